This is an optimization exercise on Yosys and OpenROAD, whose aim is small area and few clock cycles per item, not a production implementation.
At most, simulation tests tie the RTL to the original design; equivalence was not proved.
Runs are listed by start time; runs that overlapped did not see each other's results, and the first one shown may already differ from the original design.
Not every run is shown, and edits may drop behaviour that the tests do not exercise.
No functional check of the RTL was part of runs 3, 4, 6, 7 and 14.

===== flow/config.mk =====
export PLATFORM = sky130hd
export DESIGN_NAME = view_tag_record_scanner
export DESIGN_NICKNAME = view_tag_record_scanner
export VERILOG_FILES = /design/flow/design.v
export SDC_FILE = /design/flow/constraint.sdc
export NUM_CORES = 4
export LEC_CHECK = 0
export CAP_MARGIN = 20
export CORE_MARGIN = 2
export CORE_UTILIZATION = 40
export SLEW_MARGIN = 20

===== flow/run.sh =====
#!/bin/bash
# synth_recipe.tcl (not shown) runs the flow's synth.tcl, then flattens the netlist and writes it again
# the make line also repeats each setting of config.mk as NAME=value (left out here)
make -C /OpenROAD-flow-scripts/flow DESIGN_CONFIG=/design/flow/config.mk WORK_HOME=/design/flow/orfs CLKGATE_MAP_FILE= SYNTH_SCRIPT=/design/flow/synth_recipe.tcl finish

===== flow/design.v =====
package vtrs_pkg;
  localparam logic [7:0] CH_SLASH = 8'h2F;
  localparam logic [7:0] CH_COLON = 8'h3A;
  localparam logic [7:0] CH_QUOTE = 8'h27;
  localparam logic [7:0] CH_SPACE = 8'h20;
  localparam logic [7:0] CH_TAB   = 8'h09;
  localparam logic [7:0] CH_LF    = 8'h0A;
  localparam logic [7:0] CH_CR    = 8'h0D;
  localparam logic [7:0] CH_ZERO  = 8'h30;
  localparam logic [7:0] CH_NINE  = 8'h39;
  localparam logic [1:0] KIND_NAME  = 2'd0;
  localparam logic [1:0] KIND_PARAM = 2'd1;
  localparam logic [1:0] KIND_END   = 2'd2;
  localparam logic [1:0] ORG_SVC = 2'd0;
  localparam logic [1:0] ORG_G   = 2'd1;
  localparam logic [1:0] ORG_O   = 2'd2;
  localparam logic [1:0] ORG_R   = 2'd3;
  typedef enum logic [18:0] {
    ST_BEGIN    = 19'h00001,
    ST_SVC      = 19'h00002,
    ST_I        = 19'h00004,
    ST_E        = 19'h00008,
    ST_W        = 19'h00010,
    ST_COLON    = 19'h00020,
    ST_NAME     = 19'h00040,
    ST_SKIP     = 19'h00080,
    ST_PARAM    = 19'h00100,
    ST_NUMBER   = 19'h00200,
    ST_G        = 19'h00400,
    ST_N        = 19'h00800,
    ST_O        = 19'h01000,
    ST_T        = 19'h02000,
    ST_R        = 19'h04000,
    ST_L        = 19'h08000,
    ST_EM_NAME  = 19'h10000,
    ST_EM_PARAM = 19'h20000,
    ST_EM_END   = 19'h40000
  } state_e;
  typedef struct packed {
    logic rec_clear;
    logic name_wr;
    logic param_wr;
    logic num_digit;
    logic num_bad;
    logic emit_start;
    logic emit_name;
    logic emit_param;
    logic emit_end;
    logic sgn;
    logic intg;
  } cmd_t;
  typedef struct packed {
    logic slash;
    logic colon;
    logic quote;
    logic delim;
    logic digit;
    logic let_v;
    logic let_s;
    logic let_c;
    logic let_i;
    logic let_e;
    logic let_w;
    logic let_g;
    logic let_n;
    logic let_o;
    logic let_t;
    logic let_r;
    logic let_l;
    logic rec_ok;
    logic out_free;
    logic name_last;
    logic param_last;
    logic param_empty;
  } status_t;
  function automatic logic is_letter(input logic [7:0] b, input logic [7:0] lower);
    is_letter = (b == lower) || (b == (lower - 8'd32));
  endfunction
endpackage
module vtrs_ctrl (
  input  logic              clk_i,
  input  logic              rst_ni,
  input  logic              in_valid_i,
  input  logic              end_of_data_i,
  output logic              in_ready_o,
  input  vtrs_pkg::status_t status_i,
  output vtrs_pkg::cmd_t    cmd_o
);
  vtrs_pkg::state_e state_q, state_d;
  logic [1:0]       org_q, org_d;
  logic             after_q, after_d;
  logic             pend_q, pend_d;
  logic             sgn_q, sgn_d;
  logic             intg_q, intg_d;
  logic             accept;
  assign in_ready_o = (state_q != vtrs_pkg::ST_EM_NAME) &&
                      (state_q != vtrs_pkg::ST_EM_PARAM) &&
                      (state_q != vtrs_pkg::ST_EM_END);
  assign accept = in_valid_i && in_ready_o;
  always_comb begin
    state_d = state_q;
    org_d   = org_q;
    after_d = after_q;
    pend_d  = pend_q;
    sgn_d   = sgn_q;
    intg_d  = intg_q;
    cmd_o      = '0;
    cmd_o.sgn  = sgn_q;
    cmd_o.intg = intg_q;
    unique case (state_q)
      vtrs_pkg::ST_EM_NAME: begin
        if (status_i.out_free) begin
          cmd_o.emit_name = 1'b1;
          if (status_i.name_last) begin
            state_d = status_i.param_empty ? vtrs_pkg::ST_EM_END : vtrs_pkg::ST_EM_PARAM;
          end
        end
      end
      vtrs_pkg::ST_EM_PARAM: begin
        if (status_i.out_free) begin
          cmd_o.emit_param = 1'b1;
          if (status_i.param_last) begin
            state_d = vtrs_pkg::ST_EM_END;
          end
        end
      end
      vtrs_pkg::ST_EM_END: begin
        if (status_i.out_free) begin
          cmd_o.emit_end = 1'b1;
          state_d = vtrs_pkg::ST_BEGIN;
        end
      end
      vtrs_pkg::ST_SVC: begin
        if (accept) begin
          if (status_i.let_v) begin
            sgn_d = 1'b0; intg_d = 1'b0; state_d = vtrs_pkg::ST_I;
          end else if (status_i.let_s) begin
            sgn_d = 1'b1; intg_d = 1'b0; state_d = vtrs_pkg::ST_I;
          end else if (status_i.let_c) begin
            sgn_d = 1'b0; intg_d = 1'b1;
            org_d = vtrs_pkg::ORG_SVC; state_d = vtrs_pkg::ST_O;
          end else begin
            state_d = vtrs_pkg::ST_BEGIN;
          end
        end
      end
      vtrs_pkg::ST_I: begin
        if (accept) begin
          if (status_i.let_i) begin
            state_d = sgn_q ? vtrs_pkg::ST_G : vtrs_pkg::ST_E;
          end else begin
            state_d = vtrs_pkg::ST_BEGIN;
          end
        end
      end
      vtrs_pkg::ST_E: begin
        if (accept) begin
          state_d = status_i.let_e ? vtrs_pkg::ST_W : vtrs_pkg::ST_BEGIN;
        end
      end
      vtrs_pkg::ST_W: begin
        if (accept) begin
          state_d = status_i.let_w ? vtrs_pkg::ST_COLON : vtrs_pkg::ST_BEGIN;
        end
      end
      vtrs_pkg::ST_G: begin
        if (accept) begin
          if (status_i.let_g) begin
            state_d = vtrs_pkg::ST_N; org_d = vtrs_pkg::ORG_G;
          end else begin
            state_d = vtrs_pkg::ST_BEGIN;
          end
        end
      end
      vtrs_pkg::ST_N: begin
        if (accept) begin
          if (status_i.let_n) begin
            state_d = (org_q == vtrs_pkg::ORG_G) ? vtrs_pkg::ST_COLON : vtrs_pkg::ST_T;
          end else begin
            state_d = vtrs_pkg::ST_BEGIN;
          end
        end
      end
      vtrs_pkg::ST_O: begin
        if (accept) begin
          if (status_i.let_o) begin
            if (org_q == vtrs_pkg::ORG_R) begin
              state_d = vtrs_pkg::ST_L;
            end else begin
              state_d = vtrs_pkg::ST_N; org_d = vtrs_pkg::ORG_O;
            end
          end else begin
            state_d = vtrs_pkg::ST_BEGIN;
          end
        end
      end
      vtrs_pkg::ST_T: begin
        if (accept) begin
          state_d = status_i.let_t ? vtrs_pkg::ST_R : vtrs_pkg::ST_BEGIN;
        end
      end
      vtrs_pkg::ST_R: begin
        if (accept) begin
          if (status_i.let_r) begin
            state_d = vtrs_pkg::ST_O; org_d = vtrs_pkg::ORG_R;
          end else begin
            state_d = vtrs_pkg::ST_BEGIN;
          end
        end
      end
      vtrs_pkg::ST_L: begin
        if (accept) begin
          state_d = status_i.let_l ? vtrs_pkg::ST_COLON : vtrs_pkg::ST_BEGIN;
        end
      end
      vtrs_pkg::ST_COLON: begin
        if (accept) begin
          if (status_i.colon) begin
            state_d = vtrs_pkg::ST_NAME;
            cmd_o.rec_clear = 1'b1;
            pend_d = 1'b0;
          end else begin
            state_d = vtrs_pkg::ST_BEGIN;
          end
        end
      end
      vtrs_pkg::ST_NAME: begin
        if (accept) begin
          if (status_i.delim) begin
            state_d = vtrs_pkg::ST_SKIP;
            pend_d  = 1'b0;
            after_d = intg_q;
          end else begin
            cmd_o.name_wr = 1'b1;
          end
        end
      end
      vtrs_pkg::ST_SKIP: begin
        if (accept && status_i.quote) begin
          if (pend_q) begin
            pend_d = 1'b0;
          end else begin
            state_d = after_q ? vtrs_pkg::ST_NUMBER : vtrs_pkg::ST_PARAM;
          end
        end
      end
      vtrs_pkg::ST_PARAM: begin
        if (accept) begin
          if (status_i.delim) begin
            state_d = vtrs_pkg::ST_SKIP;
            after_d = 1'b1;
            pend_d  = !status_i.quote;
          end else begin
            cmd_o.param_wr = 1'b1;
          end
        end
      end
      vtrs_pkg::ST_NUMBER: begin
        if (accept) begin
          if (status_i.quote) begin
            if (status_i.rec_ok) begin
              cmd_o.emit_start = 1'b1;
              state_d = vtrs_pkg::ST_EM_NAME;
            end else begin
              state_d = vtrs_pkg::ST_BEGIN;
            end
          end else if (status_i.digit) begin
            cmd_o.num_digit = 1'b1;
          end else begin
            cmd_o.num_bad = 1'b1;
          end
        end
      end
      default: begin
        if (accept) begin
          state_d = status_i.slash ? vtrs_pkg::ST_SVC : vtrs_pkg::ST_BEGIN;
        end
      end
    endcase
    if (accept && end_of_data_i) begin
      org_d   = vtrs_pkg::ORG_SVC;
      after_d = 1'b0;
      pend_d  = 1'b0;
      sgn_d   = 1'b0;
      intg_d  = 1'b0;
      cmd_o.rec_clear = 1'b1;
      if (state_d != vtrs_pkg::ST_EM_NAME) begin
        state_d = vtrs_pkg::ST_BEGIN;
      end
    end
  end
  always_ff @(posedge clk_i or negedge rst_ni) begin
    if (!rst_ni) begin
      state_q <= vtrs_pkg::ST_BEGIN;
      org_q   <= vtrs_pkg::ORG_SVC;
      after_q <= 1'b0;
      pend_q  <= 1'b0;
      sgn_q   <= 1'b0;
      intg_q  <= 1'b0;
    end else begin
      state_q <= state_d;
      org_q   <= org_d;
      after_q <= after_d;
      pend_q  <= pend_d;
      sgn_q   <= sgn_d;
      intg_q  <= intg_d;
    end
  end
endmodule
module vtrs_dp #(
  parameter int TEXT_MAX = 31
) (
  input  logic              clk_i,
  input  logic              rst_ni,
  input  logic [7:0]        text_byte_i,
  input  vtrs_pkg::cmd_t    cmd_i,
  output vtrs_pkg::status_t status_o,
  input  logic              out_ready_i,
  output logic              out_valid_o,
  output logic [1:0]        item_kind_o,
  output logic [7:0]        char_code_o,
  output logic [31:0]       channel_o,
  output logic              is_signed_o,
  output logic              is_integer_o,
  output logic              last_o
);
  localparam int LenW = $clog2(TEXT_MAX + 1);
  localparam int IdxW = (TEXT_MAX > 1) ? $clog2(TEXT_MAX) : 1;
  localparam logic [LenW-1:0] LenMax = LenW'(TEXT_MAX);
  logic [7:0]      name_mem [TEXT_MAX];
  logic [7:0]      param_mem [TEXT_MAX];
  logic [LenW-1:0] name_len_q, name_eff_q, param_len_q, param_eff_q;
  logic            name_zero_q, param_zero_q;
  logic [31:0]     acc_q;
  logic            bad_q, seen_q;
  logic [LenW-1:0] em_nl_q, em_pl_q, em_idx_q;
  logic [31:0]     em_chan_q;
  logic            em_sgn_q, em_intg_q;
  logic            ov_q;
  logic [1:0]      kind_q;
  logic [7:0]      char_q;
  logic [31:0]     chan_q;
  logic            sgn_q, intg_q, last_q;
  logic [35:0]     acc_next;
  logic [31:0]     chan_val;
  logic            name_room, param_room;
  assign chan_val = (bad_q || !seen_q) ? 32'd0 : acc_q;
  assign acc_next = {1'b0, acc_q, 3'b000} + {3'b000, acc_q, 1'b0} + {32'd0, text_byte_i[3:0]};
  assign name_room  = name_len_q < LenMax;
  assign param_room = param_len_q < LenMax;
  always_comb begin
    status_o.slash  = text_byte_i == vtrs_pkg::CH_SLASH;
    status_o.colon  = text_byte_i == vtrs_pkg::CH_COLON;
    status_o.quote  = text_byte_i == vtrs_pkg::CH_QUOTE;
    status_o.delim  = (text_byte_i == vtrs_pkg::CH_SPACE) || (text_byte_i == vtrs_pkg::CH_TAB) ||
                      (text_byte_i == vtrs_pkg::CH_LF) || (text_byte_i == vtrs_pkg::CH_CR) ||
                      (text_byte_i == vtrs_pkg::CH_QUOTE);
    status_o.digit  = (text_byte_i >= vtrs_pkg::CH_ZERO) && (text_byte_i <= vtrs_pkg::CH_NINE);
    status_o.let_v  = vtrs_pkg::is_letter(text_byte_i, 8'h76);
    status_o.let_s  = vtrs_pkg::is_letter(text_byte_i, 8'h73);
    status_o.let_c  = vtrs_pkg::is_letter(text_byte_i, 8'h63);
    status_o.let_i  = vtrs_pkg::is_letter(text_byte_i, 8'h69);
    status_o.let_e  = vtrs_pkg::is_letter(text_byte_i, 8'h65);
    status_o.let_w  = vtrs_pkg::is_letter(text_byte_i, 8'h77);
    status_o.let_g  = vtrs_pkg::is_letter(text_byte_i, 8'h67);
    status_o.let_n  = vtrs_pkg::is_letter(text_byte_i, 8'h6E);
    status_o.let_o  = vtrs_pkg::is_letter(text_byte_i, 8'h6F);
    status_o.let_t  = vtrs_pkg::is_letter(text_byte_i, 8'h74);
    status_o.let_r  = vtrs_pkg::is_letter(text_byte_i, 8'h72);
    status_o.let_l  = vtrs_pkg::is_letter(text_byte_i, 8'h6C);
    status_o.rec_ok      = (name_eff_q != '0) && (chan_val != 32'd0);
    status_o.out_free    = !ov_q || out_ready_i;
    status_o.name_last   = em_idx_q == (em_nl_q - LenW'(1));
    status_o.param_last  = em_idx_q == (em_pl_q - LenW'(1));
    status_o.param_empty = em_pl_q == '0;
  end
  always_ff @(posedge clk_i) begin
    if (cmd_i.name_wr && name_room) begin
      name_mem[name_len_q[IdxW-1:0]] <= text_byte_i;
    end
    if (cmd_i.param_wr && param_room) begin
      param_mem[param_len_q[IdxW-1:0]] <= text_byte_i;
    end
  end
  always_ff @(posedge clk_i or negedge rst_ni) begin
    if (!rst_ni) begin
      name_len_q   <= '0;
      name_eff_q   <= '0;
      name_zero_q  <= 1'b0;
      param_len_q  <= '0;
      param_eff_q  <= '0;
      param_zero_q <= 1'b0;
      acc_q        <= '0;
      bad_q        <= 1'b0;
      seen_q       <= 1'b0;
    end else if (cmd_i.rec_clear) begin
      name_len_q   <= '0;
      name_eff_q   <= '0;
      name_zero_q  <= 1'b0;
      param_len_q  <= '0;
      param_eff_q  <= '0;
      param_zero_q <= 1'b0;
      acc_q        <= '0;
      bad_q        <= 1'b0;
      seen_q       <= 1'b0;
    end else begin
      if (cmd_i.name_wr && name_room) begin
        name_len_q <= name_len_q + LenW'(1);
        if (!name_zero_q) begin
          if (text_byte_i == 8'd0) begin
            name_zero_q <= 1'b1;
          end else begin
            name_eff_q <= name_eff_q + LenW'(1);
          end
        end
      end
      if (cmd_i.param_wr && param_room) begin
        param_len_q <= param_len_q + LenW'(1);
        if (!param_zero_q) begin
          if (text_byte_i == 8'd0) begin
            param_zero_q <= 1'b1;
          end else begin
            param_eff_q <= param_eff_q + LenW'(1);
          end
        end
      end
      if (cmd_i.num_digit) begin
        acc_q  <= acc_next[31:0];
        seen_q <= 1'b1;
        if (acc_next[35:32] != 4'd0) begin
          bad_q <= 1'b1;
        end
      end
      if (cmd_i.num_bad) begin
        bad_q <= 1'b1;
      end
    end
  end
  always_ff @(posedge clk_i or negedge rst_ni) begin
    if (!rst_ni) begin
      em_nl_q   <= '0;
      em_pl_q   <= '0;
      em_idx_q  <= '0;
      em_chan_q <= '0;
      em_sgn_q  <= 1'b0;
      em_intg_q <= 1'b0;
    end else if (cmd_i.emit_start) begin
      em_nl_q   <= name_eff_q;
      em_pl_q   <= param_eff_q;
      em_idx_q  <= '0;
      em_chan_q <= chan_val;
      em_sgn_q  <= cmd_i.sgn;
      em_intg_q <= cmd_i.intg;
    end else if (cmd_i.emit_name) begin
      em_idx_q <= status_o.name_last ? '0 : em_idx_q + LenW'(1);
    end else if (cmd_i.emit_param) begin
      em_idx_q <= em_idx_q + LenW'(1);
    end
  end
  always_ff @(posedge clk_i or negedge rst_ni) begin
    if (!rst_ni) begin
      ov_q <= 1'b0;
    end else if (cmd_i.emit_name || cmd_i.emit_param || cmd_i.emit_end) begin
      ov_q <= 1'b1;
    end else if (out_ready_i) begin
      ov_q <= 1'b0;
    end
  end
  always_ff @(posedge clk_i) begin
    if (cmd_i.emit_name) begin
      kind_q <= vtrs_pkg::KIND_NAME;
      char_q <= name_mem[em_idx_q[IdxW-1:0]];
      chan_q <= '0;
      sgn_q  <= em_sgn_q;
      intg_q <= em_intg_q;
      last_q <= 1'b0;
    end else if (cmd_i.emit_param) begin
      kind_q <= vtrs_pkg::KIND_PARAM;
      char_q <= param_mem[em_idx_q[IdxW-1:0]];
      chan_q <= '0;
      sgn_q  <= em_sgn_q;
      intg_q <= em_intg_q;
      last_q <= 1'b0;
    end else if (cmd_i.emit_end) begin
      kind_q <= vtrs_pkg::KIND_END;
      char_q <= '0;
      chan_q <= em_chan_q;
      sgn_q  <= em_sgn_q;
      intg_q <= em_intg_q;
      last_q <= 1'b1;
    end
  end
  assign out_valid_o  = ov_q;
  assign item_kind_o  = kind_q;
  assign char_code_o  = char_q;
  assign channel_o    = chan_q;
  assign is_signed_o  = sgn_q;
  assign is_integer_o = intg_q;
  assign last_o       = last_q;
endmodule
module view_tag_record_scanner #(
  parameter int TEXT_MAX = 31
) (
  input  logic        clk_i,
  input  logic        rst_ni,
  input  logic        in_valid_i,
  output logic        in_ready_o,
  input  logic [7:0]  in_text_byte_i,
  input  logic        in_end_of_data_i,
  output logic        out_valid_o,
  input  logic        out_ready_i,
  output logic [1:0]  out_item_kind_o,
  output logic [7:0]  out_char_code_o,
  output logic [31:0] out_channel_o,
  output logic        out_is_signed_o,
  output logic        out_is_integer_o,
  output logic        out_last_o
);
  vtrs_pkg::cmd_t    cmd;
  vtrs_pkg::status_t status;
  vtrs_ctrl u_ctrl (
    .clk_i         (clk_i),
    .rst_ni        (rst_ni),
    .in_valid_i    (in_valid_i),
    .end_of_data_i (in_end_of_data_i),
    .in_ready_o    (in_ready_o),
    .status_i      (status),
    .cmd_o         (cmd)
  );
  vtrs_dp #(
    .TEXT_MAX (TEXT_MAX)
  ) u_dp (
    .clk_i        (clk_i),
    .rst_ni       (rst_ni),
    .text_byte_i  (in_text_byte_i),
    .cmd_i        (cmd),
    .status_o     (status),
    .out_ready_i  (out_ready_i),
    .out_valid_o  (out_valid_o),
    .item_kind_o  (out_item_kind_o),
    .char_code_o  (out_char_code_o),
    .channel_o    (out_channel_o),
    .is_signed_o  (out_is_signed_o),
    .is_integer_o (out_is_integer_o),
    .last_o       (out_last_o)
  );
endmodule

===== flow/constraint.sdc =====
create_clock -name core_clock -period 5.0 [get_ports {clk_i}]
set_input_delay 1.0000 -clock core_clock [delete_from_list [all_inputs] [get_ports {clk_i}]]
set_output_delay 1.0000 -clock core_clock [all_outputs]
set_load 0.01 [all_outputs]

==> impl_metrics.env, run 1 <==
export IMPL_crit_required_ns=4.00
export IMPL_die_w_um=278
export IMPL_synth_top_area_share_pct=50.5
export IMPL_cts_resized=0
export IMPL_dp_cells=3113
export IMPL_synth_cells=2128
export IMPL_ys_ff_latch=671
export IMPL_cts_setup_buffers=0
export IMPL_layout_nets=2308
export IMPL_drtIter0Drc=1835
export IMPL_drive_gt1_share_pct=16.5
export IMPL_clock_sinks=671
export IMPL_cts_tree="built"
export IMPL_antenna_cells=0
export IMPL_crit_path_end_kind="output port"
export IMPL_yosysWarnings=2
export IMPL_h_tree_depth=3
export IMPL_drc_errors=0
export IMPL_path_class="reg2out"
export IMPL_ys_seq_area_share_pct=63.7
export IMPL_clock_path_buffers=3
export IMPL_worstHoldStart="u_dp.chan_q[11]"
export IMPL_synth_ff_type="edfxtp_1"
export IMPL_hold_buffers=0
export IMPL_wl_um=75100
export IMPL_final_area_mm2=0.0343
export IMPL_synth_top_area_cell="edfxtp_1"
export IMPL_hold_ws_ns=0.449
export IMPL_first_pass_iters=7
export IMPL_r2r_start="u_ctrl.state_q[1]"
export IMPL_grt_overflow_total=0
export IMPL_syn_cell_area_mm2=0.0301
export IMPL_io_buffers=59
export IMPL_synth_distinct_cells=87
export IMPL_route_met2_wl_um=35500
export IMPL_die_h_um=278
export IMPL_hold_viol=0
export IMPL_rsz0062_at_grt="false"
export IMPL_grt_pass1_wl_um=115000
export IMPL_grt_max_degree=106
export IMPL_startpoint="u_ctrl.state_q[13]"
export IMPL_detail_route_antenna_nets=0
export IMPL_clock_skew_ns=0.0283
export IMPL_synth_edf_count=506
export IMPL_clk_latency_ns=0.62
export IMPL_met3_length_um=4770
export IMPL_drv_cap=0
export IMPL_max_slew_margin_rel_pct=30.3
export IMPL_path_clk_slew_ns=0.06
export IMPL_top_layer="met5"
export IMPL_area_delta_synth_final_pct=14.1
export IMPL_synthArstFlopShare_pct=19.5
export IMPL_vias_per_cell=5.67
export IMPL_max_freq_mhz=231
export IMPL_coreArea_mm2=0.0744
export IMPL_fin_crit_sh_pct=86.6
export IMPL_grt_pass1_vias=18482
export IMPL_gp_congestion=0.855
export IMPL_num_vias=18398
export IMPL_hpwlAfterDp_um=49500
export IMPL_fp_dieArea_mm2=0.0774
export IMPL_clockRootBuffer="clkbuf_16"
export IMPL_wl_met1_um=32800
export IMPL_crit_path_start_kind="register"
export IMPL_grt_use_total_pct=19.5
export IMPL_antenna_found_initial=5
export IMPL_hp_class="reg2reg"
export IMPL_row_count=100
export IMPL_drv_slew=0
export IMPL_setup_tns_ns=0
export IMPL_fin_cells=3242
export IMPL_start_util_pct=40.4
export IMPL_ys_top_cells_by_area="edfxtp_1, dfrtp_1, mux4_2"
export IMPL_pin_count=60
export IMPL_avgSynthCellArea_um2=14.1
export IMPL_status="finished clean"
export IMPL_routedWlPerCell_um=23.2
export IMPL_finalCriticalPeriod_ns=4.33
export IMPL_synth_fp_nets=2220
export IMPL_placedInstanceArea_mm2=0.0320
export IMPL_worstMarginPinSlew_ns=1.04
export IMPL_synth_common_cells="edfxtp_1, nand2_1, nor2_1"
export IMPL_cts_made_buffers=70
export IMPL_cp_max_fo=10
export IMPL_cp_arrival_ns=3.33
export IMPL_setup_viol=0
export IMPL_yosysMostFrequentCell="edfxtp_1"
[routing by layer]
layer,track usage [%],up-vias
li1,-,8316
met1,27.1,9356
met2,31.0,593
met3,3.63,129
met4,6.68,4
met5,0,-
[worst max-delay path, stage by stage, from the launching register on]
cell and delay [ns]:
dfrtp_1 0.51, nor4_4 0.56, nand3_1 0.25, nor3_1 0.56, a21oi_1 0.30, clkdlybuf4s50_1 0.55
[registers in the layout (all words and copies together), names as in the netlist, 2 cells and up]
| signal | count |
|---|---|
| u_dp.name_mem | 248 |
| u_ctrl.org_q | 2 |
| u_dp.param_len_q | 5 |
| u_dp.em_idx_q | 5 |
| u_dp.name_eff_q | 5 |
| u_dp.name_len_q | 5 |
| u_ctrl.state_q | 19 |
| u_dp.acc_q | 32 |
| u_dp.em_chan_q | 32 |
| u_dp.kind_q | 2 |
| u_dp.chan_q | 32 |
| u_dp.char_q | 8 |
| u_dp.em_nl_q | 5 |
| u_dp.param_mem | 248 |
| u_dp.em_pl_q | 5 |
| u_dp.param_eff_q | 5 |
[cell type report]
| cell class | count | area [um2] |
|---|---|---|
| fillers | 6477 | 40100 |
| flip-flops and latches | 671 | 19200 |
| repair buffers | 130 | 1120 |
| clock inverters | 48 | 473 |
| well taps | 969 | 1210 |
| multi-input cells | 1312 | 10400 |
| clock buffers | 81 | 1860 |
| inverters | 31 | 116 |
[logic make-up after synthesis]
group | Yosys count | synth area share (%)
multiplexers | 183 | 12.1
AO/OA/AOI/OAI | 269 | 5.63
buffers and inverters | 145 | 1.93
flip-flops | 671 | 63.7
adder cells (fa/ha/maj) | 79 | 3.34
AND/OR/NAND/NOR | 725 | 11.7
XOR/XNOR | 56 | 1.63
[cell usage in the layout, fill, tap and decap left out, drive strengths merged, types with 10 or more instances in the layout]
cell type	count
a21o	18
a21oi	101
and2	10
and3	13
buf	79
clkbuf	82
clkdlybuf4s50	50
clkinv	30
dfrtp	130
dfxtp	34
edfxtp	506
ha	77
inv	37
mux2i	38
mux4	144
nand2	291
nand2b	14
nand3	67
nand3b	10
nand4	29
nor2	161
nor2b	16
nor3	30
nor4	32
o21ai	52
o22ai	12
or3	11
or4	11
xnor2	30
xor2	26
[per-stage QoR]
step	util [%]	setup WS, ns
floorplan	-	1.19
global placement	43.0	0.571
detailed placement	43.0	0.433
CTS	46.1	0.701
global route	46.1	0.539
finish	46.1	0.668
[final timing paths]
check                                   endpoint  slack (ns)  depth (start not counted)
max                                   in_ready_o        0.67                          5
min                              u_dp.chan_q[11]        0.45                          2
max reg2reg                u_dp.param_mem[23][4]        1.01                          6
min reg2reg                      u_dp.chan_q[11]        0.45                          2
max in group asynchronous         u_dp.acc_q[11]        3.50                          2
min in group asynchronous      u_ctrl.state_q[3]        0.52                          1
Testbench counts, summed over its fixed seeds: cycles 54,031, bytes 40,918.
Power of run 1 is not shown: the default activity estimate is doubtful for this run.
==> run 2: changes to the inputs <==
==> flow/design.v (replaced) <==
package vtrs_pkg;
  localparam logic [7:0] CH_SLASH = 8'h2F;
  localparam logic [7:0] CH_COLON = 8'h3A;
  localparam logic [7:0] CH_QUOTE = 8'h27;
  localparam logic [7:0] CH_SPACE = 8'h20;
  localparam logic [7:0] CH_TAB   = 8'h09;
  localparam logic [7:0] CH_LF    = 8'h0A;
  localparam logic [7:0] CH_CR    = 8'h0D;
  localparam logic [7:0] CH_ZERO  = 8'h30;
  localparam logic [7:0] CH_NINE  = 8'h39;
endpackage
module vtrs_ring (
  input  logic       clk_i,
  input  logic       wr_i,
  input  logic [7:0] byte_i,
  input  logic [4:0] rd_pos_i,
  output logic [7:0] rd_byte_o
);
  logic [30:0][7:0] ring_q;
  always_ff @(posedge clk_i) begin
    ring_q <= {ring_q[29:0], wr_i ? byte_i : ring_q[30]};
  end
  assign rd_byte_o = ring_q[rd_pos_i];
endmodule
module view_tag_record_scanner (
  input  logic        clk_i,
  input  logic        rst_ni,
  input  logic        in_valid_i,
  output logic        in_ready_o,
  input  logic [7:0]  in_text_byte_i,
  input  logic        in_end_of_data_i,
  output logic        out_valid_o,
  input  logic        out_ready_i,
  output logic [1:0]  out_item_kind_o,
  output logic [7:0]  out_char_code_o,
  output logic [31:0] out_channel_o,
  output logic        out_is_signed_o,
  output logic        out_is_integer_o,
  output logic        out_last_o
);
  localparam logic [3:0] S_IDLE  = 4'd0;
  localparam logic [3:0] S_T1    = 4'd1;
  localparam logic [3:0] S_T2    = 4'd2;
  localparam logic [3:0] S_T3    = 4'd3;
  localparam logic [3:0] S_T4    = 4'd4;
  localparam logic [3:0] S_T5    = 4'd5;
  localparam logic [3:0] S_T6    = 4'd6;
  localparam logic [3:0] S_SL    = 4'd7;
  localparam logic [3:0] S_COLON = 4'd8;
  localparam logic [3:0] S_NAME  = 4'd9;
  localparam logic [3:0] S_SKA   = 4'd10;   
  localparam logic [3:0] S_SKN   = 4'd11;   
  localparam logic [3:0] S_SK2   = 4'd12;   
  localparam logic [3:0] S_PARAM = 4'd13;
  localparam logic [3:0] S_NUM   = 4'd14;
  logic [7:0] b;
  assign b = in_text_byte_i;
  logic [3:0]  st_q;
  logic        sgn_q, intg_q;
  logic [4:0]  nlen_q, nfpos_q, plen_q, pfpos_q;
  logic        nstop_q, pstop_q;
  logic [31:0] acc_q;
  logic        bad_q;
  logic        ev_q, ek1_q, ek0_q;
  logic [4:0]  epos_q, ecnt_q;
  logic        esgn_q, eintg_q;
  logic is_quote, is_sep, is_digit, is_zero, let_ok;
  logic [7:0] lc, exp_let;
  assign is_quote = b == vtrs_pkg::CH_QUOTE;
  assign is_sep   = is_quote || (b == vtrs_pkg::CH_SPACE) || (b == vtrs_pkg::CH_TAB) ||
                    (b == vtrs_pkg::CH_LF) || (b == vtrs_pkg::CH_CR);
  assign is_digit = (b >= vtrs_pkg::CH_ZERO) && (b <= vtrs_pkg::CH_NINE);
  assign is_zero  = b == 8'h00;
  assign lc       = b | 8'h20;
  always_comb begin
    unique case (st_q[2:0])
      3'd1:    exp_let = intg_q ? 8'h6F : 8'h69;
      3'd2:    exp_let = intg_q ? 8'h6E : (sgn_q ? 8'h67 : 8'h65);
      3'd3:    exp_let = intg_q ? 8'h74 : (sgn_q ? 8'h6E : 8'h77);
      3'd4:    exp_let = 8'h72;
      3'd5:    exp_let = 8'h6F;
      default: exp_let = 8'h6C;
    endcase
  end
  assign let_ok = lc == exp_let;
  logic [4:0] epos_rot, nfpos_rot, pfpos_rot;
  logic       hand, e_name, e_param, e_end, coll;
  assign epos_rot  = (epos_q == 5'd30) ? 5'd0 : epos_q + 5'd1;
  assign nfpos_rot = (nfpos_q == 5'd30) ? 5'd0 : nfpos_q + 5'd1;
  assign pfpos_rot = (pfpos_q == 5'd30) ? 5'd0 : pfpos_q + 5'd1;
  assign hand    = ev_q && out_ready_i;
  assign e_name  = ev_q && !ek1_q && !ek0_q;
  assign e_param = ev_q && ek0_q;
  assign e_end   = ev_q && ek1_q;
  assign coll    = epos_rot < ecnt_q;
  logic rec_ok, n_take, p_take, n_wr, p_wr, hold, accept, start;
  assign rec_ok = (nlen_q != 5'd0) && !bad_q && (acc_q != 32'd0);
  assign n_take = (st_q == S_NAME) && !is_sep && !nstop_q && !is_zero;
  assign p_take = (st_q == S_PARAM) && !is_sep && !pstop_q && !is_zero;
  always_comb begin
    hold = 1'b0;
    if (n_take) begin
      hold = ((nlen_q != 5'd0) && (nfpos_q + 5'd1 != nlen_q)) || (e_name && coll);
    end
    if (p_take) begin
      hold = ((plen_q != 5'd0) && (pfpos_q + 5'd1 != plen_q)) || (e_param && coll);
    end
    if ((st_q == S_SKA) && is_quote && !intg_q && e_name) begin
      hold = 1'b1;
    end
    if ((st_q == S_NUM) && (is_digit || is_quote) && ev_q) begin
      hold = 1'b1;
    end
  end
  assign in_ready_o = !hold;
  assign accept = in_valid_i && !hold;
  assign n_wr   = accept && n_take;
  assign p_wr   = accept && p_take;
  assign start  = accept && (st_q == S_NUM) && is_quote && rec_ok;
  logic [35:0] acc_next;
  assign acc_next = {4'd0, acc_q} * 36'd10 + {32'd0, b[3:0]};
  always_ff @(posedge clk_i or negedge rst_ni) begin
    if (!rst_ni) begin
      st_q <= S_IDLE;
    end else if (accept) begin
      if (in_end_of_data_i) begin
        st_q <= S_IDLE;
      end else begin
        unique case (st_q)
          S_IDLE:  st_q <= (b == vtrs_pkg::CH_SLASH) ? S_SL : S_IDLE;
          S_SL:    st_q <= ((lc == 8'h76) || (lc == 8'h73) || (lc == 8'h63)) ? S_T1 : S_IDLE;
          S_COLON: st_q <= (b == vtrs_pkg::CH_COLON) ? S_NAME : S_IDLE;
          S_NAME:  st_q <= is_sep ? S_SKA : S_NAME;
          S_SKA:   st_q <= !is_quote ? S_SKA : (intg_q ? S_NUM : S_PARAM);
          S_PARAM: st_q <= !is_sep ? S_PARAM : (is_quote ? S_SKN : S_SK2);
          S_SK2:   st_q <= is_quote ? S_SKN : S_SK2;
          S_SKN:   st_q <= is_quote ? S_NUM : S_SKN;
          S_NUM:   st_q <= is_quote ? S_IDLE : S_NUM;
          default: begin
            if (!let_ok) begin
              st_q <= S_IDLE;
            end else if (intg_q ? (st_q[2:0] == 3'd6) : (st_q[2:0] == 3'd3)) begin
              st_q <= S_COLON;
            end else begin
              st_q <= st_q + 4'd1;
            end
          end
        endcase
      end
    end
  end
  always_ff @(posedge clk_i) begin
    if (accept && (st_q == S_SL)) begin
      sgn_q  <= lc == 8'h73;
      intg_q <= lc == 8'h63;
    end
    if (st_q == S_COLON) begin
      nlen_q  <= 5'd0;
      nstop_q <= 1'b0;
    end else if (accept && n_take) begin
      nlen_q  <= nlen_q + 5'd1;
      nstop_q <= nlen_q == 5'd30;
    end else if (accept && (st_q == S_NAME) && is_zero) begin
      nstop_q <= 1'b1;
    end
    nfpos_q <= (n_wr && (nlen_q == 5'd0)) ? 5'd0 : nfpos_rot;
    if (accept && (st_q == S_SKA) && is_quote && !intg_q) begin
      plen_q  <= 5'd0;
      pstop_q <= 1'b0;
    end else if (accept && p_take) begin
      plen_q  <= plen_q + 5'd1;
      pstop_q <= plen_q == 5'd30;
    end else if (accept && (st_q == S_PARAM) && is_zero) begin
      pstop_q <= 1'b1;
    end
    pfpos_q <= (p_wr && (plen_q == 5'd0)) ? 5'd0 : pfpos_rot;
    if ((!ev_q && (st_q != S_NUM)) || (e_end && out_ready_i)) begin
      acc_q <= 32'd0;
    end else if (accept && (st_q == S_NUM) && is_digit) begin
      acc_q <= acc_next[31:0];
    end
    if (st_q != S_NUM) begin
      bad_q <= 1'b0;
    end else if (accept && !is_quote && (!is_digit || (acc_next[35:32] != 4'd0))) begin
      bad_q <= 1'b1;
    end
  end
  logic [7:0] n_byte, p_byte;
  vtrs_ring u_name (
    .clk_i     (clk_i),
    .wr_i      (n_wr),
    .byte_i    (b),
    .rd_pos_i  (epos_q),
    .rd_byte_o (n_byte)
  );
  vtrs_ring u_param (
    .clk_i     (clk_i),
    .wr_i      (p_wr),
    .byte_i    (b),
    .rd_pos_i  (epos_q),
    .rd_byte_o (p_byte)
  );
  always_ff @(posedge clk_i or negedge rst_ni) begin
    if (!rst_ni) begin
      ev_q <= 1'b0;
    end else if (start) begin
      ev_q <= 1'b1;
    end else if (e_end && out_ready_i) begin
      ev_q <= 1'b0;
    end
  end
  always_ff @(posedge clk_i) begin
    if (start) begin
      ek1_q   <= 1'b0;
      ek0_q   <= 1'b0;
      epos_q  <= nfpos_rot;
      ecnt_q  <= nlen_q;
      esgn_q  <= sgn_q;
      eintg_q <= intg_q;
    end else if (hand) begin
      if (ecnt_q != 5'd1) begin
        ecnt_q <= ecnt_q - 5'd1;
      end else if (e_name && !eintg_q && (plen_q != 5'd0)) begin
        ek0_q  <= 1'b1;
        epos_q <= pfpos_rot;
        ecnt_q <= plen_q;
      end else begin
        ek1_q <= 1'b1;
        ek0_q <= 1'b0;
      end
    end else begin
      epos_q <= epos_rot;
    end
  end
  assign out_valid_o      = ev_q;
  assign out_item_kind_o  = {ek1_q, ek0_q};
  assign out_char_code_o  = ek1_q ? 8'h00 : (ek0_q ? p_byte : n_byte);
  assign out_channel_o    = ek1_q ? acc_q : 32'd0;
  assign out_is_signed_o  = esgn_q;
  assign out_is_integer_o = eintg_q;
  assign out_last_o       = ek1_q;
endmodule
==> run 2 against run 1 <==
Non-clock buffer count is 24 lower. Synthesized cell count is 14% lower. Final cell count is 17% lower. Setup slack worse by 0.52 ns. Global-route usage is 1.3 points lower. Clock-buffer cell count is 1 higher. First-iteration DRC count is 49% lower. Area after synthesis is 26% lower.
==> impl_metrics.env, run 2 <==
export IMPL_grt_pass1_vias=14542
export IMPL_hold_viol=0
export IMPL_reg2reg_slack_ns=0.72
export IMPL_cts_tree="built"
export IMPL_drive_gt1_share_pct=16.8
export IMPL_cpMaxStageDelayCell="clkdlybuf4s50_1"
export IMPL_synth_common_cells="dfxtp_1, mux4_2, nand2_1"
export IMPL_cp_max_fo=14
export IMPL_yosysWarnings=2
export IMPL_synth_cells=1838
export IMPL_status="finished clean"
export IMPL_cp_arrival_ns=3.85
export IMPL_crit_path_end_kind="output port"
export IMPL_synth_top_area_cell="dfxtp_1"
export IMPL_synth_edf_count=14
export IMPL_finalCriticalPeriod_ns=4.85
export IMPL_fill_cells=4880
export IMPL_drv_cap=0
export IMPL_rsz0062_at_grt="false"
export IMPL_routedWlPerCell_um=19.3
export IMPL_setup_viol=0
export IMPL_cts_resized=0
export IMPL_pin_count=60
export IMPL_post_route_util_pct=46.6
export IMPL_grt_pass1_wl_um=82400
export IMPL_clk_latency_ns=0.61
export IMPL_clock_path_buffers=3
export IMPL_final_cell_mix="dfxtp_1, mux4_2, nand2_1, nor2_1, ha_1"
export IMPL_io_buffers=59
export IMPL_detail_route_antenna_nets=0
export IMPL_row_count=86
export IMPL_ys_top_cells_by_area="dfxtp_1, mux4_2, ha_1"
export IMPL_drtIter0Drc=935
export IMPL_grt_use_total_pct=18.2
export IMPL_cts_made_buffers=54
export IMPL_critPathBufInv=2
export IMPL_vias_per_cell=5.39
export IMPL_worstMarginPinSlew_ns=1.06
export IMPL_coreArea_mm2=0.0550
export IMPL_max_slew_margin_rel_pct=29.6
export IMPL_area_delta_synth_final_pct=15.4
export IMPL_antenna_found_initial=0
export IMPL_fin_cells=2694
export IMPL_synthArstFlopShare_pct=0.874
export IMPL_max_freq_mhz=206
export IMPL_grt_max_degree=46
export IMPL_synth_distinct_cells=95
export IMPL_hpwlAfterDp_um=36000
export IMPL_drc_errors=0
export IMPL_grt_overflow_total=0
export IMPL_synth_ff_type="dfxtp_1"
export IMPL_crit_required_ns=4.00
export IMPL_clock_skew_ns=0.0251
export IMPL_wl_um=51900
export IMPL_start_util_pct=40.3
export IMPL_clockRootBuffer="clkbuf_16"
export IMPL_path_clk_slew_ns=0.06
export IMPL_synth_fp_nets=1942
export IMPL_path_class="reg2out"
export IMPL_crit_path_start_kind="register"
export IMPL_die_h_um=239
export IMPL_h_tree_depth=2
export IMPL_max_stage_delay_ns=0.63
export IMPL_dp_cells=2589
export IMPL_setup_tns_ns=0
export IMPL_hold_buffers=0
export IMPL_final_common_cell="dfxtp_1"
export IMPL_cpLargestDelayFamily="buffers and inverters"
export IMPL_gp_congestion=0.881
export IMPL_syn_cell_area_mm2=0.0222
export IMPL_layout_nets=2007
export IMPL_cp_cell_sequence="buf_4 -> ha_1 -> o21ai_0 -> nand2_1 -> o21ai_0 -> ha_1 -> o2111ai_1 -> a31oi_1 -> nor2_1 -> nor3_1 -> clkdlybuf4s50_1"
export IMPL_fin_crit_sh_pct=97.1
export IMPL_fp_dieArea_mm2=0.0574
export IMPL_avgSynthCellArea_um2=12.1
export IMPL_yosysMostFrequentCell="dfxtp_1"
export IMPL_ys_ff_latch=572
export IMPL_first_pass_iters=7
export IMPL_hp_class="reg2reg"
export IMPL_die_w_um=239
export IMPL_num_vias=14514
export IMPL_ys_seq_area_share_pct=52.4
export IMPL_clock_sinks=572
export IMPL_synth_top_area_share_pct=49.9
export IMPL_drv_slew=0
run 2: changes by cell type in the layout (fill, tap and decap cells not counted), moves of 18 or more:
cell	before	now
and2_1	10	50
edfxtp_1	506	14
buf_4	68	39
nand2_1	289	113
dfxtp_1	34	551
nand3_1	67	41
nor2_1	158	92
a21oi_1	101	71
a211oi_1	8	33
dfrtp_1	126	5
clkbuf_16	72	54
mux2_2	1	23
run 2: kinds of logic (layout without fill, tap and decap cells):
| kind of cell | count (synthesis) | after routing | share of synthesized area [%] |
|---|---|---|---|
| and+or+nand+nor | 460 | 460 | 10.9 |
| muxes | 196 | 196 | 16.2 |
| xor gates and xnor gates | 69 | 69 | 2.96 |
| AOI/OAI and AO/OA | 315 | 315 | 9.69 |
| buffers and inverters | 135 | 242 | 2.65 |
| other | 0 | 1 | 0 |
| adders and majority gates | 91 | 91 | 5.20 |
| DFF | 572 | 572 | 52.4 |
run 2: final cells by class:
cell class / instances / area (um2) / area share, %
Inverter: 38 / 144 / 0.562
Clock inverter: 16 / 240 / 0.939
Clock buffer: 82 / 1620 / 6.32
Multi-Input combinational cell: 1131 / 9990 / 39.0
Antenna cell: 1 / 2.50 / 0.00978
Timing Repair Buffer: 106 / 1050 / 4.11
Tap cell: 748 / 936 / 3.66
Sequential cell: 572 / 11600 / 45.4
run 2: path summary, 6_finish.rpt:
kind / startpoint / endpoint / cells after the start
max: epos_q[1] / in_ready_o / 11
min: u_param.ring_q[170] / u_param.ring_q[178] / 0
max reg2reg: acc_q[1] / acc_q[30] / 13
min reg2reg: u_param.ring_q[170] / u_param.ring_q[178] / 0
max in group asynchronous: rst_ni / st_q[2] / 1
min in group asynchronous: rst_ni / st_q[3] / 1
run 2: repair_timing:
| action | CTS | global route |
|---|---|---|
| endpoints found under the hold margin | 0 | 0 |
| endpoints found under the setup margin | 1 | 2 |
| setup buffers | 4 | 2 |
run 2: metal layers:
layer	GRT usage, %	wire length, um	vias to the layer above
met5	0	0	-
met4	5.17	1200	0
met3	2.73	2640	81
met2	29.1	23700	391
met1	25.7	24400	7132
li1	-	-	6910
run 2: per-stage QoR:
stage	setup slack, ns	instance area, um2	hold WS [ns]
after floorplan	0.906	22200	0.326
after global placement	0.361	23700	0.329
after detailed placement	0.340	23700	0.332
after CTS	0.0448	25600	0.322
after global routing	0.0216	25600	0.328
final	0.145	25600	0.332
run 2: worst register-to-register path: stages, from the launching register on:
cell      delay [ns]
dfxtp_1         0.46
ha_1            0.29
ha_1            0.24
fa_1            0.44
a211oi_1        0.38
o21ai_4         0.16
nand3_1         0.22
a21oi_1         0.12
o21ai_0         0.37
nand2_1         0.32
nor4_4          0.38
or4b_1          0.49
xor2_1          0.17
a211oi_2        0.18
Testbench counts for the RTL of run 2, summed over its fixed seeds: cycles 41,501, bytes 40,918.
Power of run 2 is not shown: the default activity estimate is doubtful for this run.
==> run 3: changes to the inputs <==
--- a/flow/design.v
+++ b/flow/design.v
@@ -119,5 +119,5 @@
   assign start  = accept && (st_q == S_NUM) && is_quote && rec_ok;
   logic [35:0] acc_next;
-  assign acc_next = {4'd0, acc_q} * 36'd10 + {32'd0, b[3:0]};
+  assign acc_next = {1'b0, acc_q, 3'b000} + {3'b000, acc_q, 1'b0} + {32'd0, b[3:0]};
   always_ff @(posedge clk_i or negedge rst_ni) begin
     if (!rst_ni) begin
--- a/flow/config.mk
+++ b/flow/config.mk
@@ -9,3 +9,5 @@
 export CORE_MARGIN = 2
 export CORE_UTILIZATION = 40
+export CTS_BUF_LIST = sky130_fd_sc_hd__clkbuf_4 sky130_fd_sc_hd__clkbuf_8
+export CTS_CLUSTER_SIZE = 30
 export SLEW_MARGIN = 20
==> run 3 against run 2 <==
Non-clock buffer count down 8. Die area decreased by 5.1%. Fmax increased by 0.79%. Highest routed layer is now met5. Area after synthesis down 5.2%. Still clean on timing, DRC and antenna. Via count down 7.6%. Sequential share of layout area grew 1.7 points. Critical path depth fell by 2. Synthesized cell count down 7.9%. Cell area shrank 3.7%. First-iteration DRC count decreased by 6.5%. Critical path type is now in2out. Register-to-register slack improved by 0.64 ns.
==> impl_metrics.env, run 3 <==
export IMPL_ys_seq_area_share_pct=55.2
export IMPL_grt_pass1_wl_um=73900
export IMPL_crit_path_end_kind="output port"
export IMPL_grt_overflow_total=0
export IMPL_pin_count=60
export IMPL_multi_input_area_mm2=0.00896
export IMPL_grt_max_degree=88
export IMPL_synth_top_area_share_pct=52.6
export IMPL_final_cell_mix="dfxtp_1, mux4_2, nand2_1, clkbuf_8, ha_1"
export IMPL_synth_cells=1692
export IMPL_drc_errors=0
export IMPL_hpwlAfterDp_um=28900
export IMPL_setup_tns_ns=0
export IMPL_synth_edf_count=14
export IMPL_finalCriticalPeriod_ns=4.82
export IMPL_synthArstFlopShare_pct=0.874
export IMPL_max_freq_mhz=208
export IMPL_crit_required_ns=4.00
export IMPL_area_delta_synth_final_pct=17.2
export IMPL_start_util_pct=40.3
export IMPL_synth_top_area_cell="dfxtp_1"
export IMPL_gp_congestion=0.872
export IMPL_grt_use_total_pct=17.0
export IMPL_path_clk_slew_ns=0.07
export IMPL_drv_cap=0
export IMPL_fill_cells=4602
export IMPL_clockRootBuffer="clkbuf_8"
export IMPL_row_count=84
export IMPL_synth_fp_nets=1796
export IMPL_layout_nets=1902
export IMPL_crit_path_start_kind="input port"
export IMPL_yosysWarnings=2
export IMPL_synth_common_cells="dfxtp_1, mux4_2, nand2_1"
export IMPL_drtIter0Drc=874
export IMPL_fin_crit_sh_pct=96.3
export IMPL_die_w_um=233
export IMPL_drv_slew=0
export IMPL_cts_tree="built"
export IMPL_wl_um=45000
export IMPL_grt_pass1_vias=13882
export IMPL_worstMarginPinSlew_ns=0.852
export IMPL_io_buffers=59
export IMPL_drive_gt1_share_pct=20.1
export IMPL_detail_route_antenna_nets=0
export IMPL_final_common_cell="dfxtp_1"
export IMPL_syn_cell_area_mm2=0.0210
export IMPL_hold_buffers=0
export IMPL_fp_dieArea_mm2=0.0544
export IMPL_h_tree_depth=3
export IMPL_first_pass_iters=5
export IMPL_yosysMostFrequentCell="dfxtp_1"
export IMPL_antenna_found_initial=2
export IMPL_setup_viol=0
export IMPL_hold_viol=0
export IMPL_path_class="in2out"
export IMPL_regArea_mm2=0.0116
export IMPL_clock_skew_ns=0.0396
export IMPL_avgSynthCellArea_um2=12.4
export IMPL_clock_sinks=572
export IMPL_vias_per_cell=5.24
export IMPL_cp_max_fo=13
export IMPL_clock_path_buffers=3
export IMPL_synth_ff_type="dfxtp_1"
export IMPL_routedWlPerCell_um=17.6
export IMPL_clk_latency_ns=0.70
export IMPL_ys_top_cells_by_area="dfxtp_1, mux4_2, ha_1"
export IMPL_rsz0062_at_grt="false"
export IMPL_coreArea_mm2=0.0522
export IMPL_status="finished clean"
export IMPL_ys_ff_latch=572
export IMPL_hp_class="reg2reg"
export IMPL_cp_arrival_ns=3.82
export IMPL_max_slew_margin_rel_pct=43.2
export IMPL_die_h_um=233
export IMPL_synth_distinct_cells=69
export IMPL_num_vias=13417
export IMPL_cts_made_buffers=93
[run 3: changes by cell type in the layout (fill, tap and decap cells not counted), sizes merged, moves of 8 or more]
cell,change
o21ai,-9
nand3,-17
buf,-9
and2,-13
a21oi,+14
a211oi,-15
xnor2,-8
xor2,-8
nor2,-16
clkbuf,+62
nor3,-10
[run 3: layout make-up]
class	instances	area share (%)
well taps	688	3.49
flip-flops and latches	572	47.1
multi-input cells	994	36.3
clock buffers	143	7.22
diodes	2	0.0203
inverters	39	0.594
clock inverters	24	1.32
repair buffers	98	3.89
[run 3: cells by family (layout without fill, tap and decap cells)]
logic type,count (synthesis),in the layout,share of synthesized area (%)
buffers and inverters,126,304,2.40
xor gates and xnor gates,52,52,2.30
and+or+nand+nor,371,371,8.79
AOI/OAI and AO/OA,280,280,8.39
DFF,572,572,55.2
muxes,200,200,17.4
adders and majority gates,91,91,5.49
other,0,2,0
[run 3: final timing paths]
path / startpoint / endpoint / slack, ns / cells after the start
max: in_text_byte_i[1] / in_ready_o / 0.18 / 9
min: u_name.ring_q[59] / u_name.ring_q[67] / 0.31 / 0
max reg2reg: epos_q[0] / ecnt_q[2] / 1.36 / 13
min reg2reg: u_name.ring_q[59] / u_name.ring_q[67] / 0.31 / 0
max in group asynchronous: rst_ni / st_q[0] / 4.14 / 1
min in group asynchronous: rst_ni / ev_q / 0.58 / 1
[run 3: routing by layer]
metal,wire length [um],global-route usage (%),vias to the layer above
met5,13,0,-
met4,993,6.49,2
met3,2170,3.34,77
met2,20700,26.9,285
met1,21100,23.0,6633
li1,-,-,6420
[run 3: timing repair]
item | 4_1_cts | 5_1_grt
gates cloned | 0 | 1
gates resized for setup | 3 | 2
setup buffers | 0 | 1
endpoints found under the setup margin | 2 | 1
hold endpoints to repair | 0 | 0
[run 3: metrics by stage]
stage | instance area [um2] | util [%] | std cells | hold slack [ns] | setup WS [ns]
3_5_place_dp | 22500 | 43.1 | 2389 | 0.332 | 0.123
4_1_cts | 24600 | 47.1 | 2556 | 0.308 | 0.00943
3_3_place_gp | 22500 | 43.1 | 2389 | 0.330 | 0.161
6_report | 24700 | 47.2 | 2560 | 0.313 | 0.183
2_1_floorplan | 21000 | - | 1692 | 0.326 | 0.730
5_1_grt | 24700 | 47.2 | 2560 | 0.300 | 0.0573
[run 3: worst max-delay path, stage by stage]
cell and delay [ns]:
clkdlybuf4s50_1 0.48, buf_4 0.22, and3b_1 0.20, o21a_1 0.18, o21ai_1 0.29, nand3_1 0.26
o311ai_4 0.51, nor2_1 0.15, clkdlybuf4s50_1 0.51
Power of run 3 is not shown: the default activity estimate is doubtful for this run.
==> run 4: changes to the inputs <==
--- a/flow/config.mk
+++ b/flow/config.mk
@@ -9,5 +9,3 @@
 export CORE_MARGIN = 2
 export CORE_UTILIZATION = 40
-export CTS_BUF_LIST = sky130_fd_sc_hd__clkbuf_4 sky130_fd_sc_hd__clkbuf_8
-export CTS_CLUSTER_SIZE = 30
 export SLEW_MARGIN = 20
==> run 4 against run 3 <==
Via count down 1.6%. Setup slack gained 0.011 ns. Non-clock buffer count shrank 2. Cell area down 0.92%. Global-route usage fell by 0.13 points. Utilization decreased by 0.43 points. Still clean. Fmax rose by 0.24%. First-iteration DRC count down 0.80%.
==> impl_metrics.env, run 4 <==
export IMPL_hpwlAfterDp_um=28900
export IMPL_drive_gt1_share_pct=16.5
export IMPL_io_buffers=59
export IMPL_grt_pass1_vias=13594
export IMPL_reg2reg_depth=13
export IMPL_antenna_cells=0
export IMPL_cp_num_cells=9
export IMPL_gr_usage_met3_pct=3.22
export IMPL_rsz0062_at_grt="false"
export IMPL_die_w_um=233
export IMPL_synth_ff_type="dfxtp_1"
export IMPL_synth_xor_area_share_pct=2.30
export IMPL_setup_viol=0
export IMPL_synth_common_cells="dfxtp_1, mux4_2, nand2_1"
export IMPL_routedWlPerCell_um=17.9
export IMPL_detail_route_antenna_nets=0
export IMPL_cp_arrival_ns=3.81
export IMPL_grt_pass1_wl_um=73800
export IMPL_drc_errors=0
export IMPL_busiest_layer="met2"
export IMPL_cts_tree="built"
export IMPL_cp_max_fo=13
export IMPL_synth_cells=1692
export IMPL_crit_path_start_kind="input port"
export IMPL_fin_cells=2490
export IMPL_clk_latency_ns=0.61
export IMPL_finalCriticalPeriod_ns=4.81
export IMPL_synth_edf_count=14
export IMPL_cp_common_cell="clkdlybuf4s50_1"
export IMPL_clockRootBuffer="clkbuf_16"
export IMPL_cp_endpoint="in_ready_o"
export IMPL_final_cell_mix="dfxtp_1, mux4_2, nand2_1, ha_1, a21oi_1"
export IMPL_drtIter0Drc=867
export IMPL_syn_cell_area_mm2=0.0210
export IMPL_synthMuxAreaShare_pct=17.4
export IMPL_ys_ff_latch=572
export IMPL_synth_fp_nets=1796
export IMPL_synth_top_area_share_pct=52.6
export IMPL_final_common_cell="dfxtp_1"
export IMPL_fin_crit_sh_pct=96.1
export IMPL_clock_sinks=572
export IMPL_synth_top_area_cell="dfxtp_1"
export IMPL_hold_viol=0
export IMPL_max_slew_margin_rel_pct=42.4
export IMPL_max_freq_mhz=208
export IMPL_ys_top_cells_by_area="dfxtp_1, mux4_2, ha_1"
export IMPL_yosys_area_share_simple_pct=8.79
export IMPL_hp_class="reg2reg"
export IMPL_startpoint="in_text_byte_i[1]"
export IMPL_coreArea_mm2=0.0522
export IMPL_hold_buffers=0
export IMPL_avgSynthCellArea_um2=12.4
export IMPL_dp_cells=2389
export IMPL_setup_ws_ns=0.195
export IMPL_worstMarginPinSlew_ns=0.864
export IMPL_synth_distinct_cells=69
export IMPL_antenna_found_initial=1
export IMPL_first_pass_iters=5
export IMPL_drv_slew=0
export IMPL_layout_nets=1864
export IMPL_status="finished clean"
export IMPL_h_tree_depth=2
export IMPL_yosysWarnings=2
export IMPL_cpLargestDelayFamily="buffers and inverters"
export IMPL_gp_congestion=0.872
export IMPL_vias_per_cell=5.30
export IMPL_area_delta_synth_final_pct=16.2
export IMPL_ys_seq_area_share_pct=55.2
export IMPL_reg2reg_slack_ns=1.18
export IMPL_max_stage_delay_ns=0.51
export IMPL_groute_layer_met2_usage_pct=27.1
export IMPL_crit_required_ns=4.00
export IMPL_dpl_worst_slack_ns=0.123
export IMPL_path_class="in2out"
export IMPL_path_clk_slew_ns=0.06
export IMPL_critPathBufInv=3
export IMPL_clock_skew_ns=0.0114
export IMPL_post_route_util_pct=46.8
export IMPL_grtUsageMet1_pct=23.3
export IMPL_cts_made_buffers=57
export IMPL_pin_count=60
export IMPL_r2r_start="epos_q[0]"
export IMPL_cpMaxStageDelayCell="o311ai_4"
export IMPL_crit_path_end_kind="output port"
export IMPL_yosysMostFrequentCell="dfxtp_1"
export IMPL_die_h_um=233
export IMPL_num_vias=13208
export IMPL_setup_tns_ns=0
export IMPL_row_count=84
export IMPL_clock_path_buffers=3
export IMPL_synthAdderAreaFrac_pct=5.49
export IMPL_synthArstFlopShare_pct=0.874
export IMPL_synth_comb_area_leader="multiplexers"
export IMPL_wl_um=44500
export IMPL_start_util_pct=40.3
export IMPL_synth_compound_gate_area_share_pct=8.39
export IMPL_grt_max_degree=88
export IMPL_drv_cap=0
export IMPL_cp_cell_sequence="clkdlybuf4s50_1 -> buf_4 -> and3b_1 -> o21a_1 -> o21ai_1 -> nand3_1 -> o311ai_4 -> nor2_1 -> clkdlybuf4s50_1"
export IMPL_fp_dieArea_mm2=0.0544
export IMPL_r2r_end="ecnt_q[2]"
export IMPL_grt_overflow_total=0
export IMPL_grt_use_total_pct=16.9
run 4: cell counts after synthesis:
Identical to the previous run, type by type.
run 4: final cells by class:
| type | count | area (um2) |
|---|---|---|
| clock buffers | 84 | 1740 |
| clock inverters | 17 | 168 |
| fillers | 4620 | 27800 |
| inverters | 39 | 146 |
| multi-input cells | 994 | 8960 |
| flip-flops and latches | 572 | 11600 |
| well taps | 688 | 861 |
| repair buffers | 96 | 935 |
run 4: cells by family after synthesis:
family / count (synthesis)
flops: 572
simple gates: 371
compound gates: 280
mux: 200
buf+inv: 126
fa+ha+maj: 91
xor+xnor: 52
run 4: repair_timing:
| action | CTS | global route |
|---|---|---|
| endpoints found under the setup margin | 2 | 3 |
| setup buffers | 0 | 0 |
| gates resized for setup | 2 | 2 |
run 4: worst min path at each step:
| stage | startpoint | slack (ns) | cells after the start | to |
|---|---|---|---|---|
| after floorplan | u_param.ring_q[123] | 0.33 | 0 | u_param.ring_q[131] |
| after CTS | u_name.ring_q[59] | 0.34 | 0 | u_name.ring_q[67] |
| final | u_param.ring_q[196] | 0.34 | 0 | u_param.ring_q[204] |
| after global placement | u_param.ring_q[200] | 0.33 | 0 | u_param.ring_q[208] |
| after global routing | u_name.ring_q[59] | 0.34 | 0 | u_name.ring_q[67] |
| after detailed placement | u_param.ring_q[142] | 0.33 | 0 | u_param.ring_q[150] |
run 4: stage by stage:
| step | instance area (um2) | hold WS [ns] |
|---|---|---|
| floorplan | 21000 | 0.326 |
| global placement | 22500 | 0.330 |
| detailed placement | 22500 | 0.332 |
| CTS | 24400 | 0.342 |
| global route | 24400 | 0.345 |
| finish | 24400 | 0.343 |
run 4: layer usage:
layer,vias to the layer above,share of wire [%]
li1,6321,-
met1,6538,48
met2,281,46
met3,66,4.6
met4,2,1.8
met5,-,0.029
Power of run 4 is not shown: the default activity estimate is doubtful for this run.
==> run 5: changes to the inputs <==
--- a/flow/design.v
+++ b/flow/design.v
@@ -10,5 +10,7 @@
   localparam logic [7:0] CH_NINE  = 8'h39;
 endpackage
-module vtrs_ring (
+module vtrs_ring #(
+  parameter int TAP_SH = 3
+) (
   input  logic       clk_i,
   input  logic       wr_i,
@@ -17,11 +19,14 @@
   output logic [7:0] rd_byte_o
 );
+  localparam logic [4:0] TapMask = 5'h1F << TAP_SH;
   logic [30:0][7:0] ring_q;
   always_ff @(posedge clk_i) begin
     ring_q <= {ring_q[29:0], wr_i ? byte_i : ring_q[30]};
   end
-  assign rd_byte_o = ring_q[rd_pos_i];
+  assign rd_byte_o = ring_q[rd_pos_i & TapMask];
 endmodule
-module view_tag_record_scanner (
+module view_tag_record_scanner #(
+  parameter int TAP_SH = 2
+) (
   input  logic        clk_i,
   input  logic        rst_ni,
@@ -62,7 +67,9 @@
   logic [31:0] acc_q;
   logic        bad_q;
-  logic        ev_q, ek1_q, ek0_q;
-  logic [4:0]  epos_q, ecnt_q;
-  logic        esgn_q, eintg_q;
+  logic        fv_q, fk1_q, fk0_q;
+  logic [4:0]  fpos_q, fcnt_q;
+  logic        fsgn_q, fintg_q;
+  logic        ov_q, ok1_q, ok0_q;
+  logic [7:0]  ochar_q;
   logic is_quote, is_sep, is_digit, is_zero, let_ok;
   logic [7:0] lc, exp_let;
@@ -84,14 +91,17 @@
   end
   assign let_ok = lc == exp_let;
-  logic [4:0] epos_rot, nfpos_rot, pfpos_rot;
-  logic       hand, e_name, e_param, e_end, coll;
-  assign epos_rot  = (epos_q == 5'd30) ? 5'd0 : epos_q + 5'd1;
+  localparam logic [4:0] TapLow = ~(5'h1F << TAP_SH);
+  logic [4:0] fpos_rot, nfpos_rot, pfpos_rot;
+  logic       f_name, f_param, coll, o_free, f_tap, load, o_end_go;
+  assign fpos_rot  = (fpos_q == 5'd30) ? 5'd0 : fpos_q + 5'd1;
   assign nfpos_rot = (nfpos_q == 5'd30) ? 5'd0 : nfpos_q + 5'd1;
   assign pfpos_rot = (pfpos_q == 5'd30) ? 5'd0 : pfpos_q + 5'd1;
-  assign hand    = ev_q && out_ready_i;
-  assign e_name  = ev_q && !ek1_q && !ek0_q;
-  assign e_param = ev_q && ek0_q;
-  assign e_end   = ev_q && ek1_q;
-  assign coll    = epos_rot < ecnt_q;
+  assign f_name  = fv_q && !fk1_q && !fk0_q;
+  assign f_param = fv_q && fk0_q;
+  assign coll    = fpos_rot < fcnt_q;
+  assign o_free  = !ov_q || out_ready_i;
+  assign f_tap   = (fpos_q & TapLow) == 5'd0;
+  assign load    = fv_q && o_free && (fk1_q || f_tap);
+  assign o_end_go = ov_q && ok1_q && out_ready_i;
   logic rec_ok, n_take, p_take, n_wr, p_wr, hold, accept, start;
   assign rec_ok = (nlen_q != 5'd0) && !bad_q && (acc_q != 32'd0);
@@ -101,13 +111,13 @@
     hold = 1'b0;
     if (n_take) begin
-      hold = ((nlen_q != 5'd0) && (nfpos_q + 5'd1 != nlen_q)) || (e_name && coll);
+      hold = ((nlen_q != 5'd0) && (nfpos_q + 5'd1 != nlen_q)) || (f_name && coll);
     end
     if (p_take) begin
-      hold = ((plen_q != 5'd0) && (pfpos_q + 5'd1 != plen_q)) || (e_param && coll);
-    end
-    if ((st_q == S_SKA) && is_quote && !intg_q && e_name) begin
+      hold = ((plen_q != 5'd0) && (pfpos_q + 5'd1 != plen_q)) || (f_param && coll);
+    end
+    if ((st_q == S_SKA) && is_quote && !intg_q && f_name) begin
       hold = 1'b1;
     end
-    if ((st_q == S_NUM) && (is_digit || is_quote) && ev_q) begin
+    if ((st_q == S_NUM) && (is_digit || is_quote) && (fv_q || ov_q)) begin
       hold = 1'b1;
     end
@@ -175,5 +185,5 @@
     end
     pfpos_q <= (p_wr && (plen_q == 5'd0)) ? 5'd0 : pfpos_rot;
-    if ((!ev_q && (st_q != S_NUM)) || (e_end && out_ready_i)) begin
+    if ((!fv_q && !ov_q && (st_q != S_NUM)) || o_end_go) begin
       acc_q <= 32'd0;
     end else if (accept && (st_q == S_NUM) && is_digit) begin
@@ -187,56 +197,76 @@
   end
   logic [7:0] n_byte, p_byte;
-  vtrs_ring u_name (
+  vtrs_ring #(
+    .TAP_SH (TAP_SH)
+  ) u_name (
     .clk_i     (clk_i),
     .wr_i      (n_wr),
     .byte_i    (b),
-    .rd_pos_i  (epos_q),
+    .rd_pos_i  (fpos_q),
     .rd_byte_o (n_byte)
   );
-  vtrs_ring u_param (
+  vtrs_ring #(
+    .TAP_SH (TAP_SH)
+  ) u_param (
     .clk_i     (clk_i),
     .wr_i      (p_wr),
     .byte_i    (b),
-    .rd_pos_i  (epos_q),
+    .rd_pos_i  (fpos_q),
     .rd_byte_o (p_byte)
   );
   always_ff @(posedge clk_i or negedge rst_ni) begin
     if (!rst_ni) begin
-      ev_q <= 1'b0;
+      fv_q <= 1'b0;
     end else if (start) begin
-      ev_q <= 1'b1;
-    end else if (e_end && out_ready_i) begin
-      ev_q <= 1'b0;
+      fv_q <= 1'b1;
+    end else if (load && fk1_q) begin
+      fv_q <= 1'b0;
     end
   end
   always_ff @(posedge clk_i) begin
     if (start) begin
-      ek1_q   <= 1'b0;
-      ek0_q   <= 1'b0;
-      epos_q  <= nfpos_rot;
-      ecnt_q  <= nlen_q;
-      esgn_q  <= sgn_q;
-      eintg_q <= intg_q;
-    end else if (hand) begin
-      if (ecnt_q != 5'd1) begin
-        ecnt_q <= ecnt_q - 5'd1;
-      end else if (e_name && !eintg_q && (plen_q != 5'd0)) begin
-        ek0_q  <= 1'b1;
-        epos_q <= pfpos_rot;
-        ecnt_q <= plen_q;
+      fk1_q   <= 1'b0;
+      fk0_q   <= 1'b0;
+      fpos_q  <= nfpos_rot;
+      fcnt_q  <= nlen_q;
+      fsgn_q  <= sgn_q;
+      fintg_q <= intg_q;
+    end else if (load) begin
+      if (fcnt_q != 5'd1) begin
+        fcnt_q <= fcnt_q - 5'd1;
+      end else if (!fk0_q && !fintg_q && (plen_q != 5'd0)) begin
+        fk0_q  <= 1'b1;
+        fpos_q <= pfpos_rot;
+        fcnt_q <= plen_q;
       end else begin
-        ek1_q <= 1'b1;
-        ek0_q <= 1'b0;
+        fk1_q <= 1'b1;
+        fk0_q <= 1'b0;
       end
     end else begin
-      epos_q <= epos_rot;
-    end
-  end
-  assign out_valid_o      = ev_q;
-  assign out_item_kind_o  = {ek1_q, ek0_q};
-  assign out_char_code_o  = ek1_q ? 8'h00 : (ek0_q ? p_byte : n_byte);
-  assign out_channel_o    = ek1_q ? acc_q : 32'd0;
-  assign out_is_signed_o  = esgn_q;
-  assign out_is_integer_o = eintg_q;
-  assign out_last_o       = ek1_q;
+      fpos_q <= fpos_rot;
+    end
+  end
+  always_ff @(posedge clk_i or negedge rst_ni) begin
+    if (!rst_ni) begin
+      ov_q <= 1'b0;
+    end else if (load) begin
+      ov_q <= 1'b1;
+    end else if (out_ready_i) begin
+      ov_q <= 1'b0;
+    end
+  end
+  always_ff @(posedge clk_i) begin
+    if (load) begin
+      ok1_q   <= fk1_q;
+      ok0_q   <= fk0_q;
+      ochar_q <= fk1_q ? 8'h00 : (fk0_q ? p_byte : n_byte);
+    end
+  end
+  assign out_valid_o      = ov_q;
+  assign out_item_kind_o  = {ok1_q, ok0_q};
+  assign out_char_code_o  = ochar_q;
+  assign out_channel_o    = ok1_q ? acc_q : 32'd0;
+  assign out_is_signed_o  = fsgn_q;
+  assign out_is_integer_o = fintg_q;
+  assign out_last_o       = ok1_q;
 endmodule
==> run 5 against run 4 <==
Clock skew increased by 0.0086 ns. Critical path type unchanged. Register-to-register slack improved by 0.14 ns. Hold slack lost 0.028 ns. Wire length decreased by 20%. Setup slack better by 0.024 ns. Sequential cell count is 11 higher. First-iteration DRC count fell by 37%. Sequential share of layout area up 8.0 points. Critical endpoint unchanged. Highest routed layer unchanged.
==> impl_metrics.env, run 5 <==
export IMPL_drtIter0Drc=546
export IMPL_area_delta_synth_final_pct=16.6
export IMPL_drv_slew=0
export IMPL_avgSynthCellArea_um2=12.7
export IMPL_fin_crit_sh_pct=95.6
export IMPL_setup_ws_ns=0.219
export IMPL_cpMaxStageDelayCell="clkdlybuf4s50_1"
export IMPL_synth_ff_type="dfxtp_1"
export IMPL_die_w_um=219
export IMPL_coreArea_mm2=0.0454
export IMPL_clk_latency_ns=0.60
export IMPL_drive_gt1_share_pct=12.0
export IMPL_synthMuxAreaShare_pct=6.38
export IMPL_grt_overflow_total=0
export IMPL_finalCriticalPeriod_ns=4.78
export IMPL_clock_skew_ns=0.0200
export IMPL_ys_top_cells_by_area="dfxtp_1, ha_1, mux4_2"
export IMPL_drc_errors=0
export IMPL_synthAdderAreaFrac_pct=6.33
export IMPL_setup_tns_ns=0
export IMPL_max_slew_margin_rel_pct=28.9
export IMPL_critPathBufInv=2
export IMPL_grt_max_degree=40
export IMPL_start_util_pct=40.6
export IMPL_pin_count=60
export IMPL_rsz0062_at_grt="false"
export IMPL_row_count=78
export IMPL_dpl_worst_slack_ns=0.207
export IMPL_ys_seq_area_share_pct=64.8
export IMPL_max_freq_mhz=209
export IMPL_first_pass_iters=7
export IMPL_cts_made_buffers=53
export IMPL_syn_cell_area_mm2=0.0184
export IMPL_cp_arrival_ns=3.78
export IMPL_num_vias=10676
export IMPL_placedInstanceArea_mm2=0.0197
export IMPL_final_cell_mix="dfxtp_1, nand2_1, ha_1, a21oi_1, nor2_1"
export IMPL_cts_resized=0
export IMPL_synth_compound_gate_area_share_pct=8.06
export IMPL_grt_pass1_vias=10534
export IMPL_clockRootBuffer="clkbuf_16"
export IMPL_io_buffers=59
export IMPL_crit_path_start_kind="input port"
export IMPL_grt_use_total_pct=15.3
export IMPL_grt_pass1_wl_um=57100
export IMPL_fp_dieArea_mm2=0.0478
export IMPL_h_tree_depth=2
export IMPL_synth_xor_area_share_pct=2.45
export IMPL_yosysWarnings=2
export IMPL_vias_per_cell=4.90
export IMPL_path_clk_slew_ns=0.06
export IMPL_synth_cells=1452
export IMPL_routedWlPerCell_um=16.4
export IMPL_antenna_found_initial=1
export IMPL_antenna_cells=0
export IMPL_hold_viol=0
export IMPL_crit_required_ns=4.00
export IMPL_cp_max_fo=4
export IMPL_cpLargestDelayFamily="buffers and inverters"
export IMPL_synth_common_cells="dfxtp_1, nand2_1, ha_1"
export IMPL_clock_path_buffers=3
export IMPL_cts_tree="built"
export IMPL_crit_path_end_kind="output port"
export IMPL_cp_common_cell="clkdlybuf4s50_1"
export IMPL_synth_comb_area_leader="simple AND/OR/NAND/NOR gates"
export IMPL_synthArstFlopShare_pct=1.03
export IMPL_synth_distinct_cells=79
export IMPL_yosys_area_share_simple_pct=9.87
export IMPL_clock_sinks=583
export IMPL_cts_setup_buffers=0
export IMPL_gp_congestion=0.842
export IMPL_max_stage_delay_ns=0.55
export IMPL_final_common_cell="dfxtp_1"
export IMPL_die_h_um=219
export IMPL_path_class="in2out"
export IMPL_wl_um=35600
export IMPL_drv_cap=0
export IMPL_hpwlAfterDp_um=23800
export IMPL_cp_cell_sequence="clkdlybuf4s50_1 -> or3_4 -> or3_1 -> a2111oi_0 -> a21oi_1 -> o21ai_2 -> nor2b_1 -> clkdlybuf4s50_1"
export IMPL_hp_class="reg2reg"
export IMPL_synth_top_area_share_pct=60.1
export IMPL_yosysMostFrequentCell="dfxtp_1"
export IMPL_hold_buffers=0
export IMPL_detail_route_antenna_nets=0
export IMPL_worstMarginPinSlew_ns=1.07
export IMPL_ys_ff_latch=583
export IMPL_synth_edf_count=24
export IMPL_layout_nets=1639
export IMPL_synth_top_area_cell="dfxtp_1"
export IMPL_setup_viol=0
export IMPL_synth_fp_nets=1557
export IMPL_status="finished clean"
export IMPL_final_area_mm2=0.0215
export IMPL_fill_cells=4015
## run 5: cell types whose count changed after synthesis, moves of 11 or more
cell      before  now
nor2_1        77   61
mux2i_1       47    3
inv_1         39   28
mux4_2       130   40
buf_1         18    2
clkbuf_1      48   35
o21ai_0       59   44
nand2_1      116  102
a211oi_1      23   10
mux2_2        23   11
## run 5: path summary, 6_finish.rpt
check / from / endpoint / slack (ns) / cells after the start
max in group asynchronous: rst_ni / fv_q / 4.01 / 1
worst max-delay path: in_text_byte_i[6] / in_ready_o / 0.22 / 8
min in group asynchronous: rst_ni / st_q[3] / 0.69 / 1
worst min-delay path: u_param.ring_q[208] / u_param.ring_q[216] / 0.31 / 0
worst max register to register: acc_q[0] / bad_q / 1.32 / 11
worst min register to register: u_param.ring_q[208] / u_param.ring_q[216] / 0.31 / 0
## run 5: final cells by class
cell class	count	area [um2]	share of cell area, %
flip-flops and latches	583	11900	55.6
inverters	28	105	0.489
clock buffers	77	1540	7.17
clock inverters	21	262	1.22
repair buffers	83	771	3.59
multi-input cells	785	6100	28.4
well taps	600	751	3.50
## run 5: kinds of logic after synthesis
kind of cell,count (synthesis)
XOR/XNOR,50
adder cells (fa/ha/maj),92
buffers and inverters,84
AND/OR/NAND/NOR,346
multiplexers,62
flip-flops,583
AO/OA/AOI/OAI,235
## run 5: metrics by stage
stage	cells	utilization (%)	hold WS [ns]
floorplan	1452	-	0.310
global placement	2079	43.3	0.310
detailed placement	2079	43.4	0.312
CTS	2177	47.3	0.323
global route	2177	47.3	0.324
finish	2177	47.3	0.315
## run 5: routing by layer
layer / share of wire [%] / vias up / global-route usage [%]
met3: 4.6 / 56 / 2.92
met2: 44 / 223 / 23.3
met4: 2.0 / 2 / 5.15
met5: 0.022 / - / 0
li1: - / 5262 / -
met1: 50 / 5133 / 21.7
Testbench counts for the RTL of run 5, summed over its fixed seeds: cycles 42,177, bytes 40,918.
Power of run 5 is not shown: the default activity estimate is doubtful for this run.
==> run 6: changes to the inputs <==
--- a/flow/design.v
+++ b/flow/design.v
@@ -27,5 +27,5 @@
 endmodule
 module view_tag_record_scanner #(
-  parameter int TAP_SH = 2
+  parameter int TAP_SH = 3
 ) (
   input  logic        clk_i,
--- a/flow/config.mk
+++ b/flow/config.mk
@@ -9,3 +9,5 @@
 export CORE_MARGIN = 2
 export CORE_UTILIZATION = 40
+export CTS_CLUSTER_DIAMETER = 80
+export CTS_CLUSTER_SIZE = 30
 export SLEW_MARGIN = 20
==> run 6 against run 5 <==
Still clean. Hold slack improved by 0.0017 ns. Wire length decreased by 5.0%. Via count is 3.1% lower. Global-route usage decreased by 0.80 points. Die area down 1.9%. Clock-buffer cell count is 42 lower. Sequential share of layout area rose by 3.1 points. Register-to-register slack got worse by 0.14 ns. Utilization fell by 1.5 points. Critical path type is now reg2out. Critical endpoint unchanged.
==> impl_metrics.env, run 6 <==
export IMPL_clock_skew_ns=0.0342
export IMPL_grt_pass1_wl_um=54300
export IMPL_hold_buffers=0
export IMPL_worstMarginPinSlew_ns=0.878
export IMPL_crit_path_start_kind="register"
export IMPL_num_vias=10346
export IMPL_antenna_cells=0
export IMPL_synth_ff_type="dfxtp_1"
export IMPL_synth_xor_area_share_pct=2.87
export IMPL_area_delta_synth_final_pct=12.7
export IMPL_clock_sinks=583
export IMPL_grt_overflow_total=0
export IMPL_drtIter0Drc=691
export IMPL_r2r_end="fcnt_q[3]"
export IMPL_dpl_worst_slack_ns=0.393
export IMPL_vias_per_cell=4.84
export IMPL_synthMuxAreaShare_pct=3.93
export IMPL_h_tree_depth=1
export IMPL_avgSynthCellArea_um2=12.3
export IMPL_max_slew_margin_rel_pct=41.5
export IMPL_hold_ws_ns=0.316
export IMPL_synth_comb_area_leader="simple AND/OR/NAND/NOR gates"
export IMPL_hp_class="reg2reg"
export IMPL_synth_top_area_share_pct=61.3
export IMPL_finalCriticalPeriod_ns=4.82
export IMPL_cpMaxStageDelayCell="or4_4"
export IMPL_die_h_um=217
export IMPL_final_common_cell="dfxtp_1"
export IMPL_row_count=77
export IMPL_whs_path_depth=0
export IMPL_grt_use_total_pct=14.5
export IMPL_worstHoldStart="u_name.ring_q[118]"
export IMPL_synth_top_area_cell="dfxtp_1"
export IMPL_synth_compound_gate_area_share_pct=8.01
export IMPL_clockRootBuffer="clkbuf_16"
export IMPL_pin_count=60
export IMPL_reg2reg_depth=14
export IMPL_max_freq_mhz=208
export IMPL_synthAdderAreaFrac_pct=6.46
export IMPL_first_pass_iters=5
export IMPL_detail_route_antenna_nets=0
export IMPL_synth_cells=1471
export IMPL_syn_cell_area_mm2=0.0181
export IMPL_crit_path_end_kind="output port"
export IMPL_final_cell_mix="dfxtp_1, nand2_1, ha_1, nor2_1, a21oi_1"
export IMPL_dp_cells=2091
export IMPL_grt_max_degree=36
export IMPL_coreArea_mm2=0.0444
export IMPL_synth_edf_count=24
export IMPL_synth_fp_nets=1576
export IMPL_yosysMostFrequentCell="dfxtp_1"
export IMPL_fin_cells=2139
export IMPL_ys_top_cells_by_area="dfxtp_1, ha_1, edfxtp_1"
export IMPL_cp_max_fo=5
export IMPL_gp_congestion=0.884
export IMPL_ys_seq_area_share_pct=66.1
export IMPL_synth_distinct_cells=79
export IMPL_reg2reg_slack_ns=1.18
export IMPL_path_clk_slew_ns=0.10
export IMPL_cp_cell_sequence="inv_2 -> ha_2 -> nand4_1 -> and2_1 -> ha_1 -> o2111ai_1 -> a31oi_1 -> or4_4 -> a21boi_2 -> and3b_1 -> clkdlybuf4s50_1"
export IMPL_layout_nets=1635
export IMPL_r2r_start="fpos_q[0]"
export IMPL_hpwlAfterDp_um=23400
export IMPL_yosys_area_share_simple_pct=10.8
export IMPL_setup_ws_ns=0.183
export IMPL_path_class="reg2out"
export IMPL_io_buffers=59
export IMPL_start_util_pct=40.7
export IMPL_groute_layer_met2_usage_pct=22.8
export IMPL_drive_gt1_share_pct=7.05
export IMPL_drc_errors=0
export IMPL_hold_viol=0
export IMPL_hold_path_endpoint="u_name.ring_q[126]"
export IMPL_clk_latency_ns=0.62
export IMPL_setup_viol=0
export IMPL_wl_um=33900
export IMPL_antenna_found_initial=0
export IMPL_fin_crit_sh_pct=96.3
export IMPL_cp_arrival_ns=3.82
export IMPL_crit_required_ns=4.00
export IMPL_cts_tree="built"
export IMPL_routedWlPerCell_um=15.8
export IMPL_drv_cap=0
export IMPL_ys_ff_latch=583
export IMPL_fp_dieArea_mm2=0.0469
export IMPL_drv_slew=0
export IMPL_max_stage_delay_ns=0.55
export IMPL_grt_pass1_vias=9938
export IMPL_yosysWarnings=2
export IMPL_die_w_um=217
export IMPL_busiest_layer="met2"
export IMPL_gr_usage_met3_pct=1.94
export IMPL_synth_common_cells="dfxtp_1, nand2_1, ha_1"
export IMPL_cts_made_buffers=29
export IMPL_grtUsageMet1_pct=21.0
export IMPL_synthArstFlopShare_pct=1.03
export IMPL_status="finished clean"
export IMPL_fill_cells=3955
export IMPL_clock_path_buffers=3
run 6: logic make-up after synthesis:
| logic type | Yosys count |
|---|---|
| XOR/XNOR | 56 |
| multiplexers | 49 |
| adder cells (fa/ha/maj) | 92 |
| buffers and inverters | 80 |
| flip-flops | 583 |
| AO/OA/AOI/OAI | 227 |
| AND/OR/NAND/NOR | 384 |
run 6: repair_timing:
item,4_1_cts,5_1_grt
endpoints found under the setup margin,0,1
setup buffers,0,0
resized for setup,0,6
run 6: area by class of cell:
cell class / count / area, um2 / share of cell area [%]
Multi-Input combinational cell: 808 / 5820 / 28.6
Tap cell: 592 / 741 / 3.64
Timing Repair Buffer: 77 / 726 / 3.57
Sequential cell: 583 / 11900 / 58.7
Inverter: 31 / 116 / 0.572
Clock buffer: 35 / 748 / 3.68
Clock inverter: 13 / 263 / 1.29
run 6: worst max-delay path: cells and delay by family, from the launching register on:
kind,cells,cell delay [ns]
simple gates,4,1.14
flops,1,0.45
fa+ha+maj,2,0.50
buf+inv,2,0.62
compound gates,3,0.49
run 6: worst max path at each step:
stage | start | end | cells after the start
floorplan | in_text_byte_i[3] | bad_q | 10
detailed placement | in_text_byte_i[3] | bad_q | 12
finish | fpos_q[0] | in_ready_o | 11
CTS | fpos_q[0] | in_ready_o | 11
global placement | in_text_byte_i[1] | in_ready_o | 7
global route | fpos_q[0] | in_ready_o | 11
run 6: stage by stage:
stage | area (um2) | TNS (ns) | utilization (%)
5_1_grt | 20400 | -0.0107 | 45.8
4_1_cts | 20300 | 0 | 45.8
6_report | 20400 | 0 | 45.8
2_1_floorplan | 18100 | 0 | -
3_3_place_gp | 19300 | 0 | 43.5
3_5_place_dp | 19300 | 0 | 43.5
run 6: routing by layer:
metal	part of all wire, %	wire length, um	vias to the layer above
met1	50	17000	4907
met3	3.7	1260	43
li1	-	-	5199
met5	0	0	-
met2	44	15100	197
met4	1.7	572	0
Power of run 6 is not shown: the default activity estimate is doubtful for this run.
==> run 7: changes to the inputs <==
--- a/flow/config.mk
+++ b/flow/config.mk
@@ -9,5 +9,5 @@
 export CORE_MARGIN = 2
 export CORE_UTILIZATION = 40
-export CTS_CLUSTER_DIAMETER = 80
-export CTS_CLUSTER_SIZE = 30
+export CTS_CLUSTER_DIAMETER = 60
+export CTS_CLUSTER_SIZE = 40
 export SLEW_MARGIN = 20
==> run 7 against run 6 <==
Global-route usage rose by 0.19 points. Critical path depth did not move. Setup slack improved by 0.056 ns. Critical path type unchanged. First-iteration DRC count rose by 20%.
==> impl_metrics.env, run 7 <==
export IMPL_detail_route_antenna_nets=0
export IMPL_finalCriticalPeriod_ns=4.76
export IMPL_grt_max_degree=40
export IMPL_clock_skew_ns=0.0510
export IMPL_max_slew_margin_rel_pct=40.5
export IMPL_drv_slew=0
export IMPL_cts_made_buffers=34
export IMPL_clock_path_buffers=3
export IMPL_final_common_cell="dfxtp_1"
export IMPL_synth_top_area_cell="dfxtp_1"
export IMPL_drv_cap=0
export IMPL_drtIter0Drc=832
export IMPL_antenna_found_initial=0
export IMPL_synth_ff_type="dfxtp_1"
export IMPL_synth_distinct_cells=79
export IMPL_synth_top_area_share_pct=61.3
export IMPL_clockRootBuffer="clkbuf_16"
export IMPL_pin_count=60
export IMPL_hp_class="reg2reg"
export IMPL_io_buffers=59
export IMPL_die_w_um=217
export IMPL_area_delta_synth_final_pct=14.0
export IMPL_vias_per_cell=4.82
export IMPL_grtUsageMet1_pct=20.8
export IMPL_hpwlAfterDp_um=23400
export IMPL_ys_seq_area_share_pct=66.1
export IMPL_h_tree_depth=2
export IMPL_clk_latency_ns=0.57
export IMPL_cts_tree="built"
export IMPL_cp_arrival_ns=3.76
export IMPL_syn_cell_area_mm2=0.0181
export IMPL_gr_usage_met3_pct=2.51
export IMPL_routedWlPerCell_um=15.8
export IMPL_yosysMostFrequentCell="dfxtp_1"
export IMPL_groute_layer_met2_usage_pct=22.9
export IMPL_path_class="reg2out"
export IMPL_clock_sinks=583
export IMPL_crit_required_ns=4.00
export IMPL_fp_dieArea_mm2=0.0469
export IMPL_cp_max_fo=5
export IMPL_yosysWarnings=2
export IMPL_fin_crit_sh_pct=95.2
export IMPL_ys_ff_latch=583
export IMPL_die_h_um=217
export IMPL_synthArstFlopShare_pct=1.03
export IMPL_grt_use_total_pct=14.7
export IMPL_hold_viol=0
export IMPL_final_cell_mix="dfxtp_1, nand2_1, ha_1, nor2_1, a21oi_1"
export IMPL_synth_fp_nets=1576
export IMPL_layout_nets=1640
export IMPL_setup_tns_ns=0
export IMPL_num_vias=10364
export IMPL_first_pass_iters=5
export IMPL_synth_common_cells="dfxtp_1, nand2_1, ha_1"
export IMPL_path_clk_slew_ns=0.12
export IMPL_hold_buffers=0
export IMPL_crit_path_end_kind="output port"
export IMPL_wl_um=33900
export IMPL_busiest_layer="met2"
export IMPL_grt_pass1_vias=10098
export IMPL_worstMarginPinSlew_ns=0.893
export IMPL_fill_cells=3936
export IMPL_ys_top_cells_by_area="dfxtp_1, ha_1, edfxtp_1"
export IMPL_start_util_pct=40.7
export IMPL_coreArea_mm2=0.0444
export IMPL_setup_viol=0
export IMPL_status="finished clean"
export IMPL_grt_pass1_wl_um=54800
export IMPL_rsz0062_at_grt="false"
export IMPL_grt_overflow_total=0
export IMPL_synth_cells=1471
export IMPL_gp_congestion=0.884
export IMPL_crit_path_start_kind="register"
export IMPL_max_freq_mhz=210
export IMPL_reg2reg_slack_ns=1.21
export IMPL_synth_edf_count=24
export IMPL_avgSynthCellArea_um2=12.3
export IMPL_row_count=77
export IMPL_drc_errors=0
export IMPL_drive_gt1_share_pct=7.89
## run 7: logic make-up (layout without fill, tap and decap cells)
| logic type | count (synthesis) | in the layout | share of synthesized area, % |
|---|---|---|---|
| flops | 583 | 583 | 66.1 |
| simple gates | 384 | 384 | 10.8 |
| compound gates | 227 | 227 | 8.01 |
| fa+ha+maj | 92 | 92 | 6.46 |
| buf+inv | 80 | 168 | 1.83 |
| xor+xnor | 56 | 56 | 2.87 |
| mux | 49 | 49 | 3.93 |
| other cells | 0 | 1 | 0 |
## run 7: worst max-delay path, stage by stage, from the launching register on
cell and delay, ns:
edfxtp_1 0.45, inv_2 0.12, ha_2 0.22, nand4_1 0.13, and2_1 0.23, ha_1 0.28, o2111ai_1 0.20, a31oi_1 0.09
or4_1 0.57, a21boi_2 0.19, and3b_1 0.24, clkdlybuf4s50_1 0.49
## run 7: what timing repair did
item,4_1_cts,5_1_grt
setup buffers,0,0
setup endpoints to repair,0,1
resized for setup,0,3
## run 7: final timing paths
| path | startpoint | to | depth (start not counted) |
|---|---|---|---|
| min reg2reg | u_param.ring_q[212] | u_param.ring_q[220] | 0 |
| max reg2reg | fpos_q[0] | fcnt_q[4] | 14 |
| max | fpos_q[0] | in_ready_o | 11 |
| min | u_param.ring_q[212] | u_param.ring_q[220] | 0 |
| max in group asynchronous | rst_ni | st_q[3] | 1 |
| min in group asynchronous | rst_ni | fv_q | 1 |
## run 7: cell type report
class	count	area, um2	area share (%)
Timing Repair Buffer	77	726	3.52
Inverter	31	116	0.565
Sequential cell	583	11900	58.0
Clock inverter	23	373	1.81
Multi-Input combinational cell	808	5800	28.2
Tap cell	592	741	3.60
Clock buffer	37	883	4.29
Antenna cell	1	2.50	0.0122
## run 7: per-stage QoR
stage | cell area (um2) | std cells | setup WS (ns) | util (%) | hold slack [ns]
floorplan | 18100 | 1471 | 1.25 | - | 0.310
global placement | 19300 | 2091 | 0.451 | 43.5 | 0.310
detailed placement | 19300 | 2091 | 0.393 | 43.5 | 0.312
CTS | 20600 | 2151 | 0.107 | 46.3 | 0.295
global route | 20600 | 2151 | 0.0200 | 46.4 | 0.287
finish | 20600 | 2152 | 0.239 | 46.4 | 0.290
## run 7: layer usage
layer	vias to the layer above	routed length (um)
met4	0	764
met2	227	15000
met3	57	1440
met1	4852	16800
met5	-	0
li1	5228	-
Power of run 7 is not shown: the default activity estimate is doubtful for this run.
==> run 8: changes to the inputs <==
--- a/flow/design.v
+++ b/flow/design.v
@@ -66,5 +66,5 @@
   logic        nstop_q, pstop_q;
   logic [31:0] acc_q;
-  logic        bad_q;
+  logic        bad_q, nz_q;
   logic        fv_q, fk1_q, fk0_q;
   logic [4:0]  fpos_q, fcnt_q;
@@ -105,5 +105,5 @@
   assign o_end_go = ov_q && ok1_q && out_ready_i;
   logic rec_ok, n_take, p_take, n_wr, p_wr, hold, accept, start;
-  assign rec_ok = (nlen_q != 5'd0) && !bad_q && (acc_q != 32'd0);
+  assign rec_ok = (nlen_q != 5'd0) && !bad_q && nz_q;
   assign n_take = (st_q == S_NAME) && !is_sep && !nstop_q && !is_zero;
   assign p_take = (st_q == S_PARAM) && !is_sep && !pstop_q && !is_zero;
@@ -129,5 +129,9 @@
   assign start  = accept && (st_q == S_NUM) && is_quote && rec_ok;
   logic [35:0] acc_next;
-  assign acc_next = {1'b0, acc_q, 3'b000} + {3'b000, acc_q, 1'b0} + {32'd0, b[3:0]};
+  logic [1:0]  half_lo;
+  logic [34:0] acc5;
+  assign half_lo  = b[3] ? 2'b11 : b[2:1];
+  assign acc5     = {1'b0, acc_q, half_lo} + {3'b000, acc_q} + {34'd0, b[3]};
+  assign acc_next = {acc5, b[0]};
   always_ff @(posedge clk_i or negedge rst_ni) begin
     if (!rst_ni) begin
@@ -187,6 +191,8 @@
     if ((!fv_q && !ov_q && (st_q != S_NUM)) || o_end_go) begin
       acc_q <= 32'd0;
+      nz_q  <= 1'b0;
     end else if (accept && (st_q == S_NUM) && is_digit) begin
       acc_q <= acc_next[31:0];
+      nz_q  <= nz_q || (b[3:0] != 4'd0);
     end
     if (st_q != S_NUM) begin
==> flow/flow/run.sh (new file) <==
#!/bin/bash
# Standard layout, with clock tree synthesis told not to add dummy loads.
# Each tool's full output stays in orfs/logs; make's own output goes to standard.log.
set -euo pipefail
bash standard.sh \
  CTS_ARGS="-sink_clustering_enable -repair_clock_nets -sink_clustering_size 30 -sink_clustering_max_diameter 80 -dont_use_dummy_load" \
  finish > standard.log 2>&1
==> flow/standard.sh (new file) <==
#!/bin/bash
# synth_recipe.tcl (not shown) runs the flow's synth.tcl, then flattens the netlist and writes it again
# the make line also repeats each setting of config.mk as NAME=value (left out here)
make -C /OpenROAD-flow-scripts/flow DESIGN_CONFIG=/design/flow/config.mk WORK_HOME=/design/flow/orfs CLKGATE_MAP_FILE= SYNTH_SCRIPT=/design/flow/synth_recipe.tcl "${@:-finish}"
--- a/flow/config.mk
+++ b/flow/config.mk
@@ -9,5 +9,5 @@
 export CORE_MARGIN = 2
 export CORE_UTILIZATION = 40
-export CTS_CLUSTER_DIAMETER = 60
-export CTS_CLUSTER_SIZE = 40
+export CTS_CLUSTER_DIAMETER = 80
+export CTS_CLUSTER_SIZE = 30
 export SLEW_MARGIN = 20
removed: flow/run.sh
==> run 8 against run 7 <==
Area after synthesis down 2.4%. Synthesized cell count down 3.9%. Register-to-register slack better by 0.06 ns. Fmax up 2.8%. Critical path type is now in2out. Final cell count down 4.7%. Cell area down 5.4%. Highest routed layer unchanged. Utilization down 1.3 points. Still clean. Clock-buffer cell count down 10.
==> impl_metrics.env, run 8 <==
export IMPL_ys_ff_latch=584
export IMPL_clock_path_buffers=3
export IMPL_layout_nets=1540
export IMPL_startpoint="in_text_byte_i[7]"
export IMPL_multi_input_area_mm2=0.00528
export IMPL_gp_congestion=0.886
export IMPL_grt_pass1_vias=9509
export IMPL_grt_use_total_pct=14.2
export IMPL_die_h_um=214
export IMPL_cts_setup_buffers=0
export IMPL_worstMarginPinSlew_ns=0.964
export IMPL_yosysWarnings=2
export IMPL_status="finished clean"
export IMPL_clockRootBuffer="clkbuf_16"
export IMPL_grt_overflow_total=0
export IMPL_placedInstanceArea_mm2=0.0188
export IMPL_path_class="in2out"
export IMPL_coreArea_mm2=0.0433
export IMPL_drv_slew=0
export IMPL_cts_resized=0
export IMPL_pin_count=60
export IMPL_final_cell_mix="dfxtp_1, nand2_1, nor2_1, a21oi_1"
export IMPL_drc_errors=0
export IMPL_rsz0062_at_grt="false"
export IMPL_fill_cells=3962
export IMPL_ys_top_cells_by_area="dfxtp_1, ha_1, edfxtp_1"
export IMPL_h_tree_depth=1
export IMPL_antenna_found_initial=0
export IMPL_fin_crit_sh_pct=92.7
export IMPL_grt_pass1_wl_um=52300
export IMPL_synth_distinct_cells=87
export IMPL_reg2reg_depth=13
export IMPL_clock_sinks=584
export IMPL_r2r_start="fpos_q[0]"
export IMPL_num_vias=9926
export IMPL_drive_gt1_share_pct=6.42
export IMPL_crit_required_ns=4.00
export IMPL_cts_tree="built"
export IMPL_avgSynthCellArea_um2=12.5
export IMPL_die_w_um=214
export IMPL_antenna_cells=0
export IMPL_synth_edf_count=24
export IMPL_yosysMostFrequentCell="dfxtp_1"
export IMPL_finalCriticalPeriod_ns=4.63
export IMPL_synthArstFlopShare_pct=1.03
export IMPL_synth_top_area_cell="dfxtp_1"
export IMPL_wl_um=33000
export IMPL_grt_max_degree=39
export IMPL_r2r_end="fcnt_q[4]"
export IMPL_crit_path_start_kind="input port"
export IMPL_final_area_mm2=0.0195
export IMPL_synth_common_cells="dfxtp_1, nand2_1, a21oi_1, nor2_1, ha_1"
export IMPL_cp_max_fo=6
export IMPL_cp_endpoint="in_ready_o"
export IMPL_clk_latency_ns=0.60
export IMPL_path_clk_slew_ns=0.10
export IMPL_hold_buffers=0
export IMPL_hp_class="reg2reg"
export IMPL_io_buffers=59
export IMPL_reg2reg_slack_ns=1.27
export IMPL_synth_top_area_share_pct=62.9
export IMPL_final_common_cell="dfxtp_1"
export IMPL_cp_arrival_ns=3.63
export IMPL_first_pass_iters=5
export IMPL_detail_route_antenna_nets=0
export IMPL_row_count=76
export IMPL_max_freq_mhz=216
export IMPL_syn_cell_area_mm2=0.0176
export IMPL_synth_ff_type="dfxtp_1"
export IMPL_clock_skew_ns=0.0902
export IMPL_start_util_pct=40.7
export IMPL_area_delta_synth_final_pct=10.5
export IMPL_setup_ws_ns=0.367
export IMPL_crit_path_end_kind="output port"
export IMPL_max_slew_margin_rel_pct=35.7
export IMPL_synth_fp_nets=1486
export IMPL_cts_made_buffers=27
export IMPL_setup_tns_ns=0
export IMPL_vias_per_cell=4.84
export IMPL_routedWlPerCell_um=16.1
export IMPL_dpl_worst_slack_ns=0.392
export IMPL_hpwlAfterDp_um=22900
export IMPL_ys_seq_area_share_pct=67.9
export IMPL_synth_cells=1413
export IMPL_regArea_mm2=0.0120
export IMPL_drtIter0Drc=483
export IMPL_drv_cap=0
export IMPL_setup_viol=0
export IMPL_hold_viol=0
export IMPL_fp_dieArea_mm2=0.0458
run 8: how the worst min path moves through the flow:
stage                        start                   to  slack, ns  cells after the start
6_report        u_name.ring_q[146]   u_name.ring_q[154]       0.27                      0
5_1_grt         u_name.ring_q[146]   u_name.ring_q[154]       0.27                      0
4_1_cts         u_name.ring_q[146]   u_name.ring_q[154]       0.28                      0
3_5_place_dp    u_name.ring_q[110]   u_name.ring_q[118]       0.31                      0
3_3_place_gp   u_param.ring_q[204]  u_param.ring_q[212]       0.31                      0
2_1_floorplan    u_name.ring_q[92]   u_name.ring_q[100]       0.31                      0
run 8: cells by family (layout without fill, tap and decap cells):
| family | Yosys count | in the layout | share of synthesized area (%) |
|---|---|---|---|
| DFF | 584 | 584 | 67.9 |
| and+or+nand+nor | 353 | 353 | 10.4 |
| AOI/OAI and AO/OA | 232 | 232 | 8.47 |
| buffers and inverters | 84 | 136 | 2.21 |
| adders and majority gates | 60 | 60 | 4.30 |
| xor gates and xnor gates | 50 | 50 | 2.65 |
| muxes | 50 | 50 | 4.10 |
run 8: critical path, stage by stage:
cell             delay, ns
clkdlybuf4s50_1       0.56
or3_1                 0.55
o21ba_1               0.22
a2bb2oi_1             0.13
o31ai_1               0.39
a211o_1               0.18
nor2_1                0.06
clkdlybuf4s50_1       0.54
run 8: cell type report:
| type | instances | area share (%) |
|---|---|---|
| sequential | 584 | 61.4 |
| multi-input combinational | 745 | 27.1 |
| tap | 585 | 3.76 |
| timing repair buffer | 73 | 3.57 |
| clock buffer | 27 | 3.47 |
| inverter | 36 | 0.694 |
run 8: routing by layer:
layer / share of wire (%) / GRT usage [%] / routed length (um) / up-vias
met1: 51 / 21.3 / 16800 / 4738
met4: 1.8 / 2.89 / 580 / 0
met3: 4.9 / 2.39 / 1600 / 43
met5: 0 / 0 / 0 / -
li1: - / - / - / 4942
met2: 42 / 21.4 / 14000 / 203
run 8: per-stage QoR:
step / cells / util (%) / hold WS, ns
2_1_floorplan: 1413 / - / 0.310
3_5_place_dp: 2023 / 43.5 / 0.312
4_1_cts: 2050 / 45.0 / 0.276
6_report: 2050 / 45.0 / 0.270
5_1_grt: 2050 / 45.0 / 0.271
3_3_place_gp: 2023 / 43.5 / 0.310
Testbench counts for the RTL of run 8, summed over its fixed seeds: cycles 43,111, bytes 40,918.
Power of run 8 is not shown: the default activity estimate is doubtful for this run.
==> run 9: changes to the inputs <==
==> flow/flow/run.sh (replaced) <==
#!/bin/bash
# Standard layout, with clock tree synthesis told not to add dummy loads and
# the port buffers made with the smallest buffer cell.
# Each tool's full output stays in orfs/logs; make's own output goes to standard.log.
set -euo pipefail
bash standard.sh \
  CTS_ARGS="-sink_clustering_enable -repair_clock_nets -sink_clustering_size 30 -sink_clustering_max_diameter 80 -dont_use_dummy_load" \
  BUFFER_PORTS_ARGS="-buffer_cell sky130_fd_sc_hd__buf_1" \
  finish > standard.log 2>&1
==> run 9 against run 8 <==
Wire length is 2.1% higher. Via count is 0.15% lower. Area after synthesis unchanged. Clock-buffer cell count unchanged. Fmax increased by 2.6%. Utilization decreased by 0.87 points. Die area stayed put. Critical path depth is the same. Highest routed layer unchanged.
==> impl_metrics.env, run 9 <==
export IMPL_drive_gt1_share_pct=6.29
export IMPL_ys_ff_latch=584
export IMPL_fin_crit_sh_pct=90.3
export IMPL_worstHoldStart="u_name.ring_q[227]"
export IMPL_num_vias=9911
export IMPL_area_delta_synth_final_pct=8.36
export IMPL_setup_tns_ns=0
export IMPL_clock_skew_ns=0.0863
export IMPL_synth_distinct_cells=87
export IMPL_avgSynthCellArea_um2=12.5
export IMPL_synth_fp_nets=1486
export IMPL_cts_setup_buffers=0
export IMPL_vias_per_cell=4.84
export IMPL_antenna_cells=0
export IMPL_fp_dieArea_mm2=0.0458
export IMPL_drc_errors=0
export IMPL_row_count=76
export IMPL_hold_path_endpoint="u_name.ring_q[235]"
export IMPL_ys_seq_area_share_pct=67.9
export IMPL_drtIter0Drc=556
export IMPL_grt_overflow_total=0
export IMPL_coreArea_mm2=0.0433
export IMPL_dpl_worst_slack_ns=0.795
export IMPL_start_util_pct=40.7
export IMPL_wl_um=33700
export IMPL_layout_nets=1538
export IMPL_detail_route_antenna_nets=0
export IMPL_drv_cap=0
export IMPL_synth_common_cells="dfxtp_1, nand2_1, a21oi_1, nor2_1, ha_1"
export IMPL_drv_slew=0
export IMPL_path_clk_slew_ns=0.10
export IMPL_yosysWarnings=2
export IMPL_clk_latency_ns=0.60
export IMPL_hold_buffers=0
export IMPL_clock_path_buffers=3
export IMPL_setup_viol=0
export IMPL_synth_top_area_share_pct=62.9
export IMPL_io_buffers=59
export IMPL_regArea_mm2=0.0120
export IMPL_h_tree_depth=1
export IMPL_cp_max_fo=16
export IMPL_cp_arrival_ns=3.51
export IMPL_ys_top_cells_by_area="dfxtp_1, ha_1, edfxtp_1"
export IMPL_r2r_start="fpos_q[0]"
export IMPL_whs_path_depth=0
export IMPL_hold_viol=0
export IMPL_setup_ws_ns=0.485
export IMPL_max_freq_mhz=222
export IMPL_gp_congestion=0.888
export IMPL_rsz0062_at_grt="false"
export IMPL_crit_required_ns=4.00
export IMPL_yosysMostFrequentCell="dfxtp_1"
export IMPL_fill_cells=3961
export IMPL_hpwlAfterDp_um=23000
export IMPL_hp_class="reg2reg"
export IMPL_synth_cells=1413
export IMPL_synth_edf_count=24
export IMPL_grt_max_degree=39
export IMPL_first_pass_iters=5
export IMPL_crit_path_start_kind="register"
export IMPL_final_common_cell="dfxtp_1"
export IMPL_syn_cell_area_mm2=0.0176
export IMPL_pin_count=60
export IMPL_grt_use_total_pct=14.5
export IMPL_grt_pass1_wl_um=53600
export IMPL_worstMarginPinSlew_ns=1.01
export IMPL_multi_input_area_mm2=0.00528
export IMPL_grt_pass1_vias=9705
export IMPL_cts_resized=0
export IMPL_die_h_um=214
export IMPL_reg2reg_depth=13
export IMPL_cts_made_buffers=27
export IMPL_max_slew_margin_rel_pct=32.6
export IMPL_clock_sinks=584
export IMPL_path_class="reg2out"
export IMPL_status="finished clean"
export IMPL_final_cell_mix="dfxtp_1, nand2_1, nor2_1, a21oi_1"
export IMPL_synth_ff_type="dfxtp_1"
export IMPL_die_w_um=214
export IMPL_synthArstFlopShare_pct=1.03
export IMPL_finalCriticalPeriod_ns=4.51
export IMPL_cts_tree="built"
export IMPL_synth_top_area_cell="dfxtp_1"
export IMPL_reg2reg_slack_ns=1.06
export IMPL_routedWlPerCell_um=16.4
export IMPL_antenna_found_initial=0
export IMPL_r2r_end="fcnt_q[2]"
export IMPL_crit_path_end_kind="output port"
export IMPL_clockRootBuffer="clkbuf_16"
run 9: metrics by stage:
| step | instance area (um2) | utilization [%] | hold slack (ns) | cells |
|---|---|---|---|---|
| floorplan | 17600 | - | 0.310 | 1413 |
| global placement | 18400 | 42.5 | 0.310 | 2020 |
| detailed placement | 18400 | 42.5 | 0.312 | 2020 |
| CTS | 19100 | 44.1 | 0.277 | 2047 |
| global route | 19100 | 44.1 | 0.275 | 2048 |
| finish | 19100 | 44.1 | 0.273 | 2048 |
run 9: cell type report:
cell class,count,share of cell area (%)
clock buffers,27,3.54
well taps,585,3.83
repair buffers,71,1.67
flip-flops and latches,584,62.6
multi-input cells,745,27.6
inverters,36,0.708
run 9: kinds of logic (layout without fill, tap and decap cells):
group	count (synthesis)	in the layout	share of synthesized area [%]
XOR/XNOR	50	50	2.65
buffers and inverters	84	134	2.21
AO/OA/AOI/OAI	232	232	8.47
adder cells (fa/ha/maj)	60	60	4.30
multiplexers	50	50	4.10
AND/OR/NAND/NOR	353	353	10.4
flip-flops	584	584	67.9
run 9: worst max-delay path by stage:
| stage | start | endpoint |
|---|---|---|
| 3_5_place_dp | in_text_byte_i[5] | in_ready_o |
| 3_3_place_gp | in_text_byte_i[7] | in_ready_o |
| 5_1_grt | fpos_q[0] | in_ready_o |
| 6_report | fpos_q[3] | in_ready_o |
| 4_1_cts | fpos_q[3] | in_ready_o |
| 2_1_floorplan | in_text_byte_i[1] | acc_q[11] |
run 9: critical path, cell delays in order (launching register included):
cell and delay, ns:
edfxtp_1 0.75, o41ai_1 0.62, ha_1 0.34, a21oi_1 0.12
o21ai_0 0.13, a21oi_1 0.27, o21a_1 0.41, nor2_1 0.09
buf_1 0.18
run 9: metal layers:
metal	vias up	part of all wire, %	global-route usage (%)
met5	-	0	0
met4	0	2.1	3.38
met3	47	4.0	2.39
met2	159	43	22.6
met1	4763	51	21.1
li1	4942	-	-
Power of run 9 is not shown: the default activity estimate is doubtful for this run.
==> run 10: changes to the inputs <==
--- a/flow/design.v
+++ b/flow/design.v
@@ -11,5 +11,6 @@
 endpackage
 module vtrs_ring #(
-  parameter int TAP_SH = 3
+  parameter int TAP_SH = 3,
+  parameter int TAP_OFS = 0
 ) (
   input  logic       clk_i,
@@ -24,8 +25,9 @@
     ring_q <= {ring_q[29:0], wr_i ? byte_i : ring_q[30]};
   end
-  assign rd_byte_o = ring_q[rd_pos_i & TapMask];
+  assign rd_byte_o = ring_q[(rd_pos_i & TapMask) | 5'(TAP_OFS)];
 endmodule
 module view_tag_record_scanner #(
-  parameter int TAP_SH = 3
+  parameter int TAP_SH = 3,
+  parameter int P_TAP_OFS = 6
 ) (
   input  logic        clk_i,
@@ -101,5 +103,5 @@
   assign coll    = fpos_rot < fcnt_q;
   assign o_free  = !ov_q || out_ready_i;
-  assign f_tap   = (fpos_q & TapLow) == 5'd0;
+  assign f_tap   = (fpos_q & TapLow) == (fk0_q ? 5'(P_TAP_OFS) : 5'd0);
   assign load    = fv_q && o_free && (fk1_q || f_tap);
   assign o_end_go = ov_q && ok1_q && out_ready_i;
@@ -213,5 +215,6 @@
   );
   vtrs_ring #(
-    .TAP_SH (TAP_SH)
+    .TAP_SH  (TAP_SH),
+    .TAP_OFS (P_TAP_OFS)
   ) u_param (
     .clk_i     (clk_i),
==> run 10 against run 9 <==
Still clean on timing, DRC and antenna. Wire length down 5.5%. Area after synthesis shrank 1.3%. Clock skew is 0.020 ns lower. Non-clock buffer count rose by 5. Final cell count shrank 0.29%. Critical endpoint unchanged. Largest cell class unchanged. Highest routed layer unchanged.
==> impl_metrics.env, run 10 <==
export IMPL_status="finished clean"
export IMPL_crit_path_end_kind="output port"
export IMPL_final_common_cell="dfxtp_1"
export IMPL_start_util_pct=40.5
export IMPL_cts_made_buffers=28
export IMPL_synth_common_cells="dfxtp_1, nand2_1, nor2_1"
export IMPL_grt_pass1_vias=9220
export IMPL_startpoint="fpos_q[0]"
export IMPL_setup_ws_ns=0.354
export IMPL_worstMarginPinSlew_ns=0.972
export IMPL_drv_slew=0
export IMPL_synth_fp_nets=1475
export IMPL_ys_top_cells_by_area="dfxtp_1, ha_1, edfxtp_1"
export IMPL_hold_viol=0
export IMPL_clk_latency_ns=0.59
export IMPL_wl_um=31800
export IMPL_pin_count=60
export IMPL_synth_cells=1403
export IMPL_area_delta_synth_final_pct=9.48
export IMPL_clock_sinks=584
export IMPL_max_slew_margin_rel_pct=34.4
export IMPL_antenna_found_initial=1
export IMPL_num_vias=9732
export IMPL_finalCriticalPeriod_ns=4.65
export IMPL_drive_gt1_share_pct=5.63
export IMPL_first_pass_iters=5
export IMPL_layout_nets=1530
export IMPL_syn_cell_area_mm2=0.0174
export IMPL_cts_setup_buffers=0
export IMPL_final_cell_mix="dfxtp_1, nand2_1, nor2_1, a21oi_1, buf_1"
export IMPL_groute_layer_met2_usage_pct=22.1
export IMPL_yosysWarnings=3
export IMPL_gp_congestion=0.891
export IMPL_yosysMostFrequentCell="dfxtp_1"
export IMPL_die_h_um=213
export IMPL_clock_skew_ns=0.0658
export IMPL_clockRootBuffer="clkbuf_16"
export IMPL_cp_endpoint="in_ready_o"
export IMPL_grt_use_total_pct=14.1
export IMPL_hp_class="reg2reg"
export IMPL_synth_top_area_share_pct=63.8
export IMPL_synth_ff_type="dfxtp_1"
export IMPL_grtUsageMet1_pct=20.4
export IMPL_reg2reg_depth=16
export IMPL_synth_edf_count=24
export IMPL_path_clk_slew_ns=0.09
export IMPL_cpMaxStageDelayCell="o41ai_4"
export IMPL_crit_path_start_kind="register"
export IMPL_ys_ff_latch=584
export IMPL_dpl_worst_slack_ns=0.570
export IMPL_fp_dieArea_mm2=0.0452
export IMPL_ys_seq_area_share_pct=68.8
export IMPL_cp_num_cells=12
export IMPL_grt_overflow_total=0
export IMPL_synth_distinct_cells=75
export IMPL_r2r_start="fpos_q[0]"
export IMPL_cp_cell_sequence="inv_1 -> ha_1 -> a22oi_1 -> o21ai_0 -> o21ai_0 -> ha_1 -> a21o_1 -> a211oi_1 -> a21oi_1 -> o41ai_4 -> nor2_1 -> buf_1"
export IMPL_routedWlPerCell_um=15.6
export IMPL_cp_arrival_ns=3.65
export IMPL_hold_buffers=0
export IMPL_clock_path_buffers=3
export IMPL_grt_pass1_wl_um=50200
export IMPL_fin_crit_sh_pct=92.9
export IMPL_busiest_layer="met2"
export IMPL_row_count=76
export IMPL_setup_viol=0
export IMPL_critPathBufInv=2
export IMPL_reg2reg_slack_ns=0.88
export IMPL_hpwlAfterDp_um=21400
export IMPL_io_buffers=59
export IMPL_synthArstFlopShare_pct=1.03
export IMPL_max_freq_mhz=215
export IMPL_synth_top_area_cell="dfxtp_1"
export IMPL_die_w_um=213
export IMPL_gr_usage_met3_pct=2.27
export IMPL_avgSynthCellArea_um2=12.4
export IMPL_cp_max_fo=7
export IMPL_drtIter0Drc=616
export IMPL_max_stage_delay_ns=0.55
export IMPL_path_class="reg2out"
export IMPL_coreArea_mm2=0.0430
export IMPL_cpLargestDelayFamily="compound AO/OA/AOI/OAI gates"
export IMPL_drv_cap=0
export IMPL_h_tree_depth=1
export IMPL_cts_tree="built"
export IMPL_grt_max_degree=36
export IMPL_detail_route_antenna_nets=0
export IMPL_crit_required_ns=4.00
export IMPL_vias_per_cell=4.77
export IMPL_drc_errors=0
export IMPL_r2r_end="fcnt_q[4]"
==> run 10: worst register-to-register path, cell delays in order, from the launching register on <==
cell and delay [ns]:
edfxtp_1 0.46, inv_1 0.10, ha_1 0.23, a22oi_1 0.11, o21ai_0 0.15, o21ai_0 0.14
ha_1 0.32, a21o_1 0.18, a211oi_1 0.32, a21oi_1 0.18, o41ai_4 0.55, nor3_1 0.12
buf_4 0.21, and3_1 0.37, buf_4 0.28, nand2_1 0.07, o41ai_1 0.06
==> run 10: cell families (layout without fill, tap and decap cells) <==
kind of cell               after synthesis  count (layout)  synth area share (%)
other                                    0               1                     0
DFF                                    584             584                  68.8
muxes                                   50              50                  4.17
AOI/OAI and AO/OA                      204             204                  7.40
and+or+nand+nor                        374             374                  10.7
buffers and inverters                   81             134                  1.83
xor gates and xnor gates                51              51                  2.83
adders and majority gates               59              59                  4.29
==> run 10: cell type report <==
class / instances / area (um2)
antenna: 1 / 2.50
clock buffer: 28 / 701
fill: 3977 / 23900
inverter: 30 / 113
multi-input combinational: 738 / 5160
sequential: 584 / 12000
tap: 585 / 732
timing repair buffer: 76 / 369
==> run 10: timing repair <==
action	in CTS	in global routing
endpoints found under the hold margin	0	0
resized for setup	0	2
setup endpoints to repair	0	1
==> run 10: worst min path at each step <==
stage / startpoint / endpoint / slack [ns] / cells after the start
floorplan: u_name.ring_q[92] / u_name.ring_q[100] / 0.31 / 0
global placement: u_name.ring_q[105] / u_name.ring_q[113] / 0.31 / 0
detailed placement: u_name.ring_q[9] / u_name.ring_q[17] / 0.31 / 0
CTS: u_param.ring_q[40] / u_param.ring_q[48] / 0.25 / 0
global route: u_param.ring_q[40] / u_param.ring_q[48] / 0.25 / 0
finish: u_param.ring_q[40] / u_param.ring_q[48] / 0.26 / 0
==> run 10: metal layers <==
metal / share of wire (%) / up-vias
li1: - / 4887
met3: 4.1 / 47
met5: 0 / -
met2: 44 / 184
met4: 2.4 / 0
met1: 50 / 4614
==> run 10: through the flow <==
stage	cells	TNS (ns)	hold WS [ns]	cell area, um2	util [%]
final	2042	0	0.257	19000	44.3
after global routing	2042	-0.0240	0.248	19000	44.3
after CTS	2040	0	0.254	19000	44.2
after detailed placement	2012	0	0.312	18300	42.6
after global placement	2012	0	0.310	18300	42.6
after floorplan	1403	0	0.310	17400	-
Testbench counts for the RTL of run 10, summed over its fixed seeds: cycles 42,808, bytes 40,918.
Power of run 10 is not shown: the default activity estimate is doubtful for this run.
==> run 11: changes to the inputs <==
--- a/flow/config.mk
+++ b/flow/config.mk
@@ -8,5 +8,5 @@
 export CAP_MARGIN = 20
 export CORE_MARGIN = 2
-export CORE_UTILIZATION = 40
+export CORE_UTILIZATION = 60
 export CTS_CLUSTER_DIAMETER = 80
 export CTS_CLUSTER_SIZE = 30
==> run 11 against run 10 <==
Still clean on timing, DRC and antenna. First-iteration DRC count is 2.3% higher. Cell area decreased by 1.5%. Critical path depth unchanged. Die area decreased by 33%.
==> impl_metrics.env, run 11 <==
export IMPL_antenna_found_initial=0
export IMPL_area_delta_synth_final_pct=7.89
export IMPL_ys_seq_area_share_pct=68.8
export IMPL_io_buffers=59
export IMPL_final_cell_mix="dfxtp_1, nand2_1, nor2_1, a21oi_1, buf_1"
export IMPL_crit_path_end_kind="output port"
export IMPL_yosysWarnings=3
export IMPL_hpwlAfterDp_um=21000
export IMPL_h_tree_depth=1
export IMPL_cp_max_fo=6
export IMPL_reg2reg_depth=15
export IMPL_setup_viol=0
export IMPL_drtIter0Drc=630
export IMPL_cp_cell_sequence="inv_1 -> ha_1 -> a22oi_1 -> o21ai_0 -> o21ai_0 -> ha_1 -> a21o_1 -> a211oi_1 -> a32oi_1 -> nor4_4 -> nor2_1 -> buf_1"
export IMPL_row_count=62
export IMPL_fin_crit_sh_pct=93.3
export IMPL_pin_count=60
export IMPL_yosysMostFrequentCell="dfxtp_1"
export IMPL_cts_tree="built"
export IMPL_drive_gt1_share_pct=5.96
export IMPL_ys_top_cells_by_area="dfxtp_1, ha_1, edfxtp_1"
export IMPL_gp_congestion=0.904
export IMPL_grt_pass1_wl_um=50100
export IMPL_synth_top_area_cell="dfxtp_1"
export IMPL_clk_latency_ns=0.58
export IMPL_ys_ff_latch=584
export IMPL_met3_length_um=1270
export IMPL_max_stage_delay_ns=0.48
export IMPL_detail_route_antenna_nets=0
export IMPL_top_layer="met4"
export IMPL_clock_skew_ns=0.0926
export IMPL_path_class="reg2out"
export IMPL_clock_path_buffers=3
export IMPL_drv_cap=0
export IMPL_fp_dieArea_mm2=0.0304
export IMPL_fill_cells=2165
export IMPL_cp_arrival_ns=3.66
export IMPL_cpMaxStageDelayCell="edfxtp_1"
export IMPL_worstMarginPinSlew_ns=0.913
export IMPL_crit_required_ns=4.00
export IMPL_grt_max_degree=36
export IMPL_finalCriticalPeriod_ns=4.66
export IMPL_synth_top_area_share_pct=63.8
export IMPL_synth_fp_nets=1475
export IMPL_drv_slew=0
export IMPL_die_h_um=174
export IMPL_whs_path_depth=0
export IMPL_route_met2_wl_um=13100
export IMPL_path_clk_slew_ns=0.11
export IMPL_wl_um=31200
export IMPL_hp_class="reg2reg"
export IMPL_wl_met1_um=15900
export IMPL_syn_cell_area_mm2=0.0174
export IMPL_grt_use_total_pct=20.6
export IMPL_num_vias=9718
export IMPL_clockRootBuffer="clkbuf_16"
export IMPL_grt_overflow_total=0
export IMPL_setup_ws_ns=0.337
export IMPL_crit_path_start_kind="register"
export IMPL_vias_per_cell=5.27
export IMPL_die_w_um=174
export IMPL_status="finished clean"
export IMPL_cts_made_buffers=25
export IMPL_synth_common_cells="dfxtp_1, nand2_1, nor2_1"
export IMPL_grt_pass1_vias=9371
export IMPL_synth_cells=1403
export IMPL_first_pass_iters=5
export IMPL_synth_distinct_cells=75
export IMPL_reg2reg_slack_ns=0.80
export IMPL_layout_nets=1533
export IMPL_dpl_worst_slack_ns=0.516
export IMPL_start_util_pct=60.8
export IMPL_max_freq_mhz=214
export IMPL_final_common_cell="dfxtp_1"
export IMPL_avgSynthCellArea_um2=12.4
export IMPL_synthArstFlopShare_pct=1.03
export IMPL_coreArea_mm2=0.0286
export IMPL_synth_ff_type="dfxtp_1"
export IMPL_clock_sinks=584
export IMPL_routedWlPerCell_um=16.9
export IMPL_hold_viol=0
export IMPL_drc_errors=0
export IMPL_max_slew_margin_rel_pct=38.7
export IMPL_synth_edf_count=24
## run 11: final cells by class
class | instances | area [um2] | area share (%)
flip-flops and latches | 584 | 12000 | 63.8
multi-input cells | 738 | 5180 | 27.6
clock buffers | 25 | 626 | 3.33
repair buffers | 82 | 402 | 2.14
well taps | 384 | 480 | 2.56
diodes | 1 | 2.50 | 0.0133
inverters | 30 | 113 | 0.600
## run 11: cell families (layout without fill, tap and decap cells)
| group | after synthesis | in the layout | share of synthesized area [%] |
|---|---|---|---|
| AOI/OAI and AO/OA | 204 | 204 | 7.40 |
| xor gates and xnor gates | 51 | 51 | 2.83 |
| adders and majority gates | 59 | 59 | 4.29 |
| buffers and inverters | 81 | 137 | 1.83 |
| DFF | 584 | 584 | 68.8 |
| muxes | 50 | 50 | 4.17 |
| other | 0 | 1 | 0 |
| and+or+nand+nor | 374 | 374 | 10.7 |
## run 11: through the flow
step                cells  hold slack (ns)  util [%]  cell area, um2  setup TNS, ns
CTS                  1837            0.276      65.3           18700              0
detailed placement   1812            0.312      63.1           18100              0
floorplan            1403            0.310         -           17400              0
finish               1844            0.281      65.6           18800              0
global route         1843            0.276      65.5           18800       -0.00104
global placement     1812            0.310      63.1           18100              0
## run 11: what timing repair did
item | in CTS | in global routing
endpoints found under the setup margin | 1 | 1
hold buffers | 0 | 0
cloned | 0 | 0
setup buffers | 0 | 5
pin swaps | 0 | 2
gates resized for setup | 1 | 1
## run 11: path summary, 6_finish.rpt
kind	from	to
max	fpos_q[0]	in_ready_o
min	u_param.ring_q[1]	u_param.ring_q[9]
max reg2reg	fpos_q[0]	fcnt_q[4]
min reg2reg	u_param.ring_q[1]	u_param.ring_q[9]
max in group asynchronous	rst_ni	st_q[3]
min in group asynchronous	rst_ni	st_q[2]
## run 11: critical path, delay by kind of cell (launching register included)
family | cells | cell delay [ns]
AO/OA/AOI/OAI | 6 | 1.21
adder cells (fa/ha/maj) | 2 | 0.54
buffers and inverters | 2 | 0.26
flip-flops | 1 | 0.48
AND/OR/NAND/NOR | 2 | 0.59
## run 11: routing by layer
| layer | GRT usage, % | vias to the layer above |
|---|---|---|
| met3 | 2.84 | 57 |
| met2 | 31.0 | 191 |
| met1 | 31.2 | 4574 |
| met4 | 5.92 | 0 |
| met5 | 0 | - |
| li1 | - | 4896 |
Power of run 11 is not shown: the default activity estimate is doubtful for this run.
==> run 12: changes to the inputs <==
--- a/flow/design.v
+++ b/flow/design.v
@@ -11,24 +11,29 @@
 endpackage
 module vtrs_ring #(
-  parameter int TAP_SH = 3,
-  parameter int TAP_OFS = 0
+  parameter int TAP0 = 0,
+  parameter int TAP1 = 8,
+  parameter int TAP2 = 16,
+  parameter int TAP3 = 24
 ) (
   input  logic       clk_i,
   input  logic       wr_i,
   input  logic [7:0] byte_i,
-  input  logic [4:0] rd_pos_i,
+  input  logic [1:0] rd_sel_i,
   output logic [7:0] rd_byte_o
 );
-  localparam logic [4:0] TapMask = 5'h1F << TAP_SH;
   logic [30:0][7:0] ring_q;
   always_ff @(posedge clk_i) begin
     ring_q <= {ring_q[29:0], wr_i ? byte_i : ring_q[30]};
   end
-  assign rd_byte_o = ring_q[(rd_pos_i & TapMask) | 5'(TAP_OFS)];
+  always_comb begin
+    unique case (rd_sel_i)
+      2'd0:    rd_byte_o = ring_q[TAP0];
+      2'd1:    rd_byte_o = ring_q[TAP1];
+      2'd2:    rd_byte_o = ring_q[TAP2];
+      default: rd_byte_o = ring_q[TAP3];
+    endcase
+  end
 endmodule
-module view_tag_record_scanner #(
-  parameter int TAP_SH = 3,
-  parameter int P_TAP_OFS = 6
-) (
+module view_tag_record_scanner (
   input  logic        clk_i,
   input  logic        rst_ni,
@@ -93,5 +98,12 @@
   end
   assign let_ok = lc == exp_let;
-  localparam logic [4:0] TapLow = ~(5'h1F << TAP_SH);
+  localparam logic [4:0] N_TAP0 = 5'd0;
+  localparam logic [4:0] N_TAP1 = 5'd8;
+  localparam logic [4:0] N_TAP2 = 5'd16;
+  localparam logic [4:0] N_TAP3 = 5'd24;
+  localparam logic [4:0] P_TAP0 = 5'd6;
+  localparam logic [4:0] P_TAP1 = 5'd14;
+  localparam logic [4:0] P_TAP2 = 5'd22;
+  localparam logic [4:0] P_TAP3 = 5'd29;
   logic [4:0] fpos_rot, nfpos_rot, pfpos_rot;
   logic       f_name, f_param, coll, o_free, f_tap, load, o_end_go;
@@ -103,5 +115,6 @@
   assign coll    = fpos_rot < fcnt_q;
   assign o_free  = !ov_q || out_ready_i;
-  assign f_tap   = (fpos_q & TapLow) == (fk0_q ? 5'(P_TAP_OFS) : 5'd0);
+  assign f_tap   = fk0_q ? (((fpos_q[2:0] == 3'd6) && (fpos_q[4:3] != 2'd3)) || (fpos_q == 5'd29))
+                         : (fpos_q[2:0] == 3'd0);
   assign load    = fv_q && o_free && (fk1_q || f_tap);
   assign o_end_go = ov_q && ok1_q && out_ready_i;
@@ -206,20 +219,25 @@
   logic [7:0] n_byte, p_byte;
   vtrs_ring #(
-    .TAP_SH (TAP_SH)
+    .TAP0 (N_TAP0),
+    .TAP1 (N_TAP1),
+    .TAP2 (N_TAP2),
+    .TAP3 (N_TAP3)
   ) u_name (
     .clk_i     (clk_i),
     .wr_i      (n_wr),
     .byte_i    (b),
-    .rd_pos_i  (fpos_q),
+    .rd_sel_i  (fpos_q[4:3]),
     .rd_byte_o (n_byte)
   );
   vtrs_ring #(
-    .TAP_SH  (TAP_SH),
-    .TAP_OFS (P_TAP_OFS)
+    .TAP0 (P_TAP0),
+    .TAP1 (P_TAP1),
+    .TAP2 (P_TAP2),
+    .TAP3 (P_TAP3)
   ) u_param (
     .clk_i     (clk_i),
     .wr_i      (p_wr),
     .byte_i    (b),
-    .rd_pos_i  (fpos_q),
+    .rd_sel_i  (fpos_q[4:3]),
     .rd_byte_o (p_byte)
   );
--- a/flow/config.mk
+++ b/flow/config.mk
@@ -8,5 +8,5 @@
 export CAP_MARGIN = 20
 export CORE_MARGIN = 2
-export CORE_UTILIZATION = 60
+export CORE_UTILIZATION = 40
 export CTS_CLUSTER_DIAMETER = 80
 export CTS_CLUSTER_SIZE = 30
==> run 12 against run 11 <==
Fmax rose by 4.9%. Critical path depth is the same. Global-route usage down 6.9 points. Clock skew is 0.013 ns lower. Via count shrank 0.12%. Die area rose by 50%. Non-clock buffer count fell by 10. Hold slack got worse by 0.0027 ns. Setup slack better by 0.22 ns. Clock-buffer cell count rose by 3. Utilization decreased by 21 points.
==> impl_metrics.env, run 12 <==
export IMPL_status="finished clean"
export IMPL_crit_path_start_kind="register"
export IMPL_reg2reg_depth=13
export IMPL_area_delta_synth_final_pct=8.73
export IMPL_critPathBufInv=2
export IMPL_fin_crit_sh_pct=88.9
export IMPL_syn_cell_area_mm2=0.0175
export IMPL_post_route_util_pct=44.1
export IMPL_synth_top_area_cell="dfxtp_1"
export IMPL_whs_path_depth=0
export IMPL_fp_dieArea_mm2=0.0454
export IMPL_final_area_mm2=0.0190
export IMPL_cp_max_fo=6
export IMPL_ys_top_cells_by_area="dfxtp_1, ha_1, edfxtp_1"
export IMPL_grt_max_degree=37
export IMPL_ys_seq_area_share_pct=68.3
export IMPL_synthArstFlopShare_pct=1.03
export IMPL_crit_path_end_kind="output port"
export IMPL_grt_pass1_wl_um=49300
export IMPL_pin_count=60
export IMPL_synth_edf_count=24
export IMPL_cts_setup_buffers=0
export IMPL_drv_cap=0
export IMPL_hpwlAfterDp_um=20800
export IMPL_r2r_end="sgn_q"
export IMPL_synth_ff_type="dfxtp_1"
export IMPL_wl_met1_um=16200
export IMPL_first_pass_iters=5
export IMPL_avgSynthCellArea_um2=12.6
export IMPL_met3_length_um=1250
export IMPL_h_tree_depth=1
export IMPL_hold_buffers=0
export IMPL_hp_class="reg2reg"
export IMPL_row_count=76
export IMPL_coreArea_mm2=0.0432
export IMPL_cts_tree="built"
export IMPL_clock_sinks=584
export IMPL_final_cell_mix="dfxtp_1, nand2_1, nor2_1, a21oi_1"
export IMPL_rsz0062_at_grt="false"
export IMPL_vias_per_cell=4.79
export IMPL_synth_common_cells="dfxtp_1, nand2_1, a21oi_1, nor2_1, ha_1"
export IMPL_placedInstanceArea_mm2=0.0183
export IMPL_grt_overflow_total=0
export IMPL_drtIter0Drc=817
export IMPL_clockRootBuffer="clkbuf_16"
export IMPL_setup_viol=0
export IMPL_synth_top_area_share_pct=63.4
export IMPL_cpLargestDelayFamily="compound AO/OA/AOI/OAI gates"
export IMPL_finalCriticalPeriod_ns=4.45
export IMPL_reg2reg_slack_ns=1.03
export IMPL_grt_use_total_pct=13.7
export IMPL_top_layer="met4"
export IMPL_clk_latency_ns=0.60
export IMPL_yosysMostFrequentCell="dfxtp_1"
export IMPL_synth_fp_nets=1462
export IMPL_antenna_cells=0
export IMPL_detail_route_antenna_nets=0
export IMPL_r2r_start="fpos_q[0]"
export IMPL_crit_required_ns=4.00
export IMPL_setup_ws_ns=0.554
export IMPL_start_util_pct=40.5
export IMPL_die_h_um=213
export IMPL_cpMaxStageDelayCell="edfxtp_1"
export IMPL_ys_ff_latch=584
export IMPL_antenna_found_initial=0
export IMPL_io_buffers=59
export IMPL_hold_path_endpoint="u_name.ring_q[27]"
export IMPL_clock_path_buffers=3
export IMPL_max_slew_margin_rel_pct=38.2
export IMPL_synth_distinct_cells=88
export IMPL_routedWlPerCell_um=15.2
export IMPL_max_freq_mhz=225
export IMPL_wl_um=30800
export IMPL_die_w_um=213
export IMPL_layout_nets=1518
export IMPL_clock_skew_ns=0.0800
export IMPL_route_met2_wl_um=12700
export IMPL_worstHoldStart="u_name.ring_q[19]"
export IMPL_gp_congestion=0.879
export IMPL_hold_viol=0
export IMPL_grt_pass1_vias=8972
export IMPL_path_class="reg2out"
export IMPL_path_clk_slew_ns=0.10
export IMPL_cp_cell_sequence="inv_1 -> ha_1 -> a22oi_1 -> o21ai_0 -> o41ai_1 -> ha_1 -> o211a_1 -> o21ai_0 -> a31oi_1 -> nor2_2 -> nor2_1 -> buf_1"
export IMPL_max_stage_delay_ns=0.48
export IMPL_drive_gt1_share_pct=6.17
export IMPL_cp_arrival_ns=3.45
export IMPL_num_vias=9706
export IMPL_drc_errors=0
export IMPL_worstMarginPinSlew_ns=0.927
export IMPL_final_common_cell="dfxtp_1"
export IMPL_dpl_worst_slack_ns=0.652
export IMPL_cts_made_buffers=28
export IMPL_synth_cells=1388
export IMPL_drv_slew=0
export IMPL_cts_resized=0
export IMPL_yosysWarnings=3
export IMPL_setup_tns_ns=0
-- run 12: changes by cell type in the layout (fill, tap and decap cells not counted), sizes merged, moves of 8 or more --
cell | before | now
and3 | 1 | 11
a21o | 7 | 17
o21ai | 39 | 52
nor2 | 87 | 76
a211oi | 14 | 6
buf | 82 | 72
nand2 | 108 | 92
-- run 12: cell type report --
type | instances | area [um2]
clock buffer | 28 | 701
fill | 3947 | 24100
timing repair buffer | 72 | 319
tap | 585 | 732
sequential | 584 | 12000
inverter | 32 | 120
multi-input combinational | 726 | 5200
-- run 12: metrics by stage --
step / hold slack [ns] / instances
2_1_floorplan: 0.310 / 1388
3_3_place_gp: 0.310 / 1999
3_5_place_dp: 0.312 / 1999
4_1_cts: 0.284 / 2027
5_1_grt: 0.285 / 2027
6_report: 0.278 / 2027
-- run 12: kinds of logic after synthesis --
kind of cell / share of synthesized area, %
compound gates: 8.17
xor+xnor: 3.09
fa+ha+maj: 4.45
buf+inv: 1.97
flops: 68.3
mux: 3.87
simple gates: 10.1
-- run 12: worst max path at each step --
stage                       from          to  slack (ns)  cells past startpoint
4_1_cts                fpos_q[0]  in_ready_o        0.57                     12
2_1_floorplan  in_text_byte_i[1]   acc_q[31]        1.20                     13
6_report               fpos_q[0]  in_ready_o        0.55                     12
5_1_grt                fpos_q[0]  in_ready_o        0.32                     12
3_5_place_dp   in_text_byte_i[3]   acc_q[31]        0.65                     14
3_3_place_gp   in_text_byte_i[3]   acc_q[31]        0.65                     14
-- run 12: layer usage --
metal	vias to the layer above	track usage, %
met5	-	0
met4	0	3.64
met3	42	2.10
met2	201	20.0
met1	4611	20.9
li1	4852	-
Testbench counts for the RTL of run 12, summed over its fixed seeds: cycles 42,523, bytes 40,918.
Power of run 12 is not shown: the default activity estimate is doubtful for this run.
==> run 13: changes to the inputs <==
--- a/flow/flow/run.sh
+++ b/flow/flow/run.sh
@@ -5,5 +5,5 @@
 set -euo pipefail
 bash standard.sh \
-  CTS_ARGS="-sink_clustering_enable -repair_clock_nets -sink_clustering_size 30 -sink_clustering_max_diameter 80 -dont_use_dummy_load" \
+  CTS_ARGS="-sink_clustering_enable -repair_clock_nets -sink_clustering_size 35 -sink_clustering_max_diameter 80 -dont_use_dummy_load" \
   BUFFER_PORTS_ARGS="-buffer_cell sky130_fd_sc_hd__buf_1" \
   finish > standard.log 2>&1
--- a/flow/config.mk
+++ b/flow/config.mk
@@ -10,4 +10,4 @@
 export CORE_UTILIZATION = 40
 export CTS_CLUSTER_DIAMETER = 80
-export CTS_CLUSTER_SIZE = 30
+export CTS_CLUSTER_SIZE = 35
 export SLEW_MARGIN = 20
==> run 13 against run 12 <==
Still clean. Final cell count is 0.15% lower. Largest cell class unchanged. Via count decreased by 0.65%. Critical path depth unchanged. First-iteration DRC count fell by 14%. Fmax up 0.47%. Global-route usage decreased by 0.093 points. Register-to-register slack better by 0.02 ns. Non-clock buffer count unchanged. Setup slack better by 0.021 ns. Clock-buffer cell count decreased by 3. Synthesized cell count is the same. Die area stayed put.
==> impl_metrics.env, run 13 <==
export IMPL_cts_made_buffers=25
export IMPL_cp_arrival_ns=3.42
export IMPL_row_count=76
export IMPL_layout_nets=1515
export IMPL_detail_route_antenna_nets=0
export IMPL_max_freq_mhz=226
export IMPL_cts_resized=0
export IMPL_setup_tns_ns=0
export IMPL_status="finished clean"
export IMPL_drc_errors=0
export IMPL_io_buffers=59
export IMPL_crit_path_start_kind="register"
export IMPL_area_delta_synth_final_pct=8.30
export IMPL_synth_ff_type="dfxtp_1"
export IMPL_hpwlAfterDp_um=20800
export IMPL_synth_top_area_cell="dfxtp_1"
export IMPL_die_w_um=213
export IMPL_final_cell_mix="dfxtp_1, nand2_1, nor2_1, a21oi_1"
export IMPL_cts_setup_buffers=0
export IMPL_final_common_cell="dfxtp_1"
export IMPL_ys_seq_area_share_pct=68.3
export IMPL_cpMaxStageDelayCell="edfxtp_1"
export IMPL_max_slew_margin_rel_pct=38.5
export IMPL_cp_cell_sequence="inv_1 -> ha_1 -> a22oi_1 -> o21ai_0 -> o41ai_1 -> ha_1 -> o211a_1 -> o21ai_0 -> a31oi_1 -> nor2_2 -> nor2_1 -> buf_1"
export IMPL_hold_buffers=0
export IMPL_drtIter0Drc=700
export IMPL_start_util_pct=40.5
export IMPL_synth_common_cells="dfxtp_1, nand2_1, a21oi_1, nor2_1, ha_1"
export IMPL_synth_distinct_cells=88
export IMPL_grt_use_total_pct=13.6
export IMPL_path_class="reg2out"
export IMPL_avgSynthCellArea_um2=12.6
export IMPL_gp_congestion=0.879
export IMPL_fin_crit_sh_pct=88.5
export IMPL_drv_slew=0
export IMPL_pin_count=60
export IMPL_clock_sinks=584
export IMPL_hold_viol=0
export IMPL_rsz0062_at_grt="false"
export IMPL_finalCriticalPeriod_ns=4.42
export IMPL_antenna_found_initial=0
export IMPL_vias_per_cell=4.76
export IMPL_wl_um=30800
export IMPL_first_pass_iters=5
export IMPL_synth_cells=1388
export IMPL_clock_path_buffers=3
export IMPL_crit_required_ns=4.00
export IMPL_drv_cap=0
export IMPL_num_vias=9643
export IMPL_synth_edf_count=24
export IMPL_yosysWarnings=3
export IMPL_setup_viol=0
export IMPL_fill_cells=3951
export IMPL_crit_path_end_kind="output port"
export IMPL_coreArea_mm2=0.0432
export IMPL_max_stage_delay_ns=0.48
export IMPL_clockRootBuffer="clkbuf_16"
export IMPL_clk_latency_ns=0.58
export IMPL_grt_pass1_wl_um=49000
export IMPL_synthArstFlopShare_pct=1.03
export IMPL_routedWlPerCell_um=15.2
export IMPL_syn_cell_area_mm2=0.0175
export IMPL_cpLargestDelayFamily="compound AO/OA/AOI/OAI gates"
export IMPL_drive_gt1_share_pct=5.98
export IMPL_ys_top_cells_by_area="dfxtp_1, ha_1, edfxtp_1"
export IMPL_cts_tree="built"
export IMPL_critPathBufInv=2
export IMPL_cp_max_fo=6
export IMPL_antenna_cells=0
export IMPL_synth_top_area_share_pct=63.4
export IMPL_ys_ff_latch=584
export IMPL_grt_pass1_vias=8952
export IMPL_grt_max_degree=37
export IMPL_path_clk_slew_ns=0.12
export IMPL_die_h_um=213
export IMPL_yosysMostFrequentCell="dfxtp_1"
export IMPL_worstMarginPinSlew_ns=0.923
export IMPL_h_tree_depth=1
export IMPL_synth_fp_nets=1462
export IMPL_grt_overflow_total=0
export IMPL_hp_class="reg2reg"
export IMPL_fp_dieArea_mm2=0.0454
export IMPL_clock_skew_ns=0.0651
run 13: per-stage QoR:
stage | worst slack (ns) | instance area [um2] | std cells | hold slack [ns] | util (%)
after global placement | 0.647 | 18300 | 1999 | 0.310 | 42.5
after detailed placement | 0.652 | 18300 | 1999 | 0.312 | 42.5
after CTS | 0.597 | 19000 | 2024 | 0.299 | 43.9
final | 0.575 | 19000 | 2024 | 0.295 | 43.9
after floorplan | 1.20 | 17500 | 1388 | 0.310 | -
after global routing | 0.354 | 19000 | 2024 | 0.292 | 43.9
run 13: final timing paths:
| check | end | slack (ns) | cells after the start | from |
|---|---|---|---|---|
| worst min register to register | u_param.ring_q[11] | 0.30 | 0 | u_param.ring_q[3] |
| worst min-delay path | u_param.ring_q[11] | 0.30 | 0 | u_param.ring_q[3] |
| worst max-delay path | in_ready_o | 0.58 | 12 | fpos_q[0] |
| worst max register to register | sgn_q | 1.05 | 13 | fpos_q[0] |
| max in group asynchronous | st_q[0] | 4.37 | 1 | rst_ni |
| min in group asynchronous | ov_q | 0.32 | 1 | rst_ni |
run 13: logic make-up after synthesis:
group / after synthesis / share of synthesized area [%]
buffers and inverters: 78 / 1.97
AND/OR/NAND/NOR: 341 / 10.1
AO/OA/AOI/OAI: 223 / 8.17
XOR/XNOR: 55 / 3.09
flip-flops: 584 / 68.3
adder cells (fa/ha/maj): 61 / 4.45
multiplexers: 46 / 3.87
run 13: routing by layer:
metal	up-vias	share of wire, %	GRT usage [%]
met5	-	0	0
met4	0	2.1	3.35
li1	4839	-	-
met3	43	4.0	2.09
met2	167	41	20.2
met1	4594	53	20.6
run 13: final cells by class:
cell class / instances / area (um2) / share of cell area [%]
Timing Repair Buffer: 72 / 319 / 1.68
Multi-Input combinational cell: 726 / 5200 / 27.4
Sequential cell: 584 / 12000 / 63.1
Tap cell: 585 / 732 / 3.86
Clock buffer: 25 / 626 / 3.30
Inverter: 32 / 120 / 0.634
Power of run 13 is not shown: the default activity estimate is doubtful for this run.
==> run 14: changes to the inputs <==
--- a/flow/design.v
+++ b/flow/design.v
@@ -106,18 +106,28 @@
   localparam logic [4:0] P_TAP2 = 5'd22;
   localparam logic [4:0] P_TAP3 = 5'd29;
+  logic rec_ok, n_take, p_take, n_wr, p_wr, hold, accept, start;
   logic [4:0] fpos_rot, nfpos_rot, pfpos_rot;
   logic       f_name, f_param, coll, o_free, f_tap, load, o_end_go;
-  assign fpos_rot  = (fpos_q == 5'd30) ? 5'd0 : fpos_q + 5'd1;
+  logic       fv_e, fk1_e, fk0_e, fintg_e;
+  logic [4:0] fpos_e, fcnt_e;
+  assign fv_e    = fv_q || start;
+  assign fk1_e   = fk1_q && !start;
+  assign fk0_e   = fk0_q && !start;
+  assign fintg_e = start ? intg_q : fintg_q;
+  assign fpos_e  = start ? nfpos_q : fpos_q;
+  assign fcnt_e  = start ? nlen_q : fcnt_q;
+  assign fpos_rot  = (fpos_e == 5'd30) ? 5'd0 : fpos_e + 5'd1;
   assign nfpos_rot = (nfpos_q == 5'd30) ? 5'd0 : nfpos_q + 5'd1;
   assign pfpos_rot = (pfpos_q == 5'd30) ? 5'd0 : pfpos_q + 5'd1;
   assign f_name  = fv_q && !fk1_q && !fk0_q;
   assign f_param = fv_q && fk0_q;
-  assign coll    = fpos_rot < fcnt_q;
+  logic [4:0] fpos_q_rot;
+  assign fpos_q_rot = (fpos_q == 5'd30) ? 5'd0 : fpos_q + 5'd1;
+  assign coll    = fpos_q_rot < fcnt_q;
   assign o_free  = !ov_q || out_ready_i;
-  assign f_tap   = fk0_q ? (((fpos_q[2:0] == 3'd6) && (fpos_q[4:3] != 2'd3)) || (fpos_q == 5'd29))
-                         : (fpos_q[2:0] == 3'd0);
-  assign load    = fv_q && o_free && (fk1_q || f_tap);
+  assign f_tap   = fk0_e ? (((fpos_e[2:0] == 3'd6) && (fpos_e[4:3] != 2'd3)) || (fpos_e == 5'd29))
+                         : (fpos_e[2:0] == 3'd0);
+  assign load    = fv_e && o_free && (fk1_e || f_tap);
   assign o_end_go = ov_q && ok1_q && out_ready_i;
-  logic rec_ok, n_take, p_take, n_wr, p_wr, hold, accept, start;
   assign rec_ok = (nlen_q != 5'd0) && !bad_q && nz_q;
   assign n_take = (st_q == S_NAME) && !is_sep && !nstop_q && !is_zero;
@@ -227,5 +237,5 @@
     .wr_i      (n_wr),
     .byte_i    (b),
-    .rd_sel_i  (fpos_q[4:3]),
+    .rd_sel_i  (fpos_e[4:3]),
     .rd_byte_o (n_byte)
   );
@@ -239,5 +249,5 @@
     .wr_i      (p_wr),
     .byte_i    (b),
-    .rd_sel_i  (fpos_q[4:3]),
+    .rd_sel_i  (fpos_e[4:3]),
     .rd_byte_o (p_byte)
   );
@@ -245,22 +255,21 @@
     if (!rst_ni) begin
       fv_q <= 1'b0;
-    end else if (start) begin
-      fv_q <= 1'b1;
-    end else if (load && fk1_q) begin
-      fv_q <= 1'b0;
+    end else begin
+      fv_q <= fv_e && !(load && fk1_e);
     end
   end
   always_ff @(posedge clk_i) begin
     if (start) begin
-      fk1_q   <= 1'b0;
-      fk0_q   <= 1'b0;
-      fpos_q  <= nfpos_rot;
-      fcnt_q  <= nlen_q;
       fsgn_q  <= sgn_q;
       fintg_q <= intg_q;
-    end else if (load) begin
-      if (fcnt_q != 5'd1) begin
-        fcnt_q <= fcnt_q - 5'd1;
-      end else if (!fk0_q && !fintg_q && (plen_q != 5'd0)) begin
+    end
+    fk1_q  <= fk1_e;
+    fk0_q  <= fk0_e;
+    fcnt_q <= fcnt_e;
+    fpos_q <= fpos_e;
+    if (load) begin
+      if (fcnt_e != 5'd1) begin
+        fcnt_q <= fcnt_e - 5'd1;
+      end else if (!fk0_e && !fintg_e && (plen_q != 5'd0)) begin
         fk0_q  <= 1'b1;
         fpos_q <= pfpos_rot;
@@ -285,7 +294,7 @@
   always_ff @(posedge clk_i) begin
     if (load) begin
-      ok1_q   <= fk1_q;
-      ok0_q   <= fk0_q;
-      ochar_q <= fk1_q ? 8'h00 : (fk0_q ? p_byte : n_byte);
+      ok1_q   <= fk1_e;
+      ok0_q   <= fk0_e;
+      ochar_q <= fk1_e ? 8'h00 : (fk0_e ? p_byte : n_byte);
     end
   end
--- a/flow/flow/run.sh
+++ b/flow/flow/run.sh
@@ -5,5 +5,5 @@
 set -euo pipefail
 bash standard.sh \
-  CTS_ARGS="-sink_clustering_enable -repair_clock_nets -sink_clustering_size 35 -sink_clustering_max_diameter 80 -dont_use_dummy_load" \
+  CTS_ARGS="-sink_clustering_enable -repair_clock_nets -sink_clustering_size 30 -sink_clustering_max_diameter 80 -dont_use_dummy_load" \
   BUFFER_PORTS_ARGS="-buffer_cell sky130_fd_sc_hd__buf_1" \
   finish > standard.log 2>&1
--- a/flow/config.mk
+++ b/flow/config.mk
@@ -10,4 +10,4 @@
 export CORE_UTILIZATION = 40
 export CTS_CLUSTER_DIAMETER = 80
-export CTS_CLUSTER_SIZE = 35
+export CTS_CLUSTER_SIZE = 30
 export SLEW_MARGIN = 20
==> run 14 against run 13 <==
Area after synthesis up 1.5%. Fmax down 1.8%. Die area up 1.5%. Register-to-register slack worse by 0.55 ns. Setup slack worse by 0.080 ns. Utilization up 0.10 points. Sequential share of layout area down 1.9 points. Critical path depth up 2. Non-clock buffer count up 13.
==> impl_metrics.env, run 14 <==
export IMPL_status="finished clean"
export IMPL_synth_xor_area_share_pct=3.02
export IMPL_worstMarginPinSlew_ns=0.993
export IMPL_path_class="reg2reg"
export IMPL_area_delta_synth_final_pct=9.06
export IMPL_cts_setup_buffers=0
export IMPL_drv_cap=0
export IMPL_drc_errors=0
export IMPL_final_cell_mix="dfxtp_1, nand2_1, nor2_1, a21oi_1, buf_1"
export IMPL_drv_slew=0
export IMPL_syn_cell_area_mm2=0.0178
export IMPL_cp_arrival_ns=4.85
export IMPL_crit_required_ns=5.34
export IMPL_synth_comb_area_leader="compound AO/OA/AOI/OAI gates"
export IMPL_coreArea_mm2=0.0440
export IMPL_h_tree_depth=1
export IMPL_setup_viol=0
export IMPL_grt_pass1_wl_um=56400
export IMPL_grt_pass1_vias=10116
export IMPL_yosysMostFrequentCell="dfxtp_1"
export IMPL_ys_seq_area_share_pct=66.7
export IMPL_vias_per_cell=4.91
export IMPL_first_pass_iters=5
export IMPL_wl_um=35500
export IMPL_num_vias=10406
export IMPL_ys_ff_latch=584
export IMPL_drtIter0Drc=713
export IMPL_pin_count=60
export IMPL_cp_max_fo=17
export IMPL_synth_top_area_cell="dfxtp_1"
export IMPL_grt_use_total_pct=15.3
export IMPL_row_count=77
export IMPL_clock_path_buffers=3
export IMPL_synth_fp_nets=1540
export IMPL_max_slew_margin_rel_pct=33.8
export IMPL_antenna_cells=0
export IMPL_cts_tree="built"
export IMPL_clockRootBuffer="clkbuf_16"
export IMPL_clock_skew_ns=0.0657
export IMPL_fp_dieArea_mm2=0.0461
export IMPL_grt_max_degree=36
export IMPL_hp_class="reg2reg"
export IMPL_crit_path_start_kind="register"
export IMPL_max_freq_mhz=222
export IMPL_setup_tns_ns=0
export IMPL_clk_latency_ns=0.60
export IMPL_start_util_pct=40.4
export IMPL_clock_sinks=584
export IMPL_drive_gt1_share_pct=6.74
export IMPL_ys_top_cells_by_area="dfxtp_1, ha_1, nand2_1"
export IMPL_grt_overflow_total=0
export IMPL_final_common_cell="dfxtp_1"
export IMPL_synth_distinct_cells=94
export IMPL_crit_path_end_kind="register"
export IMPL_rsz0062_at_grt="false"
export IMPL_die_h_um=215
export IMPL_yosys_area_share_simple_pct=9.99
export IMPL_detail_route_antenna_nets=0
export IMPL_cts_made_buffers=28
export IMPL_layout_nets=1602
export IMPL_hold_viol=0
export IMPL_hpwlAfterDp_um=25500
export IMPL_synth_compound_gate_area_share_pct=10.2
export IMPL_antenna_found_initial=1
export IMPL_cts_resized=0
export IMPL_synthAdderAreaFrac_pct=4.20
export IMPL_synthMuxAreaShare_pct=3.65
export IMPL_synth_common_cells="dfxtp_1, nand2_1, nor2_1"
export IMPL_yosysWarnings=3
export IMPL_synth_cells=1468
export IMPL_synthArstFlopShare_pct=1.03
export IMPL_fin_crit_sh_pct=90.1
export IMPL_finalCriticalPeriod_ns=4.50
export IMPL_die_w_um=215
export IMPL_synth_edf_count=13
export IMPL_avgSynthCellArea_um2=12.1
export IMPL_synth_top_area_share_pct=63.7
export IMPL_io_buffers=59
export IMPL_gp_congestion=0.867
export IMPL_synth_ff_type="dfxtp_1"
export IMPL_routedWlPerCell_um=16.7
export IMPL_hold_buffers=0
export IMPL_path_clk_slew_ns=0.10
==> run 14: worst paths after layout <==
check                      slack (ns)               from           endpoint  depth (start not counted)
setup reg to reg                 0.50          fpos_q[0]         ochar_q[3]                         14
min in group asynchronous        0.36             rst_ni            st_q[1]                          1
hold reg to reg                  0.29  u_name.ring_q[59]  u_name.ring_q[67]                          0
hold / removal                   0.29  u_name.ring_q[59]  u_name.ring_q[67]                          0
setup / recovery                 0.50          fpos_q[0]         ochar_q[3]                         14
max in group asynchronous        4.32             rst_ni               ov_q                          1
==> run 14: layer usage <==
| metal | vias to the layer above | GRT usage [%] | share of wire (%) |
|---|---|---|---|
| met5 | - | 0 | 0 |
| met4 | 0 | 4.07 | 2.1 |
| met3 | 52 | 2.22 | 4.0 |
| met2 | 225 | 24.0 | 44 |
| met1 | 4967 | 22.2 | 50 |
| li1 | 5162 | - | - |
==> run 14: final cells by class <==
class                   count  area, um2
clock buffers              28        701
fillers                  4055      24700
multi-input cells         794       5530
flip-flops and latches    584      11900
repair buffers             85        417
inverters                  37        139
well taps                 592        741
==> run 14: stage by stage <==
step / utilization (%) / hold WS (ns) / instance area, um2 / instances / setup slack (ns)
finish: 44.0 / 0.290 / 19400 / 2120 / 0.495
global route: 44.0 / 0.297 / 19400 / 2120 / 0.179
CTS: 44.0 / 0.294 / 19400 / 2120 / 0.520
detailed placement: 42.4 / 0.312 / 18700 / 2092 / 0.530
global placement: 42.4 / 0.310 / 18700 / 2092 / 0.532
floorplan: - / 0.310 / 17800 / 1468 / 0.911
==> run 14: cell families after synthesis <==
family	after synthesis
DFF	584
muxes	59
and+or+nand+nor	348
AOI/OAI and AO/OA	270
buffers and inverters	90
adders and majority gates	59
xor gates and xnor gates	58
==> run 14: critical path: stages (launching register included) <==
cell and delay (ns):
dfxtp_1 0.47, inv_1 0.10, ha_1 0.26, a22oi_1 0.19
o21ai_0 0.09, o21ai_0 0.11, ha_1 0.28, o21ai_0 0.16
nor2_1 0.08, nor4b_1 0.60, o21bai_4 0.17, nand4_4 0.32
mux2i_4 0.63, mux4_2 0.57, a22o_1 0.23
Power of run 14 is not shown: the default activity estimate is doubtful for this run.

==> re-timing with driven ports <==
In the flow no input, the clock included, has a driving cell. The finished layouts below were timed again as built, in two steps. Step 1, drivers: a clkbuf_16 drives clk_i and a buf_2 each remaining input, both assumed. Step 2 moves the port delays by t, midway between the first and last clock arrival at a register: inputs arrive t later, outputs are due t later. That takes back most of the time a late clock gives input paths. Slacks: no drivers / after step 1 / after step 2; pairs: no drivers / after step 1.
run	shift t [ns]	setup WS [ns]	worst setup path at the end	clock arrival spread, ns
run 1	0.667	0.668 / 0.604 / 0.222	input to register	0.028 / 0.028
run 2	0.647	0.145 / 0.092 / 0.262	input to output	0.027 / 0.027
run 3	0.728	0.183 / 0.153 / 0.153	input to output	0.043 / 0.043
run 4	0.659	0.195 / 0.140 / 0.164	input to output	0.013 / 0.013
run 5	0.646	0.219 / 0.196 / 0.175	input to register	0.021 / 0.020
run 6	0.651	0.183 / 0.130 / 0.340	input to register	0.034 / 0.034
run 7	0.595	0.239 / 0.190 / 0.320	input to register	0.056 / 0.055
run 8	0.611	0.367 / 0.312 / 0.312	input to output	0.090 / 0.090
run 9	0.606	0.485 / 0.435 / 0.705	input to register	0.088 / 0.088
run 10	0.600	0.354 / 0.303 / 0.630	input to register	0.089 / 0.089
run 11	0.588	0.337 / 0.286 / 0.543	input to register	0.093 / 0.093
run 12	0.613	0.554 / 0.499 / 0.615	input to register	0.083 / 0.083
run 13	0.607	0.575 / 0.519 / 0.618	input to register	0.067 / 0.067
run 14	0.621	0.495 / 0.475 / 0.483	input to register	0.070 / 0.070
After both steps setup and hold are still met in every run listed. For run 1, which loses most, drivers alone change the setup slack by -0.064 ns; drivers and shift together by -0.446 ns.
